From an optimization exercise on the open Yosys and OpenROAD flow, aimed at small area and a short achievable clock period; shortcuts taken in it are not production practice. Where RTL was checked, it was by simulation tests only, not by an equivalence proof against the original. Runs are listed by start time; runs that overlapped did not see each other's results, and the first one shown may already differ from the original design. Some runs may be left out. An edit can pass the tests and still lose a function that they never use. For runs 2 and 3, only the layout was checked, not whether the RTL still works.

==> design/flow/design.v <==
package rv_decode_pkg;
   localparam int unsigned NUM_TYPES = 23;
   localparam int unsigned NUM_FMTS  = 5;
   localparam int unsigned NUM_CNT   = 30;
   localparam int unsigned TYPE_JAL   = 22;
   localparam int unsigned TYPE_JALR  = 21;
   localparam int unsigned TYPE_BEQ   = 20;
   localparam int unsigned TYPE_BNE   = 19;
   localparam int unsigned TYPE_LW    = 18;
   localparam int unsigned TYPE_SW    = 17;
   localparam int unsigned TYPE_ADDI  = 16;
   localparam int unsigned TYPE_SLTI  = 15;
   localparam int unsigned TYPE_SLTIU = 14;
   localparam int unsigned TYPE_XORI  = 13;
   localparam int unsigned TYPE_ORI   = 12;
   localparam int unsigned TYPE_ANDI  = 11;
   localparam int unsigned TYPE_SLLI  = 10;
   localparam int unsigned TYPE_SRLI  = 9;
   localparam int unsigned TYPE_ADD   = 8;
   localparam int unsigned TYPE_SUB   = 7;
   localparam int unsigned TYPE_SLL   = 6;
   localparam int unsigned TYPE_SLT   = 5;
   localparam int unsigned TYPE_SLTU  = 4;
   localparam int unsigned TYPE_XOR   = 3;
   localparam int unsigned TYPE_SRL   = 2;
   localparam int unsigned TYPE_OR    = 1;
   localparam int unsigned TYPE_AND   = 0;
   localparam int unsigned FMT_J = 0;
   localparam int unsigned FMT_B = 1;
   localparam int unsigned FMT_S = 2;
   localparam int unsigned FMT_I = 3;
   localparam int unsigned FMT_R = 4;
   localparam logic [NUM_TYPES*3-1:0] TYPE_FMT_LUT = {
      3'(FMT_J),                                                
      3'(FMT_I),                                                
      3'(FMT_B), 3'(FMT_B),                                     
      3'(FMT_I),                                                
      3'(FMT_S),                                                
      3'(FMT_I), 3'(FMT_I), 3'(FMT_I), 3'(FMT_I),               
      3'(FMT_I), 3'(FMT_I), 3'(FMT_I), 3'(FMT_I),               
      3'(FMT_R), 3'(FMT_R), 3'(FMT_R), 3'(FMT_R), 3'(FMT_R),    
      3'(FMT_R), 3'(FMT_R), 3'(FMT_R), 3'(FMT_R)                
   };
   localparam int unsigned SEL_FMT_BASE = 23;
   localparam int unsigned SEL_TOTAL    = 28;
   localparam int unsigned SEL_ERR      = 29;
   function automatic logic [NUM_FMTS-1:0] fmt_onehot(input logic [2:0] fmt_idx);
      fmt_onehot = NUM_FMTS'(1) << fmt_idx;
   endfunction
endpackage
module sat_counter #(
   parameter int unsigned CNT_W = 16
) (
   input  logic             clk,
   input  logic             rst,
   input  logic             inc,
   input  logic             clr,
   output logic [CNT_W-1:0] q
);
   logic [CNT_W-1:0] cnt_q, cnt_d;
   always_comb begin
      cnt_d = cnt_q;
      if (clr) begin
         cnt_d = '0;
      end else if (inc && (cnt_q != '1)) begin
         cnt_d = cnt_q + CNT_W'(1);
      end
   end
   always_ff @(posedge clk) begin
      if (rst) begin
         cnt_q <= '0;
      end else begin
         cnt_q <= cnt_d;
      end
   end
   assign q = cnt_q;
endmodule
module instr_mix_profiler #(
   parameter int unsigned CNT_W = 16
) (
   input  logic             clk,
   input  logic             rst,
   input  logic             in_valid,
   input  logic [22:0]      instruction_type,
   input  logic [4:0]       instruction_format,
   input  logic             clear,
   input  logic             rd_en,
   input  logic [4:0]       rd_sel,
   output logic             rd_valid,
   output logic [CNT_W-1:0] rd_data,
   output logic             rd_err
);
   localparam int unsigned NUM_TYPES    = rv_decode_pkg::NUM_TYPES;
   localparam int unsigned NUM_FMTS     = rv_decode_pkg::NUM_FMTS;
   localparam int unsigned NUM_CNT      = rv_decode_pkg::NUM_CNT;
   localparam int unsigned SEL_FMT_BASE = rv_decode_pkg::SEL_FMT_BASE;
   localparam int unsigned SEL_TOTAL    = rv_decode_pkg::SEL_TOTAL;
   localparam int unsigned SEL_ERR      = rv_decode_pkg::SEL_ERR;
   localparam logic [NUM_TYPES*3-1:0] TYPE_FMT_LUT = rv_decode_pkg::TYPE_FMT_LUT;
   logic                 s1_valid_q, s1_valid_d;
   logic [NUM_TYPES-1:0] s1_type_q, s1_type_d;
   logic [NUM_FMTS-1:0]  s1_fmt_q, s1_fmt_d;
   logic             rd_valid_q, rd_valid_d;
   logic [CNT_W-1:0] rd_data_q, rd_data_d;
   logic             rd_err_q, rd_err_d;
   logic [NUM_FMTS-1:0]               exp_fmt;
   logic                              is_bubble, is_legal, is_err;
   logic [NUM_CNT-1:0]                inc_vec;
   logic [NUM_CNT-1:0][CNT_W-1:0]     cnt;
   logic [CNT_W-1:0]                  sel_val;
   always_comb begin
      s1_valid_d = in_valid & ~clear;
      s1_type_d  = instruction_type;
      s1_fmt_d   = instruction_format;
   end
   always_comb begin
      exp_fmt = '0;
      for (int unsigned i = 0; i < NUM_TYPES; i++) begin
         if (s1_type_q[i]) begin
            exp_fmt = exp_fmt | (NUM_FMTS'(1) << TYPE_FMT_LUT[i*3 +: 3]);
         end
      end
      is_bubble = (s1_type_q == '0) && (s1_fmt_q == '0);
      is_legal  = s1_valid_q && $onehot(s1_type_q) && $onehot(s1_fmt_q) &&
                  (s1_fmt_q == exp_fmt);
      is_err    = s1_valid_q && !is_bubble && !is_legal;
      inc_vec                                      = '0;
      inc_vec[NUM_TYPES-1:0]                       = s1_type_q & {NUM_TYPES{is_legal}};
      inc_vec[SEL_FMT_BASE +: NUM_FMTS]            = s1_fmt_q & {NUM_FMTS{is_legal}};
      inc_vec[SEL_TOTAL]                           = is_legal;
      inc_vec[SEL_ERR]                             = is_err;
   end
   for (genvar g = 0; g < NUM_CNT; g++) begin : g_cnt
      sat_counter #(
         .CNT_W (CNT_W)
      ) u_cnt (
         .clk (clk),
         .rst (rst),
         .inc (inc_vec[g]),
         .clr (clear),
         .q   (cnt[g])
      );
   end
   always_comb begin
      sel_val = '0;
      for (int unsigned i = 0; i < NUM_CNT; i++) begin
         if (rd_sel == 5'(i)) begin
            sel_val = cnt[i];
         end
      end
      rd_valid_d = rd_en;
      rd_err_d   = rd_en && (rd_sel > 5'(SEL_ERR));
      rd_data_d  = rd_en ? sel_val : rd_data_q;
   end
   always_ff @(posedge clk) begin
      if (rst) begin
         s1_valid_q <= 1'b0;
         s1_type_q  <= '0;
         s1_fmt_q   <= '0;
         rd_valid_q <= 1'b0;
         rd_data_q  <= '0;
         rd_err_q   <= 1'b0;
      end else begin
         s1_valid_q <= s1_valid_d;
         s1_type_q  <= s1_type_d;
         s1_fmt_q   <= s1_fmt_d;
         rd_valid_q <= rd_valid_d;
         rd_data_q  <= rd_data_d;
         rd_err_q   <= rd_err_d;
      end
   end
   assign rd_valid = rd_valid_q;
   assign rd_data  = rd_data_q;
   assign rd_err   = rd_err_q;
endmodule
==> design/flow/run.sh <==
#!/bin/bash
# synth_recipe.tcl (not shown) runs the flow's synth.tcl, then flattens the netlist and writes it again
# the make line also repeats each setting of config.mk as NAME=value (left out here)
make -C /OpenROAD-flow-scripts/flow DESIGN_CONFIG=/design/flow/config.mk WORK_HOME=/design/flow/orfs CLKGATE_MAP_FILE= SYNTH_SCRIPT=/design/flow/synth_recipe.tcl finish
==> design/flow/config.mk <==
export PLATFORM = sky130hd
export DESIGN_NAME = instr_mix_profiler
export DESIGN_NICKNAME = instr_mix_profiler
export VERILOG_FILES = /design/flow/design.v
export SDC_FILE = /design/flow/constraint.sdc
export NUM_CORES = 4
export LEC_CHECK = 0
export CAP_MARGIN = 20
export CORE_MARGIN = 2
export CORE_UTILIZATION = 45
export SLEW_MARGIN = 20
==> design/flow/constraint.sdc <==
create_clock -name core_clock -period 7.5 [get_ports {clk}]
set_input_delay 1.5000 -clock core_clock [delete_from_list [all_inputs] [get_ports {clk}]]
set_output_delay 1.5000 -clock core_clock [all_outputs]
set_load 0.01 [all_outputs]
==> run_results.csv, run 1 <==
group,metric,value,unit
outcome,status,"timing/DRC/antenna clean",
worst_setup_path,cp.arrival,7.54,ns
global_route,grt-ovfl-total,0,
cells_and_area,area_growth,11.8,%
worst_setup_path,crit_type,"reg2reg",
sta,maxSlewHeadroom,20.7,%
cells_and_area,nets,3697,
worst_setup_path,cp_num_buf_inv,4,
synthesis,synth_nets,3725,
sta,finalSetupViolCount,0,
sta,report.final.hold_viol_count,0,
synthesis,ys.flop_type,"dfxtp_1",
routing,wl_per_cell,23.8,um
clock_network,cts_resized,0,
synthesis,syn_area,29100,um2
hold_path,hold_class,"reg2reg",
worst_setup_path,path_cells,"fa_1 > inv_1 > fa_1 > inv_1 > fa_1 > fa_1 > inv_1 > fa_1 > fa_1 > inv_1 > fa_1 > nor4b_1 > o211ai_1 > a2111o_1 > or4_1 > or3_1 > a21oi_1",
placed_design,place_hpwl,76900,um
sta,rsz0062_at_grt,"no",
synthesis,yosysSeqAreaShare,36.3,%
worst_setup_path,crit_slowest_cell,"a2111o_1",
worst_setup_path,cp-start-kind,"flop",
clock_network,clockBufferDepth,3,
die,num_io_pins,56,
synthesis,synthCells,3630,
die,coreArea,64200,um2
worst_setup_path,worstPathMaxFanout,14,
sta,tns,0,ns
clock_network,numCtsBuffers,58,
routing,drc_errors,0,
global_route,grt_pass1_wl,160000,um
cells_and_area,final-seq-area,10600,um2
sta,worst_slew_pin_slew,1.19,ns
die,die_w,258,um
synthesis,synth_edf_count,0,
routing,drt-initial-drc-count,3448,
sta,fmax,0.143,GHz
sta,post-route-period-util,93.3,%
cells_and_area,multiInputGateArea,17500,um2
clock_network,htreeDepth,2,
clock_network,clk_latency,0.64,ns
routing,dr_wl_met2,45000,um
sta,fin_skew,0.0176,ns
routing,top_layer,"met5",
routing,routed_via_density,6.13,
global_route,grt_usage,31.3,%
routing,vias,27620,
synthesis,avgSynthCellArea,8.02,um2
routing,wl_met3,11200,um
routing,antenna_left,0,
synthesis,synthArstFlopShare,0,%
synthesis,ys_seq_elements,527,
die,rows,93,
cells_and_area,n_fill_cell,6340,
routing,drt-met1-wl,46100,um
die,start_util,45.3,%
global_route,grt_antenna_before_repair,5,
worst_setup_path,cpPeakStageDelay,0.91,ns
placed_design,gp_congestion,1.03,
clock_network,cts_tree,"built",
run,maxCapViolations,0,
die,die_y,258,um
global_route,grt_max_degree,189,
die,die_area,66700,um2
sta,min_period,7.00,ns
clock_network,clkTransAtPathRegs,0.06,ns
routing,firstDrtPassIters,6,
worst_setup_path,critPathMostFrequentCell,"fa_1",
worst_setup_path,worstPathRequired,8.05,ns
placed_design,portBuffers,55,
sta,drv_slew,0,
cells_and_area,drive_gt1_share,6.28,%
global_route,grt_pass1_vias,24854,
worst_setup_path,cp-end-kind,"flop",
clock_network,cts_sinks,527,
synthesis,yosysWarningCount,2,
clock_network,cts_hold_buf,0,
clock_network,clock-root-buffer,"clkbuf_16",
routing,routed_wl,107000,um
clock_network,post_cts_buffers,0,
worst_setup_path,critical_path.top_delay_family,"adder cells",
synthesis,ys_types,78,
[synth_stat cells (all sizes together) (42+ instances only)]
library cell  instances  share of area, %
nand2               282               3.7
or3                  95               2.0
inv                  83               1.1
a21oi               190               3.3
nor2                537               6.9
and4                 44               1.3
o22ai                42              0.90
nand3               191               3.3
xnor2               169               5.1
xor2                201               6.1
nor2b                52               1.1
o21ai               196               3.4
mux2i                58               2.0
nor3                 96               1.7
nand4               139               3.0
dfxtp               527                36
nor4                 59               1.4
and3                 65               1.4
clkbuf              164               2.1
[per-layer routing]
metal / vias up / track usage, %
met5: - / 0
met4: 6 / 13.0
met3: 267 / 7.48
met2: 1322 / 45.8
met1: 13140 / 44.0
li1: 12885 / -
[cells in the final DEF, fill, tap and decap left out, types with 83 or more instances in the layout]
master / instances
xor2_1: 201
xnor2_1: 167
nand3_1: 191
inv_1: 83
o21ai_0: 196
nand2_1: 281
nor2_1: 535
or3_1: 95
a21oi_1: 190
nor3_1: 91
dfxtp_1: 527
nand4_1: 138
[worst paths after layout]
| kind | start | end | slack [ns] | cells past startpoint |
|---|---|---|---|---|
| min | g_cnt[6].u_cnt.cnt_q[1] | g_cnt[6].u_cnt.cnt_q[1] | 0.49 | 2 |
| max reg2reg | s1_type_q[10] | g_cnt[7].u_cnt.cnt_q[13] | 0.50 | 17 |
| min reg2reg | g_cnt[6].u_cnt.cnt_q[1] | g_cnt[6].u_cnt.cnt_q[1] | 0.49 | 2 |
| max | s1_type_q[10] | g_cnt[7].u_cnt.cnt_q[13] | 0.50 | 17 |
[worst register-to-register path, stage by stage, from the launching register on]
cell	delay [ns]
dfxtp_1	0.49
fa_1	0.46
inv_1	0.07
fa_1	0.42
inv_1	0.16
fa_1	0.46
fa_1	0.52
inv_1	0.05
fa_1	0.44
fa_1	0.39
inv_1	0.08
fa_1	0.41
nor4b_1	0.30
o211ai_1	0.31
a2111o_1	0.91
or4_1	0.90
or3_1	0.41
a21oi_1	0.14
[registers in the layout, summed over array words and instances (netlist names)]
register and flops:
rd_valid_q 1, g_cnt.u_cnt.cnt_q 480, rd_err_q 1, s1_valid_q 1, s1_fmt_q 5, rd_data_q 16, s1_type_q 23
[area by class of cell]
cell class | count | area share [%]
Multi-Input combinational cell | 2827 | 53.9
Sequential cell | 527 | 32.4
Clock buffer | 83 | 5.31
Tap cell | 855 | 3.29
Timing Repair Buffer | 104 | 2.96
Clock inverter | 22 | 1.11
Inverter | 84 | 0.969
Antenna cell | 2 | 0.0154
[through the flow]
stage	area (um2)	worst slack (ns)	util, %	cells	hold WS [ns]
after floorplan	29100	1.52	-	3630	0.454
after global placement	30400	0.733	47.4	4397	0.473
after detailed placement	30400	0.691	47.4	4397	0.479
after CTS	32500	0.666	50.7	4502	0.487
after global routing	32500	0.294	50.7	4502	0.524
final	32500	0.504	50.7	4504	0.492
[cell families (layout without fill, tap and decap cells)]
| logic type | count (synthesis) | after routing | synth area share (%) |
|---|---|---|---|
| AO/OA/AOI/OAI | 638 | 638 | 13.6 |
| other | 0 | 2 | 0 |
| multiplexers | 99 | 99 | 4.09 |
| flip-flops | 527 | 527 | 36.3 |
| AND/OR/NAND/NOR | 1663 | 1663 | 28.4 |
| buffers and inverters | 276 | 293 | 3.60 |
| XOR/XNOR | 370 | 370 | 11.1 |
| adder cells (fa/ha/maj) | 57 | 57 | 2.92 |
Power of run 1 is not shown: the default activity estimate is doubtful for this run.
==> inputs of run 2 (changes only) <==
==> design/flow/design.v (replaced) <==
package rv_decode_pkg;
   localparam int unsigned NUM_TYPES = 23;
   localparam int unsigned NUM_FMTS  = 5;
   localparam int unsigned NUM_CNT   = 30;
   localparam int unsigned TYPE_JAL   = 22;
   localparam int unsigned TYPE_JALR  = 21;
   localparam int unsigned TYPE_BEQ   = 20;
   localparam int unsigned TYPE_BNE   = 19;
   localparam int unsigned TYPE_LW    = 18;
   localparam int unsigned TYPE_SW    = 17;
   localparam int unsigned TYPE_ADDI  = 16;
   localparam int unsigned TYPE_SLTI  = 15;
   localparam int unsigned TYPE_SLTIU = 14;
   localparam int unsigned TYPE_XORI  = 13;
   localparam int unsigned TYPE_ORI   = 12;
   localparam int unsigned TYPE_ANDI  = 11;
   localparam int unsigned TYPE_SLLI  = 10;
   localparam int unsigned TYPE_SRLI  = 9;
   localparam int unsigned TYPE_ADD   = 8;
   localparam int unsigned TYPE_SUB   = 7;
   localparam int unsigned TYPE_SLL   = 6;
   localparam int unsigned TYPE_SLT   = 5;
   localparam int unsigned TYPE_SLTU  = 4;
   localparam int unsigned TYPE_XOR   = 3;
   localparam int unsigned TYPE_SRL   = 2;
   localparam int unsigned TYPE_OR    = 1;
   localparam int unsigned TYPE_AND   = 0;
   localparam int unsigned FMT_J = 0;
   localparam int unsigned FMT_B = 1;
   localparam int unsigned FMT_S = 2;
   localparam int unsigned FMT_I = 3;
   localparam int unsigned FMT_R = 4;
   localparam logic [NUM_TYPES*3-1:0] TYPE_FMT_LUT = {
      3'(FMT_J),                                                
      3'(FMT_I),                                                
      3'(FMT_B), 3'(FMT_B),                                     
      3'(FMT_I),                                                
      3'(FMT_S),                                                
      3'(FMT_I), 3'(FMT_I), 3'(FMT_I), 3'(FMT_I),               
      3'(FMT_I), 3'(FMT_I), 3'(FMT_I), 3'(FMT_I),               
      3'(FMT_R), 3'(FMT_R), 3'(FMT_R), 3'(FMT_R), 3'(FMT_R),    
      3'(FMT_R), 3'(FMT_R), 3'(FMT_R), 3'(FMT_R)                
   };
   localparam int unsigned SEL_FMT_BASE = 23;
   localparam int unsigned SEL_TOTAL    = 28;
   localparam int unsigned SEL_ERR      = 29;
   function automatic logic [NUM_FMTS-1:0] fmt_onehot(input logic [2:0] fmt_idx);
      fmt_onehot = NUM_FMTS'(1) << fmt_idx;
   endfunction
endpackage
module sat_counter #(
   parameter int unsigned CNT_W = 16
) (
   input  logic             clk,
   input  logic             inc,
   input  logic             zero,
   output logic [CNT_W-1:0] q
);
   localparam int unsigned NG = CNT_W / 4;
   logic [CNT_W-1:0] cnt_q, cnt_d, tgl;
   logic [CNT_W-1:0] loc;      
   logic [NG:0]      grp;      
   logic [NG-1:0]    go;       
   logic             step;
   always_comb begin
      grp[0] = 1'b1;
      for (int unsigned k = 0; k < NG; k++) begin
         loc[4*k]   = 1'b1;
         loc[4*k+1] = cnt_q[4*k];
         loc[4*k+2] = cnt_q[4*k] & cnt_q[4*k+1];
         loc[4*k+3] = cnt_q[4*k] & cnt_q[4*k+1] & cnt_q[4*k+2];
         grp[k+1]   = grp[k] & (&cnt_q[4*k +: 4]);
      end
      step = inc & ~grp[NG];
      for (int unsigned k = 0; k < NG; k++) go[k] = step & grp[k];
      for (int unsigned i = 0; i < CNT_W; i++) tgl[i] = go[i/4] & loc[i];
      cnt_d = (cnt_q ^ tgl) & {CNT_W{~zero}};
      cnt_d[0] = zero ? inc : (cnt_q[0] ^ step);
   end
   always_ff @(posedge clk) begin
      cnt_q <= cnt_d;
   end
   assign q = cnt_q;
endmodule
module instr_mix_profiler #(
   parameter int unsigned CNT_W = 16
) (
   input  logic             clk,
   input  logic             rst,
   input  logic             in_valid,
   input  logic [22:0]      instruction_type,
   input  logic [4:0]       instruction_format,
   input  logic             clear,
   input  logic             rd_en,
   input  logic [4:0]       rd_sel,
   output logic             rd_valid,
   output logic [CNT_W-1:0] rd_data,
   output logic             rd_err
);
   localparam int unsigned NUM_TYPES = 23;
   localparam int unsigned NUM_FMTS  = 5;
   localparam int unsigned NUM_PHYS  = 28;
   logic                 s1_valid_q;
   logic [NUM_TYPES-1:0] s1_type_q;
   logic [NUM_FMTS-1:0]  s1_fmt_q;
   logic                 clr_pend_q;
   logic             rd_valid_q;
   logic [CNT_W-1:0] rd_data_q, rd_data_d;
   logic             rd_err_q;
   logic [NUM_FMTS-1:0]            grp;
   logic                           is_bubble, is_legal, is_err;
   logic [NUM_PHYS-1:0]            inc_vec;
   logic [NUM_PHYS-1:0][CNT_W-1:0] cnt;
   logic [31:0]                    sel_hot;
   logic [NUM_PHYS-1:0]            pick;
   logic                           hold;
   always_comb begin
      grp[0] = s1_type_q[22];
      grp[1] = s1_type_q[20] | s1_type_q[19];
      grp[2] = s1_type_q[17];
      grp[3] = s1_type_q[21] | s1_type_q[18] | (|s1_type_q[16:9]);
      grp[4] = |s1_type_q[8:0];
      is_bubble = (s1_type_q == '0) && (s1_fmt_q == '0);
      is_legal  = s1_valid_q && $onehot(s1_type_q) && (s1_fmt_q == grp);
      is_err    = s1_valid_q && !is_bubble && !is_legal;
      inc_vec[NUM_TYPES-1:0] = s1_type_q & {NUM_TYPES{is_legal}};
      inc_vec[23]            = s1_fmt_q[1] & is_legal;
      inc_vec[24]            = s1_fmt_q[3] & is_legal;
      inc_vec[25]            = s1_fmt_q[4] & is_legal;
      inc_vec[26]            = is_legal;
      inc_vec[27]            = is_err;
   end
   for (genvar g = 0; g < NUM_PHYS; g++) begin : g_cnt
      sat_counter #(
         .CNT_W (CNT_W)
      ) u_cnt (
         .clk  (clk),
         .inc  (inc_vec[g]),
         .zero (clr_pend_q),
         .q    (cnt[g])
      );
   end
   always_comb begin
      for (int unsigned i = 0; i < 32; i++) begin
         sel_hot[i] = rd_en && !rst && !clr_pend_q && (rd_sel == 5'(i));
      end
      for (int unsigned i = 0; i < NUM_TYPES; i++) pick[i] = sel_hot[i];
      pick[22] = sel_hot[22] | sel_hot[23];
      pick[17] = sel_hot[17] | sel_hot[25];
      pick[23] = sel_hot[24];
      pick[24] = sel_hot[26];
      pick[25] = sel_hot[27];
      pick[26] = sel_hot[28];
      pick[27] = sel_hot[29];
      hold = !rd_en && !rst;
      rd_data_d = rd_data_q & {CNT_W{hold}};
      for (int unsigned i = 0; i < NUM_PHYS; i++) begin
         rd_data_d = rd_data_d | (cnt[i] & {CNT_W{pick[i]}});
      end
   end
   always_ff @(posedge clk) begin
      s1_type_q <= instruction_type;
      s1_fmt_q  <= instruction_format;
      rd_data_q <= rd_data_d;
      if (rst) begin
         s1_valid_q <= 1'b0;
         clr_pend_q <= 1'b1;
         rd_valid_q <= 1'b0;
         rd_err_q   <= 1'b0;
      end else begin
         s1_valid_q <= in_valid & ~clear;
         clr_pend_q <= clear;
         rd_valid_q <= rd_en;
         rd_err_q   <= rd_en & (&rd_sel[4:1]);
      end
   end
   assign rd_valid = rd_valid_q;
   assign rd_data  = rd_data_q;
   assign rd_err   = rd_err_q;
endmodule
==> run_results.csv, run 2 <==
group,metric,value,unit
worst_setup_path,critical_path.top_delay_family,"adder cells",
clock_network,clk_latency,0.64,ns
placed_design,portBuffers,55,
sta,maxSlewHeadroom,19.7,%
synthesis,yosys.area_share.adder,6.77,%
synthesis,yosysTopAreaCellShare,37.2,%
clock_network,numCtsBuffers,57,
global_route,grtUsageMet2,55.9,%
sta,drv_slew,0,
routing,wl_per_cell,30.0,um
synthesis,ys_top_cells_by_count,"496 x dfxtp_1, 374 x nor2_1, 224 x nand2_1",
cells_and_area,drive_gt1_share,7.88,%
cells_and_area,finalNonFillerCells,3974,
synthesis,synth_comb_area_leader,"simple AND/OR/NAND/NOR gates",
synthesis,muxShareOfSynthArea,3.02,%
worst_setup_path,critPathMostFrequentCell,"fa_1",
synthesis,synth_edf_count,0,
sta,rsz0062_at_grt,"no",
worst_setup_path,worstPathRequired,7.95,ns
routing,vias,26302,
clock_network,clockBufferDepth,3,
routing,drc_errors,0,
synthesis,yosysMostFrequentCell,"dfxtp_1",
routing,routed_wl,119000,um
worst_setup_path,cp.arrival,7.11,ns
die,num_io_pins,56,
routing,firstDrtPassIters,8,
cells_and_area,regMostFlops,"g_cnt.u_cnt.cnt_q",
synthesis,ys_seq_elements,496,
synthesis,yosys.area_share.simple,27.9,%
sta,finalSetupViolCount,0,
cells_and_area,final_cell_mix,"495 x dfxtp_1, 368 x nor2_1, 224 x nand2_1",
clock_network,post_cts_buffers,0,
sta,min_period,6.67,ns
synthesis,yosys-top-cells-area,"dfxtp_1 37%, xnor2_1 6.2%, ha_1 5.6%, nor2_1 5.3%, nand2_1 3.1%",
cells_and_area,area_growth,12.2,%
worst_setup_path,crit_type,"reg2reg",
placed_design,dp_cells,3868,
synthesis,synthArstFlopShare,0,%
die,rows,89,
routing,drt-initial-drc-count,3789,
die,die_area,61400,um2
synthesis,synth_xor_xnor_area_share,6.68,%
routing,antenna_left,0,
placed_design,place_hpwl,89400,um
clock_network,cts_hold_buf,0,
clock_network,htreeDepth,2,
sta,tns,0,ns
die,start_util,45.4,%
synthesis,yosysSeqAreaShare,37.2,%
synthesis,yosysWarningCount,2,
worst_setup_path,cp-start-kind,"flop",
run,maxCapViolations,0,
cells_and_area,top_regs,"g_cnt.u_cnt.cnt_q x448, s1_type_q x23, rd_data_q x16",
sta,fmax,0.150,GHz
cells_and_area,nets,3328,
sta,worst_slew_pin_slew,1.20,ns
global_route,grt_usage,38.3,%
placed_design,gp_congestion,1.07,
die,die_w,248,um
clock_network,clock-root-buffer,"clkbuf_16",
die,coreArea,58900,um2
sta,post-route-period-util,88.9,%
worst_setup_path,crit_slowest_cell,"o211ai_1",
global_route,grt_pass1_wl,170000,um
cells_and_area,final_area,30000,um2
die,die_y,248,um
worst_setup_path,path_cells,"fa_1 > fa_1 > fa_1 > fa_1 > inv_1 > fa_1 > fa_1 > inv_1 > fa_1 > nor2_1 > and3_1 > o2111ai_4 > o211ai_1 > nor2_1 > ha_1 > xnor2_1 > nor2_1",
global_route,use_met3,9.46,%
cells_and_area,mostFrequentLayoutCell,"dfxtp_1",
global_route,met1_usage,51.3,%
clock_network,cts_sinks,496,
clock_network,cts_tree,"built",
cells_and_area,largest_register_ffs,448,
worst_setup_path,worstPathMaxFanout,18,
synthesis,ys_types,80,
sta,fin_skew,0.0427,ns
placed_design,placed_cell_area,28100,um2
global_route,grt_antenna_before_repair,6,
routing,routed_via_density,6.62,
synthesis,ys.flop_type,"dfxtp_1",
worst_setup_path,cp_num_buf_inv,2,
synthesis,avgSynthCellArea,8.47,um2
synthesis,synth_nets,3330,
cells_and_area,postLayoutCoreUtil,50.9,%
synthesis,yosys.area.top_type,"dfxtp_1",
global_route,grt-ovfl-total,0,
global_route,grt_pass1_vias,23875,
clock_network,cts_resized,0,
sta,report.final.hold_viol_count,0,
worst_setup_path,cpPeakStageDelay,0.79,ns
hold_path,hold_class,"reg2reg",
synthesis,synth_compound_area_share,14.5,%
clock_network,clkTransAtPathRegs,0.06,ns
outcome,status,"timing/DRC/antenna clean",
worst_setup_path,cp-end-kind,"flop",
global_route,grt_max_degree,180,
cells_and_area,n_fill_cell,5656,
global_route,busiest_layer,"met2",
synthesis,syn_area,26700,um2
synthesis,synthCells,3157,
==> run 2: cell count changes in the layout (fill, tap and decap cells not counted), moves of 42 or more <==
cell     previous run  this run
xor2_1            201        15
nor2_1            535       368
o21ai_0           196        71
a21oi_1           190       101
ha_1               39       119
or3_1              95        32
a22oi_1            13        74
nand2_1           281       224
nor2b_1            50       105
nand4_1           138        96
==> run 2: path summary, 6_finish.rpt <==
path,startpoint,to,slack [ns],depth (start not counted)
worst max-delay path,s1_type_q[14],g_cnt[27].u_cnt.cnt_q[9],0.83,17
worst max register to register,s1_type_q[14],g_cnt[27].u_cnt.cnt_q[9],0.83,17
worst min register to register,g_cnt[7].u_cnt.cnt_q[15],g_cnt[7].u_cnt.cnt_q[15],0.50,1
worst min-delay path,g_cnt[7].u_cnt.cnt_q[15],g_cnt[7].u_cnt.cnt_q[15],0.50,1
==> run 2: cells by family after synthesis <==
family,after synthesis
AO/OA/AOI/OAI,549
XOR/XNOR,204
adder cells (fa/ha/maj),135
buffers and inverters,272
flip-flops,496
multiplexers,70
AND/OR/NAND/NOR,1431
==> run 2: layout make-up <==
cell class                      count  area (um2)  area share (%)
Clock inverter                     17         194           0.647
Sequential cell                   496        9930            33.1
Multi-Input combinational cell   2389       15800            52.8
Antenna cell                        3        7.51          0.0250
Inverter                           87         327            1.09
Clock buffer                       85        1660            5.55
Tap cell                          773         967            3.23
Timing Repair Buffer              124        1070            3.55
==> run 2: layer usage <==
metal,wire [um],up-vias
met4,8210,2
met2,49600,1631
met1,48200,12780
met5,14,-
li1,-,11535
met3,13300,354
==> run 2: worst reg2reg max path: cells and delay by family (launching register included) <==
kind	cells	cell delay, ns
DFF	1	0.69
xor gates and xnor gates	1	0.16
adders and majority gates	8	3.46
AOI/OAI and AO/OA	2	1.38
and+or+nand+nor	4	0.65
buffers and inverters	2	0.15
==> run 2: through the flow <==
stage	hold slack, ns	setup slack (ns)
4_1_cts	0.505	0.957
3_3_place_gp	0.476	1.06
3_5_place_dp	0.491	0.995
6_report	0.504	0.835
2_1_floorplan	0.437	1.70
5_1_grt	0.520	0.647
Power of run 2 is not shown: the default activity estimate is doubtful for this run.
==> inputs of run 3 (changes only) <==
--- a/design/flow/design.v
+++ b/design/flow/design.v
@@ -83,4 +83,35 @@
    assign q = cnt_q;
 endmodule
+module sat_counter_bank #(
+   parameter int unsigned N     = 23,
+   parameter int unsigned CNT_W = 16
+) (
+   input  logic                    clk,
+   input  logic [N-1:0]            sel,
+   input  logic [N-1:0]            inc,
+   input  logic                    zero,
+   output logic [N-1:0][CNT_W-1:0] q
+);
+   logic [N-1:0][CNT_W-1:0] cnt_q;
+   logic [CNT_W-1:0]        cur, nxt;
+   always_comb begin
+      cur = '0;
+      for (int unsigned j = 0; j < N; j++) begin
+         cur = cur | (cnt_q[j] & {CNT_W{sel[j]}});
+      end
+      if (zero)            nxt = CNT_W'(1);
+      else if (cur == '1)  nxt = cur;
+      else                 nxt = cur + CNT_W'(1);
+   end
+   always_ff @(posedge clk) begin
+      for (int unsigned j = 0; j < N; j++) begin
+         if (inc[j] || zero) begin
+            cnt_q[j][CNT_W-1:1] <= nxt[CNT_W-1:1] & {(CNT_W-1){~zero}};
+            cnt_q[j][0]         <= nxt[0] & (inc[j] | ~zero);
+         end
+      end
+   end
+   assign q = cnt_q;
+endmodule
 module instr_mix_profiler #(
    parameter int unsigned CNT_W = 16
@@ -101,7 +132,7 @@
    localparam int unsigned NUM_FMTS  = 5;
    localparam int unsigned NUM_PHYS  = 28;
-   logic                 s1_valid_q;
    logic [NUM_TYPES-1:0] s1_type_q;
-   logic [NUM_FMTS-1:0]  s1_fmt_q;
+   logic                 s1_legal_q;
+   logic [3:0]           s1_grp_inc_q;    
    logic                 clr_pend_q;
    logic             rd_valid_q;
@@ -109,36 +140,66 @@
    logic             rd_err_q;
    logic [NUM_FMTS-1:0]            grp;
-   logic                           is_bubble, is_legal, is_err;
-   logic [NUM_PHYS-1:0]            inc_vec;
+   logic [1:0]                     t_am;
+   logic                           take, is_bubble, is_legal, is_err;
+   logic [NUM_TYPES-1:0]           type_inc;
    logic [NUM_PHYS-1:0][CNT_W-1:0] cnt;
    logic [31:0]                    sel_hot;
    logic [NUM_PHYS-1:0]            pick;
    logic                           hold;
-   always_comb begin
-      grp[0] = s1_type_q[22];
-      grp[1] = s1_type_q[20] | s1_type_q[19];
-      grp[2] = s1_type_q[17];
-      grp[3] = s1_type_q[21] | s1_type_q[18] | (|s1_type_q[16:9]);
-      grp[4] = |s1_type_q[8:0];
-      is_bubble = (s1_type_q == '0) && (s1_fmt_q == '0);
-      is_legal  = s1_valid_q && $onehot(s1_type_q) && (s1_fmt_q == grp);
-      is_err    = s1_valid_q && !is_bubble && !is_legal;
-      inc_vec[NUM_TYPES-1:0] = s1_type_q & {NUM_TYPES{is_legal}};
-      inc_vec[23]            = s1_fmt_q[1] & is_legal;
-      inc_vec[24]            = s1_fmt_q[3] & is_legal;
-      inc_vec[25]            = s1_fmt_q[4] & is_legal;
-      inc_vec[26]            = is_legal;
-      inc_vec[27]            = is_err;
-   end
-   for (genvar g = 0; g < NUM_PHYS; g++) begin : g_cnt
-      sat_counter #(
-         .CNT_W (CNT_W)
-      ) u_cnt (
-         .clk  (clk),
-         .inc  (inc_vec[g]),
-         .zero (clr_pend_q),
-         .q    (cnt[g])
-      );
-   end
+   function automatic logic [1:0] any_multi(input logic [31:0] x);
+      logic [31:0] a, m;
+      a = x;
+      m = '0;
+      for (int w = 16; w >= 1; w = w / 2) begin
+         for (int i = 0; i < w; i++) begin
+            m[i] = m[2*i] | m[2*i+1] | (a[2*i] & a[2*i+1]);
+            a[i] = a[2*i] | a[2*i+1];
+         end
+      end
+      any_multi = {m[0], a[0]};
+   endfunction
+   always_comb begin
+      t_am   = any_multi({9'd0, instruction_type});
+      grp[0] = instruction_type[22];
+      grp[1] = instruction_type[20] | instruction_type[19];
+      grp[2] = instruction_type[17];
+      grp[3] = instruction_type[21] | instruction_type[18] | (|instruction_type[16:9]);
+      grp[4] = |instruction_type[8:0];
+      take      = in_valid && !clear && !rst;
+      is_bubble = (instruction_type == '0) && (instruction_format == '0);
+      is_legal  = take && t_am[0] && !t_am[1] && (instruction_format == grp);
+      is_err    = take && !is_bubble && !is_legal;
+   end
+   always_comb begin
+      type_inc = s1_type_q & {NUM_TYPES{s1_legal_q}};
+   end
+   sat_counter_bank #(
+      .N     (NUM_TYPES),
+      .CNT_W (CNT_W)
+   ) u_types (
+      .clk  (clk),
+      .sel  (s1_type_q),
+      .inc  (type_inc),
+      .zero (clr_pend_q),
+      .q    (cnt[NUM_TYPES-1:0])
+   );
+   sat_counter_bank #(
+      .N     (4),
+      .CNT_W (CNT_W)
+   ) u_fmt_err (
+      .clk  (clk),
+      .sel  (s1_grp_inc_q),
+      .inc  (s1_grp_inc_q),
+      .zero (clr_pend_q),
+      .q    (cnt[26:23])
+   );
+   sat_counter #(
+      .CNT_W (CNT_W)
+   ) u_total (
+      .clk  (clk),
+      .inc  (s1_legal_q),
+      .zero (clr_pend_q),
+      .q    (cnt[27])
+   );
    always_comb begin
       for (int unsigned i = 0; i < 32; i++) begin
@@ -151,6 +212,6 @@
       pick[24] = sel_hot[26];
       pick[25] = sel_hot[27];
-      pick[26] = sel_hot[28];
-      pick[27] = sel_hot[29];
+      pick[26] = sel_hot[29];
+      pick[27] = sel_hot[28];
       hold = !rd_en && !rst;
       rd_data_d = rd_data_q & {CNT_W{hold}};
@@ -160,15 +221,14 @@
    end
    always_ff @(posedge clk) begin
-      s1_type_q <= instruction_type;
-      s1_fmt_q  <= instruction_format;
-      rd_data_q <= rd_data_d;
+      s1_type_q    <= instruction_type;
+      s1_legal_q   <= is_legal;
+      s1_grp_inc_q <= {is_err, instruction_format[4] & is_legal,
+                       instruction_format[3] & is_legal, instruction_format[1] & is_legal};
+      clr_pend_q   <= rst | clear;
+      rd_data_q    <= rd_data_d;
       if (rst) begin
-         s1_valid_q <= 1'b0;
-         clr_pend_q <= 1'b1;
          rd_valid_q <= 1'b0;
          rd_err_q   <= 1'b0;
       end else begin
-         s1_valid_q <= in_valid & ~clear;
-         clr_pend_q <= clear;
          rd_valid_q <= rd_en;
          rd_err_q   <= rd_en & (&rd_sel[4:1]);
--- a/design/flow/config.mk
+++ b/design/flow/config.mk
@@ -9,3 +9,4 @@
 export CORE_MARGIN = 2
 export CORE_UTILIZATION = 45
+export SETUP_SLACK_MARGIN = 4.9
 export SLEW_MARGIN = 20
==> run_results.csv, run 3 <==
group,metric,value,unit
outcome,status,"timing/DRC/antenna clean",
placed_design,placed_cell_area,23400,um2
cells_and_area,largest_register_ffs,368,
sta,maxSlewHeadroom,41.3,%
die,start_util,45.4,%
placed_design,place_hpwl,61100,um
worst_setup_path,worstPathMaxFanout,6,
synthesis,synth_nets,1630,
clock_network,htreeDepth,2,
clock_network,clockBufferDepth,3,
cells_and_area,area_growth,45.2,%
clock_network,numCtsBuffers,53,
worst_setup_path,reg2reg_slack,4.36,ns
routing,drc_errors,0,
clock_network,cts_sinks,495,
die,rows,80,
routing,routed_wl,117000,um
cells_and_area,final_cell_mix,"432 x edfxtp_1, 245 x buf_4, 224 x a22oi_1",
synthesis,yosysWarningCount,4,
sta,report.final.hold_viol_count,0,
die,num_io_pins,56,
worst_setup_path,cp.arrival,3.50,ns
routing,vias,20938,
sta,post-route-period-util,41.9,%
cells_and_area,mostFrequentLayoutCell,"edfxtp_1",
synthesis,synthArstFlopShare,0,%
die,die_y,223,um
hold_path,holdPathEnd,"rd_data_q[10]",
synthesis,ys.flop_type,"edfxtp_1",
sta,holdWs,0.540,ns
global_route,grt-ovfl-total,0,
worst_setup_path,cp-start-kind,"flop",
synthesis,yosysTopAreaCellShare,60.3,%
global_route,grt_max_degree,42,
cells_and_area,final_area,31300,um2
synthesis,ys_seq_elements,495,
global_route,grt_pass1_wl,150000,um
worst_setup_path,worst-r2r-cell-count,12,
worst_setup_path,timing.rr.end,"u_types.cnt_q[202]",
worst_setup_path,worstPathRequired,7.86,ns
routing,drt-initial-drc-count,5015,
cells_and_area,regMostFlops,"u_types.cnt_q",
die,die_w,223,um
sta,drv_slew,0,
global_route,grt_pass1_vias,19103,
synthesis,yosys-top-cells-area,"edfxtp_1 60%, a22oi_1 9.0%, dfxtp_1 5.9%, a22o_1 2.7%, a221oi_1 2.6%",
placed_design,gp_congestion,1.05,
hold_path,holdCritStartpoint,"u_types.cnt_q[250]",
clock_network,clk_latency,0.64,ns
clock_network,clkTransAtPathRegs,0.06,ns
routing,firstDrtPassIters,14,
clock_network,clock-root-buffer,"clkbuf_16",
global_route,grt_usage,44.2,%
sta,finalSetupViolCount,0,
sta,fmax,0.319,GHz
routing,antenna_left,0,
cells_and_area,nets,2082,
die,coreArea,47400,um2
synthesis,syn_area,21500,um2
run,maxCapViolations,0,
worst_setup_path,crit_type,"reg2reg",
sta,tns,0,ns
cells_and_area,drive_gt1_share,43.3,%
synthesis,avgSynthCellArea,13.6,um2
worst_setup_path,rr_startpoint,"s1_type_q[3]",
global_route,grt_antenna_before_repair,6,
synthesis,yosys.area.top_type,"edfxtp_1",
synthesis,synthCells,1586,
die,die_area,49600,um2
synthesis,ys_types,68,
sta,fin_skew,0.0298,ns
synthesis,yosysMostFrequentCell,"edfxtp_1",
cells_and_area,n_fill_cell,3282,
synthesis,ys_top_cells_by_count,"432 x edfxtp_1, 257 x a22oi_1, 99 x nand2_1",
placed_design,portBuffers,55,
synthesis,yosysSeqAreaShare,66.1,%
clock_network,cts_tree,"built",
routing,routed_via_density,7.76,
routing,wl_per_cell,43.3,um
hold_path,hold_path_depth,2,
synthesis,synth_edf_count,432,
sta,min_period,3.14,ns
sta,rsz0062_at_grt,"yes",
worst_setup_path,cp-end-kind,"flop",
cells_and_area,top_regs,"u_types.cnt_q x368, u_fmt_err.cnt_q x64, s1_type_q x23",
sta,worst_slew_pin_slew,0.877,ns
hold_path,hold_class,"reg2reg",
[run 3: cell families after synthesis]
kind of cell | Yosys count | synth area share [%]
flip-flops | 495 | 66.1
multiplexers | 7 | 0.401
XOR/XNOR | 24 | 0.977
AO/OA/AOI/OAI | 519 | 19.0
adder cells (fa/ha/maj) | 7 | 0.395
buffers and inverters | 117 | 2.92
AND/OR/NAND/NOR | 417 | 10.1
[run 3: worst max-delay path by stage]
| stage | startpoint | endpoint | slack, ns | cells after the start |
|---|---|---|---|---|
| 6_report | s1_type_q[3] | u_types.cnt_q[202] | 4.36 | 12 |
| 5_1_grt | s1_type_q[19] | u_types.cnt_q[202] | 4.35 | 13 |
| 4_1_cts | s1_type_q[16] | u_types.cnt_q[9] | 4.55 | 10 |
| 3_5_place_dp | rd_sel[2] | rd_data_q[13] | 2.78 | 8 |
| 3_3_place_gp | rd_sel[2] | rd_data_q[3] | 2.74 | 8 |
| 2_1_floorplan | rd_sel[2] | rd_data_q[10] | 4.51 | 8 |
[run 3: per-stage QoR]
step	utilization, %	std cells	worst slack, ns
after floorplan	-	1586	4.51
after global placement	49.2	2224	2.74
after detailed placement	49.2	2224	2.78
after CTS	62.1	2597	4.55
after global routing	65.9	2697	4.35
final	65.9	2698	4.36
[run 3: metal layers]
layer	wire length (um)	share of wire, %	GRT usage, %
met1	36000	31	52.2
met2	44400	38	58.9
met3	22600	19	24.3
met4	13500	12	35.1
met5	385	0.33	1.08
[run 3: cell type report]
type / count / area (um2) / share of cell area (%)
antenna: 1 / 2.50 / 0.00801
multi-input combinational: 1002 / 8930 / 28.6
clock buffer: 61 / 1430 / 4.57
timing repair buffer: 477 / 5280 / 16.9
inverter: 9 / 36.3 / 0.116
sequential: 495 / 14300 / 45.8
tap: 615 / 769 / 2.46
clock inverter: 38 / 494 / 1.58
[run 3: critical path: stages, from the launching register on]
cell       delay [ns]
dfxtp_4          0.37
clkbuf_16        0.18
buf_4            0.14
a221oi_1         0.44
nand4_1          0.30
o21ai_4          0.28
nor4_4           0.09
buf_4            0.15
buf_6            0.12
a2111oi_4        0.38
xnor2_2          0.16
buf_6            0.18
nor2_4           0.07
[run 3: what timing repair did]
action / 4_1_cts / 5_1_grt
gates cloned: 31 / 9
pin swaps: 112 / 133
setup buffers: 243 / 91
gates resized for setup: 557 / 206
endpoints found under the setup margin: 642 / 492
hold buffers: 0 / 0
Power of run 3 is not shown: the default activity estimate is doubtful for this run.
==> inputs of run 4 (changes only) <==
--- a/design/flow/design.v
+++ b/design/flow/design.v
@@ -95,4 +95,9 @@
    logic [N-1:0][CNT_W-1:0] cnt_q;
    logic [CNT_W-1:0]        cur, nxt;
+   logic [CNT_W:0]          pre;    
+   assign pre[0] = 1'b1;
+   for (genvar i = 1; i <= CNT_W; i++) begin : g_pre
+      assign pre[i] = &cur[i-1:0];
+   end
    always_comb begin
       cur = '0;
@@ -100,7 +105,6 @@
          cur = cur | (cnt_q[j] & {CNT_W{sel[j]}});
       end
-      if (zero)            nxt = CNT_W'(1);
-      else if (cur == '1)  nxt = cur;
-      else                 nxt = cur + CNT_W'(1);
+      nxt = (cur ^ pre[CNT_W-1:0]) | {CNT_W{pre[CNT_W]}};
+      if (zero) nxt = CNT_W'(1);
    end
    always_ff @(posedge clk) begin
@@ -146,5 +150,4 @@
    logic [31:0]                    sel_hot;
    logic [NUM_PHYS-1:0]            pick;
-   logic                           hold;
    function automatic logic [1:0] any_multi(input logic [31:0] x);
       logic [31:0] a, m;
@@ -159,15 +162,21 @@
       any_multi = {m[0], a[0]};
    endfunction
-   always_comb begin
-      t_am   = any_multi({9'd0, instruction_type});
-      grp[0] = instruction_type[22];
-      grp[1] = instruction_type[20] | instruction_type[19];
-      grp[2] = instruction_type[17];
-      grp[3] = instruction_type[21] | instruction_type[18] | (|instruction_type[16:9]);
-      grp[4] = |instruction_type[8:0];
+   logic [NUM_FMTS-1:0] g_any, g_multi, g_use;
+   logic [1:0]          u_am;
+   always_comb begin
+      t_am = any_multi({30'd0, instruction_type[20:19]});
+      g_any[1] = t_am[0];  g_multi[1] = t_am[1];
+      t_am = any_multi({22'd0, instruction_type[21], instruction_type[18], instruction_type[16:9]});
+      g_any[3] = t_am[0];  g_multi[3] = t_am[1];
+      t_am = any_multi({23'd0, instruction_type[8:0]});
+      g_any[4] = t_am[0];  g_multi[4] = t_am[1];
+      g_any[0] = instruction_type[22];  g_multi[0] = 1'b0;
+      g_any[2] = instruction_type[17];  g_multi[2] = 1'b0;
+      g_use = g_any | instruction_format;
+      u_am  = any_multi({27'd0, g_use});
       take      = in_valid && !clear && !rst;
-      is_bubble = (instruction_type == '0) && (instruction_format == '0);
-      is_legal  = take && t_am[0] && !t_am[1] && (instruction_format == grp);
-      is_err    = take && !is_bubble && !is_legal;
+      is_bubble = !u_am[0];
+      is_legal  = take && !u_am[1] && (|(instruction_format & g_any & ~g_multi));
+      is_err    = take && u_am[0] && !is_legal;
    end
    always_comb begin
@@ -202,7 +211,8 @@
       .q    (cnt[27])
    );
+   logic [CNT_W-1:0] sel_val;
    always_comb begin
       for (int unsigned i = 0; i < 32; i++) begin
-         sel_hot[i] = rd_en && !rst && !clr_pend_q && (rd_sel == 5'(i));
+         sel_hot[i] = !clr_pend_q && (rd_sel == 5'(i));
       end
       for (int unsigned i = 0; i < NUM_TYPES; i++) pick[i] = sel_hot[i];
@@ -214,9 +224,9 @@
       pick[26] = sel_hot[29];
       pick[27] = sel_hot[28];
-      hold = !rd_en && !rst;
-      rd_data_d = rd_data_q & {CNT_W{hold}};
+      sel_val = '0;
       for (int unsigned i = 0; i < NUM_PHYS; i++) begin
-         rd_data_d = rd_data_d | (cnt[i] & {CNT_W{pick[i]}});
-      end
+         sel_val = sel_val | (cnt[i] & {CNT_W{pick[i]}});
+      end
+      rd_data_d = rst ? '0 : rd_en ? sel_val : rd_data_q;
    end
    always_ff @(posedge clk) begin
--- a/design/flow/config.mk
+++ b/design/flow/config.mk
@@ -8,5 +8,8 @@
 export CAP_MARGIN = 20
 export CORE_MARGIN = 2
-export CORE_UTILIZATION = 45
-export SETUP_SLACK_MARGIN = 4.9
+export CORE_UTILIZATION = 55
+export CTS_CLUSTER_DIAMETER = 60
+export CTS_CLUSTER_SIZE = 16
+export SETUP_SLACK_MARGIN = 4.8
 export SLEW_MARGIN = 20
+export TNS_END_PERCENT = 0
==> run_results.csv, run 4 <==
group,metric,value,unit
die,num_io_pins,56,
cells_and_area,regMostFlops,"u_types.cnt_q",
clock_network,numCtsBuffers,42,
sta,finalSetupViolCount,0,
worst_setup_path,worstPathRequired,7.83,ns
synthesis,syn_area,21200,um2
routing,firstDrtPassIters,14,
clock_network,clockBufferDepth,3,
sta,rsz0062_at_grt,"yes",
sta,worst_slew_pin_slew,0.960,ns
routing,vias,18218,
worst_setup_path,rr_startpoint,"s1_grp_inc_q[3]",
sta,min_period,3.24,ns
cells_and_area,mostFrequentLayoutCell,"edfxtp_1",
routing,drc_errors,0,
hold_path,holdCritStartpoint,"rd_data_q[13]",
die,coreArea,37800,um2
global_route,grt_pass1_wl,133000,um
synthesis,yosysWarningCount,4,
synthesis,ys_seq_elements,495,
cells_and_area,largest_register_ffs,368,
worst_setup_path,cp-end-kind,"flop",
routing,routed_via_density,8.18,
routing,routed_wl,98400,um
cells_and_area,final_cell_mix,"432 x edfxtp_1, 247 x a22oi_1, 98 x buf_4",
sta,worst_slack,4.26,ns
synthesis,yosys-top-cells-area,"edfxtp_1 61%, a22oi_1 8.8%, dfxtp_1 6.0%, a221oi_1 3.1%, a22o_1 2.7%",
clock_network,cts_tree,"built",
die,rows,71,
placed_design,portBuffers,55,
synthesis,ys_top_cells_by_count,"432 x edfxtp_1, 248 x a22oi_1, 78 x clkbuf_1",
synthesis,synth_edf_count,432,
cells_and_area,n_fill_cell,2811,
clock_network,cts_hold_buf,0,
die,start_util,56.1,%
synthesis,avgSynthCellArea,13.6,um2
routing,wl_per_cell,44.2,um
synthesis,yosys.area_share.simple,8.99,%
global_route,grt_pass1_vias,17013,
global_route,grt_max_degree,55,
worst_setup_path,path_cells,"buf_4 > a22oi_1 > nand2_1 > ha_1 > inv_1 > a221oi_4 > nand4_1 > buf_4 > nor2_1 > a21oi_1 > nor3_2",
synthesis,ys.flop_type,"edfxtp_1",
synthesis,synth_nets,1611,
synthesis,yosysSeqAreaShare,67.2,%
clock_network,clock-root-buffer,"clkbuf_16",
placed_design,gp_congestion,0.995,
cells_and_area,postLayoutCoreUtil,66.0,%
synthesis,synthCells,1561,
synthesis,yosysMostFrequentCell,"edfxtp_1",
synthesis,yosysTopAreaCellShare,61.3,%
clock_network,clk_latency,0.60,ns
worst_setup_path,cp.arrival,3.57,ns
sta,tns,0,ns
worst_setup_path,cp-start-kind,"flop",
worst_setup_path,crit_type,"reg2reg",
synthesis,yosys.area.top_type,"edfxtp_1",
synthesis,synthArstFlopShare,0,%
worst_setup_path,cpPeakStageDelay,0.58,ns
sta,report.final.hold_viol_count,0,
global_route,grt_antenna_before_repair,1,
cells_and_area,nets,1727,
synthesis,synth_xor_xnor_area_share,0.910,%
synthesis,synth_compound_area_share,19.6,%
hold_path,hold_class,"reg2reg",
cells_and_area,drive_gt1_share,17.4,%
outcome,status,"timing/DRC/antenna clean",
die,die_y,200,um
die,die_w,200,um
worst_setup_path,crit_slowest_cell,"dfxtp_2",
die,die_area,40100,um2
sta,drv_slew,0,
synthesis,yosys.area_share.adder,0.851,%
sta,maxSlewHeadroom,36.0,%
cells_and_area,area_growth,17.6,%
sta,fmax,0.309,GHz
placed_design,place_hpwl,56500,um
routing,drt-initial-drc-count,4176,
placed_design,post-place-ws,2.80,ns
sta,fin_skew,0.0239,ns
clock_network,htreeDepth,2,
cells_and_area,top_regs,"u_types.cnt_q x368, u_fmt_err.cnt_q x64, s1_type_q x23",
worst_setup_path,worstPathMaxFanout,10,
synthesis,ys_types,60,
synthesis,muxShareOfSynthArea,0.154,%
clock_network,cts_sinks,495,
run,maxCapViolations,0,
global_route,grt-ovfl-total,0,
synthesis,synth_comb_area_leader,"compound AO/OA/AOI/OAI gates",
worst_setup_path,startpoint,"s1_grp_inc_q[3]",
clock_network,clkTransAtPathRegs,0.07,ns
routing,antenna_left,0,
global_route,grt_usage,48.2,%
sta,post-route-period-util,43.2,%
worst_setup_path,critPathMostFrequentCell,"buf_4",
[run 4: cell count changes in the layout (fill, tap and decap cells not counted), moves of 15 or more]
| cell | before | now |
|---|---|---|
| a22oi_2 | 33 | 1 |
| clkdlybuf4s50_1 | 4 | 37 |
| buf_6 | 93 | 14 |
| dfxtp_1 | 34 | 51 |
| nand2_2 | 17 | 2 |
| buf_4 | 245 | 98 |
| clkbuf_16 | 63 | 46 |
| nor2_4 | 42 | 4 |
| a21oi_1 | 5 | 49 |
| a22oi_1 | 224 | 247 |
| a221oi_2 | 35 | 1 |
| a221oi_1 | 29 | 73 |
| buf_12 | 79 | 6 |
| nor2_1 | 37 | 62 |
[run 4: layer usage]
metal  global-route usage [%]  up-vias  wire length, um
met4                     32.7        0             9190
met3                     25.7      652            19700
met5                        0        -                0
met2                     64.3     2181            38100
met1                     60.2     8643            31400
li1                         -     6742                -
[run 4: what timing repair did]
action | 4_1_cts | 5_1_grt
gates resized for setup | 138 | 6
pin swaps | 29 | 4
gates cloned | 8 | 0
endpoints found under the setup margin | 471 | 560
setup buffers | 29 | 1
[run 4: cells by family (layout without fill, tap and decap cells)]
kind of cell,Yosys count,after routing
and+or+nand+nor,369,370
other,0,6
adders and majority gates,15,15
DFF,495,495
muxes,3,3
buffers and inverters,124,265
xor gates and xnor gates,22,22
AOI/OAI and AO/OA,533,539
[run 4: metrics by stage]
step	cell area, um2	hold slack (ns)	cells
6_report	24900	0.503	2226
3_5_place_dp	22700	0.497	2106
3_3_place_gp	22700	0.495	2106
4_1_cts	24900	0.506	2219
2_1_floorplan	21200	0.464	1561
5_1_grt	24900	0.531	2221
[run 4: path summary, 6_finish.rpt]
| path | end | slack, ns | depth (start not counted) |
|---|---|---|---|
| setup / recovery | u_fmt_err.cnt_q[29] | 4.26 | 11 |
| hold / removal | rd_data_q[13] | 0.50 | 2 |
| setup reg to reg | u_fmt_err.cnt_q[29] | 4.26 | 11 |
| hold reg to reg | rd_data_q[13] | 0.50 | 2 |
[run 4: cell type report]
| type | count | area [um2] | area share [%] |
|---|---|---|---|
| Antenna cell | 6 | 15.0 | 0.0603 |
| Clock buffer | 61 | 1230 | 4.93 |
| Clock inverter | 15 | 166 | 0.668 |
| Inverter | 12 | 48.8 | 0.196 |
| Multi-Input combinational cell | 949 | 6950 | 27.9 |
| Sequential cell | 495 | 14300 | 57.2 |
| Tap cell | 511 | 639 | 2.57 |
| Timing Repair Buffer | 177 | 1610 | 6.45 |
[run 4: critical path, delay by kind of cell, from the launching register on]
family | cells | cell delay, ns
flip-flops | 1 | 0.58
AO/OA/AOI/OAI | 3 | 0.60
AND/OR/NAND/NOR | 4 | 0.98
adder cells (fa/ha/maj) | 1 | 0.20
buffers and inverters | 3 | 0.58
Power of run 4 is not shown: the default activity estimate is doubtful for this run.
==> inputs of run 5 (changes only) <==
--- a/design/flow/design.v
+++ b/design/flow/design.v
@@ -105,5 +105,7 @@
          cur = cur | (cnt_q[j] & {CNT_W{sel[j]}});
       end
-      nxt = (cur ^ pre[CNT_W-1:0]) | {CNT_W{pre[CNT_W]}};
+      for (int unsigned i = 0; i < CNT_W; i++) begin
+         nxt[i] = cur[i] ? (pre[CNT_W] | ~pre[i]) : pre[i];
+      end
       if (zero) nxt = CNT_W'(1);
    end
==> design/flow/flow/run.sh (new file) <==
#!/bin/bash
# The standard layout (standard synthesis unchanged), with two changes:
# the port buffers are sky130_fd_sc_hd__buf_4 instead of the delay-cell
# buffer buffer_ports picks by default, and clock tree synthesis inserts no
# dummy loads. Each tool's full output goes to ORFS's own logs under orfs/logs.
export BUFFER_PORTS_ARGS="-buffer_cell sky130_fd_sc_hd__buf_4"
export CTS_ARGS="-sink_clustering_enable -repair_clock_nets -sink_clustering_size 16 -sink_clustering_max_diameter 60 -dont_use_dummy_load"
bash standard.sh > standard.log 2>&1
==> design/flow/standard.sh (new file) <==
#!/bin/bash
# synth_recipe.tcl (not shown) runs the flow's synth.tcl, then flattens the netlist and writes it again
# the make line also repeats each setting of config.mk as NAME=value (left out here)
make -C /OpenROAD-flow-scripts/flow DESIGN_CONFIG=/design/flow/config.mk WORK_HOME=/design/flow/orfs CLKGATE_MAP_FILE= SYNTH_SCRIPT=/design/flow/synth_recipe.tcl "${@:-finish}"
--- a/design/flow/config.mk
+++ b/design/flow/config.mk
@@ -8,5 +8,5 @@
 export CAP_MARGIN = 20
 export CORE_MARGIN = 2
-export CORE_UTILIZATION = 55
+export CORE_UTILIZATION = 45
 export CTS_CLUSTER_DIAMETER = 60
 export CTS_CLUSTER_SIZE = 16
removed: design/flow/run.sh
==> run_results.csv, run 5 <==
group,metric,value,unit
die,coreArea,46400,um2
sta,maxSlewHeadroom,27.5,%
global_route,busiest_layer,"met2",
routing,firstDrtPassIters,13,
synthesis,ys_top_cells_by_count,"432 x edfxtp_1, 217 x a22oi_1, 91 x nor2_1",
worst_setup_path,cp_num_buf_inv,2,
placed_design,place_hpwl,56100,um
global_route,met1_usage,49.3,%
synthesis,yosys.area.top_type,"edfxtp_1",
die,rows,79,
cells_and_area,largest_register_ffs,368,
clock_network,clk_latency,0.59,ns
sta,report.final.hold_viol_count,0,
sta,finalSetupViolCount,0,
synthesis,avgSynthCellArea,14.0,um2
clock_network,htreeDepth,2,
synthesis,ys_types,55,
worst_setup_path,worstPathMaxFanout,16,
cells_and_area,n_fill_cell,3825,
routing,routed_via_density,7.79,
synthesis,ys.flop_type,"edfxtp_1",
clock_network,cts_tree,"built",
cells_and_area,multiInputGateArea,6800,um2
worst_setup_path,critical_path.top_delay_family,"compound AO/OA/AOI/OAI gates",
worst_setup_path,path_cells,"buf_4 > nor2_1 > nand3_1 > nor2_1 > buf_4 > a22oi_1 > o2111ai_1 > nor3_1 > a311oi_1",
cells_and_area,final_cell_mix,"432 x edfxtp_1, 216 x a22oi_1, 134 x buf_4",
global_route,grt-ovfl-total,0,
worst_setup_path,crit_slowest_cell,"buf_4",
sta,fmax,0.313,GHz
cells_and_area,top_regs,"u_types.cnt_q x368, u_fmt_err.cnt_q x64, s1_type_q x23",
worst_setup_path,cpPeakStageDelay,0.37,ns
global_route,use_met3,17.2,%
synthesis,yosysMostFrequentCell,"edfxtp_1",
clock_network,numCtsBuffers,41,
sta,holdWs,0.480,ns
die,die_y,220,um
global_route,grt_pass1_vias,16284,
cells_and_area,postLayoutCoreUtil,52.4,%
cells_and_area,mostFrequentLayoutCell,"edfxtp_1",
worst_setup_path,worstPathRequired,7.97,ns
sta,drv_slew,0,
hold_path,hold_class,"reg2reg",
sta,rsz0062_at_grt,"yes",
synthesis,synth_nets,1553,
sta,post-route-period-util,42.6,%
synthesis,yosys-top-cells-area,"edfxtp_1 62%, a22oi_1 7.7%, dfxtp_1 6.0%, a221oi_1 3.4%, a22o_1 2.9%",
cells_and_area,nets,1656,
worst_setup_path,cp-start-kind,"primary input",
clock_network,cts_sinks,495,
synthesis,yosysTopAreaCellShare,61.5,%
placed_design,portBuffers,55,
cells_and_area,regMostFlops,"u_types.cnt_q",
die,die_area,48600,um2
synthesis,yosysWarningCount,4,
global_route,grt_usage,38.6,%
sta,worst_slew_pin_slew,1.09,ns
global_route,grtUsageMet2,54.7,%
run,maxCapViolations,0,
cells_and_area,final-seq-area,14300,um2
clock_network,clockBufferDepth,3,
global_route,grt_pass1_wl,128000,um
sta,min_period,3.20,ns
synthesis,synthCells,1511,
worst_setup_path,reg2reg_slack,4.41,ns
sta,fin_skew,0.0436,ns
routing,wl_per_cell,42.4,um
synthesis,synth_edf_count,432,
synthesis,yosysSeqAreaShare,67.5,%
sta,tns,0,ns
routing,routed_wl,94200,um
clock_network,cts_hold_buf,0,
worst_setup_path,crit_type,"in2reg",
routing,drt-initial-drc-count,3480,
cells_and_area,drive_gt1_share,18.2,%
die,num_io_pins,56,
synthesis,ys_seq_elements,495,
die,start_util,45.5,%
die,die_w,220,um
global_route,grt_antenna_before_repair,0,
global_route,grt_max_degree,60,
outcome,status,"timing/DRC/antenna clean",
routing,drc_errors,0,
routing,antenna_left,0,
routing,vias,17301,
clock_network,clock-root-buffer,"clkbuf_16",
cells_and_area,area_growth,15.2,%
worst_setup_path,cp.arrival,3.67,ns
synthesis,syn_area,21100,um2
worst_setup_path,cp-end-kind,"flop",
synthesis,synthArstFlopShare,0,%
clock_network,clkTransAtPathRegs,0.07,ns
placed_design,gp_congestion,0.978,
-- run 5: cell count changes in the layout (fill, tap and decap cells not counted), moves of 14 or more --
cell | previous run | this run
buf_4 | 98 | 134
nor3_1 | 18 | 33
a211o_1 | 0 | 24
a21oi_1 | 49 | 16
a222oi_1 | 31 | 45
clkdlybuf4s50_1 | 37 | 0
nand3_1 | 53 | 36
nand2_1 | 75 | 36
nor2_1 | 62 | 81
a22oi_1 | 247 | 216
-- run 5: cell type report --
class	count	area share, %
Antenna cell	1	0.0103
Clock buffer	41	4.22
Inverter	10	0.155
Multi-Input combinational cell	902	28.0
Sequential cell	495	58.7
Tap cell	607	3.13
Timing Repair Buffer	164	5.79
-- run 5: what timing repair did --
item                       4_1_cts  5_1_grt
cloned                           9        1
setup endpoints to repair      459      567
setup buffers                   22        6
pin swaps                       18        4
resized for setup              103       16
-- run 5: worst paths after layout --
kind	endpoint	depth (start not counted)	start
worst max-delay path	rd_data_q[0]	9	rd_sel[4]
worst min-delay path	rd_data_q[15]	2	rd_data_q[15]
worst max register to register	u_types.cnt_q[0]	12	s1_type_q[8]
worst min register to register	rd_data_q[15]	2	rd_data_q[15]
-- run 5: metal layers --
layer,vias up,share of wire (%)
li1,6557,-
met4,0,7.8
met5,-,0
met2,1802,41
met3,529,17
met1,8413,34
-- run 5: logic make-up (layout without fill, tap and decap cells) --
logic type | after synthesis | in the layout | synth area share, %
multiplexers | 5 | 5 | 0.261
AO/OA/AOI/OAI | 535 | 539 | 20.4
XOR/XNOR | 14 | 14 | 0.581
AND/OR/NAND/NOR | 333 | 337 | 8.15
buffers and inverters | 122 | 215 | 2.75
adder cells (fa/ha/maj) | 7 | 7 | 0.380
other | 0 | 1 | 0
flip-flops | 495 | 495 | 67.5
-- run 5: worst register-to-register path, stage by stage, from the launching register on --
cell and delay, ns:
dfxtp_1 0.31, buf_6 0.20, a22o_1 0.28, a221oi_1 0.33, nand3_1 0.17, nor2_1 0.13
nand4_1 0.22, nor4b_4 0.21, buf_4 0.19, buf_4 0.15, nor3b_4 0.15, buf_12 0.20
a211o_1 0.27
-- run 5: per-stage QoR --
step | cell area (um2) | worst slack (ns) | cells
2_1_floorplan | 21100 | 4.27 | 1511
3_3_place_gp | 22400 | 3.33 | 2140
3_5_place_dp | 22400 | 3.35 | 2140
4_1_cts | 24100 | 4.53 | 2212
5_1_grt | 24300 | 4.37 | 2219
6_report | 24300 | 4.30 | 2220
Power of run 5 is not shown: the default activity estimate is doubtful for this run.
==> inputs of run 6 (changes only) <==
==> design/flow/run.sh (new file) <==
#!/bin/bash
# synth_recipe.tcl (not shown) runs the flow's synth.tcl, then flattens the netlist and writes it again
# the make line also repeats each setting of config.mk as NAME=value (left out here)
make -C /OpenROAD-flow-scripts/flow DESIGN_CONFIG=/design/flow/config.mk WORK_HOME=/design/flow/orfs CLKGATE_MAP_FILE= SYNTH_SCRIPT=/design/flow/synth_recipe.tcl finish
removed: design/flow/flow/run.sh
removed: design/flow/standard.sh
==> run_results.csv, run 6 <==
group,metric,value,unit
die,start_util,45.5,%
routing,drc_errors,0,
clock_network,cts_hold_buf,0,
sta,drv_slew,0,
global_route,grt_pass1_wl,129000,um
synthesis,synth_compound_area_share,20.4,%
synthesis,synthArstFlopShare,0,%
worst_setup_path,crit_type,"in2reg",
cells_and_area,final_cell_mix,"432 x edfxtp_1, 217 x a22oi_1, 120 x buf_4",
placed_design,placed_cell_area,22600,um2
clock_network,cts_tree,"built",
placed_design,gp_congestion,1.06,
worst_setup_path,cp-start-kind,"primary input",
hold_path,hold_path_depth,2,
synthesis,ys_types,55,
synthesis,yosysSeqAreaShare,67.5,%
cells_and_area,finalNonFillerCells,2309,
cells_and_area,top_regs,"u_types.cnt_q x368, u_fmt_err.cnt_q x64, s1_type_q x23",
synthesis,synth_xor_xnor_area_share,0.581,%
global_route,grt_max_degree,59,
sta,fmax,0.316,GHz
placed_design,place_hpwl,57300,um
worst_setup_path,worstPathMaxFanout,20,
clock_network,clock-root-buffer,"clkbuf_16",
die,rows,79,
synthesis,yosys-top-cells-area,"edfxtp_1 62%, a22oi_1 7.7%, dfxtp_1 6.0%, a221oi_1 3.4%, a22o_1 2.9%",
sta,rsz0062_at_grt,"yes",
clock_network,clkTransAtPathRegs,0.07,ns
die,coreArea,46400,um2
cells_and_area,largest_register_ffs,368,
cells_and_area,n_fill_cell,3738,
run,maxCapViolations,0,
global_route,busiest_layer,"met2",
die,die_y,220,um
clock_network,htreeDepth,2,
synthesis,synthCells,1511,
synthesis,ys_seq_elements,495,
global_route,grt_pass1_vias,17023,
global_route,grt_antenna_before_repair,3,
synthesis,yosys.area_share.simple,8.15,%
sta,maxSlewHeadroom,17.5,%
clock_network,cts_sinks,495,
worst_setup_path,timing.rr.end,"u_types.cnt_q[283]",
cells_and_area,final_area,25500,um2
synthesis,ys_top_cells_by_count,"432 x edfxtp_1, 217 x a22oi_1, 91 x nor2_1",
clock_network,numCtsBuffers,42,
clock_network,clk_latency,0.62,ns
sta,min_period,3.16,ns
sta,report.final.hold_viol_count,0,
synthesis,yosys.area.top_type,"edfxtp_1",
synthesis,yosysTopAreaCellShare,61.5,%
sta,fin_skew,0.0188,ns
outcome,status,"timing/DRC/antenna clean",
die,num_io_pins,56,
cells_and_area,mostFrequentLayoutCell,"edfxtp_1",
die,die_w,220,um
routing,drt-initial-drc-count,3781,
synthesis,ys.flop_type,"edfxtp_1",
sta,post-route-period-util,42.2,%
synthesis,yosysWarningCount,4,
synthesis,avgSynthCellArea,14.0,um2
routing,antenna_left,0,
worst_setup_path,cp-end-kind,"flop",
global_route,grtUsageMet2,54.9,%
worst_setup_path,rr_startpoint,"s1_type_q[13]",
synthesis,synth_comb_area_leader,"compound AO/OA/AOI/OAI gates",
global_route,met1_usage,47.5,%
cells_and_area,area_growth,20.9,%
synthesis,synth_nets,1553,
hold_path,holdPathEnd,"rd_data_q[15]",
worst_setup_path,worst-r2r-cell-count,11,
synthesis,muxShareOfSynthArea,0.261,%
cells_and_area,drive_gt1_share,20.4,%
synthesis,syn_area,21100,um2
cells_and_area,multiInputGateArea,6930,um2
cells_and_area,regMostFlops,"u_types.cnt_q",
sta,finalSetupViolCount,0,
placed_design,portBuffers,55,
routing,wl_per_cell,41.0,um
sta,tns,0,ns
synthesis,yosys.area_share.adder,0.380,%
hold_path,holdCritStartpoint,"rd_data_q[15]",
synthesis,synth_edf_count,432,
routing,vias,17687,
worst_setup_path,worstPathRequired,7.98,ns
worst_setup_path,cp.arrival,3.64,ns
routing,routed_wl,94600,um
global_route,grt-ovfl-total,0,
cells_and_area,final-seq-area,14300,um2
synthesis,yosysMostFrequentCell,"edfxtp_1",
global_route,grt_usage,39.0,%
clock_network,clockBufferDepth,3,
worst_setup_path,reg2reg_slack,4.44,ns
hold_path,hold_class,"reg2reg",
global_route,use_met3,18.8,%
routing,firstDrtPassIters,15,
die,die_area,48600,um2
sta,worst_slew_pin_slew,1.24,ns
cells_and_area,nets,1710,
routing,routed_via_density,7.66,
placed_design,dp_cells,2150,
run 6: cell families after synthesis:
group,Yosys count
muxes,5
AOI/OAI and AO/OA,535
and+or+nand+nor,333
buffers and inverters,122
xor gates and xnor gates,14
DFF,495
adders and majority gates,7
run 6: repair_timing:
action                     CTS  global route
setup buffers               53            19
pin swaps                   36            19
setup endpoints to repair  472           526
gates cloned                 7             2
gates resized for setup    202            46
run 6: critical path, cell delays in order:
cell	delay, ns
clkdlybuf4s50_1	0.47
buf_6	0.33
inv_1	0.11
buf_4	0.29
a221oi_1	0.48
nand4_1	0.15
nor3_1	0.21
nor3_1	0.07
run 6: area by class of cell:
type / count / share of cell area [%]
sequential: 495 / 55.9
multi-input combinational: 901 / 27.2
timing repair buffer: 218 / 8.32
clock buffer: 64 / 4.77
tap: 607 / 2.98
clock inverter: 13 / 0.643
inverter: 10 / 0.147
antenna: 1 / 0.00982
run 6: metrics by stage:
stage / utilization, % / worst slack [ns] / hold slack, ns
after global routing: 55.0 / 4.42 / 0.511
after CTS: 54.2 / 4.49 / 0.490
after floorplan: - / 4.27 / 0.463
final: 55.0 / 4.34 / 0.486
after detailed placement: 48.8 / 2.93 / 0.476
after global placement: 48.7 / 2.97 / 0.487
run 6: worst max-delay path by stage:
stage                        startpoint                 end  cells past startpoint
floorplan           instruction_type[9]     s1_grp_inc_q[0]                      8
global placement              rd_sel[3]       rd_data_q[10]                      9
detailed placement            rd_sel[2]       rd_data_q[10]                      9
CTS                 instruction_type[9]     s1_grp_inc_q[2]                      9
global route               s1_type_q[8]  u_types.cnt_q[282]                     11
finish                            rd_en        rd_data_q[5]                      8
run 6: routing by layer:
| metal | wire length [um] | up-vias |
|---|---|---|
| li1 | - | 6712 |
| met1 | 31400 | 8476 |
| met2 | 38100 | 1883 |
| met4 | 8450 | 4 |
| met5 | 29 | - |
| met3 | 16600 | 612 |
Power of run 6 is not shown: the default activity estimate is doubtful for this run.
==> inputs of run 7 (changes only) <==
--- a/design/flow/design.v
+++ b/design/flow/design.v
@@ -108,11 +108,9 @@
          nxt[i] = cur[i] ? (pre[CNT_W] | ~pre[i]) : pre[i];
       end
-      if (zero) nxt = CNT_W'(1);
    end
    always_ff @(posedge clk) begin
       for (int unsigned j = 0; j < N; j++) begin
          if (inc[j] || zero) begin
-            cnt_q[j][CNT_W-1:1] <= nxt[CNT_W-1:1] & {(CNT_W-1){~zero}};
-            cnt_q[j][0]         <= nxt[0] & (inc[j] | ~zero);
+            cnt_q[j] <= nxt & {CNT_W{~zero}};
          end
       end
==> design/flow/flow/run.sh (new file) <==
#!/bin/bash
# The standard layout (standard synthesis unchanged), with two changes:
# the port buffers are sky130_fd_sc_hd__buf_4 instead of the delay-cell
# buffer buffer_ports picks by default, and clock tree synthesis inserts no
# dummy loads. Each tool's full output goes to ORFS's own logs under orfs/logs.
export BUFFER_PORTS_ARGS="-buffer_cell sky130_fd_sc_hd__buf_4"
export CTS_ARGS="-sink_clustering_enable -repair_clock_nets -sink_clustering_size 16 -sink_clustering_max_diameter 60 -dont_use_dummy_load"
bash standard.sh > standard.log 2>&1
==> design/flow/standard.sh (new file) <==
#!/bin/bash
# synth_recipe.tcl (not shown) runs the flow's synth.tcl, then flattens the netlist and writes it again
# the make line also repeats each setting of config.mk as NAME=value (left out here)
make -C /OpenROAD-flow-scripts/flow DESIGN_CONFIG=/design/flow/config.mk WORK_HOME=/design/flow/orfs CLKGATE_MAP_FILE= SYNTH_SCRIPT=/design/flow/synth_recipe.tcl "${@:-finish}"
removed: design/flow/run.sh
==> run_results.csv, run 7 <==
group,metric,value,unit
placed_design,portBuffers,55,
sta,fmax,0.345,GHz
outcome,status,"timing/DRC/antenna clean",
global_route,met1_usage,48.0,%
sta,tns,0,ns
worst_setup_path,cpPeakStageDelay,0.67,ns
global_route,grt-ovfl-total,0,
global_route,grt_pass1_wl,128000,um
synthesis,yosys.area.top_type,"edfxtp_1",
die,die_area,48600,um2
worst_setup_path,worstPathMaxFanout,17,
cells_and_area,area_growth,18.6,%
placed_design,place_hpwl,56400,um
worst_setup_path,cp-end-kind,"flop",
worst_setup_path,cp-start-kind,"flop",
synthesis,yosysSeqAreaShare,67.5,%
synthesis,ys.flop_type,"edfxtp_1",
worst_setup_path,critPathMostFrequentCell,"buf_6",
die,rows,79,
routing,drt-initial-drc-count,3905,
synthesis,synth_edf_count,432,
synthesis,avgSynthCellArea,13.8,um2
synthesis,yosysTopAreaCellShare,61.5,%
placed_design,gp_congestion,1.01,
routing,drc_errors,0,
sta,fin_skew,0.0436,ns
global_route,busiest_layer,"met2",
placed_design,placed_cell_area,22500,um2
clock_network,clock-root-buffer,"clkbuf_16",
synthesis,yosys-top-cells-area,"edfxtp_1 62%, a22oi_1 8.0%, dfxtp_1 6.0%, a221oi_1 3.2%, a22o_1 3.2%",
cells_and_area,regMostFlops,"u_types.cnt_q",
clock_network,cts_tree,"built",
global_route,grt_antenna_before_repair,2,
worst_setup_path,worstPathRequired,7.82,ns
sta,worst_slew_pin_slew,1.10,ns
global_route,grt_max_degree,42,
cells_and_area,n_fill_cell,3783,
synthesis,ys_types,70,
routing,firstDrtPassIters,13,
clock_network,clkTransAtPathRegs,0.07,ns
routing,routed_via_density,7.79,
clock_network,numCtsBuffers,41,
global_route,grt_pass1_vias,16522,
cells_and_area,nets,1712,
die,num_io_pins,56,
synthesis,synthArstFlopShare,0,%
clock_network,clk_latency,0.59,ns
routing,vias,17723,
cells_and_area,drive_gt1_share,22.7,%
routing,wl_per_cell,41.7,um
routing,routed_wl,94900,um
worst_setup_path,crit_slowest_cell,"a222oi_1",
clock_network,clockBufferDepth,3,
sta,maxSlewHeadroom,26.2,%
synthesis,ys_seq_elements,495,
worst_setup_path,path_cells,"buf_6 > a222oi_1 > nand4_1 > and4_4 > nand4_1 > buf_6 > buf_6 > a31oi_4 > buf_6",
sta,min_period,2.90,ns
synthesis,yosysWarningCount,4,
cells_and_area,top_regs,"u_types.cnt_q x368, u_fmt_err.cnt_q x64, s1_type_q x23",
cells_and_area,mostFrequentLayoutCell,"edfxtp_1",
global_route,grtUsageMet2,54.5,%
synthesis,syn_area,21100,um2
sta,rsz0062_at_grt,"yes",
worst_setup_path,cp.arrival,3.22,ns
clock_network,cts_hold_buf,0,
synthesis,synthCells,1533,
global_route,use_met3,18.9,%
run,maxCapViolations,0,
hold_path,hold_class,"reg2reg",
worst_setup_path,crit_type,"reg2reg",
die,die_w,220,um
clock_network,cts_sinks,495,
die,coreArea,46400,um2
sta,drv_slew,0,
sta,report.final.hold_viol_count,0,
clock_network,htreeDepth,2,
cells_and_area,largest_register_ffs,368,
routing,antenna_left,0,
cells_and_area,final_cell_mix,"432 x edfxtp_1, 223 x a22oi_1, 138 x buf_4",
sta,post-route-period-util,38.7,%
cells_and_area,final_area,25000,um2
die,start_util,45.5,%
synthesis,ys_top_cells_by_count,"432 x edfxtp_1, 226 x a22oi_1, 100 x nand2_1",
die,die_y,220,um
synthesis,synth_nets,1575,
global_route,grt_usage,38.6,%
synthesis,yosysMostFrequentCell,"edfxtp_1",
sta,finalSetupViolCount,0,
[run 7: changes by cell type after synthesis, moves of 16 or more]
cell and change:
a211o_1 -24, a21o_1 -25, buf_2 +16, nand2_1 +60, nand3_1 +17, nor2_1 -29
[run 7: area by class of cell]
class | instances | area [um2] | share of cell area (%)
Inverter | 9 | 33.8 | 0.135
Antenna cell | 1 | 2.50 | 0.0100
Multi-Input combinational cell | 922 | 7030 | 28.1
Sequential cell | 495 | 14300 | 57.0
Clock buffer | 41 | 1030 | 4.10
Tap cell | 607 | 759 | 3.04
Timing Repair Buffer | 201 | 1910 | 7.63
[run 7: timing repair]
item	4_1_cts	5_1_grt
endpoints found under the hold margin	0	0
setup buffers	27	24
pin swaps	24	27
gates resized for setup	119	75
gates cloned	5	5
endpoints found under the setup margin	449	451
[run 7: worst max-delay path, delay by kind of cell, from the launching register on]
kind / cells / cell delay, ns
simple gates: 3 / 0.82
compound gates: 2 / 0.81
buf+inv: 4 / 0.67
flops: 1 / 0.31
[run 7: worst paths after layout]
path | slack [ns] | end | from | cells after the start
setup / recovery | 4.60 | u_types.cnt_q[53] | s1_type_q[7] | 9
hold / removal | 0.48 | rd_data_q[0] | rd_data_q[0] | 2
setup reg to reg | 4.60 | u_types.cnt_q[53] | s1_type_q[7] | 9
hold reg to reg | 0.48 | rd_data_q[0] | rd_data_q[0] | 2
[run 7: kinds of logic (layout without fill, tap and decap cells)]
| family | Yosys count | after routing | synth area share [%] |
|---|---|---|---|
| mux | 5 | 5 | 0.243 |
| other cells | 0 | 1 | 0 |
| compound gates | 501 | 503 | 19.1 |
| buf+inv | 120 | 251 | 2.62 |
| xor+xnor | 13 | 13 | 0.540 |
| fa+ha+maj | 7 | 7 | 0.380 |
| flops | 495 | 495 | 67.5 |
| simple gates | 392 | 394 | 9.64 |
[run 7: per-stage QoR]
step / worst slack (ns) / cells / hold slack (ns) / utilization, %
global route: 4.56 / 2275 / 0.490 / 53.9
global placement: 3.30 / 2173 / 0.466 / 48.6
finish: 4.60 / 2276 / 0.476 / 54.0
floorplan: 4.35 / 1533 / 0.472 / -
detailed placement: 3.09 / 2173 / 0.469 / 48.6
CTS: 4.68 / 2246 / 0.480 / 52.7
[run 7: per-layer routing]
layer,wire (um),vias up,part of all wire [%]
li1,-,6656,-
met1,32200,8552,34
met2,38400,1911,40
met3,16700,598,18
met4,7470,6,7.9
met5,135,-,0.14
Power of run 7 is not shown: the default activity estimate is doubtful for this run.
==> inputs of run 8 (changes only) <==
==> design/flow/flow/run.sh (replaced) <==
#!/bin/bash
# The standard layout (standard synthesis unchanged), with two changes:
# the port buffers are sky130_fd_sc_hd__buf_4 instead of the delay-cell
# buffer buffer_ports picks by default, and clock tree synthesis builds the
# tree from sky130_fd_sc_hd__clkbuf_8 in clusters of up to 12 sinks and
# inserts no dummy loads. Each tool's full output goes to ORFS's own logs under orfs/logs.
export BUFFER_PORTS_ARGS="-buffer_cell sky130_fd_sc_hd__buf_4"
export CTS_ARGS="-sink_clustering_enable -repair_clock_nets -sink_clustering_size 12 -sink_clustering_max_diameter 50 -dont_use_dummy_load -buf_list sky130_fd_sc_hd__clkbuf_8"
bash standard.sh > standard.log 2>&1
==> run_results.csv, run 8 <==
group,metric,value,unit
worst_setup_path,crit_type,"reg2reg",
synthesis,yosysTopAreaCellShare,61.5,%
synthesis,yosys-top-cells-area,"edfxtp_1 62%, a22oi_1 8.0%, dfxtp_1 6.0%, a221oi_1 3.2%, a22o_1 3.2%",
clock_network,cts_hold_buf,0,
clock_network,numCtsBuffers,54,
worst_setup_path,cp.arrival,3.44,ns
synthesis,yosysMostFrequentCell,"edfxtp_1",
clock_network,clkTransAtPathRegs,0.08,ns
cells_and_area,regMostFlops,"u_types.cnt_q",
sta,fin_skew,0.0677,ns
sta,finalSetupViolCount,0,
cells_and_area,mostFrequentLayoutCell,"edfxtp_1",
routing,antenna_left,0,
synthesis,synth_nets,1575,
clock_network,htreeDepth,2,
worst_setup_path,worstPathRequired,7.99,ns
die,die_area,48600,um2
hold_path,hold_class,"reg2reg",
cells_and_area,nets,1721,
placed_design,portBuffers,55,
sta,worst_slew_pin_slew,1.14,ns
global_route,grt_max_degree,42,
routing,firstDrtPassIters,13,
clock_network,clockBufferDepth,3,
die,num_io_pins,56,
routing,wl_per_cell,41.5,um
cells_and_area,drive_gt1_share,21.9,%
sta,drv_slew,0,
die,start_util,45.5,%
synthesis,synthCells,1533,
clock_network,clock-root-buffer,"clkbuf_8",
cells_and_area,largest_register_ffs,368,
synthesis,yosys.area.top_type,"edfxtp_1",
synthesis,ys_top_cells_by_count,"432 x edfxtp_1, 226 x a22oi_1, 100 x nand2_1",
routing,routed_wl,94900,um
synthesis,synthArstFlopShare,0,%
clock_network,cts_sinks,495,
synthesis,yosysWarningCount,4,
run,maxCapViolations,0,
sta,rsz0062_at_grt,"yes",
die,rows,79,
synthesis,ys_seq_elements,495,
sta,tns,0,ns
placed_design,place_hpwl,56400,um
global_route,grt_antenna_before_repair,0,
cells_and_area,top_regs,"u_types.cnt_q x368, u_fmt_err.cnt_q x64, s1_type_q x23",
cells_and_area,area_growth,15.9,%
clock_network,clk_latency,0.69,ns
synthesis,ys_types,70,
clock_network,cts_tree,"built",
die,coreArea,46400,um2
synthesis,ys.flop_type,"edfxtp_1",
worst_setup_path,cp-start-kind,"flop",
worst_setup_path,cp-end-kind,"flop",
sta,post-route-period-util,39.3,%
global_route,grt_pass1_vias,16572,
global_route,grt_pass1_wl,128000,um
sta,fmax,0.340,GHz
synthesis,avgSynthCellArea,13.8,um2
sta,maxSlewHeadroom,23.8,%
routing,drt-initial-drc-count,4336,
outcome,status,"timing/DRC/antenna clean",
global_route,grt_usage,38.6,%
placed_design,gp_congestion,1.01,
synthesis,yosysSeqAreaShare,67.5,%
routing,drc_errors,0,
routing,routed_via_density,7.74,
routing,vias,17676,
sta,min_period,2.95,ns
global_route,grt-ovfl-total,0,
sta,report.final.hold_viol_count,0,
synthesis,synth_edf_count,432,
die,die_y,220,um
cells_and_area,final_cell_mix,"432 x edfxtp_1, 224 x a22oi_1, 152 x buf_4",
die,die_w,220,um
synthesis,syn_area,21100,um2
worst_setup_path,worstPathMaxFanout,17,
[run 8: layout make-up]
cell class | count | area, um2
diodes | 1 | 2.50
clock buffers | 54 | 743
fillers | 3874 | 21900
inverters | 9 | 33.8
multi-input cells | 921 | 6900
flip-flops and latches | 495 | 14200
well taps | 607 | 759
repair buffers | 198 | 1730
[run 8: final timing paths]
check | cells after the start | startpoint | slack [ns] | to
setup / recovery | 11 | s1_type_q[5] | 4.55 | u_types.cnt_q[350]
hold / removal | 2 | rd_data_q[0] | 0.47 | rd_data_q[0]
setup reg to reg | 11 | s1_type_q[5] | 4.55 | u_types.cnt_q[350]
hold reg to reg | 2 | rd_data_q[0] | 0.47 | rd_data_q[0]
[run 8: repair_timing]
action	CTS	global route
pin swaps	19	22
hold endpoints to repair	0	0
setup buffers	29	16
gates cloned	8	4
gates resized for setup	98	46
endpoints found under the setup margin	452	455
[run 8: metrics by stage]
| step | instance area, um2 | std cells | utilization (%) | setup slack, ns | hold slack (ns) |
|---|---|---|---|---|---|
| final | 24400 | 2285 | 52.7 | 4.55 | 0.473 |
| after global routing | 24400 | 2284 | 52.7 | 4.56 | 0.493 |
| after CTS | 24100 | 2264 | 51.9 | 4.68 | 0.478 |
| after detailed placement | 22500 | 2173 | 48.6 | 3.09 | 0.469 |
| after global placement | 22500 | 2173 | 48.6 | 3.30 | 0.466 |
| after floorplan | 21200 | 1533 | - | 4.35 | 0.472 |
[run 8: metal layers]
| layer | vias up | routed length [um] | global-route usage [%] |
|---|---|---|---|
| met4 | 2 | 7530 | 22.1 |
| met1 | 8545 | 32900 | 49.0 |
| met3 | 605 | 16200 | 17.5 |
| met2 | 1868 | 38200 | 54.6 |
| li1 | 6656 | - | - |
| met5 | - | 26 | 0 |
[run 8: logic make-up (layout without fill, tap and decap cells)]
group           count (synthesis)  after routing  synth area share [%]
compound gates                501            503                  19.1
xor+xnor                       13             13                 0.540
fa+ha+maj                       7              7                 0.380
buf+inv                       120            261                  2.62
flops                         495            495                  67.5
mux                             5              5                 0.243
other cells                     0              1                     0
simple gates                  392            393                  9.64
[run 8: worst max-delay path: stages (launching register included)]
cell and delay (ns):
dfxtp_1 0.31, buf_6 0.22, a22o_1 0.28, a221oi_2 0.22, and4_1 0.23, nand4_1 0.26, and4_4 0.33, buf_4 0.16
and3_4 0.17, a311oi_4 0.19, buf_4 0.20, buf_6 0.16
Power of run 8 is not shown: the default activity estimate is doubtful for this run.
==> inputs of run 9 (changes only) <==
==> design/flow/flow/run.sh (replaced) <==
#!/bin/bash
# The standard layout (standard synthesis unchanged), with two changes:
# the port buffers are sky130_fd_sc_hd__buf_2 instead of the delay-cell
# buffer buffer_ports picks by default, and clock tree synthesis builds the
# tree from sky130_fd_sc_hd__clkbuf_8 in clusters of up to 12 sinks and
# inserts no dummy loads. Each tool's full output goes to ORFS's own logs under orfs/logs.
export BUFFER_PORTS_ARGS="-buffer_cell sky130_fd_sc_hd__buf_2"
export CTS_ARGS="-sink_clustering_enable -repair_clock_nets -sink_clustering_size 12 -sink_clustering_max_diameter 50 -dont_use_dummy_load -buf_list sky130_fd_sc_hd__clkbuf_8"
bash standard.sh > standard.log 2>&1
--- a/design/flow/config.mk
+++ b/design/flow/config.mk
@@ -8,5 +8,5 @@
 export CAP_MARGIN = 20
 export CORE_MARGIN = 2
-export CORE_UTILIZATION = 45
+export CORE_UTILIZATION = 50
 export CTS_CLUSTER_DIAMETER = 60
 export CTS_CLUSTER_SIZE = 16
==> run_results.csv, run 9 <==
group,metric,value,unit
die,die_w,209,um
sta,post-route-period-util,39.0,%
sta,report.final.hold_viol_count,0,
synthesis,ys_seq_elements,495,
synthesis,synth_compound_area_share,19.1,%
cells_and_area,multiInputGateArea,6920,um2
worst_setup_path,worstPathMaxFanout,16,
placed_design,place_hpwl,53200,um
cells_and_area,area_growth,15.3,%
global_route,grt_usage,42.9,%
routing,drc_errors,0,
cells_and_area,mostFrequentLayoutCell,"edfxtp_1",
routing,wl_per_cell,42.7,um
hold_path,hold_path_depth,2,
die,start_util,50.5,%
synthesis,synth_comb_area_leader,"compound AO/OA/AOI/OAI gates",
synthesis,synthCells,1533,
synthesis,yosysMostFrequentCell,"edfxtp_1",
placed_design,portBuffers,55,
routing,antenna_left,0,
synthesis,ys_types,70,
synthesis,syn_area,21100,um2
synthesis,yosys.area_share.simple,9.64,%
synthesis,yosys.area_share.adder,0.380,%
global_route,grt_pass1_vias,16488,
outcome,status,"timing/DRC/antenna clean",
global_route,grt_antenna_before_repair,2,
worst_setup_path,worst-r2r-cell-count,12,
worst_setup_path,timing.rr.end,"u_types.cnt_q[168]",
sta,fmax,0.342,GHz
die,num_io_pins,56,
placed_design,gp_congestion,0.941,
sta,drv_slew,0,
routing,drt-initial-drc-count,3658,
sta,holdWs,0.477,ns
cells_and_area,final-seq-area,14200,um2
hold_path,holdCritStartpoint,"rd_data_q[7]",
clock_network,clock-root-buffer,"clkbuf_8",
cells_and_area,top_regs,"u_types.cnt_q x368, u_fmt_err.cnt_q x64, s1_type_q x23",
synthesis,avgSynthCellArea,13.8,um2
synthesis,yosys-top-cells-area,"edfxtp_1 62%, a22oi_1 8.0%, dfxtp_1 6.0%, a221oi_1 3.2%, a22o_1 3.2%",
worst_setup_path,cp-end-kind,"flop",
worst_setup_path,cpPeakStageDelay,0.35,ns
cells_and_area,final_cell_mix,"432 x edfxtp_1, 221 x a22oi_1, 97 x buf_4",
global_route,grt-ovfl-total,0,
worst_setup_path,rr_startpoint,"s1_type_q[0]",
sta,maxSlewHeadroom,17.0,%
sta,min_period,2.92,ns
synthesis,synth_edf_count,432,
worst_setup_path,worstPathRequired,8.07,ns
cells_and_area,largest_register_ffs,368,
hold_path,hold_class,"reg2reg",
routing,vias,17593,
clock_network,cts_tree,"built",
routing,routed_wl,94800,um
worst_setup_path,cp.arrival,3.50,ns
sta,worst_slack,4.58,ns
clock_network,clkTransAtPathRegs,0.09,ns
synthesis,ys.flop_type,"edfxtp_1",
synthesis,ys_top_cells_by_count,"432 x edfxtp_1, 226 x a22oi_1, 100 x nand2_1",
die,rows,75,
global_route,grt_pass1_wl,128000,um
synthesis,synth_xor_xnor_area_share,0.540,%
run,maxCapViolations,0,
sta,worst_slew_pin_slew,1.24,ns
clock_network,numCtsBuffers,53,
worst_setup_path,cp-start-kind,"primary input",
worst_setup_path,crit_slowest_cell,"nor4_1",
cells_and_area,n_fill_cell,3285,
clock_network,cts_sinks,495,
worst_setup_path,path_cells,"clkbuf_4 > nor4b_2 > and3b_1 > buf_4 > a22o_1 > a221oi_1 > nand3_1 > nor4_1 > nor3_1",
die,die_y,209,um
sta,finalSetupViolCount,0,
routing,firstDrtPassIters,10,
synthesis,muxShareOfSynthArea,0.243,%
sta,tns,0,ns
synthesis,yosysTopAreaCellShare,61.5,%
sta,fin_skew,0.0605,ns
cells_and_area,nets,1722,
cells_and_area,drive_gt1_share,22.9,%
clock_network,clk_latency,0.70,ns
placed_design,post-place-ws,3.65,ns
synthesis,yosys.area.top_type,"edfxtp_1",
clock_network,cts_hold_buf,0,
routing,routed_via_density,7.93,
die,die_area,43800,um2
synthesis,synth_nets,1575,
sta,rsz0062_at_grt,"yes",
global_route,grt_max_degree,53,
worst_setup_path,crit_type,"in2reg",
synthesis,synthArstFlopShare,0,%
clock_network,htreeDepth,2,
clock_network,clockBufferDepth,3,
synthesis,yosysSeqAreaShare,67.5,%
cells_and_area,regMostFlops,"u_types.cnt_q",
synthesis,yosysWarningCount,4,
hold_path,holdPathEnd,"rd_data_q[7]",
worst_setup_path,reg2reg_slack,4.62,ns
die,coreArea,41800,um2
## run 9: cell types whose count changed in the layout (fill, tap and decap cells not counted), moves of 4 or more
cell     delta
buf_4      -55
buf_2      +52
nand2_1    -18
nand2_2    +18
buf_12      +5
nor3_1      -4
nor4_2      -4
## run 9: cells by family (layout without fill, tap and decap cells)
logic type | count (synthesis) | count (layout)
AO/OA/AOI/OAI | 501 | 503
flip-flops | 495 | 495
AND/OR/NAND/NOR | 392 | 392
buffers and inverters | 120 | 263
XOR/XNOR | 13 | 13
adder cells (fa/ha/maj) | 7 | 7
multiplexers | 5 | 5
other | 0 | 1
## run 9: cell type report
class,count,share of cell area (%)
Sequential cell,495,58.6
Multi-Input combinational cell,920,28.5
Clock buffer,53,3.00
Timing Repair Buffer,201,6.96
Antenna cell,1,0.0103
Inverter,9,0.149
Tap cell,539,2.78
## run 9: what timing repair did
action                                  CTS  global route
hold endpoints to repair                  0             0
gates resized for setup                  69            76
pin swaps                                16            16
setup buffers                            48             9
endpoints found under the setup margin  709           708
cloned                                    7             3
## run 9: through the flow
| stage | std cells | area [um2] | util [%] |
|---|---|---|---|
| after floorplan | 1533 | 21200 | - |
| after global placement | 2097 | 22300 | 53.4 |
| after detailed placement | 2097 | 22300 | 53.4 |
| after CTS | 2205 | 23900 | 57.1 |
| after global routing | 2217 | 24300 | 58.2 |
| final | 2218 | 24300 | 58.2 |
## run 9: worst max-delay path: cells and delay by family
family,cells,cell delay (ns)
compound gates,2,0.49
simple gates,5,1.00
buf+inv,2,0.49
## run 9: worst max-delay path by stage
stage | from | to | slack [ns] | depth (start not counted)
2_1_floorplan | instruction_type[10] | s1_grp_inc_q[3] | 4.35 | 7
3_3_place_gp | s1_type_q[16] | u_types.cnt_q[305] | 3.60 | 8
3_5_place_dp | instruction_type[9] | s1_grp_inc_q[3] | 3.65 | 8
4_1_cts | s1_type_q[11] | u_types.cnt_q[104] | 4.65 | 11
5_1_grt | s1_type_q[19] | u_types.cnt_q[200] | 4.59 | 13
6_report | rd_sel[1] | rd_data_q[1] | 4.58 | 9
## run 9: per-layer routing
| metal | share of wire, % | global-route usage (%) |
|---|---|---|
| met1 | 33 | 53.7 |
| met3 | 19 | 20.4 |
| met2 | 40 | 59.8 |
| met4 | 9.1 | 27.1 |
| met5 | 0 | 0 |
Power of run 9 is not shown: the default activity estimate is doubtful for this run.
==> inputs of run 10 (changes only) <==
==> design/flow/flow/run.sh (replaced) <==
#!/bin/bash
# The standard layout (standard synthesis unchanged), with two changes:
# the port buffers are sky130_fd_sc_hd__buf_4 instead of the delay-cell
# buffer buffer_ports picks by default, and clock tree synthesis builds the
# tree from sky130_fd_sc_hd__clkbuf_8 in clusters of up to 12 sinks and
# inserts no dummy loads. Each tool's full output goes to ORFS's own logs under orfs/logs.
export BUFFER_PORTS_ARGS="-buffer_cell sky130_fd_sc_hd__buf_4"
export CTS_ARGS="-sink_clustering_enable -repair_clock_nets -sink_clustering_size 12 -sink_clustering_max_diameter 50 -dont_use_dummy_load -buf_list sky130_fd_sc_hd__clkbuf_8"
bash standard.sh > standard.log 2>&1
--- a/design/flow/config.mk
+++ b/design/flow/config.mk
@@ -8,8 +8,8 @@
 export CAP_MARGIN = 20
 export CORE_MARGIN = 2
-export CORE_UTILIZATION = 50
+export CORE_UTILIZATION = 45
 export CTS_CLUSTER_DIAMETER = 60
 export CTS_CLUSTER_SIZE = 16
-export SETUP_SLACK_MARGIN = 4.8
+export SETUP_SLACK_MARGIN = 5.0
 export SLEW_MARGIN = 20
 export TNS_END_PERCENT = 0
==> run_results.csv, run 10 <==
group,metric,value,unit
outcome,status,"timing/DRC/antenna clean",
die,num_io_pins,56,
routing,drt-initial-drc-count,4432,
clock_network,cts_sinks,495,
routing,firstDrtPassIters,10,
placed_design,gp_congestion,1.04,
synthesis,ys_seq_elements,495,
worst_setup_path,reg2reg_slack,4.58,ns
worst_setup_path,critical_path.top_delay_family,"simple AND/OR/NAND/NOR gates",
placed_design,place_hpwl,56800,um
synthesis,yosys.area.top_type,"edfxtp_1",
routing,antenna_left,0,
sta,rsz0062_at_grt,"yes",
cells_and_area,drive_gt1_share,25.4,%
worst_setup_path,cp.arrival,3.45,ns
sta,worst_slew_pin_slew,0.944,ns
clock_network,clk_latency,0.70,ns
clock_network,clockBufferDepth,3,
cells_and_area,final_cell_mix,"432 x edfxtp_1, 222 x a22oi_1, 159 x buf_4",
cells_and_area,top_regs,"u_types.cnt_q x368, u_fmt_err.cnt_q x64, s1_type_q x23",
sta,fmax,0.342,GHz
worst_setup_path,worstPathRequired,8.02,ns
synthesis,ys_top_cells_by_count,"432 x edfxtp_1, 226 x a22oi_1, 100 x nand2_1",
clock_network,numCtsBuffers,53,
cells_and_area,diodes,0,
synthesis,yosysSeqAreaShare,67.5,%
cells_and_area,mostFrequentLayoutCell,"edfxtp_1",
die,die_area,48600,um2
placed_design,portBuffers,55,
hold_path,hold_class,"reg2reg",
clock_network,cts_tree,"built",
synthesis,yosysWarningCount,4,
synthesis,yosysMostFrequentCell,"edfxtp_1",
synthesis,synthArstFlopShare,0,%
routing,routed_via_density,7.78,
synthesis,ys_types,70,
cells_and_area,largest_register_ffs,368,
sta,drv_slew,0,
sta,tns,0,ns
global_route,grt_usage,40.3,%
global_route,grt_pass1_vias,17169,
routing,drc_errors,0,
die,die_y,220,um
synthesis,synthCells,1533,
run,maxCapViolations,0,
clock_network,cts_hold_buf,0,
synthesis,ys.flop_type,"edfxtp_1",
synthesis,yosysTopAreaCellShare,61.5,%
worst_setup_path,cp_num_buf_inv,3,
global_route,grt_max_degree,43,
cells_and_area,nets,1744,
worst_setup_path,cp-end-kind,"flop",
cells_and_area,area_growth,18.7,%
worst_setup_path,worstPathMaxFanout,17,
worst_setup_path,crit_type,"reg2reg",
cells_and_area,regMostFlops,"u_types.cnt_q",
sta,report.final.hold_viol_count,0,
global_route,grt_antenna_before_repair,2,
clock_network,htreeDepth,2,
die,rows,79,
synthesis,avgSynthCellArea,13.8,um2
worst_setup_path,cpPeakStageDelay,0.50,ns
synthesis,synth_nets,1575,
sta,post-route-period-util,39.0,%
synthesis,syn_area,21100,um2
synthesis,yosys-top-cells-area,"edfxtp_1 62%, a22oi_1 8.0%, dfxtp_1 6.0%, a221oi_1 3.2%, a22o_1 3.2%",
clock_network,clock-root-buffer,"clkbuf_8",
worst_setup_path,crit_slowest_cell,"dfxtp_4",
sta,finalSetupViolCount,0,
clock_network,clkTransAtPathRegs,0.07,ns
sta,maxSlewHeadroom,37.1,%
routing,vias,17951,
synthesis,synth_edf_count,432,
routing,wl_per_cell,42.4,um
global_route,grt_pass1_wl,133000,um
sta,min_period,2.92,ns
worst_setup_path,cp-start-kind,"flop",
die,die_w,220,um
worst_setup_path,path_cells,"a22o_1 > a221oi_1 > and4_1 > nand4_1 > nand4_1 > a211oi_4 > buf_6 > buf_12 > nor3_4 > buf_6",
die,coreArea,46400,um2
routing,routed_wl,97800,um
sta,fin_skew,0.0637,ns
global_route,grt-ovfl-total,0,
die,start_util,45.5,%
==> run 10: area by class of cell <==
type / count / area, um2
timing repair buffer: 219 / 2040
clock buffer: 53 / 729
tap: 607 / 759
multi-input combinational: 924 / 7190
sequential: 495 / 14300
fill: 3770 / 21300
inverter: 9 / 36.3
==> run 10: what timing repair did <==
| action | 4_1_cts | 5_1_grt |
|---|---|---|
| pin swaps | 30 | 21 |
| hold endpoints to repair | 0 | 0 |
| setup buffers | 58 | 19 |
| gates cloned | 9 | 5 |
| setup endpoints to repair | 812 | 726 |
| resized for setup | 146 | 48 |
==> run 10: worst reg2reg max path, delay by kind of cell, from the launching register on <==
family	cells	cell delay, ns
simple gates	4	1.16
compound gates	3	0.61
flops	1	0.50
buf+inv	3	0.47
==> run 10: worst paths after layout <==
kind | start | end | depth (start not counted)
worst max-delay path | s1_type_q[5] | u_types.cnt_q[199] | 10
worst min-delay path | rd_data_q[0] | rd_data_q[0] | 2
worst max register to register | s1_type_q[5] | u_types.cnt_q[199] | 10
worst min register to register | rd_data_q[0] | rd_data_q[0] | 2
==> run 10: metal layers <==
layer | part of all wire (%) | global-route usage [%] | vias to the layer above
li1 | - | - | 6699
met1 | 33 | 50.4 | 8556
met2 | 39 | 55.0 | 2012
met3 | 18 | 20.2 | 682
met4 | 9.1 | 25.7 | 2
met5 | 0.013 | 0 | -
==> run 10: kinds of logic (layout without fill, tap and decap cells) <==
group | after synthesis | count (layout) | synth area share, %
adders and majority gates | 7 | 7 | 0.380
xor gates and xnor gates | 13 | 13 | 0.540
buffers and inverters | 120 | 281 | 2.62
AOI/OAI and AO/OA | 501 | 505 | 19.1
and+or+nand+nor | 392 | 394 | 9.64
DFF | 495 | 495 | 67.5
muxes | 5 | 5 | 0.243
==> run 10: metrics by stage <==
stage	std cells	setup WS, ns	area, um2	hold WS, ns	utilization, %
3_3_place_gp	2163	3.29	22600	0.470	48.7
2_1_floorplan	1533	4.51	21400	0.472	-
6_report	2307	4.58	25000	0.479	54.0
4_1_cts	2283	4.73	24600	0.484	53.0
5_1_grt	2307	4.56	25000	0.513	54.0
3_5_place_dp	2163	3.10	22600	0.469	48.8
Power of run 10 is not shown: the default activity estimate is doubtful for this run.
==> inputs of run 11 (changes only) <==
==> design/flow/flow/run.sh (replaced) <==
#!/bin/bash
# The standard layout (standard synthesis unchanged), with two changes:
# the port buffers are sky130_fd_sc_hd__buf_2 instead of the delay-cell
# buffer buffer_ports picks by default, and clock tree synthesis builds the
# tree from sky130_fd_sc_hd__clkbuf_8 in clusters of up to 12 sinks and
# inserts no dummy loads. Each tool's full output goes to ORFS's own logs under orfs/logs.
export BUFFER_PORTS_ARGS="-buffer_cell sky130_fd_sc_hd__buf_2"
export CTS_ARGS="-sink_clustering_enable -repair_clock_nets -sink_clustering_size 12 -sink_clustering_max_diameter 50 -dont_use_dummy_load -buf_list sky130_fd_sc_hd__clkbuf_8"
bash standard.sh > standard.log 2>&1
--- a/design/flow/config.mk
+++ b/design/flow/config.mk
@@ -8,8 +8,9 @@
 export CAP_MARGIN = 20
 export CORE_MARGIN = 2
-export CORE_UTILIZATION = 45
+export CORE_UTILIZATION = 50
 export CTS_CLUSTER_DIAMETER = 60
 export CTS_CLUSTER_SIZE = 16
-export SETUP_SLACK_MARGIN = 5.0
+export PLACE_DENSITY = 0.8
+export SETUP_SLACK_MARGIN = 4.8
 export SLEW_MARGIN = 20
 export TNS_END_PERCENT = 0
==> run_results.csv, run 11 <==
group,metric,value,unit
sta,finalSetupViolCount,0,
cells_and_area,mostFrequentLayoutCell,"edfxtp_1",
synthesis,avgSynthCellArea,13.8,um2
cells_and_area,n_fill_cell,3167,
cells_and_area,regMostFlops,"u_types.cnt_q",
synthesis,yosysSeqAreaShare,67.5,%
global_route,grt_pass1_vias,16999,
synthesis,synth_edf_count,432,
clock_network,numCtsBuffers,51,
worst_setup_path,timing.rr.end,"u_types.cnt_q[149]",
die,coreArea,41800,um2
routing,routed_via_density,8.14,
worst_setup_path,reg2reg_slack,4.47,ns
sta,post-route-period-util,40.5,%
global_route,grt_max_degree,57,
sta,rsz0062_at_grt,"yes",
routing,antenna_left,0,
routing,drt-initial-drc-count,4156,
outcome,status,"timing/DRC/antenna clean",
die,die_y,209,um
synthesis,ys_top_cells_by_count,"432 x edfxtp_1, 226 x a22oi_1, 100 x nand2_1",
worst_setup_path,worst-r2r-cell-count,10,
sta,maxSlewHeadroom,41.8,%
die,rows,75,
worst_setup_path,rr_startpoint,"s1_type_q[7]",
synthesis,ys_types,70,
run,maxCapViolations,0,
global_route,grt_antenna_before_repair,1,
sta,fmax,0.329,GHz
die,start_util,50.5,%
synthesis,ys.flop_type,"edfxtp_1",
clock_network,clock-root-buffer,"clkbuf_8",
synthesis,yosys-top-cells-area,"edfxtp_1 62%, a22oi_1 8.0%, dfxtp_1 6.0%, a221oi_1 3.2%, a22o_1 3.2%",
worst_setup_path,cp-end-kind,"flop",
clock_network,cts_hold_buf,0,
global_route,grt_usage,39.5,%
routing,wl_per_cell,40.3,um
clock_network,clkTransAtPathRegs,0.08,ns
hold_path,holdCritStartpoint,"rd_data_q[5]",
worst_setup_path,cp-start-kind,"flop",
synthesis,synth_nets,1575,
placed_design,gp_congestion,1.03,
clock_network,clk_latency,0.68,ns
sta,tns,0,ns
sta,drv_slew,0,
cells_and_area,area_growth,14.1,%
cells_and_area,diodes,0,
placed_design,place_hpwl,51300,um
hold_path,hold_path_depth,2,
die,die_w,209,um
synthesis,yosysTopAreaCellShare,61.5,%
hold_path,hold_class,"reg2reg",
placed_design,portBuffers,55,
synthesis,yosysMostFrequentCell,"edfxtp_1",
cells_and_area,largest_register_ffs,368,
worst_setup_path,worstPathMaxFanout,23,
sta,report.final.hold_viol_count,0,
die,die_area,43800,um2
sta,min_period,3.03,ns
routing,routed_wl,88600,um
cells_and_area,drive_gt1_share,21.8,%
worst_setup_path,cp.arrival,3.51,ns
clock_network,cts_tree,"built",
global_route,grt_pass1_wl,121000,um
synthesis,yosysWarningCount,4,
cells_and_area,final_cell_mix,"432 x edfxtp_1, 226 x a22oi_1, 89 x buf_4",
routing,vias,17892,
routing,drc_errors,0,
cells_and_area,nets,1703,
die,num_io_pins,56,
synthesis,syn_area,21100,um2
synthesis,synthArstFlopShare,0,%
sta,fin_skew,0.0746,ns
routing,firstDrtPassIters,13,
hold_path,holdPathEnd,"rd_data_q[5]",
clock_network,htreeDepth,2,
global_route,grt-ovfl-total,0,
synthesis,ys_seq_elements,495,
synthesis,yosys.area.top_type,"edfxtp_1",
cells_and_area,top_regs,"u_types.cnt_q x368, u_fmt_err.cnt_q x64, s1_type_q x23",
worst_setup_path,worstPathRequired,7.97,ns
synthesis,synthCells,1533,
worst_setup_path,crit_type,"reg2reg",
clock_network,clockBufferDepth,3,
clock_network,cts_sinks,495,
sta,worst_slew_pin_slew,0.869,ns
==> run 11: timing repair <==
| item | CTS | global route |
|---|---|---|
| pin swaps | 13 | 16 |
| resized for setup | 92 | 49 |
| gates cloned | 7 | 3 |
| endpoints found under the setup margin | 726 | 494 |
| setup buffers | 22 | 18 |
==> run 11: kinds of logic after synthesis <==
kind of cell / count (synthesis) / synth area share, %
xor+xnor: 13 / 0.540
flops: 495 / 67.5
buf+inv: 120 / 2.62
fa+ha+maj: 7 / 0.380
simple gates: 392 / 9.64
compound gates: 501 / 19.1
mux: 5 / 0.243
==> run 11: per-layer routing <==
metal / track usage (%) / wire length [um] / up-vias
li1: - / - / 6615
met2: 54.2 / 34400 / 2123
met5: 5.78 / 221 / -
met4: 26.6 / 8910 / 4
met1: 46.1 / 27100 / 8365
met3: 23.3 / 17900 / 785
==> run 11: worst max path at each step <==
stage / startpoint / endpoint / cells after the start
finish: s1_type_q[7] / u_types.cnt_q[149] / 10
global route: s1_type_q[16] / u_types.cnt_q[117] / 10
CTS: s1_type_q[0] / u_types.cnt_q[353] / 10
detailed placement: s1_type_q[20] / u_types.cnt_q[166] / 7
global placement: s1_type_q[20] / u_types.cnt_q[100] / 7
floorplan: instruction_type[10] / s1_grp_inc_q[3] / 7
==> run 11: worst max-delay path: stages, from the launching register on <==
cell and delay [ns]:
dfxtp_1 0.33, buf_4 0.39, a22oi_1 0.20, nand4_1 0.15
nor3_1 0.11, a21oi_1 0.24, and4_4 0.39, nand4_1 0.24
buf_6 0.22, a31oi_1 0.28, buf_6 0.25
==> run 11: final cells by class <==
class / instances / area (um2) / share of cell area, %
Sequential cell: 495 / 14300 / 59.3
Multi-Input combinational cell: 923 / 6930 / 28.8
Tap cell: 539 / 674 / 2.80
Timing Repair Buffer: 180 / 1430 / 5.94
Clock buffer: 51 / 702 / 2.92
Timing Repair inverter: 1 / 7.51 / 0.0312
Inverter: 9 / 37.5 / 0.156
==> run 11: stage by stage <==
step | setup slack, ns | utilization (%) | hold slack [ns] | std cells | instance area (um2)
global route | 4.50 | 57.6 | 0.493 | 2198 | 24000
global placement | 3.33 | 53.3 | 0.461 | 2096 | 22300
floorplan | 4.35 | - | 0.472 | 1533 | 21200
CTS | 4.58 | 56.5 | 0.480 | 2177 | 23600
detailed placement | 3.18 | 53.3 | 0.467 | 2097 | 22300
finish | 4.47 | 57.6 | 0.475 | 2198 | 24000
Power of run 11 is not shown: the default activity estimate is doubtful for this run.
==> inputs of run 12 (changes only) <==
==> design/flow/run.sh (new file) <==
#!/bin/bash
# synth_recipe.tcl (not shown) runs the flow's synth.tcl, then flattens the netlist and writes it again
# the make line also repeats each setting of config.mk as NAME=value (left out here)
make -C /OpenROAD-flow-scripts/flow DESIGN_CONFIG=/design/flow/config.mk WORK_HOME=/design/flow/orfs CLKGATE_MAP_FILE= SYNTH_SCRIPT=/design/flow/synth_recipe.tcl finish
--- a/design/flow/config.mk
+++ b/design/flow/config.mk
@@ -9,7 +9,7 @@
 export CORE_MARGIN = 2
 export CORE_UTILIZATION = 50
-export CTS_CLUSTER_DIAMETER = 60
-export CTS_CLUSTER_SIZE = 16
-export PLACE_DENSITY = 0.8
+export CTS_BUF_LIST = sky130_fd_sc_hd__clkbuf_8
+export CTS_CLUSTER_DIAMETER = 50
+export CTS_CLUSTER_SIZE = 12
 export SETUP_SLACK_MARGIN = 4.8
 export SLEW_MARGIN = 20
removed: design/flow/flow/run.sh
removed: design/flow/standard.sh
==> run_results.csv, run 12 <==
group,metric,value,unit
routing,routed_wl,93700,um
sta,holdWs,0.486,ns
sta,rsz0062_at_grt,"yes",
clock_network,cts_sinks,495,
synthesis,yosysTopAreaCellShare,61.5,%
die,die_area,43800,um2
sta,worst_slew_pin_slew,0.969,ns
worst_setup_path,crit_type,"reg2reg",
global_route,grt_pass1_vias,16700,
cells_and_area,nets,1738,
die,num_io_pins,56,
die,die_w,209,um
worst_setup_path,cpPeakStageDelay,0.40,ns
die,coreArea,41800,um2
synthesis,yosys-top-cells-area,"edfxtp_1 62%, a22oi_1 8.0%, dfxtp_1 6.0%, a221oi_1 3.2%, a22o_1 3.2%",
cells_and_area,top_regs,"u_types.cnt_q x368, u_fmt_err.cnt_q x64, s1_type_q x23",
run,maxCapViolations,0,
worst_setup_path,crit_slowest_cell,"and4_4",
global_route,grt_max_degree,36,
placed_design,place_hpwl,54200,um
synthesis,yosysWarningCount,4,
synthesis,synth_edf_count,432,
worst_setup_path,reg2reg_slack,4.65,ns
worst_setup_path,cp.arrival,3.36,ns
sta,min_period,2.85,ns
clock_network,cts_hold_buf,0,
sta,post-route-period-util,37.9,%
global_route,grt_usage,42.3,%
worst_setup_path,path_cells,"buf_4 > a22oi_1 > nand4_1 > nor3_4 > a21oi_1 > and4_4 > nand4_1 > buf_6 > a21oi_1 > buf_6",
synthesis,yosysMostFrequentCell,"edfxtp_1",
worst_setup_path,rr_startpoint,"s1_type_q[15]",
synthesis,ys_top_cells_by_count,"432 x edfxtp_1, 226 x a22oi_1, 100 x nand2_1",
sta,report.final.hold_viol_count,0,
global_route,grt-ovfl-total,0,
sta,tns,0,ns
sta,maxSlewHeadroom,35.3,%
clock_network,htreeDepth,2,
synthesis,ys.flop_type,"edfxtp_1",
clock_network,clk_latency,0.70,ns
placed_design,portBuffers,55,
clock_network,clkTransAtPathRegs,0.08,ns
sta,finalSetupViolCount,0,
worst_setup_path,cp-start-kind,"flop",
synthesis,yosys.area.top_type,"edfxtp_1",
routing,drt-initial-drc-count,3736,
clock_network,clockBufferDepth,3,
cells_and_area,area_growth,19.2,%
clock_network,cts_tree,"built",
worst_setup_path,cp-end-kind,"flop",
cells_and_area,regMostFlops,"u_types.cnt_q",
cells_and_area,largest_register_ffs,368,
placed_design,gp_congestion,0.965,
synthesis,synth_nets,1575,
global_route,grt_antenna_before_repair,3,
routing,routed_via_density,7.82,
synthesis,avgSynthCellArea,13.8,um2
outcome,status,"timing/DRC/antenna clean",
cells_and_area,mostFrequentLayoutCell,"edfxtp_1",
worst_setup_path,startpoint,"s1_type_q[15]",
worst_setup_path,worstPathRequired,8.01,ns
synthesis,yosysSeqAreaShare,67.5,%
sta,fin_skew,0.0312,ns
routing,wl_per_cell,41.2,um
synthesis,ys_types,70,
sta,drv_slew,0,
synthesis,synthArstFlopShare,0,%
synthesis,synthCells,1533,
sta,fmax,0.351,GHz
global_route,grt_pass1_wl,127000,um
worst_setup_path,worstPathMaxFanout,23,
die,die_y,209,um
routing,firstDrtPassIters,9,
synthesis,syn_area,21100,um2
die,start_util,50.5,%
cells_and_area,final_cell_mix,"432 x edfxtp_1, 217 x a22oi_1, 106 x buf_4",
clock_network,clock-root-buffer,"clkbuf_8",
routing,drc_errors,0,
hold_path,holdCritStartpoint,"rd_data_q[9]",
cells_and_area,drive_gt1_share,24.1,%
routing,vias,17816,
hold_path,hold_class,"reg2reg",
die,rows,75,
routing,antenna_left,0,
synthesis,ys_seq_elements,495,
clock_network,numCtsBuffers,52,
run 12: cell count changes in the layout (fill, tap and decap cells not counted), moves of 8 or more:
cell,before,now
clkdlybuf4s50_1,0,9
a22oi_1,226,217
dfxtp_1,55,42
buf_4,89,106
dlygate4sd2_1,0,11
a22oi_2,3,12
dfxtp_2,2,16
nand2_2,13,3
buf_8,1,9
inv_1,8,36
buf_2,52,12
buf_12,7,16
nand2_1,87,97
clkbuf_2,0,9
run 12: cells by family after synthesis:
family / Yosys count / synth area share [%]
flops: 495 / 67.5
simple gates: 392 / 9.64
xor+xnor: 13 / 0.540
fa+ha+maj: 7 / 0.380
mux: 5 / 0.243
buf+inv: 120 / 2.62
compound gates: 501 / 19.1
run 12: final timing paths:
check        cells past startpoint          endpoint
min reg2reg                      2      rd_data_q[9]
min                              2      rd_data_q[9]
max reg2reg                     10  u_types.cnt_q[0]
max                             10  u_types.cnt_q[0]
run 12: critical path, delay by kind of cell, from the launching register on:
kind                   cells  cell delay [ns]
buffers and inverters      3             0.82
AOI/OAI and AO/OA          3             0.61
DFF                        1             0.32
and+or+nand+nor            4             0.91
run 12: routing by layer:
layer	vias up	wire, um	track usage (%)
met4	6	8240	28.3
li1	6733	-	-
met5	-	146	0
met2	1949	38000	60.1
met1	8500	30800	52.0
met3	628	16500	18.8
run 12: per-stage QoR:
stage	instance area [um2]	std cells	setup slack, ns	util [%]
after global placement	22600	2107	2.72	54.2
after floorplan	21200	1533	4.35	-
after detailed placement	22600	2107	2.98	54.2
after CTS	24500	2243	4.71	58.6
final	25100	2277	4.65	60.2
after global routing	25100	2275	4.63	60.2
run 12: final cells by class:
cell class              count  area, um2
diodes                      2       5.00
clock buffers              56        771
inverters                   9       33.8
repair buffers            216       2040
fillers                  3261      16600
flip-flops and latches    495      14300
clock inverters            38        229
well taps                 539        674
multi-input cells         922       7100
run 12: timing repair:
action	4_1_cts	5_1_grt
endpoints found under the setup margin	471	456
gates resized for setup	228	125
hold endpoints to repair	0	0
setup buffers	34	31
pin swaps	27	27
gates cloned	8	1
Power of run 12 is not shown: the default activity estimate is doubtful for this run.
==> inputs of run 13 (changes only) <==
==> design/flow/flow/run.sh (new file) <==
#!/bin/bash
# The standard layout (standard synthesis unchanged), with two changes:
# the port buffers are sky130_fd_sc_hd__buf_2 instead of the delay-cell
# buffer buffer_ports picks by default, and clock tree synthesis builds the
# tree from sky130_fd_sc_hd__clkbuf_8 in clusters of up to 12 sinks and
# inserts no dummy loads. Each tool's full output goes to ORFS's own logs under orfs/logs.
export BUFFER_PORTS_ARGS="-buffer_cell sky130_fd_sc_hd__buf_2"
export CTS_ARGS="-sink_clustering_enable -repair_clock_nets -sink_clustering_size 12 -sink_clustering_max_diameter 50 -dont_use_dummy_load -buf_list sky130_fd_sc_hd__clkbuf_8"
bash standard.sh > standard.log 2>&1
==> design/flow/standard.sh (new file) <==
#!/bin/bash
# synth_recipe.tcl (not shown) runs the flow's synth.tcl, then flattens the netlist and writes it again
# the make line also repeats each setting of config.mk as NAME=value (left out here)
make -C /OpenROAD-flow-scripts/flow DESIGN_CONFIG=/design/flow/config.mk WORK_HOME=/design/flow/orfs CLKGATE_MAP_FILE= SYNTH_SCRIPT=/design/flow/synth_recipe.tcl "${@:-finish}"
--- a/design/flow/config.mk
+++ b/design/flow/config.mk
@@ -8,8 +8,7 @@
 export CAP_MARGIN = 20
 export CORE_MARGIN = 2
-export CORE_UTILIZATION = 50
-export CTS_BUF_LIST = sky130_fd_sc_hd__clkbuf_8
-export CTS_CLUSTER_DIAMETER = 50
-export CTS_CLUSTER_SIZE = 12
+export CORE_UTILIZATION = 55
+export CTS_CLUSTER_DIAMETER = 60
+export CTS_CLUSTER_SIZE = 16
 export SETUP_SLACK_MARGIN = 4.8
 export SLEW_MARGIN = 20
removed: design/flow/run.sh
==> run_results.csv, run 13 <==
group,metric,value,unit
worst_setup_path,timing.rr.end,"u_types.cnt_q[40]",
sta,tns,0,ns
worst_setup_path,crit_slowest_cell,"and4_2",
worst_setup_path,cp_num_buf_inv,4,
worst_setup_path,rr_startpoint,"s1_type_q[8]",
global_route,grt_pass1_wl,127000,um
worst_setup_path,critPathMostFrequentCell,"buf_4",
cells_and_area,drive_gt1_share,23.6,%
worst_setup_path,cp-start-kind,"flop",
cells_and_area,mostFrequentLayoutCell,"edfxtp_1",
cells_and_area,top_regs,"u_types.cnt_q x368, u_fmt_err.cnt_q x64, s1_type_q x23",
sta,fin_skew,0.0558,ns
clock_network,clock-root-buffer,"clkbuf_8",
global_route,busiest_layer,"met2",
routing,routed_wl,93600,um
sta,rsz0062_at_grt,"yes",
sta,report.final.hold_viol_count,0,
routing,antenna_left,0,
cells_and_area,area_growth,15.8,%
cells_and_area,largest_register_ffs,368,
routing,wl_per_cell,42.6,um
worst_setup_path,critical_path.top_delay_family,"compound AO/OA/AOI/OAI gates",
die,rows,71,
hold_path,hold_path_depth,2,
run,maxCapViolations,0,
synthesis,ys_seq_elements,495,
placed_design,gp_congestion,1.02,
sta,holdWs,0.476,ns
cells_and_area,final_cell_mix,"432 x edfxtp_1, 223 x a22oi_1, 107 x buf_4",
synthesis,yosysSeqAreaShare,67.5,%
synthesis,yosysMostFrequentCell,"edfxtp_1",
routing,drc_errors,0,
hold_path,holdPathEnd,"rd_data_q[7]",
clock_network,clkTransAtPathRegs,0.08,ns
die,die_area,39900,um2
sta,post-route-period-util,39.0,%
global_route,grt_pass1_vias,16523,
global_route,grtUsageMet2,67.2,%
die,num_io_pins,56,
die,coreArea,37700,um2
synthesis,synth_edf_count,432,
placed_design,place_hpwl,55700,um
routing,routed_via_density,8.02,
clock_network,cts_tree,"built",
routing,firstDrtPassIters,10,
global_route,met1_usage,57.0,%
global_route,grt_antenna_before_repair,6,
synthesis,synth_nets,1575,
synthesis,yosysTopAreaCellShare,61.5,%
clock_network,htreeDepth,2,
global_route,grt_max_degree,34,
clock_network,numCtsBuffers,52,
clock_network,clk_latency,0.70,ns
die,die_y,200,um
worst_setup_path,worstPathRequired,7.95,ns
sta,worst_slew_pin_slew,0.936,ns
synthesis,ys.flop_type,"edfxtp_1",
global_route,grt_usage,47.2,%
worst_setup_path,worst-r2r-cell-count,11,
sta,fmax,0.342,GHz
synthesis,synthArstFlopShare,0,%
synthesis,syn_area,21100,um2
hold_path,holdCritStartpoint,"rd_data_q[7]",
synthesis,ys_top_cells_by_count,"432 x edfxtp_1, 226 x a22oi_1, 100 x nand2_1",
worst_setup_path,crit_type,"reg2reg",
clock_network,cts_sinks,495,
sta,min_period,2.92,ns
worst_setup_path,worstPathMaxFanout,17,
die,die_w,200,um
die,start_util,56.0,%
worst_setup_path,cp.arrival,3.38,ns
synthesis,synthCells,1533,
routing,drt-initial-drc-count,3640,
outcome,status,"timing/DRC/antenna clean",
sta,maxSlewHeadroom,37.6,%
sta,drv_slew,0,
hold_path,hold_class,"reg2reg",
synthesis,yosysWarningCount,4,
synthesis,avgSynthCellArea,13.8,um2
placed_design,portBuffers,55,
cells_and_area,nets,1729,
clock_network,clockBufferDepth,3,
synthesis,yosys.area.top_type,"edfxtp_1",
cells_and_area,regMostFlops,"u_types.cnt_q",
synthesis,ys_types,70,
clock_network,cts_hold_buf,0,
global_route,use_met3,22.6,%
sta,finalSetupViolCount,0,
routing,vias,17634,
synthesis,yosys-top-cells-area,"edfxtp_1 62%, a22oi_1 8.0%, dfxtp_1 6.0%, a221oi_1 3.2%, a22o_1 3.2%",
worst_setup_path,reg2reg_slack,4.58,ns
worst_setup_path,cpPeakStageDelay,0.35,ns
global_route,grt-ovfl-total,0,
worst_setup_path,cp-end-kind,"flop",
worst_setup_path,path_cells,"buf_4 > a22o_1 > a221oi_1 > and4_2 > nand4_4 > and4_4 > a211oi_4 > buf_6 > buf_4 > a211oi_4 > buf_4",
run 13: how the worst max path moves through the flow:
stage / cells past startpoint / slack [ns] / startpoint / to
after floorplan: 7 / 4.35 / instruction_type[10] / s1_grp_inc_q[3]
after global placement: 7 / 3.28 / s1_type_q[20] / u_types.cnt_q[134]
after detailed placement: 7 / 3.21 / s1_type_q[20] / u_types.cnt_q[353]
after CTS: 9 / 4.71 / instruction_type[5] / s1_grp_inc_q[3]
after global routing: 9 / 4.58 / rd_sel[1] / rd_data_q[11]
final: 11 / 4.58 / s1_type_q[8] / u_types.cnt_q[40]
run 13: routing by layer:
| layer | wire length [um] | share of wire, % |
|---|---|---|
| met1 | 29900 | 32 |
| met3 | 16900 | 18 |
| met5 | 23 | 0.025 |
| met2 | 38100 | 41 |
| met4 | 8730 | 9.3 |
run 13: logic make-up (layout without fill, tap and decap cells):
| logic type | Yosys count | count (layout) | synth area share, % |
|---|---|---|---|
| flip-flops | 495 | 495 | 67.5 |
| multiplexers | 5 | 5 | 0.243 |
| adder cells (fa/ha/maj) | 7 | 7 | 0.380 |
| AO/OA/AOI/OAI | 501 | 505 | 19.1 |
| other | 0 | 2 | 0 |
| XOR/XNOR | 13 | 13 | 0.540 |
| buffers and inverters | 120 | 268 | 2.62 |
| AND/OR/NAND/NOR | 392 | 392 | 9.64 |
run 13: what timing repair did:
| action | 4_1_cts | 5_1_grt |
|---|---|---|
| pin swaps | 23 | 21 |
| resized for setup | 133 | 42 |
| setup buffers | 46 | 19 |
| setup endpoints to repair | 820 | 456 |
| gates cloned | 8 | 2 |
run 13: stage by stage:
step	setup WS (ns)	utilization, %	cells	instance area, um2
after floorplan	4.35	-	1533	21200
after global placement	3.28	59.0	2067	22200
after detailed placement	3.21	59.1	2068	22200
after CTS	4.71	63.8	2174	24000
after global routing	4.58	64.8	2196	24400
final	4.58	64.8	2198	24400
run 13: tightest hold or removal path, cell delays in order, from the launching register on:
cell     delay (ns)
dfxtp_1        0.31
nor2_1         0.08
nor3_1         0.04
run 13: layout make-up:
type	instances	area [um2]
timing repair inverter	1	7.51
inverter	9	37.5
sequential	495	14300
clock buffer	52	716
antenna	2	5.00
timing repair buffer	206	1720
multi-input combinational	922	7020
fill	2891	13300
tap	511	639
Power of run 13 is not shown: the default activity estimate is doubtful for this run.
==> inputs of run 14 (changes only) <==
==> design/flow/flow/run.sh (replaced) <==
#!/bin/bash
# The standard layout (standard synthesis unchanged), with two changes:
# the port buffers are sky130_fd_sc_hd__buf_2 instead of the delay-cell
# buffer buffer_ports picks by default, and clock tree synthesis builds the
# tree from sky130_fd_sc_hd__clkbuf_4 in clusters of up to 8 sinks and
# inserts no dummy loads. make's output goes to standard.log here; each
# tool's full output also goes to ORFS's own logs under orfs/logs.
export BUFFER_PORTS_ARGS="-buffer_cell sky130_fd_sc_hd__buf_2"
export CTS_ARGS="-sink_clustering_enable -repair_clock_nets -sink_clustering_size 8 -sink_clustering_max_diameter 40 -dont_use_dummy_load -buf_list sky130_fd_sc_hd__clkbuf_4"
bash standard.sh > standard.log 2>&1
--- a/design/flow/config.mk
+++ b/design/flow/config.mk
@@ -8,5 +8,5 @@
 export CAP_MARGIN = 20
 export CORE_MARGIN = 2
-export CORE_UTILIZATION = 55
+export CORE_UTILIZATION = 50
 export CTS_CLUSTER_DIAMETER = 60
 export CTS_CLUSTER_SIZE = 16
==> run_results.csv, run 14 <==
group,metric,value,unit
outcome,status,"timing/DRC/antenna clean",
worst_setup_path,reg2reg_slack,4.57,ns
die,start_util,50.5,%
cells_and_area,top_regs,"u_types.cnt_q x368, u_fmt_err.cnt_q x64, s1_type_q x23",
synthesis,synth_edf_count,432,
synthesis,avgSynthCellArea,13.8,um2
clock_network,cts_sinks,495,
routing,wl_per_cell,42.3,um
sta,drv_slew,0,
synthesis,yosys.area.top_type,"edfxtp_1",
clock_network,clk_latency,0.87,ns
sta,min_period,2.93,ns
synthesis,muxShareOfSynthArea,0.243,%
cells_and_area,regMostFlops,"u_types.cnt_q",
routing,drt-met1-wl,31400,um
clock_network,htreeDepth,3,
clock_network,clock-root-buffer,"clkbuf_4",
clock_network,clockBufferDepth,3,
die,die_w,209,um
cells_and_area,drive_gt1_share,21.5,%
global_route,grt_max_degree,53,
clock_network,clkTransAtPathRegs,0.09,ns
cells_and_area,area_growth,11.6,%
synthesis,synth_xor_xnor_area_share,0.540,%
synthesis,yosys.area_share.simple,9.64,%
synthesis,synth_comb_area_leader,"compound AO/OA/AOI/OAI gates",
global_route,grt_pass1_wl,126000,um
cells_and_area,mostFrequentLayoutCell,"edfxtp_1",
synthesis,ys_seq_elements,495,
routing,dr_wl_met2,37500,um
synthesis,synth_nets,1575,
sta,fin_skew,0.0756,ns
cells_and_area,largest_register_ffs,368,
sta,maxSlewHeadroom,15.0,%
sta,tns,0,ns
routing,wl_met3,16500,um
routing,routed_wl,93400,um
die,rows,75,
sta,finalSetupViolCount,0,
synthesis,yosys.area_share.adder,0.380,%
synthesis,yosysSeqAreaShare,67.5,%
sta,rsz0062_at_grt,"yes",
worst_setup_path,crit_type,"reg2reg",
synthesis,synthCells,1533,
routing,firstDrtPassIters,10,
hold_path,hold_class,"reg2reg",
placed_design,portBuffers,55,
synthesis,ys.flop_type,"edfxtp_1",
global_route,grt_pass1_vias,16488,
sta,worst_slew_pin_slew,1.27,ns
synthesis,synthArstFlopShare,0,%
routing,vias,17587,
die,coreArea,41800,um2
die,die_y,209,um
cells_and_area,nets,1710,
worst_setup_path,worstPathRequired,7.93,ns
sta,report.final.hold_viol_count,0,
run,maxCapViolations,0,
die,die_area,43800,um2
clock_network,numCtsBuffers,80,
global_route,grt_usage,42.3,%
global_route,grt_antenna_before_repair,2,
worst_setup_path,cp.arrival,3.36,ns
synthesis,yosys-top-cells-area,"edfxtp_1 62%, a22oi_1 8.0%, dfxtp_1 6.0%, a221oi_1 3.2%, a22o_1 3.2%",
synthesis,synth_compound_area_share,19.1,%
routing,antenna_left,0,
routing,top_layer,"met4",
clock_network,cts_tree,"built",
clock_network,cts_hold_buf,0,
worst_setup_path,worstPathMaxFanout,52,
cells_and_area,final_cell_mix,"432 x edfxtp_1, 223 x a22oi_1, 86 x buf_4",
sta,fmax,0.342,GHz
global_route,grt-ovfl-total,0,
synthesis,yosysTopAreaCellShare,61.5,%
routing,drc_errors,0,
sta,post-route-period-util,39.0,%
routing,drt-initial-drc-count,3843,
routing,routed_via_density,7.97,
worst_setup_path,cp-start-kind,"flop",
synthesis,syn_area,21100,um2
worst_setup_path,cp-end-kind,"flop",
synthesis,ys_top_cells_by_count,"432 x edfxtp_1, 226 x a22oi_1, 100 x nand2_1",
synthesis,yosysMostFrequentCell,"edfxtp_1",
die,num_io_pins,56,
placed_design,gp_congestion,0.941,
placed_design,place_hpwl,53200,um
synthesis,yosysWarningCount,4,
synthesis,ys_types,70,
run 14: cell counts after synthesis:
No cell type changed its count.
run 14: layout make-up:
cell class | instances | area, um2
well taps | 539 | 674
fillers | 3348 | 18200
clock buffers | 80 | 601
multi-input cells | 921 | 6720
inverters | 9 | 33.8
diodes | 3 | 7.51
flip-flops and latches | 495 | 14300
repair buffers | 161 | 1230
run 14: worst max-delay path, cell delays in order (launching register included):
cell	delay (ns)
dfxtp_2	0.57
buf_6	0.52
inv_2	0.48
nand2_2	0.90
run 14: through the flow:
stage               worst slack, ns  utilization (%)  cell area, um2  cells  hold slack, ns
CTS                            4.63             55.9           23300   2202           0.482
floorplan                      4.35                -           21200   1533           0.472
global placement               3.60             53.4           22300   2097           0.469
finish                         4.57             56.3           23500   2208           0.478
global route                   4.57             56.3           23500   2207           0.512
detailed placement             3.65             53.4           22300   2097           0.467
run 14: worst paths after layout:
path / start / depth (start not counted) / endpoint
max: clr_pend_q / 3 / u_types.cnt_q[237]
min: rd_data_q[7] / 2 / rd_data_q[7]
max reg2reg: clr_pend_q / 3 / u_types.cnt_q[237]
min reg2reg: rd_data_q[7] / 2 / rd_data_q[7]
run 14: logic make-up after synthesis:
group           count (synthesis)
compound gates                501
xor+xnor                       13
fa+ha+maj                       7
buf+inv                       120
flops                         495
mux                             5
simple gates                  392
run 14: routing by layer:
metal	vias to the layer above	GRT usage, %
met4	0	27.0
met5	-	0
met2	1895	59.5
li1	6661	-
met1	8433	52.9
met3	598	19.6
run 14: what timing repair did:
item	CTS	global route
setup buffers	23	2
gates resized for setup	52	36
cloned	2	1
endpoints found under the setup margin	736	720
hold endpoints to repair	0	0
pin swaps	9	6
Power of run 14 is not shown: the default activity estimate is doubtful for this run.
==> inputs of run 15 (changes only) <==
--- a/design/flow/config.mk
+++ b/design/flow/config.mk
@@ -8,5 +8,5 @@
 export CAP_MARGIN = 20
 export CORE_MARGIN = 2
-export CORE_UTILIZATION = 50
+export CORE_UTILIZATION = 55
 export CTS_CLUSTER_DIAMETER = 60
 export CTS_CLUSTER_SIZE = 16
==> run_results.csv, run 15 <==
group,metric,value,unit
worst_setup_path,startpoint,"rd_sel[1]",
synthesis,yosysTopAreaCellShare,61.5,%
routing,routed_via_density,8.02,
placed_design,dp_cells,2068,
worst_setup_path,timing.rr.end,"u_types.cnt_q[216]",
global_route,grt_max_degree,59,
clock_network,cts_hold_buf,0,
clock_network,cts_sinks,495,
sta,min_period,3.07,ns
sta,holdWs,0.476,ns
synthesis,synthCells,1533,
global_route,grt_pass1_vias,16536,
global_route,grt_usage,46.4,%
clock_network,cts_tree,"built",
worst_setup_path,worstPathMaxFanout,12,
global_route,grt_pass1_wl,125000,um
worst_setup_path,worstPathRequired,8.23,ns
global_route,grt_antenna_before_repair,3,
die,die_w,200,um
hold_path,hold_class,"reg2reg",
sta,fmax,0.325,GHz
die,die_area,39900,um2
synthesis,synth_nets,1575,
sta,finalSetupViolCount,0,
sta,drv_slew,0,
hold_path,holdCritStartpoint,"rd_data_q[7]",
routing,wl_per_cell,42.0,um
routing,antenna_left,0,
outcome,status,"timing/DRC/antenna clean",
sta,fin_skew,0.0985,ns
sta,maxSlewHeadroom,41.2,%
cells_and_area,drive_gt1_share,21.0,%
clock_network,clk_latency,0.86,ns
routing,routed_wl,91800,um
cells_and_area,area_growth,11.8,%
cells_and_area,finalNonFillerCells,2185,
worst_setup_path,path_cells,"buf_2 > or4_1 > nor2_4 > buf_4 > a22o_1 > a221oi_1 > nand4_1 > nor3_1 > nor3_1",
cells_and_area,largest_register_ffs,368,
routing,firstDrtPassIters,9,
die,die_y,200,um
worst_setup_path,critPathMostFrequentCell,"nor3_1",
sta,rsz0062_at_grt,"yes",
cells_and_area,regMostFlops,"u_types.cnt_q",
hold_path,hold_path_depth,2,
sta,worst_slew_pin_slew,0.883,ns
sta,tns,0,ns
synthesis,ys.flop_type,"edfxtp_1",
synthesis,avgSynthCellArea,13.8,um2
clock_network,numCtsBuffers,79,
hold_path,holdPathEnd,"rd_data_q[7]",
run,maxCapViolations,0,
die,num_io_pins,56,
synthesis,ys_types,70,
global_route,grt-ovfl-total,0,
worst_setup_path,cp-end-kind,"flop",
worst_setup_path,crit_type,"in2reg",
routing,drt-initial-drc-count,3798,
synthesis,yosysSeqAreaShare,67.5,%
sta,report.final.hold_viol_count,0,
synthesis,yosysWarningCount,4,
cells_and_area,final_area,23600,um2
cells_and_area,mostFrequentLayoutCell,"edfxtp_1",
cells_and_area,final_cell_mix,"432 x edfxtp_1, 225 x a22oi_1, 92 x nand2_1",
die,coreArea,37700,um2
clock_network,clock-root-buffer,"clkbuf_4",
clock_network,htreeDepth,3,
sta,post-route-period-util,41.0,%
worst_setup_path,reg2reg_slack,4.47,ns
cells_and_area,top_regs,"u_types.cnt_q x368, u_fmt_err.cnt_q x64, s1_type_q x23",
routing,vias,17519,
synthesis,ys_seq_elements,495,
placed_design,portBuffers,55,
synthesis,syn_area,21100,um2
worst_setup_path,cpPeakStageDelay,0.65,ns
worst_setup_path,worst-r2r-cell-count,11,
synthesis,yosysMostFrequentCell,"edfxtp_1",
worst_setup_path,rr_startpoint,"s1_type_q[2]",
placed_design,placed_cell_area,22200,um2
synthesis,synth_edf_count,432,
cells_and_area,nets,1712,
placed_design,gp_congestion,1.02,
die,start_util,56.0,%
synthesis,yosys.area.top_type,"edfxtp_1",
synthesis,synthArstFlopShare,0,%
synthesis,ys_top_cells_by_count,"432 x edfxtp_1, 226 x a22oi_1, 100 x nand2_1",
clock_network,clkTransAtPathRegs,0.07,ns
die,rows,71,
worst_setup_path,cp.arrival,3.80,ns
routing,drc_errors,0,
placed_design,place_hpwl,55700,um
worst_setup_path,crit_slowest_cell,"or4_1",
worst_setup_path,cp-start-kind,"primary input",
clock_network,clockBufferDepth,3,
synthesis,yosys-top-cells-area,"edfxtp_1 62%, a22oi_1 8.0%, dfxtp_1 6.0%, a221oi_1 3.2%, a22o_1 3.2%",
-- run 15: worst max-delay path: cells and delay by family --
kind / cells / cell delay (ns)
AND/OR/NAND/NOR: 5 / 1.50
AO/OA/AOI/OAI: 2 / 0.24
buffers and inverters: 2 / 0.54
-- run 15: through the flow --
step	setup WS, ns	util [%]
2_1_floorplan	4.35	-
3_3_place_gp	3.28	59.0
3_5_place_dp	3.21	59.1
4_1_cts	4.55	61.9
5_1_grt	4.41	62.5
6_report	4.43	62.6
-- run 15: final cells by class --
| class | instances | area, um2 |
|---|---|---|
| Multi-Input combinational cell | 922 | 6790 |
| Antenna cell | 6 | 15.0 |
| Tap cell | 511 | 639 |
| Fill cell | 2987 | 14100 |
| Timing Repair inverter | 1 | 7.51 |
| Timing Repair Buffer | 162 | 1210 |
| Sequential cell | 495 | 14300 |
| Inverter | 9 | 37.5 |
| Clock buffer | 79 | 593 |
-- run 15: worst max-delay path by stage --
| stage | slack (ns) | cells after the start | endpoint |
|---|---|---|---|
| 2_1_floorplan | 4.35 | 7 | s1_grp_inc_q[3] |
| 3_3_place_gp | 3.28 | 7 | u_types.cnt_q[134] |
| 3_5_place_dp | 3.21 | 7 | u_types.cnt_q[353] |
| 4_1_cts | 4.55 | 6 | u_fmt_err.cnt_q[56] |
| 5_1_grt | 4.41 | 11 | u_types.cnt_q[59] |
| 6_report | 4.43 | 9 | rd_data_q[12] |
-- run 15: cells by family (layout without fill, tap and decap cells) --
kind of cell,Yosys count,count (layout),share of synthesized area (%)
xor gates and xnor gates,13,13,0.540
adders and majority gates,7,7,0.380
AOI/OAI and AO/OA,501,505,19.1
muxes,5,5,0.243
buffers and inverters,120,251,2.62
DFF,495,495,67.5
other,0,6,0
and+or+nand+nor,392,392,9.64
-- run 15: metal layers --
metal	wire [um]	part of all wire [%]	global-route usage [%]
met1	29700	32	56.5
met2	37500	41	65.7
met3	16600	18	22.4
met4	7890	8.6	30.5
met5	75	0.082	0.494
-- run 15: timing repair --
item / CTS / global route
pin swaps: 12 / 8
setup endpoints to repair: 821 / 509
cloned: 5 / 0
setup buffers: 14 / 13
gates resized for setup: 70 / 22
Power of run 15 is not shown: the default activity estimate is doubtful for this run.
==> inputs of run 16 (changes only) <==
--- a/design/flow/config.mk
+++ b/design/flow/config.mk
@@ -6,10 +6,10 @@
 export NUM_CORES = 4
 export LEC_CHECK = 0
-export CAP_MARGIN = 20
+export CAP_MARGIN = 0
 export CORE_MARGIN = 2
-export CORE_UTILIZATION = 55
+export CORE_UTILIZATION = 50
 export CTS_CLUSTER_DIAMETER = 60
 export CTS_CLUSTER_SIZE = 16
 export SETUP_SLACK_MARGIN = 4.8
-export SLEW_MARGIN = 20
+export SLEW_MARGIN = 0
 export TNS_END_PERCENT = 0
==> run_results.csv, run 16 <==
group,metric,value,unit
synthesis,yosysSeqAreaShare,67.5,%
sta,tns,0,ns
synthesis,ys_top_cells_by_count,"432 x edfxtp_1, 226 x a22oi_1, 100 x nand2_1",
cells_and_area,nets,1718,
global_route,grt_antenna_before_repair,3,
routing,antenna_left,0,
placed_design,gp_congestion,0.941,
cells_and_area,largest_register_ffs,368,
routing,top_layer,"met5",
worst_setup_path,crit_type,"reg2reg",
sta,drv_slew,0,
sta,maxSlewHeadroom,25.3,%
routing,routed_via_density,8.00,
worst_setup_path,rr_startpoint,"s1_type_q[19]",
global_route,grt_pass1_wl,128000,um
synthesis,yosysMostFrequentCell,"edfxtp_1",
placed_design,portBuffers,55,
die,die_y,209,um
synthesis,synth_nets,1575,
routing,drt-initial-drc-count,3828,
die,coreArea,41800,um2
synthesis,yosysWarningCount,4,
worst_setup_path,cp_num_cells,10,
synthesis,yosys.area.top_type,"edfxtp_1",
sta,min_period,2.95,ns
synthesis,synth_edf_count,432,
synthesis,ys.flop_type,"edfxtp_1",
routing,drc_errors,0,
sta,finalSetupViolCount,0,
worst_setup_path,startpoint,"s1_type_q[19]",
clock_network,clockBufferDepth,3,
die,rows,75,
clock_network,cts_hold_buf,0,
die,die_area,43800,um2
die,num_io_pins,56,
cells_and_area,regMostFlops,"u_types.cnt_q",
worst_setup_path,crit_slowest_cell,"or4_4",
clock_network,cts_sinks,495,
cells_and_area,final-seq-area,14300,um2
routing,firstDrtPassIters,8,
sta,worst_slew_pin_slew,1.12,ns
routing,drt-met1-wl,31200,um
worst_setup_path,worstPathMaxFanout,23,
sta,post-route-period-util,39.3,%
routing,wl_met3,17200,um
worst_setup_path,worstSetupEndpoint,"u_types.cnt_q[170]",
cells_and_area,drive_gt1_share,21.7,%
hold_path,hold_class,"reg2reg",
worst_setup_path,reg2reg_slack,4.55,ns
worst_setup_path,cp-start-kind,"flop",
worst_setup_path,critPathMostFrequentCell,"buf_6",
clock_network,htreeDepth,3,
clock_network,numCtsBuffers,81,
cells_and_area,n_fill_cell,3381,
global_route,grt_max_degree,54,
synthesis,syn_area,21100,um2
global_route,grt_pass1_vias,16527,
cells_and_area,final_cell_mix,"432 x edfxtp_1, 223 x a22oi_1, 90 x buf_4",
cells_and_area,mostFrequentLayoutCell,"edfxtp_1",
worst_setup_path,cpPeakStageDelay,0.50,ns
clock_network,clk_latency,0.90,ns
worst_setup_path,cp-end-kind,"flop",
die,start_util,50.5,%
synthesis,yosysTopAreaCellShare,61.5,%
placed_design,place_hpwl,53200,um
worst_setup_path,cp_num_buf_inv,3,
worst_setup_path,critical_path.top_delay_family,"compound AO/OA/AOI/OAI gates",
synthesis,synthArstFlopShare,0,%
synthesis,yosys-top-cells-area,"edfxtp_1 62%, a22oi_1 8.0%, dfxtp_1 6.0%, a221oi_1 3.2%, a22o_1 3.2%",
clock_network,clock-root-buffer,"clkbuf_4",
die,die_w,209,um
synthesis,ys_seq_elements,495,
worst_setup_path,timing.rr.end,"u_types.cnt_q[170]",
sta,fin_skew,0.102,ns
synthesis,avgSynthCellArea,13.8,um2
synthesis,ys_types,70,
sta,fmax,0.340,GHz
cells_and_area,multiInputGateArea,6740,um2
cells_and_area,area_growth,11.9,%
clock_network,clkTransAtPathRegs,0.09,ns
worst_setup_path,worstPathRequired,8.04,ns
cells_and_area,top_regs,"u_types.cnt_q x368, u_fmt_err.cnt_q x64, s1_type_q x23",
global_route,grt-ovfl-total,0,
global_route,grt_usage,42.6,%
sta,report.final.hold_viol_count,0,
synthesis,synthCells,1533,
worst_setup_path,worst-r2r-cell-count,10,
run,maxCapViolations,0,
sta,rsz0062_at_grt,"yes",
routing,wl_per_cell,42.3,um
routing,routed_wl,93800,um
worst_setup_path,path_cells,"buf_6 > a222oi_1 > nand3_1 > or4_4 > a21boi_2 > and3_4 > a211oi_4 > buf_12 > o31ai_2 > buf_6",
routing,vias,17726,
clock_network,cts_tree,"built",
worst_setup_path,cp.arrival,3.48,ns
outcome,status,"timing/DRC/antenna clean",
routing,dr_wl_met2,37300,um
## run 16: final cells by class
type                            instances  share of cell area (%)
Sequential cell                       495                    60.4
Timing Repair inverter                  1                  0.0318
Antenna cell                            4                  0.0424
Timing Repair Buffer                  168                    5.29
Multi-Input combinational cell        920                    28.6
Clock buffer                           81                    2.58
Tap cell                              539                    2.86
Inverter                                9                   0.159
## run 16: worst min path at each step
stage                 startpoint           endpoint  slack [ns]  cells after the start
3_5_place_dp        rd_data_q[7]       rd_data_q[7]        0.47                      2
3_3_place_gp        rd_data_q[8]       rd_data_q[8]        0.47                      2
5_1_grt             rd_data_q[7]       rd_data_q[7]        0.51                      2
2_1_floorplan  u_total.cnt_q[10]  u_total.cnt_q[10]        0.47                      2
4_1_cts             rd_data_q[7]       rd_data_q[7]        0.48                      2
6_report            rd_data_q[7]       rd_data_q[7]        0.48                      2
## run 16: metal layers
layer  GRT usage [%]  vias to the layer above
met5               0                        -
met4            26.7                        2
met3            20.8                      625
met2            59.7                     2010
met1            52.8                     8410
li1                -                     6679
## run 16: timing repair
action / 4_1_cts / 5_1_grt
hold endpoints to repair: 0 / 0
setup buffers: 12 / 20
cloned: 3 / 0
pin swaps: 5 / 12
resized for setup: 34 / 59
setup endpoints to repair: 836 / 581
## run 16: metrics by stage
step	area (um2)	util (%)	setup slack, ns	hold WS (ns)	instances
floorplan	21200	-	4.35	0.472	1533
global placement	22300	53.4	3.60	0.469	2097
detailed placement	22300	53.4	3.57	0.465	2097
CTS	23200	55.5	4.48	0.479	2193
global route	23600	56.5	4.58	0.508	2216
finish	23600	56.5	4.55	0.478	2217
## run 16: cell families after synthesis
logic type,synth area share [%]
DFF,67.5
buffers and inverters,2.62
xor gates and xnor gates,0.540
muxes,0.243
AOI/OAI and AO/OA,19.1
and+or+nand+nor,9.64
adders and majority gates,0.380
## run 16: worst reg2reg max path: cells and delay by family, from the launching register on
family,cells,cell delay [ns]
DFF,1,0.32
AOI/OAI and AO/OA,4,0.90
and+or+nand+nor,3,0.81
buffers and inverters,3,0.57
Power of run 16 is not shown: the default activity estimate is doubtful for this run.
==> inputs of run 17 (changes only) <==
--- a/design/flow/config.mk
+++ b/design/flow/config.mk
@@ -6,10 +6,10 @@
 export NUM_CORES = 4
 export LEC_CHECK = 0
-export CAP_MARGIN = 0
+export CAP_MARGIN = 20
 export CORE_MARGIN = 2
 export CORE_UTILIZATION = 50
 export CTS_CLUSTER_DIAMETER = 60
 export CTS_CLUSTER_SIZE = 16
-export SETUP_SLACK_MARGIN = 4.8
-export SLEW_MARGIN = 0
+export SETUP_SLACK_MARGIN = 4.6
+export SLEW_MARGIN = 20
 export TNS_END_PERCENT = 0
==> run_results.csv, run 17 <==
group,metric,value,unit
outcome,status,"timing/DRC/antenna clean",
hold_path,hold_path_depth,2,
worst_setup_path,worst-r2r-cell-count,9,
sta,tns,0,ns
placed_design,place_hpwl,55100,um
die,die_w,209,um
synthesis,yosysMostFrequentCell,"edfxtp_1",
synthesis,synthCells,1533,
sta,post-route-period-util,39.8,%
worst_setup_path,crit_slowest_cell,"a221oi_1",
placed_design,gp_congestion,0.997,
clock_network,clockBufferDepth,3,
global_route,grt_pass1_vias,16526,
synthesis,synth_nets,1575,
die,die_area,43800,um2
worst_setup_path,timing.rr.end,"rd_data_q[2]",
sta,report.final.hold_viol_count,0,
clock_network,clk_latency,0.86,ns
sta,min_period,2.99,ns
worst_setup_path,rr_startpoint,"clr_pend_q",
worst_setup_path,worstPathMaxFanout,13,
global_route,grt_usage,42.6,%
sta,finalSetupViolCount,0,
cells_and_area,largest_register_ffs,368,
cells_and_area,mostFrequentLayoutCell,"edfxtp_1",
cells_and_area,nets,1714,
clock_network,htreeDepth,3,
synthesis,syn_area,21100,um2
die,num_io_pins,56,
clock_network,cts_hold_buf,0,
clock_network,clock-root-buffer,"clkbuf_4",
routing,vias,17800,
synthesis,yosys-top-cells-area,"edfxtp_1 62%, a22oi_1 8.0%, dfxtp_1 6.0%, a221oi_1 3.2%, a22o_1 3.2%",
clock_network,cts_sinks,495,
die,rows,75,
cells_and_area,area_growth,11.3,%
worst_setup_path,crit_type,"in2reg",
worst_setup_path,cp_num_buf_inv,2,
synthesis,muxShareOfSynthArea,0.243,%
routing,antenna_left,0,
worst_setup_path,path_cells,"buf_2 > nand4bb_1 > nor2_1 > buf_4 > a22o_1 > a221oi_1 > nand3_1 > nor4_2 > nor3_1",
synthesis,avgSynthCellArea,13.8,um2
synthesis,ys_types,70,
die,start_util,50.5,%
cells_and_area,final_cell_mix,"432 x edfxtp_1, 226 x a22oi_1, 98 x nand2_1",
clock_network,cts_tree,"built",
synthesis,ys_top_cells_by_count,"432 x edfxtp_1, 226 x a22oi_1, 100 x nand2_1",
routing,drc_errors,0,
synthesis,yosysWarningCount,4,
routing,routed_wl,94400,um
sta,worst_slew_pin_slew,0.935,ns
synthesis,yosysTopAreaCellShare,61.5,%
placed_design,portBuffers,55,
global_route,grt_pass1_wl,128000,um
worst_setup_path,reg2reg_slack,4.53,ns
hold_path,hold_class,"reg2reg",
routing,firstDrtPassIters,12,
sta,fin_skew,0.119,ns
routing,routed_via_density,8.05,
synthesis,synthArstFlopShare,0,%
worst_setup_path,cp-start-kind,"primary input",
die,die_y,209,um
routing,drt-initial-drc-count,4531,
sta,rsz0062_at_grt,"yes",
worst_setup_path,cp-end-kind,"flop",
clock_network,numCtsBuffers,79,
worst_setup_path,worstSetupEndpoint,"rd_data_q[2]",
synthesis,synth_comb_area_leader,"compound AO/OA/AOI/OAI gates",
synthesis,yosys.area_share.adder,0.380,%
cells_and_area,drive_gt1_share,19.7,%
cells_and_area,postLayoutCoreUtil,56.2,%
cells_and_area,top_regs,"u_types.cnt_q x368, u_fmt_err.cnt_q x64, s1_type_q x23",
die,coreArea,41800,um2
synthesis,yosys.area_share.simple,9.64,%
synthesis,synth_edf_count,432,
sta,worst_slack,4.51,ns
worst_setup_path,cp_num_cells,9,
sta,fmax,0.335,GHz
synthesis,synth_xor_xnor_area_share,0.540,%
cells_and_area,regMostFlops,"u_types.cnt_q",
synthesis,ys_seq_elements,495,
synthesis,yosysSeqAreaShare,67.5,%
worst_setup_path,cpPeakStageDelay,0.31,ns
worst_setup_path,startpoint,"rd_sel[1]",
placed_design,post-place-ws,3.39,ns
synthesis,yosys.area.top_type,"edfxtp_1",
global_route,grt_antenna_before_repair,2,
global_route,grt-ovfl-total,0,
routing,wl_per_cell,42.7,um
worst_setup_path,worstPathRequired,8.14,ns
worst_setup_path,critical_path.top_delay_family,"simple AND/OR/NAND/NOR gates",
synthesis,synth_compound_area_share,19.1,%
sta,drv_slew,0,
clock_network,clkTransAtPathRegs,0.08,ns
cells_and_area,n_fill_cell,3380,
sta,maxSlewHeadroom,37.5,%
run,maxCapViolations,0,
worst_setup_path,cp.arrival,3.62,ns
synthesis,ys.flop_type,"edfxtp_1",
global_route,grt_max_degree,34,
[run 17: worst min-delay path by stage]
stage / from / to / slack (ns)
finish: rd_data_q[8] / rd_data_q[8] / 0.47
global route: rd_data_q[7] / rd_data_q[7] / 0.51
CTS: rd_data_q[8] / rd_data_q[8] / 0.48
detailed placement: rd_data_q[9] / rd_data_q[9] / 0.46
global placement: rd_data_q[5] / rd_data_q[5] / 0.46
floorplan: u_total.cnt_q[10] / u_total.cnt_q[10] / 0.47
[run 17: worst reg2reg max path, cell delays in order (launching register included)]
cell       delay, ns
dfxtp_4         0.53
buf_8           0.34
nand4bb_1       0.29
nor2_1          0.19
buf_4           0.30
a22o_1          0.29
a221oi_1        0.31
nand3_1         0.19
nor4_2          0.31
nor3_1          0.08
[run 17: timing repair]
action | CTS | global route
gates cloned | 2 | 1
pin swaps | 5 | 7
resized for setup | 22 | 41
endpoints found under the setup margin | 408 | 425
setup buffers | 8 | 12
[run 17: logic make-up (layout without fill, tap and decap cells)]
logic type,Yosys count,count (layout)
buf+inv,120,254
mux,5,5
other cells,0,2
simple gates,392,393
flops,495,495
compound gates,501,503
xor+xnor,13,13
fa+ha+maj,7,7
[run 17: stage by stage]
step	hold WS, ns	cells	cell area [um2]
floorplan	0.472	1533	21100
global placement	0.461	2106	22300
detailed placement	0.463	2106	22300
CTS	0.478	2195	23100
global route	0.510	2210	23500
finish	0.473	2211	23500
[run 17: layout make-up]
type | instances | area (um2) | area share, %
Sequential cell | 495 | 14200 | 60.8
Multi-Input combinational cell | 921 | 6680 | 28.5
Timing Repair Buffer | 166 | 1220 | 5.20
Tap cell | 539 | 674 | 2.88
Clock buffer | 79 | 593 | 2.53
Inverter | 9 | 33.8 | 0.144
Antenna cell | 2 | 5.00 | 0.0213
[run 17: layer usage]
| metal | GRT usage (%) | part of all wire [%] | up-vias | wire length (um) |
|---|---|---|---|---|
| met5 | 2.67 | 0.24 | - | 223 |
| met4 | 24.2 | 8.0 | 4 | 7590 |
| met3 | 22.4 | 19 | 607 | 17900 |
| met2 | 57.8 | 39 | 2047 | 36500 |
| met1 | 54.1 | 34 | 8478 | 32100 |
| li1 | - | - | 6664 | - |
Power of run 17 is not shown: the default activity estimate is doubtful for this run.
==> inputs of run 18 (changes only) <==
--- a/design/flow/config.mk
+++ b/design/flow/config.mk
@@ -11,5 +11,5 @@
 export CTS_CLUSTER_DIAMETER = 60
 export CTS_CLUSTER_SIZE = 16
-export SETUP_SLACK_MARGIN = 4.6
+export SETUP_SLACK_MARGIN = 4.9
 export SLEW_MARGIN = 20
 export TNS_END_PERCENT = 0
==> run_results.csv, run 18 <==
group,metric,value,unit
hold_path,holdCritStartpoint,"rd_data_q[7]",
die,die_y,209,um
synthesis,synthArstFlopShare,0,%
synthesis,synth_edf_count,432,
sta,rsz0062_at_grt,"yes",
synthesis,synthCells,1533,
placed_design,place_hpwl,55300,um
placed_design,gp_congestion,0.977,
routing,drc_errors,0,
cells_and_area,final_cell_mix,"432 x edfxtp_1, 221 x a22oi_1, 101 x buf_4",
worst_setup_path,cp-start-kind,"primary input",
clock_network,clk_latency,0.89,ns
cells_and_area,area_growth,14.0,%
worst_setup_path,cp.arrival,3.75,ns
sta,tns,0,ns
placed_design,dp_cells,2098,
synthesis,yosysTopAreaCellShare,61.5,%
worst_setup_path,timing.rr.end,"u_types.cnt_q[218]",
routing,firstDrtPassIters,10,
die,start_util,50.5,%
sta,drv_slew,0,
synthesis,synth_nets,1575,
clock_network,htreeDepth,3,
hold_path,hold_path_depth,2,
die,num_io_pins,56,
worst_setup_path,worst-r2r-cell-count,11,
worst_setup_path,worstPathMaxFanout,16,
cells_and_area,drive_gt1_share,23.4,%
sta,post-route-period-util,40.0,%
hold_path,holdPathEnd,"rd_data_q[7]",
synthesis,syn_area,21100,um2
placed_design,post-place-ws,3.14,ns
sta,fmax,0.333,GHz
synthesis,yosysWarningCount,4,
die,rows,75,
sta,maxSlewHeadroom,22.2,%
routing,vias,17761,
worst_setup_path,crit_type,"in2reg",
global_route,grt_antenna_before_repair,4,
clock_network,cts_hold_buf,0,
sta,report.final.hold_viol_count,0,
cells_and_area,mostFrequentLayoutCell,"edfxtp_1",
cells_and_area,top_regs,"u_types.cnt_q x368, u_fmt_err.cnt_q x64, s1_type_q x23",
placed_design,portBuffers,55,
sta,finalSetupViolCount,0,
cells_and_area,postLayoutCoreUtil,57.5,%
die,die_w,209,um
clock_network,clkTransAtPathRegs,0.08,ns
sta,worst_slack,4.50,ns
synthesis,yosysSeqAreaShare,67.5,%
routing,routed_wl,94400,um
synthesis,yosysMostFrequentCell,"edfxtp_1",
cells_and_area,finalNonFillerCells,2242,
routing,wl_per_cell,42.1,um
synthesis,ys_seq_elements,495,
worst_setup_path,rr_startpoint,"s1_type_q[2]",
synthesis,yosys.area.top_type,"edfxtp_1",
synthesis,ys_types,70,
clock_network,cts_tree,"built",
cells_and_area,nets,1744,
global_route,grt_usage,42.8,%
routing,drt-initial-drc-count,3806,
cells_and_area,regMostFlops,"u_types.cnt_q",
global_route,grt_pass1_vias,16579,
worst_setup_path,worstPathRequired,8.25,ns
sta,worst_slew_pin_slew,1.17,ns
routing,antenna_left,0,
clock_network,cts_sinks,495,
global_route,grt_pass1_wl,128000,um
synthesis,avgSynthCellArea,13.8,um2
clock_network,clock-root-buffer,"clkbuf_4",
sta,min_period,3.00,ns
sta,fin_skew,0.0968,ns
hold_path,hold_class,"reg2reg",
synthesis,yosys-top-cells-area,"edfxtp_1 62%, a22oi_1 8.0%, dfxtp_1 6.0%, a221oi_1 3.2%, a22o_1 3.2%",
clock_network,numCtsBuffers,82,
run,maxCapViolations,0,
worst_setup_path,reg2reg_slack,4.56,ns
global_route,grt-ovfl-total,0,
worst_setup_path,cp-end-kind,"flop",
cells_and_area,n_fill_cell,3368,
synthesis,ys_top_cells_by_count,"432 x edfxtp_1, 226 x a22oi_1, 100 x nand2_1",
die,coreArea,41800,um2
cells_and_area,largest_register_ffs,368,
global_route,grt_max_degree,34,
routing,routed_via_density,7.92,
clock_network,clockBufferDepth,3,
outcome,status,"timing/DRC/antenna clean",
die,die_area,43800,um2
synthesis,ys.flop_type,"edfxtp_1",
==> run 18: cell counts after synthesis <==
No cell type changed its count.
==> run 18: cell type report <==
cell class,count,area (um2),area share [%]
inverter,9,37.5,0.156
sequential,495,14300,59.3
timing repair buffer,190,1540,6.40
tap,539,674,2.81
timing repair inverter,1,7.51,0.0312
antenna,3,7.51,0.0312
clock buffer,82,616,2.56
multi-input combinational,923,6890,28.7
==> run 18: logic make-up (layout without fill, tap and decap cells) <==
logic type / count (synthesis) / after routing / synth area share, %
AO/OA/AOI/OAI: 501 / 505 / 19.1
XOR/XNOR: 13 / 13 / 0.540
adder cells (fa/ha/maj): 7 / 7 / 0.380
buffers and inverters: 120 / 282 / 2.62
flip-flops: 495 / 495 / 67.5
multiplexers: 5 / 5 / 0.243
other: 0 / 3 / 0
AND/OR/NAND/NOR: 392 / 393 / 9.64
==> run 18: metrics by stage <==
stage                     hold WS [ns]  area [um2]
after floorplan                  0.472       21300
after global placement           0.462       22300
after detailed placement         0.470       22300
after CTS                        0.485       23800
after global routing             0.498       24000
final                            0.481       24000
==> run 18: routing by layer <==
metal	global-route usage (%)	wire [um]	up-vias
met5	0	13	-
met1	53.8	31700	8517
li1	-	-	6728
met4	23.8	7060	2
met2	60.7	38300	1965
met3	20.8	17300	549
==> run 18: worst max-delay path, cell delays in order <==
cell      delay (ns)
clkbuf_4        0.19
or4b_4          0.58
nor2_4          0.78
a221oi_1        0.27
nand4_1         0.18
nor3_1          0.09
nor3_1          0.15
==> run 18: what timing repair did <==
action / 4_1_cts / 5_1_grt
pin swaps: 18 / 9
setup endpoints to repair: 839 / 522
cloned: 5 / 3
gates resized for setup: 89 / 34
setup buffers: 42 / 9
==> run 18: worst max path at each step <==
| stage | startpoint | endpoint | slack (ns) | depth (start not counted) |
|---|---|---|---|---|
| 2_1_floorplan | s1_type_q[20] | u_types.cnt_q[106] | 4.45 | 8 |
| 3_3_place_gp | s1_type_q[16] | u_types.cnt_q[150] | 3.28 | 7 |
| 3_5_place_dp | s1_type_q[16] | u_types.cnt_q[150] | 3.14 | 7 |
| 4_1_cts | rd_data_q[5] | rd_data[5] | 4.61 | 1 |
| 5_1_grt | s1_type_q[12] | u_types.cnt_q[202] | 4.56 | 11 |
| 6_report | rd_sel[1] | rd_data_q[9] | 4.50 | 7 |
Power of run 18 is not shown: the default activity estimate is doubtful for this run.
==> inputs of run 19 (changes only) <==
--- a/design/flow/config.mk
+++ b/design/flow/config.mk
@@ -11,5 +11,6 @@
 export CTS_CLUSTER_DIAMETER = 60
 export CTS_CLUSTER_SIZE = 16
-export SETUP_SLACK_MARGIN = 4.9
+export GPL_ROUTABILITY_DRIVEN = 0
+export SETUP_SLACK_MARGIN = 4.8
 export SLEW_MARGIN = 20
 export TNS_END_PERCENT = 0
==> run_results.csv, run 19 <==
group,metric,value,unit
routing,vias,17426,
hold_path,holdCritStartpoint,"rd_data_q[1]",
synthesis,synth_edf_count,432,
worst_setup_path,worstSetupEndpoint,"rd_data_q[9]",
sta,fin_skew,0.103,ns
worst_setup_path,worst-r2r-cell-count,12,
synthesis,ys_top_cells_by_count,"432 x edfxtp_1, 226 x a22oi_1, 100 x nand2_1",
hold_path,hold_class,"reg2reg",
synthesis,synth_comb_area_leader,"compound AO/OA/AOI/OAI gates",
sta,post-route-period-util,41.2,%
global_route,grt_pass1_wl,125000,um
sta,drv_slew,0,
cells_and_area,nets,1712,
placed_design,place_hpwl,54500,um
global_route,grt-ovfl-total,0,
routing,antenna_left,0,
die,rows,75,
cells_and_area,area_growth,11.3,%
sta,finalSetupViolCount,0,
routing,drt-initial-drc-count,3982,
placed_design,placed_cell_area,22300,um2
worst_setup_path,startpoint,"rd_sel[3]",
sta,tns,0,ns
worst_setup_path,crit_type,"in2reg",
synthesis,yosys.area_share.simple,9.64,%
cells_and_area,final_area,23500,um2
global_route,busiest_layer,"met2",
synthesis,yosysMostFrequentCell,"edfxtp_1",
worst_setup_path,cp_num_buf_inv,2,
clock_network,htreeDepth,3,
clock_network,numCtsBuffers,82,
worst_setup_path,rr_startpoint,"s1_type_q[16]",
synthesis,synth_nets,1575,
routing,wl_per_cell,41.4,um
global_route,grt_antenna_before_repair,2,
die,die_y,209,um
worst_setup_path,path_cells,"buf_2 > nand2_1 > or3_1 > nor3_4 > buf_8 > a222oi_1 > nand4_1 > nor3_1 > nor3_1",
die,die_area,43800,um2
synthesis,yosysTopAreaCellShare,61.5,%
global_route,met1_usage,51.8,%
global_route,grt_max_degree,35,
die,num_io_pins,56,
synthesis,synth_xor_xnor_area_share,0.540,%
synthesis,ys.flop_type,"edfxtp_1",
cells_and_area,drive_gt1_share,20.8,%
worst_setup_path,cp-end-kind,"flop",
placed_design,post-place-ws,3.21,ns
clock_network,cts_sinks,495,
global_route,grt_pass1_vias,16565,
synthesis,ys_seq_elements,495,
routing,drc_errors,0,
synthesis,synthArstFlopShare,0,%
worst_setup_path,cp.arrival,3.82,ns
cells_and_area,final_cell_mix,"432 x edfxtp_1, 223 x a22oi_1, 85 x buf_4",
synthesis,muxShareOfSynthArea,0.243,%
global_route,grtUsageMet2,56.5,%
worst_setup_path,critPathMostFrequentCell,"nor3_1",
cells_and_area,mostFrequentLayoutCell,"edfxtp_1",
synthesis,avgSynthCellArea,13.8,um2
global_route,use_met3,22.5,%
clock_network,clockBufferDepth,3,
worst_setup_path,reg2reg_slack,4.47,ns
worst_setup_path,worstPathRequired,8.23,ns
sta,report.final.hold_viol_count,0,
sta,worst_slack,4.41,ns
die,die_w,209,um
sta,maxSlewHeadroom,24.5,%
synthesis,synthCells,1533,
routing,routed_via_density,7.89,
cells_and_area,top_regs,"u_types.cnt_q x368, u_fmt_err.cnt_q x64, s1_type_q x23",
run,maxCapViolations,0,
synthesis,yosys-top-cells-area,"edfxtp_1 62%, a22oi_1 8.0%, dfxtp_1 6.0%, a221oi_1 3.2%, a22o_1 3.2%",
routing,routed_wl,91500,um
synthesis,ys_types,70,
cells_and_area,largest_register_ffs,368,
worst_setup_path,crit_slowest_cell,"nor3_4",
clock_network,clkTransAtPathRegs,0.08,ns
sta,rsz0062_at_grt,"yes",
die,coreArea,41800,um2
synthesis,yosys.area_share.adder,0.380,%
sta,worst_slew_pin_slew,1.13,ns
synthesis,yosysWarningCount,4,
global_route,grt_usage,41.5,%
outcome,status,"timing/DRC/antenna clean",
routing,firstDrtPassIters,10,
worst_setup_path,cpPeakStageDelay,0.65,ns
clock_network,clock-root-buffer,"clkbuf_4",
synthesis,synth_compound_area_share,19.1,%
synthesis,yosysSeqAreaShare,67.5,%
synthesis,yosys.area.top_type,"edfxtp_1",
worst_setup_path,cp_num_cells,9,
worst_setup_path,timing.rr.end,"u_types.cnt_q[214]",
die,start_util,50.5,%
sta,holdWs,0.475,ns
placed_design,portBuffers,55,
sta,fmax,0.324,GHz
cells_and_area,regMostFlops,"u_types.cnt_q",
worst_setup_path,worstPathMaxFanout,12,
worst_setup_path,critical_path.top_delay_family,"simple AND/OR/NAND/NOR gates",
worst_setup_path,cp-start-kind,"primary input",
synthesis,syn_area,21100,um2
sta,min_period,3.09,ns
clock_network,clk_latency,0.88,ns
clock_network,cts_tree,"built",
==> run 19: cell counts after synthesis <==
No cell type changed its count.
==> run 19: what timing repair did <==
item	in CTS	in global routing
cloned	2	1
hold buffers	0	0
endpoints found under the setup margin	830	591
setup buffers	10	8
resized for setup	53	36
pin swaps	5	4
==> run 19: worst min path at each step <==
stage                        endpoint  cells after the start
global placement         rd_data_q[1]                      2
global route             rd_data_q[1]                      2
detailed placement       rd_data_q[1]                      2
floorplan           u_total.cnt_q[10]                      2
finish                   rd_data_q[1]                      2
CTS                      rd_data_q[1]                      2
==> run 19: worst register-to-register path: cells and delay by family (launching register included) <==
| family | cells | cell delay [ns] |
|---|---|---|
| simple gates | 4 | 0.83 |
| compound gates | 3 | 0.46 |
| buf+inv | 5 | 0.98 |
| flops | 1 | 0.60 |
==> run 19: layer usage <==
metal / vias to the layer above / share of wire (%)
met4: 0 / 7.9
met3: 558 / 19
met5: - / 0
met2: 1901 / 39
li1: 6658 / -
met1: 8309 / 34
==> run 19: kinds of logic (layout without fill, tap and decap cells) <==
family / Yosys count / in the layout
adder cells (fa/ha/maj): 7 / 7
AND/OR/NAND/NOR: 392 / 392
XOR/XNOR: 13 / 13
other: 0 / 3
buffers and inverters: 120 / 254
flip-flops: 495 / 495
AO/OA/AOI/OAI: 501 / 502
multiplexers: 5 / 5
==> run 19: through the flow <==
stage,instances,utilization [%]
3_3_place_gp,2101,53.4
2_1_floorplan,1533,-
3_5_place_dp,2104,53.5
5_1_grt,2210,56.2
6_report,2210,56.2
4_1_cts,2198,55.7
==> run 19: area by class of cell <==
cell class,instances,area [um2]
antenna,3,7.51
clock buffer,82,616
fill,3377,18300
inverter,9,37.5
multi-input combinational,919,6670
sequential,495,14300
tap,539,674
timing repair buffer,162,1190
timing repair inverter,1,7.51
Power of run 19 is not shown: the default activity estimate is doubtful for this run.
==> inputs of run 20 (changes only) <==
==> design/flow/flow/run.sh (replaced) <==
#!/bin/bash
# The standard layout (standard synthesis unchanged), with two changes:
# the port buffers are sky130_fd_sc_hd__buf_2 instead of the delay-cell
# buffer buffer_ports picks by default, and clock tree synthesis builds the
# tree from sky130_fd_sc_hd__clkbuf_4 in clusters of up to 10 sinks and
# inserts no dummy loads. make's output goes to standard.log here; each
# tool's full output also goes to ORFS's own logs under orfs/logs.
export BUFFER_PORTS_ARGS="-buffer_cell sky130_fd_sc_hd__buf_2"
export CTS_ARGS="-sink_clustering_enable -repair_clock_nets -sink_clustering_size 10 -sink_clustering_max_diameter 45 -dont_use_dummy_load -buf_list sky130_fd_sc_hd__clkbuf_4"
bash standard.sh > standard.log 2>&1
--- a/design/flow/config.mk
+++ b/design/flow/config.mk
@@ -11,5 +11,4 @@
 export CTS_CLUSTER_DIAMETER = 60
 export CTS_CLUSTER_SIZE = 16
-export GPL_ROUTABILITY_DRIVEN = 0
 export SETUP_SLACK_MARGIN = 4.8
 export SLEW_MARGIN = 20
==> run_results.csv, run 20 <==
group,metric,value,unit
outcome,status,"timing/DRC/antenna clean",
placed_design,place_hpwl,53200,um
clock_network,numCtsBuffers,68,
clock_network,clock-root-buffer,"clkbuf_4",
cells_and_area,nets,1695,
sta,worst_slew_pin_slew,1.11,ns
die,rows,75,
routing,firstDrtPassIters,10,
routing,wl_per_cell,42.4,um
synthesis,ys.flop_type,"edfxtp_1",
synthesis,synth_nets,1575,
sta,maxSlewHeadroom,26.1,%
synthesis,yosys-top-cells-area,"edfxtp_1 62%, a22oi_1 8.0%, dfxtp_1 6.0%, a221oi_1 3.2%, a22o_1 3.2%",
cells_and_area,final_cell_mix,"432 x edfxtp_1, 223 x a22oi_1, 83 x nand2_1, 83 x buf_4, 78 x a221oi_1",
placed_design,portBuffers,55,
worst_setup_path,cp-start-kind,"flop",
routing,routed_via_density,7.99,
routing,antenna_left,0,
cells_and_area,top_regs,"u_types.cnt_q x368, u_fmt_err.cnt_q x64, s1_type_q x23",
global_route,grt_pass1_wl,126000,um
worst_setup_path,worstPathMaxFanout,52,
die,num_io_pins,56,
clock_network,cts_hold_buf,0,
synthesis,synthCells,1533,
synthesis,ys_seq_elements,495,
routing,vias,17512,
global_route,grt_max_degree,53,
die,die_w,209,um
sta,report.final.hold_viol_count,0,
worst_setup_path,timing.rr.end,"u_types.cnt_q[311]",
clock_network,clockBufferDepth,3,
worst_setup_path,rr_startpoint,"clr_pend_q",
die,die_area,43800,um2
placed_design,gp_congestion,0.941,
routing,drt-initial-drc-count,3755,
sta,rsz0062_at_grt,"yes",
die,coreArea,41800,um2
cells_and_area,postLayoutCoreUtil,55.9,%
cells_and_area,regMostFlops,"u_types.cnt_q",
routing,routed_wl,93000,um
sta,fin_skew,0.103,ns
global_route,grt-ovfl-total,0,
worst_setup_path,worstPathRequired,7.96,ns
routing,drc_errors,0,
worst_setup_path,worst-r2r-cell-count,4,
clock_network,cts_sinks,495,
global_route,grt_antenna_before_repair,2,
hold_path,holdCritStartpoint,"rd_data_q[7]",
synthesis,avgSynthCellArea,13.8,um2
worst_setup_path,cp-end-kind,"flop",
clock_network,clkTransAtPathRegs,0.11,ns
sta,finalSetupViolCount,0,
worst_setup_path,startpoint,"clr_pend_q",
global_route,grt_pass1_vias,16322,
synthesis,ys_types,70,
synthesis,synthArstFlopShare,0,%
sta,fmax,0.333,GHz
die,start_util,50.5,%
die,die_y,209,um
sta,post-route-period-util,40.1,%
worst_setup_path,cp.arrival,3.47,ns
synthesis,syn_area,21100,um2
cells_and_area,mostFrequentLayoutCell,"edfxtp_1",
synthesis,yosysWarningCount,4,
hold_path,hold_path_depth,2,
sta,drv_slew,0,
worst_setup_path,crit_type,"reg2reg",
cells_and_area,area_growth,10.8,%
synthesis,yosysSeqAreaShare,67.5,%
worst_setup_path,reg2reg_slack,4.49,ns
synthesis,yosys.area.top_type,"edfxtp_1",
clock_network,clk_latency,0.87,ns
sta,min_period,3.01,ns
cells_and_area,largest_register_ffs,368,
clock_network,htreeDepth,3,
run,maxCapViolations,0,
hold_path,hold_class,"reg2reg",
global_route,grt_usage,42.2,%
synthesis,yosysMostFrequentCell,"edfxtp_1",
synthesis,synth_edf_count,432,
hold_path,holdPathEnd,"rd_data_q[7]",
synthesis,yosysTopAreaCellShare,61.5,%
clock_network,cts_tree,"built",
cells_and_area,drive_gt1_share,20.0,%
synthesis,ys_top_cells_by_count,"432 x edfxtp_1, 226 x a22oi_1, 100 x nand2_1",
sta,tns,0,ns
## run 20: cell count changes in the layout (fill, tap and decap cells not counted), sizes merged
cell / before / now
clkinvlp: 2 / 0
a211oi: 15 / 16
clkbuf: 83 / 69
inv: 8 / 9
diode: 3 / 2
buf: 161 / 158
## run 20: cell type report
| cell class | instances | area [um2] |
|---|---|---|
| inverter | 9 | 33.8 |
| multi-input combinational | 920 | 6680 |
| timing repair buffer | 159 | 1190 |
| tap | 539 | 674 |
| clock buffer | 68 | 510 |
| sequential | 495 | 14300 |
| fill | 3381 | 18400 |
| antenna | 2 | 5.00 |
## run 20: per-layer routing
metal / vias to the layer above / global-route usage, % / wire (um) / part of all wire (%)
met5: - / 0 / 0 / 0
met4: 0 / 25.0 / 7770 / 8.3
met3: 538 / 19.1 / 16800 / 18
met2: 1887 / 59.5 / 37300 / 40
met1: 8465 / 53.6 / 31100 / 33
li1: 6622 / - / - / -
## run 20: logic make-up after synthesis
group | synth area share (%)
adders and majority gates | 0.380
buffers and inverters | 2.62
xor gates and xnor gates | 0.540
AOI/OAI and AO/OA | 19.1
DFF | 67.5
muxes | 0.243
and+or+nand+nor | 9.64
## run 20: how the worst max path moves through the flow
stage | to | slack [ns] | depth (start not counted)
after floorplan | s1_grp_inc_q[3] | 4.35 | 7
after global placement | u_types.cnt_q[305] | 3.60 | 8
after detailed placement | s1_grp_inc_q[3] | 3.65 | 8
after CTS | rd_data[14] | 4.61 | 1
after global routing | u_types.cnt_q[170] | 4.55 | 10
final | u_types.cnt_q[311] | 4.49 | 4
## run 20: worst max-delay path, stage by stage (launching register included)
cell and delay (ns):
dfxtp_2 0.56, buf_6 0.52, inv_2 0.48, nand2_1 0.58
buf_4 0.43
## run 20: through the flow
step,setup WS [ns],cells,hold slack (ns),area (um2)
floorplan,4.35,1533,0.472,21200
global placement,3.60,2097,0.469,22300
detailed placement,3.65,2097,0.467,22300
CTS,4.61,2189,0.484,23200
global route,4.55,2191,0.515,23300
finish,4.49,2192,0.481,23300
## run 20: timing repair
action / 4_1_cts / 5_1_grt
setup endpoints to repair: 746 / 721
gates resized for setup: 44 / 30
gates cloned: 2 / 0
pin swaps: 9 / 4
setup buffers: 22 / 1
Power of run 20 is not shown: the default activity estimate is doubtful for this run.

separate check: timing with driven ports:
Ports are ideal in the flow. The routed layouts listed here were re-timed in OpenROAD. Step 1 sets driving cells, clkbuf_16 on the clock port and buf_2 on the other inputs (assumed; they add their load-dependent delay and slew). Step 2 times the ports against the registers' clock, not the clock port: input delays grow and output delays shrink by t, the midpoint of the rising clock arrivals with the driver on. a / b / c = ideal ports / drivers / drivers and shift; a / b = the first two.
| run | t, ns | slack for setup (ns) | worst setup path at the end | cell pins on the clock port's net |
|---|---|---|---|---|
| run 1 | 0.700 | 0.504 / 0.504 / 0.504 | register to register | 1 |
| run 2 | 0.684 | 0.835 / 0.835 / 0.835 | register to register | 1 |
| run 3 | 0.695 | 4.361 / 4.361 / 3.852 | input to register | 1 |
| run 4 | 0.651 | 4.259 / 4.259 / 3.661 | input to register | 1 |
| run 5 | 0.622 | 4.304 / 4.315 / 3.693 | input to register | 1 |
| run 6 | 0.662 | 4.339 / 4.371 / 3.709 | input to register | 1 |
| run 7 | 0.627 | 4.600 / 4.600 / 3.985 | input to register | 1 |
| run 8 | 0.713 | 4.555 / 4.555 / 3.843 | input to register | 1 |
| run 9 | 0.726 | 4.575 / 4.602 / 3.876 | input to register | 1 |
| run 10 | 0.723 | 4.579 / 4.579 / 3.959 | input to register | 1 |
| run 11 | 0.700 | 4.465 / 4.465 / 3.850 | input to register | 1 |
| run 12 | 0.732 | 4.654 / 4.654 / 3.974 | input to register | 1 |
| run 13 | 0.734 | 4.578 / 4.578 / 3.930 | input to register | 1 |
| run 14 | 0.886 | 4.573 / 4.573 / 3.717 | input to register | 1 |
| run 15 | 0.863 | 4.426 / 4.456 / 3.594 | input to register | 1 |
| run 16 | 0.904 | 4.555 / 4.543 / 3.763 | input to register | 1 |
| run 17 | 0.851 | 4.513 / 4.526 / 3.692 | input to register | 1 |
| run 18 | 0.890 | 4.500 / 4.519 / 3.629 | input to register | 1 |
| run 19 | 0.873 | 4.410 / 4.440 / 3.567 | input to register | 1 |
| run 20 | 0.875 | 4.493 / 4.493 / 3.644 | input to register | 1 |
After both steps every run listed still meets setup and hold. For run 18, which loses most, drivers alone change the setup slack by +0.019 ns; drivers and shift together by -0.871 ns.
